Context: an optimization exercise on an open-source flow, tuned for small area and a short achievable clock period. The choices shown serve that exercise and are no tape-out recipe. At most, simulation tests tie the RTL to the original design; equivalence was not proved. Order is by start time. A run may have started before the one above it ended, and the first run may already hold edits. Not every run is shown, and edits may drop behaviour that the tests do not exercise. Function not checked in runs 4 to 6, 9 to 12 and 18: the RTL went through the layout flow alone. Power figures rest on the tool's default switching activity, not on a simulated workload. The clock port is modelled as an ideal driver; clocking choices that lean on that would not hold on a real chip.

File: run.sh
#!/bin/bash
# synth_recipe.tcl (not shown) runs the flow's synth.tcl, then flattens the netlist and writes it again
# the make line also repeats each setting of config.mk as NAME=value (left out here)
make -C /OpenROAD-flow-scripts/flow DESIGN_CONFIG=/design/flow/config.mk WORK_HOME=/design/flow/orfs CLKGATE_MAP_FILE= SYNTH_SCRIPT=/design/flow/synth_recipe.tcl finish
File: design.v
module router_lpm_mc #(
   parameter int unsigned N_CH   = 4,
   parameter int unsigned DEPTH  = 16,
   parameter int unsigned PORT_W = 16,
   parameter int unsigned IP_W   = 32,
   localparam int unsigned CH_W  = (N_CH > 1) ? $clog2(N_CH) : 1,
   localparam int unsigned IDX_W = (DEPTH > 1) ? $clog2(DEPTH) : 1
) (
   input  logic                 clk,
   input  logic                 rst,
   input  logic [N_CH-1:0]      lkp_valid,
   output logic [N_CH-1:0]      lkp_ready,
   input  logic [N_CH*IP_W-1:0] lkp_dst_ip,
   output logic                 resp_valid,
   input  logic                 resp_ready,
   output logic [CH_W-1:0]      resp_ch,
   output logic                 resp_found,
   output logic                 resp_is_default,
   output logic [IDX_W-1:0]     resp_idx,
   output logic [PORT_W-1:0]    resp_out_port,
   output logic [IP_W-1:0]      resp_next_hop_ip,
   input  logic                 cfg_wr,
   input  logic [IDX_W-1:0]     cfg_idx,
   input  logic                 cfg_entry_valid,
   input  logic [IP_W-1:0]      cfg_prefix,
   input  logic [5:0]           cfg_prefix_len,
   input  logic [PORT_W-1:0]    cfg_out_port,
   input  logic [IP_W-1:0]      cfg_next_hop_ip,
   input  logic                 cfg_clear,
   output logic [31:0]          stat_lookups,
   output logic [31:0]          stat_misses
);
   localparam logic [5:0]      LEN_MAX = 6'(IP_W);
   localparam logic [IP_W-1:0] ONES    = '1;
   logic [DEPTH-1:0]  tbl_valid_q;
   logic [IP_W-1:0]   tbl_prefix_q [DEPTH];
   logic [5:0]        tbl_len_q    [DEPTH];
   logic [PORT_W-1:0] tbl_port_q   [DEPTH];
   logic [IP_W-1:0]   tbl_nh_q     [DEPTH];
   logic [5:0]        cfg_len_clamped;
   logic              stall, accept, grant_vld;
   logic [CH_W-1:0]   grant, rr_q, rr_d;
   logic              s1_valid_q, s1_valid_d;
   logic [CH_W-1:0]   s1_ch_q, s1_ch_d;
   logic [IP_W-1:0]   s1_ip_q, s1_ip_d;
   logic              hit;
   logic [5:0]        best_len;
   logic [IDX_W-1:0]  best_idx;
   logic              resp_valid_q, resp_valid_d;
   logic [CH_W-1:0]   resp_ch_q, resp_ch_d;
   logic              resp_found_q, resp_found_d;
   logic              resp_dflt_q, resp_dflt_d;
   logic [IDX_W-1:0]  resp_idx_q, resp_idx_d;
   logic [PORT_W-1:0] resp_port_q, resp_port_d;
   logic [IP_W-1:0]   resp_nh_q, resp_nh_d;
   logic [31:0]       stat_lookups_q, stat_misses_q;
   always_comb cfg_len_clamped = (cfg_prefix_len > LEN_MAX) ? LEN_MAX : cfg_prefix_len;
   always_ff @(posedge clk) begin
      if (rst || cfg_clear) tbl_valid_q <= '0;
      else if (cfg_wr)      tbl_valid_q[cfg_idx] <= cfg_entry_valid;
   end
   always_ff @(posedge clk) begin
      if (cfg_wr && !cfg_clear) begin
         tbl_prefix_q[cfg_idx] <= cfg_prefix;
         tbl_len_q[cfg_idx]    <= cfg_len_clamped;
         tbl_port_q[cfg_idx]   <= cfg_out_port;
         tbl_nh_q[cfg_idx]     <= cfg_next_hop_ip;
      end
   end
   assign stall  = resp_valid_q & ~resp_ready;
   assign accept = grant_vld & ~stall;
   always_comb begin
      int unsigned c;
      c         = 0;
      grant     = '0;
      grant_vld = 1'b0;
      for (int unsigned k = 0; k < N_CH; k++) begin
         c = 32'(rr_q) + k;
         if (c >= N_CH) c = c - N_CH;
         if (!grant_vld && lkp_valid[CH_W'(c)]) begin
            grant_vld = 1'b1;
            grant     = CH_W'(c);
         end
      end
   end
   always_comb begin
      lkp_ready = '0;
      if (accept) lkp_ready[grant] = 1'b1;
   end
   always_comb begin
      rr_d = rr_q;
      if (accept) rr_d = (32'(grant) == N_CH - 1) ? '0 : grant + 1'b1;
   end
   always_comb begin
      logic [IP_W-1:0] mask;
      mask     = '0;
      hit      = 1'b0;
      best_len = '0;
      best_idx = '0;
      for (int unsigned i = 0; i < DEPTH; i++) begin
         mask = ~(ONES >> tbl_len_q[IDX_W'(i)]);
         if (tbl_valid_q[IDX_W'(i)] &&
             (((s1_ip_q ^ tbl_prefix_q[IDX_W'(i)]) & mask) == '0) &&
             (!hit || tbl_len_q[IDX_W'(i)] > best_len)) begin
            hit      = 1'b1;
            best_len = tbl_len_q[IDX_W'(i)];
            best_idx = IDX_W'(i);
         end
      end
   end
   always_comb begin
      s1_valid_d   = s1_valid_q;
      s1_ch_d      = s1_ch_q;
      s1_ip_d      = s1_ip_q;
      resp_valid_d = resp_valid_q;
      resp_ch_d    = resp_ch_q;
      resp_found_d = resp_found_q;
      resp_dflt_d  = resp_dflt_q;
      resp_idx_d   = resp_idx_q;
      resp_port_d  = resp_port_q;
      resp_nh_d    = resp_nh_q;
      if (!stall) begin
         s1_valid_d   = accept;
         s1_ch_d      = grant;
         s1_ip_d      = lkp_dst_ip[grant * IP_W +: IP_W];
         resp_valid_d = s1_valid_q;
         resp_ch_d    = s1_ch_q;
         resp_found_d = hit;
         resp_dflt_d  = hit && (best_len == '0);
         resp_idx_d   = best_idx;
         resp_port_d  = hit ? tbl_port_q[best_idx] : '0;
         resp_nh_d    = hit ? tbl_nh_q[best_idx] : '0;
      end
   end
   always_ff @(posedge clk) begin
      if (rst) begin
         rr_q           <= '0;
         s1_valid_q     <= 1'b0;
         s1_ch_q        <= '0;
         s1_ip_q        <= '0;
         resp_valid_q   <= 1'b0;
         resp_ch_q      <= '0;
         resp_found_q   <= 1'b0;
         resp_dflt_q    <= 1'b0;
         resp_idx_q     <= '0;
         resp_port_q    <= '0;
         resp_nh_q      <= '0;
         stat_lookups_q <= '0;
         stat_misses_q  <= '0;
      end else begin
         rr_q         <= rr_d;
         s1_valid_q   <= s1_valid_d;
         s1_ch_q      <= s1_ch_d;
         s1_ip_q      <= s1_ip_d;
         resp_valid_q <= resp_valid_d;
         resp_ch_q    <= resp_ch_d;
         resp_found_q <= resp_found_d;
         resp_dflt_q  <= resp_dflt_d;
         resp_idx_q   <= resp_idx_d;
         resp_port_q  <= resp_port_d;
         resp_nh_q    <= resp_nh_d;
         if (resp_valid_q && resp_ready) begin
            stat_lookups_q <= stat_lookups_q + 32'd1;
            if (!resp_found_q) stat_misses_q <= stat_misses_q + 32'd1;
         end
      end
   end
   assign resp_valid       = resp_valid_q;
   assign resp_ch          = resp_ch_q;
   assign resp_found       = resp_found_q;
   assign resp_is_default  = resp_dflt_q;
   assign resp_idx         = resp_idx_q;
   assign resp_out_port    = resp_port_q;
   assign resp_next_hop_ip = resp_nh_q;
   assign stat_lookups     = stat_lookups_q;
   assign stat_misses      = stat_misses_q;
endmodule
File: constraint.sdc
create_clock -name core_clock -period 29.0 [get_ports {clk}]
set_input_delay 5.8000 -clock core_clock [delete_from_list [all_inputs] [get_ports {clk}]]
set_output_delay 5.8000 -clock core_clock [all_outputs]
set_load 0.01 [all_outputs]
File: config.mk
export PLATFORM = sky130hd
export DESIGN_NAME = router_lpm_mc
export DESIGN_NICKNAME = router_lpm_mc
export VERILOG_FILES = /design/flow/design.v
export SDC_FILE = /design/flow/constraint.sdc
export NUM_CORES = 4
export LEC_CHECK = 0
export CAP_MARGIN = 20
export CORE_MARGIN = 2
export CORE_UTILIZATION = 40
export PLACE_DENSITY = 0.6
export SLEW_MARGIN = 20
==> summary.txt, run 1 <==
I/O Buffers: 352
synth-to-layout area growth: 19.6%
filler cell count in the final layout: 15400
placed cells: 8090
P_int: 3.94 mW
cell with the most instances after synthesis: edfxtp_1
Net Count, Synth: 5873
Non-Filler Instances: 8519
Synth area leaders: edfxtp_1, mux2i_1, dfxtp_1, xnor2_1, xor2_1
Reg area: 0.0448 sq mm
Clock Power Share: 0.415
Mean Syn Cell Area: 12.8 sq um
Leak: 27.5 nW
share of flip-flops with an asynchronous set or reset: 0
crit end category: flip-flop
Worst path max stage delay: 540 ps
top cells by count, synth: edfxtp_1, nand2_1, nor2_1, mux2i_1, xnor2_1
Congestion Overflow GR: 0
largest net degree at the start of global routing: 125
Vias: 50500
top cell type's share of synthesized area: 0.583
peak supply drop: 57.0 uV
final setup fails: 0
P_sw: 1.36 mW
crit path launch type: flip-flop
switching part of the total power: 0.256
CTS max path bufs: 3
Die Width: 425 microns
clk slew on worst S/H paths: 60 ps
IO Count: 353
worst setup margin: 1140 ps
drt pass-1 iters: 6
CP required: 29740 ps
Tmin final: 27860 ps
post-layout util: 0.482
htree depth: 4
die height: 425 microns
WP data arrival: 28590 ps
nets: 6323
Skew-Pair Late Insertion Delay: 820 ps
core area: 0.176 sq mm
Initial DRC Count: 6926
Top FF cell, synth: edfxtp_1
P per Cell Area: 62.4 mW/mm^2
setup TNS: 0 ps
Crit Path Max Fanout: 24
Comb pwr share: 0.114
Cell Area, Synth: 0.0709 sq mm
Antenna Nets Post-Route: 0
vias in the first global route: 47900
wire per inst: 29.8 microns
total power after layout: 5.29 mW
yosys warns: 1
footprint of the multi-input gates: 0.0251 sq mm
CP Class: flip-flop to flip-flop
Seq/Total Area, Yosys: 0.632
antenna violations before repair: 42
number of vias per cell: 5.93
CTS Buf Count: 167
Buf/Inv on CP: 17
Flop pwr share: 0.471
clk_skew: 55.9 ps
Pins Over Slew Limit: 0
Most common cell on crit path: o21a_1
status: no timing/DRC/antenna violations
CTS tree: built
Synth Register Bits: 1550
Crit path max-delay family: compound AO/OA/AOI/OAI gates
first-pass GRT wire length: 349 mm
post-synth cell types: 109
cell taking the most area after synthesis: edfxtp_1
cell count after synthesis: 5554
maxcap violations: 0
FP Rows: 154
Post-synth EDFFs: 1376
relative slew slack: 0.234
total clock sinks: 1550
Max Fclk: 0.0359 GHz
# DRC: 0
CTS root buf: clkbuf_16
Final Cycle Share: 0.961
pre-CTS setup slack: -362 ps
HP Class: flip-flop to flip-flop
Tightest Pin Transition: 1150 ps
total wire length: 254 mm
layout cell share with drive strength beyond 1: 0.128
final hold violation count: 0
RePlAce Congestion: 0.971
Final HPWL DP: 145 mm
All-Layer GR Usage: 0.270
Initial Util: 0.403
area of the die: 0.181 sq mm
slowest cell on the critical path: edfxtp_1
[cell usage in the layout (no fill, tap or decap), types with 34 or more instances in the layout]
| master | count |
|---|---|
| dfxtp_1 | 174 |
| a211oi_1 | 57 |
| clkbuf_1 | 39 |
| diode_2 | 34 |
| mux2_2 | 53 |
| o211ai_1 | 106 |
| nor3_1 | 156 |
| clkdlybuf4s50_1 | 319 |
| edfxtp_1 | 1376 |
| o22ai_1 | 128 |
| and3_1 | 52 |
| a31oi_1 | 39 |
| xor2_1 | 240 |
| clkbuf_16 | 183 |
| a311oi_1 | 35 |
| mux2i_1 | 355 |
| o21ai_0 | 180 |
| nor2_1 | 368 |
| inv_1 | 111 |
| a21oi_1 | 270 |
| xnor2_1 | 333 |
| ha_1 | 79 |
| nand3_1 | 73 |
| buf_4 | 192 |
| nand4_1 | 44 |
| nand2_1 | 397 |
[flip-flops by register name, indices dropped and copies added, names as in the netlist, named ones only]
signal / cells
resp_ch_q: 2
resp_dflt_q: 1
resp_found_q: 1
resp_idx_q: 4
resp_nh_q: 32
resp_port_q: 16
resp_valid_q: 1
rr_q: 1
s1_ch_q: 2
s1_ip_q: 32
s1_valid_q: 1
stat_lookups_q: 32
stat_misses_q: 32
tbl_len_q: 96
tbl_nh_q: 512
tbl_port_q: 256
tbl_prefix_q: 512
tbl_valid_q: 16
[routing by layer]
layer  up-vias  part of all wire  GRT usage
met3       672             0.091     0.0536
met4        14             0.060      0.154
met5         -           0.00039          0
li1      21800                 -          -
met2      2836              0.47      0.431
met1     25200              0.38      0.342
[worst reg2reg max path: cells and delay by family (launching register included)]
family,cells,cell delay [ps]
AO/OA/AOI/OAI,81,14060
AND/OR/NAND/NOR,41,5610
adder cells (fa/ha/maj),15,3830
buffers and inverters,17,1910
multiplexers,6,1860
flip-flops,1,540
[path summary, 6_finish.rpt]
check | from | to | slack, ps | cells past startpoint
setup reg to reg | tbl_len_q[0][1] | resp_nh_q[4] | 1140 | 160
setup / recovery | tbl_len_q[0][1] | resp_nh_q[4] | 1140 | 160
hold reg to reg | resp_ch_q[0] | resp_ch_q[0] | 450 | 2
hold / removal | resp_ch_q[0] | resp_ch_q[0] | 450 | 2
[final cells by class]
type,count,area share
flip-flops and latches,1550,0.528
clock buffers,227,0.0552
inverters,123,0.00547
multi-input cells,3564,0.296
diodes,34,0.00100
repair buffers,598,0.0688
clock inverters,83,0.0114
well taps,2340,0.0345
[cells by family after synthesis]
group,synth area share
DFF,0.632
and+or+nand+nor,0.0883
AOI/OAI and AO/OA,0.105
xor gates and xnor gates,0.0709
buffers and inverters,0.0271
muxes,0.0603
adders and majority gates,0.0172
[timing repair]
item,CTS,global route
gates resized for setup,8,191
endpoints found under the setup margin,48,53
setup buffers,1,71
pin swaps,0,89
hold buffers,0,0
gates cloned,0,13
[power by group through the flow]
stage	Clock (mW)	Sequential, mW	Combinational, mW
2_1_floorplan	0	2.52	0.316
3_3_place_gp	0	2.54	0.586
3_5_place_dp	0	2.54	0.586
4_1_cts	2.22	2.49	0.590
5_1_grt	2.32	2.49	0.628
6_report	2.20	2.49	0.604
[metrics by stage]
| step | cell area, sq um | hold WS [ps] |
|---|---|---|
| floorplan | 70900 | 432 |
| global placement | 77400 | 441 |
| detailed placement | 77400 | 451 |
| CTS | 83000 | 458 |
| global route | 84800 | 476 |
| finish | 84900 | 454 |
==> run 2, diff against run 1 <==
==> design.v (replaced) <==
module router_lpm_mc #(
   parameter int unsigned N_CH   = 4,
   parameter int unsigned DEPTH  = 16,
   parameter int unsigned PORT_W = 16,
   parameter int unsigned IP_W   = 32,
   localparam int unsigned CH_W  = (N_CH > 1) ? $clog2(N_CH) : 1,
   localparam int unsigned IDX_W = (DEPTH > 1) ? $clog2(DEPTH) : 1
) (
   input  logic                 clk,
   input  logic                 rst,
   input  logic [N_CH-1:0]      lkp_valid,
   output logic [N_CH-1:0]      lkp_ready,
   input  logic [N_CH*IP_W-1:0] lkp_dst_ip,
   output logic                 resp_valid,
   input  logic                 resp_ready,
   output logic [CH_W-1:0]      resp_ch,
   output logic                 resp_found,
   output logic                 resp_is_default,
   output logic [IDX_W-1:0]     resp_idx,
   output logic [PORT_W-1:0]    resp_out_port,
   output logic [IP_W-1:0]      resp_next_hop_ip,
   input  logic                 cfg_wr,
   input  logic [IDX_W-1:0]     cfg_idx,
   input  logic                 cfg_entry_valid,
   input  logic [IP_W-1:0]      cfg_prefix,
   input  logic [5:0]           cfg_prefix_len,
   input  logic [PORT_W-1:0]    cfg_out_port,
   input  logic [IP_W-1:0]      cfg_next_hop_ip,
   input  logic                 cfg_clear,
   output logic [31:0]          stat_lookups,
   output logic [31:0]          stat_misses
);
   localparam int unsigned DW = PORT_W + IP_W;    
   logic [IP_W-1:0] tbl_prefix_q [DEPTH];
   logic [5:0]      tbl_len_q    [DEPTH];
   logic [DW-1:0]   tbl_data_q   [DEPTH];
   logic       tbl_kill;
   logic [5:0] len_wdata;
   assign tbl_kill  = rst | cfg_clear;
   assign len_wdata = (tbl_kill | ~cfg_entry_valid) ? 6'h3F :
                      (cfg_prefix_len[5] ? 6'd32 : cfg_prefix_len);
   for (genvar i = 0; i < DEPTH; i++) begin : g_tbl
      logic we;
      assign we = cfg_wr & ~cfg_clear & (cfg_idx == IDX_W'(i));
      always_ff @(posedge clk) begin
         if (we | tbl_kill) tbl_len_q[i] <= len_wdata;
         if (we) begin
            tbl_prefix_q[i] <= cfg_prefix;
            tbl_data_q[i]   <= {cfg_out_port, cfg_next_hop_ip};
         end
      end
   end
   logic            stall, accept, grant_vld;
   logic [CH_W-1:0] grant, rr_q;
   assign stall  = resp_valid & ~resp_ready;
   assign accept = grant_vld & ~stall;
   always_comb begin
      logic [CH_W-1:0] c;
      grant     = '0;
      grant_vld = 1'b0;
      for (int unsigned k = 0; k < N_CH; k++) begin
         c = rr_q + CH_W'(k);
         if (!grant_vld && lkp_valid[c]) begin
            grant_vld = 1'b1;
            grant     = c;
         end
      end
   end
   always_comb begin
      lkp_ready = '0;
      if (accept) lkp_ready[grant] = 1'b1;
   end
   logic            s1_valid_q;
   logic [CH_W-1:0] s1_ch_q;
   logic [IP_W-1:0] s1_ip_q;
   always_ff @(posedge clk) begin
      if (rst) begin
         rr_q       <= '0;
         s1_valid_q <= 1'b0;
      end else if (!stall) begin
         s1_valid_q <= grant_vld;
         if (grant_vld) rr_q <= grant + 1'b1;
      end
      if (!stall) begin
         s1_ch_q <= grant;
         s1_ip_q <= lkp_dst_ip[grant * IP_W +: IP_W];
      end
   end
   logic [DEPTH-1:0] match;
   for (genvar i = 0; i < DEPTH; i++) begin : g_match
      logic [5:0]      len;
      logic [IP_W-1:0] diff;
      logic [3:0]      full, part, miss;
      logic [7:0]      lead;
      assign len  = tbl_len_q[i];
      assign diff = s1_ip_q ^ tbl_prefix_q[i];
      always_comb begin
         for (int unsigned a = 0; a < 4; a++) begin
            full[a] = (len[5:3] > 3'(a));
            part[a] = (len[5:3] == 3'(a));
         end
         for (int unsigned b = 0; b < 8; b++) lead[b] = (len[2:0] > 3'(b));
         for (int unsigned a = 0; a < 4; a++) begin
            logic any_d, lead_d;
            any_d  = 1'b0;
            lead_d = 1'b0;
            for (int unsigned b = 0; b < 8; b++) begin
               any_d  = any_d | diff[31-8*a-b];
               lead_d = lead_d | (diff[31-8*a-b] & lead[b]);
            end
            miss[a] = (full[a] & any_d) | (part[a] & lead_d);
         end
      end
      assign match[i] = ~(len[5] & len[0]) & ~|miss;
   end
   localparam int unsigned NN = 2 * DEPTH - 1;
   logic             t_hit [NN];
   logic             t_win [NN];
   logic [5:0]       t_len [NN];
   logic [IDX_W-1:0] t_idx [NN];
   for (genvar i = 0; i < DEPTH; i++) begin : g_leaf
      assign t_hit[DEPTH-1+i] = match[i];
      assign t_len[DEPTH-1+i] = tbl_len_q[i];
      assign t_idx[DEPTH-1+i] = IDX_W'(i);
   end
   for (genvar n = DEPTH - 2; n >= 0; n--) begin : g_node
      logic pick_b;
      assign pick_b       = t_hit[2*n+2] & (~t_hit[2*n+1] | (t_len[2*n+2] > t_len[2*n+1]));
      assign t_hit[n]     = t_hit[2*n+1] | t_hit[2*n+2];
      assign t_len[n]     = pick_b ? t_len[2*n+2] : t_len[2*n+1];
      assign t_idx[n]     = pick_b ? t_idx[2*n+2] : t_idx[2*n+1];
      assign t_win[2*n+1] = t_win[n] & ~pick_b;
      assign t_win[2*n+2] = t_win[n] & pick_b;
   end
   assign t_win[0] = t_hit[0];
   logic [DW-1:0] win_dat;
   always_comb begin
      win_dat = '0;
      for (int unsigned i = 0; i < DEPTH; i++)
         if (t_win[DEPTH-1+i]) win_dat = win_dat | tbl_data_q[i];
   end
   logic             resp_valid_q, resp_found_q, resp_dflt_q;
   logic [CH_W-1:0]  resp_ch_q;
   logic [IDX_W-1:0] resp_idx_q;
   logic [DW-1:0]    resp_dat_q;
   logic [31:0]      stat_lookups_q, stat_misses_q;
   always_ff @(posedge clk) begin
      if (rst)         resp_valid_q <= 1'b0;
      else if (!stall) resp_valid_q <= s1_valid_q;
      if (!stall) begin
         resp_ch_q    <= s1_ch_q;
         resp_found_q <= t_hit[0];
         resp_dflt_q  <= t_hit[0] & (t_len[0] == 6'd0);
         resp_idx_q   <= t_idx[0];
         resp_dat_q   <= win_dat;
      end
   end
   always_ff @(posedge clk) begin
      if (rst) begin
         stat_lookups_q <= '0;
         stat_misses_q  <= '0;
      end else if (resp_valid_q && resp_ready) begin
         stat_lookups_q <= stat_lookups_q + 32'd1;
         if (!resp_found_q) stat_misses_q <= stat_misses_q + 32'd1;
      end
   end
   assign resp_valid       = resp_valid_q;
   assign resp_ch          = resp_ch_q;
   assign resp_found       = resp_found_q;
   assign resp_is_default  = resp_dflt_q;
   assign resp_idx         = resp_idx_q;
   assign {resp_out_port, resp_next_hop_ip} = resp_dat_q;
   assign stat_lookups     = stat_lookups_q;
   assign stat_misses      = stat_misses_q;
endmodule
--- a/config.mk
+++ b/config.mk
@@ -6,4 +6,5 @@
 export NUM_CORES = 4
 export LEC_CHECK = 0
+export ABC_AREA = 1
 export CAP_MARGIN = 20
 export CORE_MARGIN = 2
==> run 2 against run 1 <==
  * Still clean on timing, DRC and antenna
  * Die area up 6.0%
  * Clock skew increased by 6.7 ps
  * Global-route usage is 0.40 points higher
  * Final area increased by 2.2%
  * Maximum frequency increased by 86%
  * Critical path type is now input port to output port
  * Largest power group unchanged
==> summary.txt, run 2 <==
status: no timing/DRC/antenna violations
CTS max path bufs: 3 (unchanged)
CTS tree: built
Top FF cell, synth: edfxtp_1
total power after layout: 6.43 mW (+22%)
CTS resizes: 0 (-8)
setup TNS: 0 ps (unchanged)
area of the die: 0.192 sq mm (+6.0%)
core area: 0.187 sq mm (+6.4%)
CP Class: input port to output port
Min Hold Slack: 429 ps (-25.5 ps)
Leak: 36.1 nW (+31%)
nets: 8761 (+39%)
post-layout util: 0.463 (-0.0190)
largest net degree at the start of global routing: 196 (+57%)
CP required: 23200 ps (-6540 ps)
RePlAce Congestion: 0.966 (-0.46%)
post-synth cell types: 55 (-50%)
drt pass-1 iters: 6 (unchanged)
Seq/Total Area, Yosys: 0.603 (-0.0282)
Die Width: 438 microns (+2.9%)
P_sw: 2.22 mW (+63%)
clk_skew: 62.6 ps (+6.72 ps)
P per Cell Area: 74.1 mW/mm^2 (+19%)
P_int: 4.22 mW (+7.1%)
Crit Path Max Fanout: 67 (+180%)
Non-Filler Instances: 11100 (+30%)
Post-CTS Setup Repair Bufs: 0 (-1)
IO Count: 353 (unchanged)
cell taking the most area after synthesis: edfxtp_1
htree depth: 4 (unchanged)
I/O Buffers: 352 (unchanged)
relative slew slack: 0.0157 (-0.218)
Tmin final: 14980 ps (-12880 ps)
Flop pwr share: 0.399 (-0.072)
Top reg by flops: tbl_data_q
vias in the first global route: 56700 (+18%)
Net Count, Synth: 8405 (+43%)
top cell type's share of synthesized area: 0.585 (+0.00276)
peak supply drop: 67.3 uV (+18%)
HP Class: flip-flop to flip-flop
maxcap violations: 0 (unchanged)
cell count after synthesis: 8081 (+45%)
top cells by count, synth: nand2_1, edfxtp_1, nand3_1, inv_1, nor2_1
reg2reg setup slack: 16930 ps (+15790 ps)
Reg area: 0.0454 sq mm (+1.3%)
crit end category: output port
Initial DRC Count: 6188 (-11%)
Largest register FFs: 768
post-route cell area: 0.0867 sq mm (+2.2%)
crit path launch type: input port
footprint of the multi-input gates: 0.0251 sq mm (-0.16%)
most common cell after layout, fill and taps aside: nand2_1
Congestion Overflow GR: 0 (unchanged)
Mean Syn Cell Area: 9.31 sq um (-27%)
worst setup margin: 14020 ps (+12880 ps)
Antenna Nets Post-Route: 0 (unchanged)
antenna violations before repair: 22 (-48%)
FP Rows: 159 (+3.2%)
Post-synth EDFFs: 1466 (+6.5%)
WP data arrival: 9180 ps (-19410 ps)
first-pass GRT wire length: 382 mm (+9.3%)
Final Cycle Share: 0.517 (-0.444)
pre-CTS setup slack: 14050 ps (+14410 ps)
Cell Area, Synth: 0.0752 sq mm (+6.0%)
Placed Area: 0.0813 sq mm (+5.1%)
final hold violation count: 0 (unchanged)
Initial Util: 0.401 (-0.00141)
Clock Power Share: 0.330 (-0.085)
total clock sinks: 1534 (-1.0%)
hold_buf cts: 0 (unchanged)
placed cells: 10800 (+33%)
RSZ-0062 raised after global routing: false
wire per inst: 24.3 microns (-19%)
Vias: 59700 (+18%)
synth-to-layout area growth: 15.3%
filler cell count in the final layout: 17500 (+14%)
Pins Over Slew Limit: 0 (unchanged)
Largest regs: tbl_data_q: 768 flops, tbl_prefix_q: 512 flops, tbl_len_q: 96 flops
number of vias per cell: 5.39 (-9.2%)
Skew-Pair Late Insertion Delay: 850 ps (+30 ps)
Comb pwr share: 0.271 (+0.157)
commonest cells after routing, fill and taps aside: nand2_1, edfxtp_1, nand3_1
clk slew on worst S/H paths: 60 ps (about the same)
Final HPWL DP: 173 mm (+20%)
Max Fclk: 0.0668 GHz (+86%)
# DRC: 0 (unchanged)
switching part of the total power: 0.345 (+0.0884)
All-Layer GR Usage: 0.274 (+0.00399)
final setup fails: 0 (unchanged)
Synth Register Bits: 1534 (-1.0%)
total wire length: 269 mm (+5.9%)
layout cell share with drive strength beyond 1: 0.0596 (-0.0680)
cell with the most instances after synthesis: nand2_1
share of flip-flops with an asynchronous set or reset: 0 (unchanged)
CTS root buf: clkbuf_16
die height: 438 microns (+2.9%)
Tightest Pin Transition: 1480 ps (+327 ps)
Synth area leaders: edfxtp_1, nand2_1, nand3_1, inv_1, nor2_1
yosys warns: 8 (+7)
CTS Buf Count: 165 (-1.2%)
## run 2: changes by cell type in the layout (fill, tap and decap cells not counted), moves of 100 or more
cell      before   now
inv_1        111   823
nor2_1       368   659
nand3_1       73   841
xor2_1       240    52
a21oi_1      270   135
xnor2_1      333   135
nand2_1      397  2804
o211ai_1     106     6
dfxtp_1      174    68
nand4_1       44   238
o22ai_1      128     0
mux2i_1      355     4
## run 2: area by class of cell
| cell class | instances | area share |
|---|---|---|
| diodes | 14 | 0.000404 |
| clock buffers | 198 | 0.0490 |
| clock inverters | 105 | 0.0131 |
| inverters | 865 | 0.0375 |
| multi-input cells | 5386 | 0.289 |
| flip-flops and latches | 1534 | 0.523 |
| well taps | 2495 | 0.0360 |
| repair buffers | 485 | 0.0519 |
## run 2: logic make-up (layout without fill, tap and decap cells)
family / Yosys count / count (layout) / share of synthesized area
and+or+nand+nor: 4755 / 4755 / 0.266
AOI/OAI and AO/OA: 344 / 344 / 0.0261
xor gates and xnor gates: 187 / 187 / 0.0218
DFF: 1534 / 1534 / 0.603
buffers and inverters: 1161 / 1653 / 0.0664
other: 0 / 14 / 0
adders and majority gates: 96 / 96 / 0.0160
muxes: 4 / 4 / 0.000532
## run 2: power groups by stage
stage | clock network (mW) | registers [mW] | logic [mW]
finish | 2.12 | 2.57 | 1.74
global placement | 0 | 2.61 | 1.70
floorplan | 0 | 2.60 | 1.11
detailed placement | 0 | 2.61 | 1.71
global route | 2.23 | 2.57 | 1.89
CTS | 2.15 | 2.57 | 1.72
## run 2: worst max-delay path, stage by stage
cell             delay (ps)
clkdlybuf4s50_1         430
or2_1                   230
o21ai_0                 110
inv_1                    70
a21oi_1                 240
nor3b_1                 300
o21ai_0                 270
o211ai_1                180
nand2_2                  60
buf_4                   320
inv_2                   270
ha_1                    180
inv_1                    50
nor2_1                  110
clkdlybuf4s50_1         550
## run 2: path summary, 6_finish.rpt
| check | startpoint | to | depth (start not counted) |
|---|---|---|---|
| setup / recovery | lkp_valid[0] | lkp_ready[1] | 15 |
| hold / removal | s1_ch_q[0] | resp_ch_q[0] | 0 |
| setup reg to reg | s1_ip_q[23] | resp_dat_q[1] | 51 |
| hold reg to reg | s1_ch_q[0] | resp_ch_q[0] | 0 |
## run 2: metal layers
layer / wire length (microns) / GRT usage
met1: 104000 / 0.345
met2: 125000 / 0.448
met3: 22900 / 0.0450
met4: 16500 / 0.156
met5: 115 / 0
==> run 3, diff against run 2 <==
==> flow/run.sh (new file) <==
#!/bin/bash
set -e
bash standard.sh finish > standard.log 2>&1
==> standard.sh (new file) <==
#!/bin/bash
# synth_recipe.tcl (not shown) runs the flow's synth.tcl, then flattens the netlist and writes it again
# the make line also repeats each setting of config.mk as NAME=value (left out here)
make -C /OpenROAD-flow-scripts/flow DESIGN_CONFIG=/design/flow/config.mk WORK_HOME=/design/flow/orfs CLKGATE_MAP_FILE= SYNTH_SCRIPT=/design/flow/synth_recipe.tcl "${@:-finish}"
removed: run.sh
==> run 3 against run 2 <==
  * Global-route usage unchanged
  * Area after synthesis is the same
  * Clock power is essentially flat
  * Core utilization unchanged
  * Flip-flop and latch count stayed put
  * Maximum frequency is the same
  * Hold slack is the same
  * Count of clock-buffer cells in the layout is the same
  * Worst setup slack did not move
  * Via count unchanged
  * Cell count stayed put
  * Critical path type unchanged
==> summary.txt, run 3 <==
status: no timing/DRC/antenna violations
R2R Path End: resp_dat_q[1]
area of the die: 0.192 sq mm (unchanged)
nets: 8761 (unchanged)
largest net degree at the start of global routing: 196 (unchanged)
CTS tree: built
largest family of logic cells by synthesized area: simple AND/OR/NAND/NOR gates
yosys warns: 8 (unchanged)
Worst Reg2Reg Path Length in Cells: 51 (unchanged)
post-synthesis compound-gate area fraction: 0.0261 (unchanged)
cell with the most instances after synthesis: nand2_1
most common cell after layout, fill and taps aside: nand2_1
Synth Register Bits: 1534 (unchanged)
Largest register FFs: 768 (unchanged)
post-route cell area: 0.0867 sq mm (unchanged)
Top FF cell, synth: edfxtp_1
first-pass GRT wire length: 382 mm (unchanged)
Synth area leaders: edfxtp_1, nand2_1, nand3_1, inv_1, nor2_1
core area: 0.187 sq mm (unchanged)
Mean Syn Cell Area: 9.31 sq um (unchanged)
RSZ-0062 raised after global routing: false
drt pass-1 iters: 6 (unchanged)
Tightest Pin Transition: 1480 ps (unchanged)
Tmin final: 14980 ps (unchanged)
FP Rows: 159 (unchanged)
Final HPWL DP: 173 mm (unchanged)
cell count after synthesis: 8081 (unchanged)
Seq/Total Area, Yosys: 0.603 (unchanged)
Antenna Nets Post-Route: 0 (unchanged)
total clock sinks: 1534 (unchanged)
die height: 438 microns (unchanged)
CP Class: input port to output port
WP data arrival: 9180 ps (about the same)
hold_buf cts: 0 (unchanged)
pre-CTS setup slack: 14050 ps (unchanged)
CTS root buf: clkbuf_16
cell taking the most area after synthesis: edfxtp_1
HP Start: s1_ch_q[0]
Crit Path Max Fanout: 67 (unchanged)
Min-Delay Endpoint: resp_ch_q[0]
Die Width: 438 microns (unchanged)
Initial DRC Count: 6188 (unchanged)
Congestion Overflow GR: 0 (unchanged)
IO Count: 353 (unchanged)
Largest regs: tbl_data_q: 768 flops, tbl_prefix_q: 512 flops, tbl_len_q: 96 flops
vias in the first global route: 56700 (unchanged)
worst setup margin: 14020 ps (unchanged)
post-layout util: 0.463 (unchanged)
Placed Area: 0.0813 sq mm (unchanged)
relative slew slack: 0.0157 (unchanged)
RePlAce Congestion: 0.966 (unchanged)
commonest cells after routing, fill and taps aside: nand2_1, edfxtp_1, nand3_1
Final Cycle Share: 0.517 (unchanged)
Cell Area, Synth: 0.0752 sq mm (unchanged)
Max Fclk: 0.0668 GHz (unchanged)
top cell type's share of synthesized area: 0.585 (unchanged)
hold depth: 0 (unchanged)
CTS Buf Count: 165 (unchanged)
placed cells: 10800 (unchanged)
share of flip-flops with an asynchronous set or reset: 0 (unchanged)
synth-to-layout area growth: 15.3% (unchanged)
Post-CTS Setup Repair Bufs: 0 (unchanged)
post-synth cell types: 55 (unchanged)
CP required: 23200 ps (about the same)
Worst path max stage delay: 550 ps (about the same)
Net Count, Synth: 8405 (unchanged)
I/O Buffers: 352 (unchanged)
P per Cell Area: 74.1 mW/mm^2 (unchanged)
crit path launch type: input port
Min Hold Slack: 429 ps (unchanged)
layout cell share with drive strength beyond 1: 0.0596 (unchanged)
peak supply drop: 67.3 uV (unchanged)
CP Cell Sequence: clkdlybuf4s50_1, or2_1, o21ai_0, inv_1, a21oi_1, nor3b_1, o21ai_0, o211ai_1, nand2_2, buf_4, inv_2, ha_1, inv_1, nor2_1, clkdlybuf4s50_1
Skew-Pair Late Insertion Delay: 850 ps (about the same)
worst reg2reg startpoint: s1_ip_q[23]
total power after layout: 6.43 mW (unchanged)
Pins Over Slew Limit: 0 (unchanged)
Adder-Cell Fraction of Synth Area: 0.0160 (unchanged)
Initial Util: 0.401 (unchanged)
antenna violations before repair: 22 (unchanged)
crit end category: output port
clk_skew: 62.6 ps (unchanged)
XOR/XNOR share of the synthesized area: 0.0218 (unchanged)
clk slew on worst S/H paths: 60 ps (about the same)
CTS max path bufs: 3 (unchanged)
HP Class: flip-flop to flip-flop
Post-synth EDFFs: 1466 (unchanged)
post-synthesis simple-gate area fraction: 0.266 (unchanged)
maxcap violations: 0 (unchanged)
Top reg by flops: tbl_data_q
multiplexer area fraction after synthesis: 0.000532 (unchanged)
final hold violation count: 0 (unchanged)
top cells by count, synth: nand2_1, edfxtp_1, nand3_1, inv_1, nor2_1
final setup fails: 0 (unchanged)
setup TNS: 0 ps (unchanged)
Non-Filler Instances: 11100 (unchanged)
reg2reg setup slack: 16930 ps (about the same)
Leak: 36.1 nW (unchanged)
htree depth: 4 (unchanged)
slowest cell on the critical path: clkdlybuf4s50_1
wire per inst: 24.3 microns (unchanged)
# DRC: 0 (unchanged)
total wire length: 269 mm (unchanged)
All-Layer GR Usage: 0.274 (unchanged)
number of vias per cell: 5.39 (unchanged)
Vias: 59700 (unchanged)
CTS resizes: 0 (unchanged)
==> run 3: worst max-delay path, delay by kind of cell <==
kind	cells	cell delay (ps)
simple gates	4	700
buf+inv	6	1690
compound gates	4	800
fa+ha+maj	1	180
==> run 3: logic make-up (layout without fill, tap and decap cells) <==
kind of cell | Yosys count | in the layout
AO/OA/AOI/OAI | 344 | 344
buffers and inverters | 1161 | 1653
flip-flops | 1534 | 1534
multiplexers | 4 | 4
other | 0 | 14
AND/OR/NAND/NOR | 4755 | 4755
XOR/XNOR | 187 | 187
adder cells (fa/ha/maj) | 96 | 96
==> run 3: worst max-delay path by stage <==
stage / startpoint / endpoint / cells after the start
finish: lkp_valid[0] / lkp_ready[1] / 15
global route: lkp_valid[0] / lkp_ready[2] / 14
CTS: lkp_valid[0] / lkp_ready[2] / 14
detailed placement: lkp_valid[0] / lkp_ready[2] / 14
global placement: lkp_valid[0] / lkp_ready[2] / 14
floorplan: resp_ready / lkp_ready[0] / 4
==> run 3: where the power goes <==
group | switching [mW] | total, mW | leakage, nW | internal (mW)
Clock | 0.931 | 2.12 | 2.60 | 1.19
Combinational | 1.24 | 1.74 | 19.5 | 0.502
Sequential | 0.0444 | 2.57 | 14.0 | 2.52
Total | 2.22 | 6.43 | 36.1 | 4.22
==> run 3: final cells by class <==
type | count | area, sq um
diodes | 14 | 35.0
clock inverters | 105 | 1130
flip-flops and latches | 1534 | 45400
multi-input cells | 5386 | 25100
clock buffers | 198 | 4250
inverters | 865 | 3250
fillers | 17500 | 101000
repair buffers | 485 | 4500
well taps | 2495 | 3120
==> run 3: routing by layer <==
metal / wire length (microns) / part of all wire / vias to the layer above / GRT usage
met1: 104000 / 0.39 / 28700 / 0.345
met5: 115 / 0.00043 / - / 0
met3: 22900 / 0.085 / 632 / 0.0450
li1: - / - / 27500 / -
met2: 125000 / 0.47 / 2859 / 0.448
met4: 16500 / 0.062 / 18 / 0.156
==> run 4, diff against run 3 <==
--- a/design.v
+++ b/design.v
@@ -72,6 +72,7 @@
    end
    logic            s1_valid_q;
-   logic [CH_W-1:0] s1_ch_q;
+   logic [CH_W-1:0] s1_ch;
    logic [IP_W-1:0] s1_ip_q;
+   assign s1_ch = rr_q - 1'b1;
    always_ff @(posedge clk) begin
       if (rst) begin
@@ -82,8 +83,5 @@
          if (grant_vld) rr_q <= grant + 1'b1;
       end
-      if (!stall) begin
-         s1_ch_q <= grant;
-         s1_ip_q <= lkp_dst_ip[grant * IP_W +: IP_W];
-      end
+      if (!stall) s1_ip_q <= lkp_dst_ip[grant * IP_W +: IP_W];
    end
    logic [DEPTH-1:0] match;
@@ -149,5 +147,5 @@
       else if (!stall) resp_valid_q <= s1_valid_q;
       if (!stall) begin
-         resp_ch_q    <= s1_ch_q;
+         resp_ch_q    <= s1_ch;
          resp_found_q <= t_hit[0];
          resp_dflt_q  <= t_hit[0] & (t_len[0] == 6'd0);
==> flow/run.sh (replaced) <==
#!/bin/bash
# Layout flow: the standard flow, with
#  - synthesis mapped by this flow's ABC script (area oriented, no delay target); the
#    registers come out of the standard steps unchanged,
#  - extra ORFS settings appended to config.mk (port buffer cell, clock tree options).
# Each step's full output goes to a log file here; ORFS's own logs are under orfs/logs.
set -euo pipefail
WORK=$(pwd)
FL=$WORK/flow

# synth_core.tcl: ORFS's synth.tcl with its abc call pointed at this flow's script
python3 - "$FLOW_HOME/scripts/synth.tcl" "$WORK/synth_core.tcl" <<'PY'
import sys
s = open(sys.argv[1]).read()
old = "  log_cmd abc {*}$abc_args\n"
assert s.count(old) == 1
new = ("  set my_abc_args [list -script $::env(MY_ABC_SCRIPT) {*}$lib_args {*}$lib_dont_use_args \\\n"
       "    -constr $::env(OBJECTS_DIR)/abc.constr]\n"
       "  log_cmd abc {*}$my_abc_args\n")
open(sys.argv[2], "w").write(s.replace(old, new))
PY

cat "$FL/extra.mk" >> config.mk

sed "s#SYNTH_SCRIPT=[^ ]*#SYNTH_SCRIPT=$FL/my_synth.tcl MY_FLOW_DIR=$WORK MY_ABC_SCRIPT=$FL/abc_area.script#" \
    standard.sh > my_standard.sh
grep -q "MY_ABC_SCRIPT" my_standard.sh

bash my_standard.sh synth > synth.log 2>&1
bash my_standard.sh finish > layout.log 2>&1
test -f out/final.def
==> flow/abc_area.script (new file) <==
strash
&get -n
&fraig -x
&put
scorr
dc2
strash
&get -n
&dch -f
&nf -R 1000
&put
strash
dc2
&get -n
&dch -f
&nf -R 1000
&put
==> flow/extra.mk (new file) <==
export BUFFER_PORTS_ARGS = -buffer_cell sky130_fd_sc_hd__buf_2
==> flow/my_synth.tcl (new file) <==
# synth_recipe.tcl with this flow's copy of the ORFS synthesis script (synth_core.tcl, made by
# run.sh), which differs from the original only in its ABC mapping script.
proc synth {args} { yosys synth -nofsm -noshare {*}$args }
source $::env(MY_FLOW_DIR)/synth_core.tcl
# left out here: clear keep_hierarchy, flatten, clean up, hide names made inside functions, write 1_2_yosys.v
--- a/config.mk
+++ b/config.mk
@@ -12,2 +12,3 @@
 export PLACE_DENSITY = 0.6
 export SLEW_MARGIN = 20
+export BUFFER_PORTS_ARGS = -buffer_cell sky130_fd_sc_hd__buf_2
==> run 4 against run 3 <==
  * Register-to-register slack better by 220 ps
  * Synthesized cell count is 48% lower
  * Clock skew grew 16 ps
  * Maximum frequency rose by 3.8%
  * Die area fell by 15%
  * Power shrank 5.3%
  * Final area shrank 14%
  * Routed wire length fell by 21%
  * Core utilization is 0.79 points higher
  * Worst setup slack better by 550 ps
  * Count of clock-buffer cells in the layout rose by 1
==> summary.txt, run 4 <==
status: no timing/DRC/antenna violations
wire per inst: 30.3 microns (+25%)
Seq/Total Area, Yosys: 0.712 (+0.109)
CTS resizes: 0 (unchanged)
Synth Register Bits: 1532 (-0.13%)
P per Cell Area: 81.8 mW/mm^2 (+10%)
hold_buf cts: 0 (unchanged)
Max Fclk: 0.0693 GHz (+3.8%)
nets: 5128 (-41%)
Buf/Inv on CP: 4 (-2)
Clock Power Share: 0.348 (+0.018)
maxcap violations: 0 (unchanged)
Worst Reg2Reg Path Length in Cells: 47 (-7.8%)
Tmin final: 14430 ps (-553 ps)
CTS Buf Count: 159 (-3.6%)
Post-CTS Setup Repair Bufs: 0 (unchanged)
crit end category: output port
Initial Util: 0.402 (+0.000935)
top cell type's share of synthesized area: 0.691 (+0.105)
RSZ-0062 raised after global routing: false
Cell Area, Synth: 0.0636 sq mm (-15%)
worst reg2reg startpoint: s1_ip_q[6]
Min-Delay Endpoint: stat_lookups_q[31]
hold depth: 1 (+1)
R2R Path End: resp_dat_q[8]
met1 Use GR: 0.355 (+0.0106)
yosys warns: 8 (unchanged)
Post-synth EDFFs: 1464 (-0.14%)
CP Class: input port to output port
top cells by count, synth: edfxtp_1, xnor2_1, nor2_1, a21oi_1, xor2_1
relative slew slack: 0.205 (+0.189)
Worst path max stage delay: 570 ps (+20 ps)
post-synth cell types: 63 (+15%)
IO Count: 353 (unchanged)
busiest grt layer: met2
CTS max path bufs: 3 (unchanged)
share of flip-flops with an asynchronous set or reset: 0 (unchanged)
WP data arrival: 8630 ps (-550 ps)
drt pass-1 iters: 8 (+2)
Crit Path Max Fanout: 36 (-46%)
final hold violation count: 0 (unchanged)
RePlAce Congestion: 0.920 (-4.8%)
Tightest Pin Transition: 1190 ps (-285 ps)
Vias: 42900 (-28%)
CP Cell Sequence: buf_2, mux2_1, and2_0, nor4_1, o21ai_0, a32oi_4, buf_4, clkinv_1, ha_1, and2_0, buf_2
setup TNS: 0 ps (unchanged)
largest net degree at the start of global routing: 70 (-64%)
CTS root buf: clkbuf_16
die height: 403 microns (-7.9%)
Largest register FFs: 768 (unchanged)
Leak: 24.6 nW (-32%)
synth-to-layout area growth: 17.0%
cell with the most instances after synthesis: edfxtp_1
Final HPWL DP: 115 mm (-33%)
Congestion Overflow GR: 0 (unchanged)
HP Class: flip-flop to flip-flop
final setup fails: 0 (unchanged)
clk slew on worst S/H paths: 50 ps (about the same)
HP Start: stat_lookups_q[31]
CP required: 23200 ps (about the same)
reg2reg setup slack: 17150 ps (+220 ps)
Largest regs: tbl_data_q: 768 flops, tbl_prefix_q: 512 flops, tbl_len_q: 96 flops
Crit path max-delay family: buffers and inverters
post-layout util: 0.471 (+0.00786)
clk_skew: 79.1 ps (+16.4 ps)
antenna violations before repair: 31 (+41%)
GR Util met2: 0.392 (-0.0556)
Comb pwr share: 0.230 (-0.041)
M3 GR Usage: 0.0515 (+0.00652)
vias in the first global route: 41000 (-28%)
CTS tree: built
Die Width: 403 microns (-7.9%)
All-Layer GR Usage: 0.256 (-0.0184)
commonest cells after routing, fill and taps aside: edfxtp_1, buf_2, xnor2_1
Final Cycle Share: 0.497 (-0.0191)
Top reg by flops: tbl_data_q
number of vias per cell: 6.13 (+14%)
first-pass GRT wire length: 296 mm (-22%)
Top FF cell, synth: edfxtp_1
layout cell share with drive strength beyond 1: 0.151 (+0.0913)
Mean Syn Cell Area: 15.2 sq um (+63%)
Initial DRC Count: 6673 (+7.8%)
Synth area leaders: edfxtp_1, xnor2_1, a222oi_1, xor2_1, dfxtp_1
total wire length: 212 mm (-21%)
Pins Over Slew Limit: 0 (unchanged)
Net Count, Synth: 4518 (-46%)
P_sw: 1.89 mW (-15%)
P_int: 4.20 mW (-0.25%)
total clock sinks: 1532 (-0.13%)
Flop pwr share: 0.422 (+0.023)
# DRC: 0 (unchanged)
crit path launch type: input port
core area: 0.158 sq mm (-16%)
cell taking the most area after synthesis: edfxtp_1
area of the die: 0.162 sq mm (-15%)
slowest cell on the critical path: buf_4
most common cell after layout, fill and taps aside: edfxtp_1
cell count after synthesis: 4194 (-48%)
htree depth: 4 (unchanged)
Crit path depth: 11 (-4)
peak supply drop: 69.7 uV (+3.5%)
I/O Buffers: 352 (unchanged)
switching part of the total power: 0.310 (-0.0350)
Skew-Pair Late Insertion Delay: 820 ps (-30 ps)
Antenna Nets Post-Route: 0 (unchanged)
FP Rows: 146 (-8.2%)
[run 4: layout make-up]
| cell class | instances | area, sq um |
|---|---|---|
| Inverter | 101 | 384 |
| Fill cell | 13800 | 83700 |
| Antenna cell | 6 | 15.0 |
| Sequential cell | 1532 | 45300 |
| Tap cell | 2072 | 2590 |
| Timing Repair Buffer | 449 | 2510 |
| Clock inverter | 88 | 1270 |
| Multi-Input combinational cell | 2561 | 18200 |
| Clock buffer | 199 | 4170 |
[run 4: metal layers]
| layer | part of all wire | vias up |
|---|---|---|
| li1 | - | 18200 |
| met1 | 0.40 | 21700 |
| met2 | 0.45 | 2616 |
| met3 | 0.11 | 461 |
| met4 | 0.041 | 24 |
| met5 | 0.00078 | - |
[run 4: cells by family after synthesis]
| kind of cell | count (synthesis) | synth area share |
|---|---|---|
| adder cells (fa/ha/maj) | 96 | 0.0189 |
| flip-flops | 1532 | 0.712 |
| buffers and inverters | 101 | 0.00596 |
| AO/OA/AOI/OAI | 912 | 0.0998 |
| XOR/XNOR | 506 | 0.0696 |
| multiplexers | 52 | 0.0145 |
| AND/OR/NAND/NOR | 995 | 0.0790 |
[run 4: power groups by stage]
stage                     clock network [mW]  logic (mW)  registers, mW
after floorplan                            0       0.707           2.73
after global placement                     0        1.37           2.61
after detailed placement                   0        1.37           2.61
after CTS                               2.15        1.38           2.57
after global routing                    2.23        1.48           2.57
final                                   2.12        1.40           2.57
[run 4: worst max-delay path by stage]
stage	startpoint	endpoint	slack, ps
final	lkp_valid[3]	lkp_ready[2]	14570
after global routing	lkp_valid[2]	lkp_ready[2]	14270
after CTS	lkp_valid[3]	lkp_ready[2]	14510
after detailed placement	lkp_valid[3]	lkp_ready[2]	14510
after global placement	lkp_valid[3]	lkp_ready[2]	14520
after floorplan	lkp_valid[3]	lkp_ready[2]	12380
[run 4: stage by stage]
| step | total power, mW | cell area [sq um] | cells | hold WS (ps) | setup WS [ps] |
|---|---|---|---|---|---|
| after global routing | 6.28 | 74500 | 7003 | 470 | 14270 |
| after global placement | 3.98 | 68900 | 6711 | 438 | 14520 |
| final | 6.09 | 74500 | 7008 | 458 | 14570 |
| after detailed placement | 3.99 | 69000 | 6711 | 458 | 14510 |
| after CTS | 6.09 | 74400 | 6998 | 466 | 14510 |
| after floorplan | 3.44 | 63600 | 4194 | 441 | 12380 |
==> run 5, diff against run 4 <==
--- a/design.v
+++ b/design.v
@@ -51,23 +51,34 @@
       end
    end
-   logic            stall, accept, grant_vld;
-   logic [CH_W-1:0] grant, rr_q;
-   assign stall  = resp_valid & ~resp_ready;
-   assign accept = grant_vld & ~stall;
+   logic            stall, grant_vld;
+   logic [CH_W-1:0] rr_q, rr_next;
+   logic [N_CH-1:0] gnt;
+   assign stall     = resp_valid & ~resp_ready;
+   assign grant_vld = |lkp_valid;
    always_comb begin
-      logic [CH_W-1:0] c;
-      grant     = '0;
-      grant_vld = 1'b0;
-      for (int unsigned k = 0; k < N_CH; k++) begin
-         c = rr_q + CH_W'(k);
-         if (!grant_vld && lkp_valid[c]) begin
-            grant_vld = 1'b1;
-            grant     = c;
-         end
+      logic [N_CH-1:0] ahead;
+      for (int unsigned c = 0; c < N_CH; c++) begin
+         for (int unsigned j = 0; j < N_CH; j++)
+            ahead[j] = (CH_W'(CH_W'(j) - rr_q) < CH_W'(CH_W'(c) - rr_q));
+         gnt[c] = lkp_valid[c] & ~|(ahead & lkp_valid);
       end
    end
+   assign lkp_ready = stall ? '0 : gnt;
    always_comb begin
-      lkp_ready = '0;
-      if (accept) lkp_ready[grant] = 1'b1;
+      rr_next = '0;
+      for (int unsigned c = 0; c < N_CH; c++)
+         if (gnt[c]) rr_next = rr_next | CH_W'(c + 1);
+   end
+   logic [CH_W-1:0] gnt_ch;
+   logic [IP_W-1:0] gnt_ip;
+   always_comb begin
+      gnt_ch = '0;
+      for (int unsigned c = 0; c < N_CH; c++)
+         if (gnt[c]) gnt_ch = gnt_ch | CH_W'(c);
+   end
+   always_comb begin
+      gnt_ip = '0;
+      for (int unsigned c = 0; c < N_CH; c++)
+         if (gnt_ch == CH_W'(c)) gnt_ip = lkp_dst_ip[c * IP_W +: IP_W];
    end
    logic            s1_valid_q;
@@ -81,7 +92,7 @@
       end else if (!stall) begin
          s1_valid_q <= grant_vld;
-         if (grant_vld) rr_q <= grant + 1'b1;
+         if (grant_vld) rr_q <= rr_next;
       end
-      if (!stall) s1_ip_q <= lkp_dst_ip[grant * IP_W +: IP_W];
+      if (!stall) s1_ip_q <= gnt_ip;
    end
    logic [DEPTH-1:0] match;
@@ -112,4 +123,9 @@
       assign match[i] = ~(len[5] & len[0]) & ~|miss;
    end
+   function automatic logic len_gt(input logic [5:0] a, input logic [5:0] b);
+      len_gt = 1'b0;
+      for (int unsigned k = 0; k < 6; k++)
+         len_gt = (a[k] & ~b[k]) | (~(a[k] ^ b[k]) & len_gt);
+   endfunction
    localparam int unsigned NN = 2 * DEPTH - 1;
    logic             t_hit [NN];
@@ -124,5 +140,5 @@
    for (genvar n = DEPTH - 2; n >= 0; n--) begin : g_node
       logic pick_b;
-      assign pick_b       = t_hit[2*n+2] & (~t_hit[2*n+1] | (t_len[2*n+2] > t_len[2*n+1]));
+      assign pick_b       = t_hit[2*n+2] & (~t_hit[2*n+1] | len_gt(t_len[2*n+2], t_len[2*n+1]));
       assign t_hit[n]     = t_hit[2*n+1] | t_hit[2*n+2];
       assign t_len[n]     = pick_b ? t_len[2*n+2] : t_len[2*n+1];
==> flow/abc_area.script (replaced) <==
strash
&get -n
&fraig -x
&put
scorr
dc2
strash
&get -n
&dch -f
&nf
&put
==> flow/extra.mk (replaced) <==
export BUFFER_PORTS_ARGS = -buffer_cell sky130_fd_sc_hd__buf_2
export CTS_ARGS = -sink_clustering_enable -repair_clock_nets -buf_list {sky130_fd_sc_hd__clkbuf_8} -root_buf sky130_fd_sc_hd__clkbuf_16 -sink_clustering_size 18 -sink_clustering_max_diameter 60 -dont_use_dummy_load
--- a/config.mk
+++ b/config.mk
@@ -9,6 +9,7 @@
 export CAP_MARGIN = 20
 export CORE_MARGIN = 2
-export CORE_UTILIZATION = 40
-export PLACE_DENSITY = 0.6
+export CORE_UTILIZATION = 55
+export PLACE_DENSITY = 0.7
 export SLEW_MARGIN = 20
 export BUFFER_PORTS_ARGS = -buffer_cell sky130_fd_sc_hd__buf_2
+export CTS_ARGS = -sink_clustering_enable -repair_clock_nets -buf_list {sky130_fd_sc_hd__clkbuf_8} -root_buf sky130_fd_sc_hd__clkbuf_16 -sink_clustering_size 18 -sink_clustering_max_diameter 60 -dont_use_dummy_load
==> run 5 against run 4 <==
  * First-iteration DRC count up 17%
  * Via count up 0.56%
  * Combinational power down 58%
  * Register-to-register slack worse by 40 ps
  * Critical path depth down 5
  * Global-route usage up 10 points
  * Clock power down about 50%
  * Cell count down 11%
  * Highest routed layer unchanged
  * Non-clock buffer count up 15
  * Critical endpoint unchanged
  * Final area down 6.3%
  * Area after synthesis down 0.50%
==> summary.txt, run 5 <==
status: no timing/DRC/antenna violations
cell count after synthesis: 4165 (-0.69%)
total clock sinks: 1532 (unchanged)
setup TNS: 0 ps (unchanged)
Top reg by flops: tbl_data_q
Skew-Pair Late Insertion Delay: 710 ps (-110 ps)
top cell type's share of synthesized area: 0.694 (+0.00345)
All-Layer GR Usage: 0.355 (+0.0996)
Worst path max stage delay: 480 ps (-90 ps)
Final Cycle Share: 0.449 (-0.0489)
# DRC: 0 (unchanged)
nets: 5053 (-1.5%)
Congestion Overflow GR: 0 (unchanged)
Clock Power Share: 0.252 (-0.096)
hold_buf cts: 0 (unchanged)
XOR/XNOR share of the synthesized area: 0.0690 (-0.000620)
htree depth: 3 (-1)
top cells by count, synth: edfxtp_1, xnor2_1, xor2_1, a222oi_1, nor2_1
Adder-Cell Fraction of Synth Area: 0.0156 (-0.00326)
share of flip-flops with an asynchronous set or reset: 0 (unchanged)
peak supply drop: 42.3 uV (-39%)
total wire length: 212 mm (-0.13%)
largest family of logic cells by synthesized area: compound AO/OA/AOI/OAI gates
P per Cell Area: 59.5 mW/mm^2 (-27%)
CP Cell Sequence: buf_2, o21ai_0, a211oi_4, buf_4, and2_0, buf_2
CTS resizes: 0 (unchanged)
Vias: 43200 (+0.56%)
Top FF cell, synth: edfxtp_1
Tmin final: 13010 ps (-1420 ps)
clk slew on worst S/H paths: 110 ps (+60 ps)
Tightest Pin Transition: 1170 ps (-23.7 ps)
Largest register FFs: 768 (unchanged)
CTS max path bufs: 3 (unchanged)
synth-to-layout area growth: 10.2%
cell with the most instances after synthesis: edfxtp_1
FP Rows: 124 (-15%)
Most common cell on crit path: buf_2
crit path launch type: input port
Largest regs: tbl_data_q: 768 flops, tbl_prefix_q: 512 flops, tbl_len_q: 96 flops
Seq/Total Area, Yosys: 0.716 (+0.00356)
Initial DRC Count: 7788 (+17%)
Synth area leaders: edfxtp_1, a222oi_1, xnor2_1, xor2_1, dfxtp_1
RSZ-0062 raised after global routing: false
CTS tree: built
wire per inst: 33.9 microns (+12%)
Crit path max-delay family: buffers and inverters
Synth Register Bits: 1532 (unchanged)
switching part of the total power: 0.269 (-0.0408)
Die Width: 343 microns (-15%)
Pins Over Slew Limit: 0 (unchanged)
Crit Path Max Fanout: 35 (-2.8%)
Net Count, Synth: 4472 (-1.0%)
IO Count: 353 (unchanged)
antenna violations before repair: 29 (-6.5%)
CTS root buf: clkbuf_16
largest net degree at the start of global routing: 70 (unchanged)
final hold violation count: 0 (unchanged)
core area: 0.114 sq mm (-28%)
RePlAce Congestion: 1.05 (+14%)
worst setup margin: 15990 ps (+1420 ps)
area of the die: 0.118 sq mm (-27%)
clk_skew: 94.6 ps (+15.5 ps)
cell taking the most area after synthesis: edfxtp_1
relative slew slack: 0.213 (+0.00840)
CTS Buf Count: 115 (-28%)
WP data arrival: 7210 ps (-1420 ps)
P_sw: 1.12 mW (-41%)
Flop pwr share: 0.606 (+0.184)
slowest cell on the critical path: buf_4
drt pass-1 iters: 10 (+2)
final setup fails: 0 (unchanged)
Buf/Inv on CP: 3 (-1)
I/O Buffers: 352 (unchanged)
post-synthesis simple-gate area fraction: 0.0774 (-0.00166)
post-synth cell types: 70 (+11%)
CP Class: input port to output port
Post-CTS Setup Repair Bufs: 0 (unchanged)
maxcap violations: 0 (unchanged)
P_int: 3.04 mW (-28%)
layout cell share with drive strength beyond 1: 0.130 (-0.0206)
yosys warns: 8 (unchanged)
pre-CTS setup slack: 15990 ps (+1480 ps)
total power after layout: 4.15 mW (-32%)
CP required: 23200 ps (about the same)
crit end category: output port
vias in the first global route: 41200 (+0.55%)
HP Class: flip-flop to flip-flop
post-synthesis compound-gate area fraction: 0.114 (+0.0145)
Comb pwr share: 0.142 (-0.088)
Cell Area, Synth: 0.0633 sq mm (-0.50%)
first-pass GRT wire length: 294 mm (-0.66%)
Leak: 23.3 nW (-5.4%)
Antenna Nets Post-Route: 0 (unchanged)
multiplexer area fraction after synthesis: 0.00213 (-0.0124)
Initial Util: 0.555 (+0.152)
die height: 343 microns (-15%)
commonest cells after routing, fill and taps aside: edfxtp_1, buf_2, xnor2_1
Max Fclk: 0.0769 GHz (+11%)
number of vias per cell: 6.90 (+13%)
post-layout util: 0.611 (+0.140)
most common cell after layout, fill and taps aside: edfxtp_1
Final HPWL DP: 127 mm (+10%)
Post-synth EDFFs: 1464 (unchanged)
Mean Syn Cell Area: 15.2 sq um (+0.20%)
run 5: path summary, 6_finish.rpt:
path / slack (ps) / endpoint / cells past startpoint / startpoint
setup reg to reg: 17110 / resp_dat_q[9] / 43 / tbl_len_q[9][2]
hold reg to reg: 470 / stat_misses_q[31] / 1 / stat_misses_q[31]
hold / removal: 470 / stat_misses_q[31] / 1 / stat_misses_q[31]
setup / recovery: 15990 / lkp_ready[2] / 6 / lkp_valid[2]
run 5: logic make-up after synthesis:
kind of cell,count (synthesis)
DFF,1532
adders and majority gates,79
and+or+nand+nor,963
AOI/OAI and AO/OA,981
xor gates and xnor gates,499
muxes,13
buffers and inverters,98
run 5: per-layer routing:
metal  GRT usage  wire length, microns  vias up
met5           0                    56        -
met1       0.480                 76800    21500
met2       0.551                 95900     3149
met4       0.181                 12300       10
met3      0.0718                 27200      575
li1            -                     -    17900
run 5: power by group through the flow:
stage	clock [mW]	sequential [mW]	combinational (mW)
floorplan	0	2.60	0.266
global placement	0	2.56	0.563
detailed placement	0	2.56	0.569
CTS	1.05	2.51	0.572
global route	1.13	2.52	0.619
finish	1.05	2.52	0.590
run 5: final cells by class:
cell class,instances,area [sq um]
Timing Repair Buffer,464,2620
Inverter,98,370
Antenna cell,2,5.00
Tap cell,1512,1890
Multi-Input combinational cell,2535,17900
Sequential cell,1532,45300
Fill cell,8789,44400
Clock buffer,115,1680
run 5: stage by stage:
step	area (sq um)	hold WS (ps)	instances
after global placement	68000	438	6139
final	69800	470	6258
after detailed placement	68000	455	6139
after floorplan	63300	431	4165
after CTS	69700	467	6254
after global routing	69800	488	6258
==> run 6, diff against run 5 <==
==> flow/extra.mk (replaced) <==
export BUFFER_PORTS_ARGS = -buffer_cell sky130_fd_sc_hd__buf_2
export CTS_ARGS = -sink_clustering_enable -repair_clock_nets -buf_list {sky130_fd_sc_hd__clkbuf_16} -root_buf sky130_fd_sc_hd__clkbuf_16 -sink_clustering_size 30 -sink_clustering_max_diameter 80 -dont_use_dummy_load
--- a/config.mk
+++ b/config.mk
@@ -13,3 +13,3 @@
 export SLEW_MARGIN = 20
 export BUFFER_PORTS_ARGS = -buffer_cell sky130_fd_sc_hd__buf_2
-export CTS_ARGS = -sink_clustering_enable -repair_clock_nets -buf_list {sky130_fd_sc_hd__clkbuf_8} -root_buf sky130_fd_sc_hd__clkbuf_16 -sink_clustering_size 18 -sink_clustering_max_diameter 60 -dont_use_dummy_load
+export CTS_ARGS = -sink_clustering_enable -repair_clock_nets -buf_list {sky130_fd_sc_hd__clkbuf_16} -root_buf sky130_fd_sc_hd__clkbuf_16 -sink_clustering_size 30 -sink_clustering_max_diameter 80 -dont_use_dummy_load
==> run 6 against run 5 <==
  * Register-to-register slack got worse by 30 ps
  * First-iteration DRC count fell by 2.3%
  * Sequential share of layout area rose by 0.14 points
  * Core utilization fell by 0.13 points
  * Clock skew fell by 26 ps
  * Sequential power barely moved
  * Cell count fell by 0.80%
  * Via count fell by 0.31%
  * Routed wire length fell by 0.56%
  * Global-route usage fell by 0.21 points
  * Critical path depth rose by 1
  * Worst setup slack improved by 3.1 ps
  * Critical path type unchanged
  * Largest cell class unchanged
  * Largest power group unchanged
==> summary.txt, run 6 <==
crit end category: output port
post-synth cell types: 70 (unchanged)
P_int: 3.03 mW (-0.26%)
total clock sinks: 1532 (unchanged)
cell with the most instances after synthesis: edfxtp_1
Crit Path Max Fanout: 35 (unchanged)
Tightest Pin Transition: 1210 ps (+43.5 ps)
Antenna Nets Post-Route: 0 (unchanged)
Cell Area, Synth: 0.0633 sq mm (unchanged)
top cells by count, synth: edfxtp_1, xnor2_1, xor2_1, a222oi_1, nor2_1
Pins Over Slew Limit: 0 (unchanged)
CTS resizes: 0 (unchanged)
maxcap violations: 0 (unchanged)
CP Cell Sequence: buf_2, nand2_1, o21ai_0, a211oi_4, buf_4, and2_0, buf_2
CP required: 23200 ps (about the same)
Crit path depth: 7 (+1)
largest net degree at the start of global routing: 70 (unchanged)
Clock Power Share: 0.246 (-0.006)
Most common cell on crit path: buf_2
commonest cells after routing, fill and taps aside: edfxtp_1, buf_2, xnor2_1
cell count after synthesis: 4165 (unchanged)
Die Width: 343 microns (unchanged)
worst reg2reg startpoint: tbl_len_q[9][2]
final hold violation count: 0 (unchanged)
setup TNS: 0 ps (unchanged)
filler cell count in the final layout: 8789 (unchanged)
Final Cycle Share: 0.448 (about the same)
layout cell share with drive strength beyond 1: 0.120 (-0.0102)
Net Count, Synth: 4472 (unchanged)
WP data arrival: 7210 ps (about the same)
CTS tree: built
number of vias per cell: 6.93 (+0.49%)
CP Class: input port to output port
top cell type's share of synthesized area: 0.694 (unchanged)
synth-to-layout area growth: 9.94%
Initial DRC Count: 7606 (-2.3%)
drt pass-1 iters: 9 (-1)
wire per inst: 34.0 microns (+0.24%)
Post-synth EDFFs: 1464 (unchanged)
Seq/Total Area, Yosys: 0.716 (unchanged)
Buf/Inv on CP: 3 (unchanged)
RePlAce Congestion: 1.05 (unchanged)
Top reg by flops: tbl_data_q
Crit path max-delay family: buffers and inverters
All-Layer GR Usage: 0.353 (-0.00210)
final setup fails: 0 (unchanged)
capture point of the critical path: lkp_ready[1]
Leak: 23.2 nW (-0.52%)
Skew-Pair Late Insertion Delay: 750 ps (+40 ps)
footprint of the multi-input gates: 0.0179 sq mm (about the same)
Mean Syn Cell Area: 15.2 sq um (unchanged)
RSZ-0062 raised after global routing: false
# DRC: 0 (unchanged)
switching part of the total power: 0.265 (-0.00380)
P_sw: 1.09 mW (-2.2%)
vias in the first global route: 40800 (-1.0%)
first-pass GRT wire length: 293 mm (-0.42%)
Tmin final: 13010 ps (-3.10 ps)
CTS Buf Count: 61 (-47%)
crit path launch type: input port
clk slew on worst S/H paths: 90 ps (-20 ps)
cell taking the most area after synthesis: edfxtp_1
Reg area: 0.0453 sq mm (unchanged)
antenna violations before repair: 29 (unchanged)
Post-CTS Setup Repair Bufs: 0 (unchanged)
Flop pwr share: 0.611 (+0.005)
reg2reg setup slack: 17080 ps (-30 ps)
core area: 0.114 sq mm (unchanged)
hold_buf cts: 0 (unchanged)
Largest register FFs: 768 (unchanged)
die height: 343 microns (unchanged)
Min Hold Slack: 465 ps (-5.77 ps)
P per Cell Area: 59.2 mW/mm^2 (-0.56%)
share of flip-flops with an asynchronous set or reset: 0 (unchanged)
Synth area leaders: edfxtp_1, a222oi_1, xnor2_1, xor2_1, dfxtp_1
Final HPWL DP: 127 mm (unchanged)
IO Count: 353 (unchanged)
Initial Util: 0.555 (unchanged)
FP Rows: 124 (unchanged)
HP Class: flip-flop to flip-flop
CTS max path bufs: 3 (unchanged)
HP Start: stat_misses_q[31]
R2R Path End: resp_dat_q[9]
most common cell after layout, fill and taps aside: edfxtp_1
total wire length: 211 mm (-0.56%)
I/O Buffers: 352 (unchanged)
Congestion Overflow GR: 0 (unchanged)
area of the die: 0.118 sq mm (unchanged)
relative slew slack: 0.182 (-0.0313)
htree depth: 2 (-1)
Critical Path Start: lkp_valid[3]
Worst path max stage delay: 490 ps (about the same)
clk_skew: 68.8 ps (-25.8 ps)
peak supply drop: 57.5 uV (+36%)
Synth Register Bits: 1532 (unchanged)
Comb pwr share: 0.143 (about the same)
Vias: 43000 (-0.31%)
Largest regs: tbl_data_q: 768 flops, tbl_prefix_q: 512 flops, tbl_len_q: 96 flops
Top FF cell, synth: edfxtp_1
nets: 4999 (-1.1%)
CTS root buf: clkbuf_16
Worst Reg2Reg Path Length in Cells: 43 (unchanged)
Max Fclk: 0.0769 GHz (about the same)
slowest cell on the critical path: buf_4
yosys warns: 8 (unchanged)
status: no timing/DRC/antenna violations
## run 6: worst min-delay path by stage
stage	slack, ps	depth (start not counted)	to
2_1_floorplan	430	2	s1_valid_q
3_3_place_gp	440	1	stat_misses_q[31]
3_5_place_dp	450	1	stat_misses_q[31]
4_1_cts	470	1	stat_misses_q[31]
5_1_grt	480	1	stat_misses_q[31]
6_report	460	1	stat_misses_q[31]
## run 6: routing by layer
metal	global-route usage	wire, microns	vias to the layer above
met5	0	62	-
met4	0.173	11700	12
met3	0.0656	26100	541
met2	0.555	96200	3101
met1	0.478	76900	21500
li1	-	-	17900
## run 6: cell type report
| type | count | area share |
|---|---|---|
| Antenna cell | 6 | 0.000216 |
| Clock buffer | 61 | 0.0219 |
| Inverter | 98 | 0.00532 |
| Multi-Input combinational cell | 2535 | 0.257 |
| Sequential cell | 1532 | 0.651 |
| Tap cell | 1512 | 0.0272 |
| Timing Repair Buffer | 464 | 0.0377 |
## run 6: worst register-to-register path, delay by kind of cell (launching register included)
kind	cells	cell delay [ps]
AO/OA/AOI/OAI	27	6330
AND/OR/NAND/NOR	9	2530
buffers and inverters	4	1370
adder cells (fa/ha/maj)	3	900
flip-flops	1	680
## run 6: power groups by stage
stage	Clock, mW	Combinational [mW]	Sequential [mW]
CTS	1.02	0.572	2.51
detailed placement	0	0.569	2.56
finish	1.02	0.589	2.52
global placement	0	0.563	2.56
floorplan	0	0.266	2.60
global route	1.09	0.619	2.52
## run 6: cell families (layout without fill, tap and decap cells)
group | after synthesis | in the layout | share of synthesized area
compound gates | 981 | 981 | 0.114
xor+xnor | 499 | 499 | 0.0690
fa+ha+maj | 79 | 79 | 0.0156
buf+inv | 98 | 623 | 0.00581
flops | 1532 | 1532 | 0.716
mux | 13 | 13 | 0.00213
other cells | 0 | 6 | 0
simple gates | 963 | 963 | 0.0774
## run 6: through the flow
step / power (mW) / utilization / worst slack [ps] / std cells / instance area [sq um]
final: 4.12 / 0.610 / 15990 / 6208 / 69600
after global placement: 3.13 / 0.596 / 15980 / 6139 / 68000
after global routing: 4.23 / 0.610 / 15880 / 6205 / 69600
after CTS: 4.11 / 0.609 / 15980 / 6200 / 69600
after floorplan: 2.87 / - / 14630 / 4165 / 63300
after detailed placement: 3.13 / 0.596 / 15990 / 6139 / 68000
==> run 7, diff against run 6 <==
--- a/design.v
+++ b/design.v
@@ -94,5 +94,5 @@
          if (grant_vld) rr_q <= rr_next;
       end
-      if (!stall) s1_ip_q <= gnt_ip;
+      if (!stall && grant_vld) s1_ip_q <= gnt_ip;
    end
    logic [DEPTH-1:0] match;
@@ -162,5 +162,5 @@
       if (rst)         resp_valid_q <= 1'b0;
       else if (!stall) resp_valid_q <= s1_valid_q;
-      if (!stall) begin
+      if (!stall && s1_valid_q) begin
          resp_ch_q    <= s1_ch;
          resp_found_q <= t_hit[0];
==> flow/run.sh (replaced) <==
#!/bin/bash
# Layout flow: the standard flow (standard.sh), with two changes.
#  1. Synthesis runs ORFS's own synthesis script except for the final ABC mapping: the
#     combinational cone of the lkp_ready outputs is mapped first, on its own, with a
#     speed script (abc_fast.script); the rest is then mapped with an area script
#     (abc_area.script) and without the half-adder extraction step. The registers come out
#     of the same steps as in the standard synthesis.
#  2. extra.mk adds ORFS settings: the port buffer cell and the clock tree options.
# Each step's full output goes to a log file here; ORFS's own logs are under orfs/logs.
set -euo pipefail
WORK=$(pwd)
FL=$WORK/flow

# synth_core.tcl: ORFS's synth.tcl with the abc call replaced as described above
python3 - "$FLOW_HOME/scripts/synth.tcl" "$WORK/synth_core.tcl" <<'PY'
import sys
s = open(sys.argv[1]).read()
old = "  log_cmd abc {*}$abc_args\n"
assert s.count(old) == 1
new = """  select -set my_cone o:lkp_ready %cie* {t:$_*_} %i
  select -count @my_cone
  log_cmd abc -script $::env(MY_FAST_SCRIPT) {*}$lib_args {*}$lib_dont_use_args \\
    -constr $::env(OBJECTS_DIR)/abc.constr @my_cone
  log_cmd abc -script $::env(MY_ABC_SCRIPT) {*}$lib_args {*}$lib_dont_use_args \\
    -constr $::env(OBJECTS_DIR)/abc.constr
"""
open(sys.argv[2], "w").write(s.replace(old, new))
PY

cat "$FL/extra.mk" >> config.mk

sed "s#SYNTH_SCRIPT=[^ ]*#SYNTH_SCRIPT=$FL/my_synth.tcl MY_FLOW_DIR=$WORK MY_ABC_SCRIPT=$FL/abc_area.script MY_FAST_SCRIPT=$FL/abc_fast.script#" \
    standard.sh > my_standard.sh
grep -q "MY_ABC_SCRIPT" my_standard.sh

bash my_standard.sh synth ADDER_MAP_FILE= > synth.log 2>&1
bash my_standard.sh finish > layout.log 2>&1
test -f out/final.def
==> flow/abc_area.script (replaced) <==
strash
&get -n
&fraig -x
&put
scorr
dc2
strash
&get -n
&dch -f
&nf -p -R 1000 -F 8
&put
==> flow/abc_fast.script (new file) <==
strash
&get -n
&st
&syn2
&if -g -K 6
&synch2
&nf
&put
buffer -c
topo
upsize -c
dnsize -c
--- a/config.mk
+++ b/config.mk
@@ -9,6 +9,6 @@
 export CAP_MARGIN = 20
 export CORE_MARGIN = 2
-export CORE_UTILIZATION = 55
-export PLACE_DENSITY = 0.7
+export CORE_UTILIZATION = 70
+export PLACE_DENSITY = 0.8
 export SLEW_MARGIN = 20
 export BUFFER_PORTS_ARGS = -buffer_cell sky130_fd_sc_hd__buf_2
==> run 7 against run 6 <==
  * Register-to-register slack worse by 390 ps
  * Worst setup slack better by 560 ps
  * Critical endpoint unchanged
  * Cell count decreased by 7.2%
  * Flip-flop and latch count did not move
==> summary.txt, run 7 <==
core area: 0.0884 sq mm (-23%)
Non-Filler Instances: 5763 (-7.2%)
Min Hold Slack: 512 ps (+47.5 ps)
first-pass GRT wire length: 272 mm (-7.2%)
share of flip-flops with an asynchronous set or reset: 0 (unchanged)
top cells by count, synth: edfxtp_1, nand2_1, xnor2_1, xor2_1, a222oi_1
final setup fails: 0 (unchanged)
maxcap violations: 0 (unchanged)
Tmin final: 12450 ps (-556 ps)
area of the die: 0.0915 sq mm (-22%)
Initial Util: 0.706 (+0.152)
Tightest Pin Transition: 1170 ps (-38.8 ps)
Worst Reg2Reg Path Length in Cells: 42 (-2.3%)
worst reg2reg startpoint: s1_ip_q[3]
die height: 303 microns (-12%)
Net Count, Synth: 4315 (-3.5%)
Post-CTS Setup Repair Bufs: 0 (unchanged)
HP Class: flip-flop to flip-flop
I/O Buffers: 352 (unchanged)
Final HPWL DP: 111 mm (-13%)
Largest regs: tbl_data_q: 768 flops, tbl_prefix_q: 512 flops, tbl_len_q: 96 flops
FP Rows: 109 (-12%)
post-route cell area: 0.0681 sq mm (-2.1%)
top cell type's share of synthesized area: 0.705 (+0.0103)
slowest cell on the critical path: o211a_1
nets: 4826 (-3.5%)
# DRC: 0 (unchanged)
Max Fclk: 0.0803 GHz (+4.5%)
CTS max path bufs: 3 (unchanged)
Leak: 22.4 nW (-3.3%)
Mean Syn Cell Area: 15.3 sq um (+0.42%)
wire per inst: 33.9 microns (-0.14%)
Antenna Nets Post-Route: 0 (unchanged)
Cell Area, Synth: 0.0624 sq mm (-1.5%)
hold depth: 1 (unchanged)
commonest cells after routing, fill and taps aside: edfxtp_1, buf_2, nand2_1
clk slew on worst S/H paths: 100 ps (about the same)
crit end category: output port
layout cell share with drive strength beyond 1: 0.120 (-0.000373)
Die Width: 303 microns (-12%)
reg2reg setup slack: 16690 ps (-390 ps)
total clock sinks: 1532 (unchanged)
Vias: 42500 (-1.2%)
P per Cell Area: 60.9 mW/mm^2 (+2.8%)
Most common cell on crit path: buf_2
CTS root buf: clkbuf_16
final hold violation count: 0 (unchanged)
Crit path depth: 5 (-2)
total power after layout: 4.15 mW (+0.63%)
Seq/Total Area, Yosys: 0.726 (+0.0106)
CP Cell Sequence: buf_2, o21ai_0, o211a_1, and2_1, buf_2
Post-synth EDFFs: 1464 (unchanged)
setup TNS: 0 ps (unchanged)
placed cells: 5700 (-7.2%)
Top reg by flops: tbl_data_q
Buf/Inv on CP: 2 (-1)
Crit Path Max Fanout: 8 (-77%)
vias in the first global route: 40000 (-1.9%)
relative slew slack: 0.218 (+0.0364)
Final Cycle Share: 0.429 (-0.0192)
largest net degree at the start of global routing: 70 (unchanged)
drt pass-1 iters: 10 (+1)
All-Layer GR Usage: 0.421 (+0.0684)
cell with the most instances after synthesis: edfxtp_1
synth-to-layout area growth: 9.17%
CP required: 23200 ps (about the same)
Worst path max stage delay: 270 ps (-220 ps)
IO Count: 353 (unchanged)
crit path launch type: input port
Top FF cell, synth: edfxtp_1
CTS resizes: 0 (unchanged)
htree depth: 2 (unchanged)
Synth Register Bits: 1532 (unchanged)
Placed Area: 0.0666 sq mm (-2.1%)
CTS Buf Count: 61 (unchanged)
Largest register FFs: 768 (unchanged)
clk_skew: 75.5 ps (+6.68 ps)
most common cell after layout, fill and taps aside: edfxtp_1
RePlAce Congestion: 1.01 (-4.3%)
number of vias per cell: 7.37 (+6.4%)
antenna violations before repair: 6 (-79%)
post-synth cell types: 71 (+1.4%)
yosys warns: 8 (unchanged)
Congestion Overflow GR: 0 (unchanged)
status: no timing/DRC/antenna violations
Synth area leaders: edfxtp_1, xnor2_1, a222oi_1, xor2_1, dfxtp_1
CP Class: input port to output port
Crit path max-delay family: compound AO/OA/AOI/OAI gates
RSZ-0062 raised after global routing: false
cell count after synthesis: 4087 (-1.9%)
peak supply drop: 55.5 uV (-3.5%)
Initial DRC Count: 8215 (+8.0%)
Skew-Pair Late Insertion Delay: 710 ps (-40 ps)
Min-Delay Endpoint: stat_lookups_q[17]
HP Start: stat_lookups_q[17]
R2R Path End: resp_dat_q[23]
total wire length: 196 mm (-7.3%)
hold_buf cts: 0 (unchanged)
CTS tree: built
WP data arrival: 6650 ps (-560 ps)
Pins Over Slew Limit: 0 (unchanged)
cell taking the most area after synthesis: edfxtp_1
-- run 7: changes by cell type in the layout (fill, tap and decap cells not counted), moves of 33 or more --
cell | before | now
nand2_1 | 193 | 274
ha_1 | 79 | 0
and3_1 | 108 | 34
a22o_1 | 52 | 4
a22oi_1 | 15 | 61
a221oi_1 | 59 | 17
mux2i_1 | 9 | 45
maj3_1 | 0 | 33
-- run 7: stage by stage --
stage / utilization / setup WS (ps)
finish: 0.771 / 16550
global route: 0.771 / 16020
CTS: 0.771 / 16540
detailed placement: 0.753 / 16540
global placement: 0.753 / 16560
floorplan: - / 16400
-- run 7: worst max path at each step --
stage                     slack [ps]               to    startpoint
final                          16550     lkp_ready[1]  lkp_valid[0]
after global routing           16020   resp_dat_q[18]    s1_ip_q[3]
after CTS                      16540     lkp_ready[1]  lkp_valid[0]
after detailed placement       16540     lkp_ready[1]  lkp_valid[0]
after global placement         16560     lkp_ready[1]  lkp_valid[0]
after floorplan                16400  tbl_len_q[0][0]        cfg_wr
-- run 7: kinds of logic (layout without fill, tap and decap cells) --
family,count (synthesis),after routing,synth area share
AO/OA/AOI/OAI,906,906,0.105
XOR/XNOR,499,499,0.0700
flip-flops,1532,1532,0.726
adder cells (fa/ha/maj),33,33,0.00529
buffers and inverters,85,594,0.00511
multiplexers,46,46,0.00740
AND/OR/NAND/NOR,986,986,0.0811
other,0,2,0
-- run 7: metal layers --
| metal | part of all wire | up-vias | track usage |
|---|---|---|---|
| met1 | 0.33 | 20600 | 0.571 |
| li1 | - | 17500 | - |
| met4 | 0.063 | 4 | 0.223 |
| met3 | 0.15 | 692 | 0.0967 |
| met5 | 0.00014 | - | 0 |
| met2 | 0.45 | 3699 | 0.647 |
-- run 7: layout make-up --
type,instances,area [sq um]
Antenna cell,2,5.00
Sequential cell,1532,45300
Clock buffer,61,1530
Tap cell,1165,1460
Inverter,85,319
Timing Repair Buffer,448,2480
Fill cell,5329,20300
Multi-Input combinational cell,2470,17000
-- run 7: power breakdown --
| part | internal, mW | switching [mW] |
|---|---|---|
| Combinational | 0.193 | 0.431 |
| Clock | 0.376 | 0.617 |
| Sequential | 2.48 | 0.0545 |
==> run 8, diff against run 7 <==
==> flow/extra.mk (replaced) <==
export BUFFER_PORTS_ARGS = -buffer_cell sky130_fd_sc_hd__buf_2
export CTS_ARGS = -sink_clustering_enable -repair_clock_nets -buf_list {sky130_fd_sc_hd__clkbuf_16} -root_buf sky130_fd_sc_hd__clkbuf_16 -sink_clustering_size 24 -sink_clustering_max_diameter 70 -dont_use_dummy_load
==> config.mk (replaced) <==
export PLATFORM = sky130hd
export DESIGN_NAME = router_lpm_mc
export DESIGN_NICKNAME = router_lpm_mc
export VERILOG_FILES = /design/flow/design.v
export SDC_FILE = /design/flow/constraint.sdc
export NUM_CORES = 4
export LEC_CHECK = 0
export ABC_AREA = 1
export CAP_MARGIN = 20
export CORE_MARGIN = 2
export CORE_UTILIZATION = 55
export PLACE_DENSITY = 0.7
export SLEW_MARGIN = 20
export BUFFER_PORTS_ARGS = -buffer_cell sky130_fd_sc_hd__buf_2
export CTS_ARGS = -sink_clustering_enable -repair_clock_nets -buf_list {sky130_fd_sc_hd__clkbuf_16} -root_buf sky130_fd_sc_hd__clkbuf_16 -sink_clustering_size 24 -sink_clustering_max_diameter 70 -dont_use_dummy_load
==> run 8 against run 7 <==
  * Area after synthesis did not move
  * Die area rose by 27%
  * Clock power rose by 23%
  * Routed wire length rose by 3.9%
  * Final area rose by 1.7%
  * Hold slack got worse by 21 ps
  * Sequential power barely moved
  * Count of clock-buffer cells in the layout rose by 28
  * Sequential share of layout area fell by 1.1 points
  * Critical path type unchanged
  * Largest cell class unchanged
  * Largest power group unchanged
  * Highest routed layer unchanged
==> summary.txt, run 8 <==
Tmin final: 12450 ps (+0.600 ps)
Synth Register Bits: 1532 (unchanged)
cell count after synthesis: 4087 (unchanged)
final hold violation count: 0 (unchanged)
synth-to-layout area growth: 11.0%
slowest cell on the critical path: o211a_1
CTS root buf: clkbuf_16
wire per inst: 33.1 microns (-2.4%)
RSZ-0062 raised after global routing: false
worst setup margin: 16550 ps (-0.600 ps)
total wire length: 203 mm (+3.9%)
clk_skew: 91.9 ps (+16.4 ps)
core area: 0.112 sq mm (+27%)
number of vias per cell: 6.91 (-6.3%)
Crit path depth: 5 (unchanged)
Mean Syn Cell Area: 15.3 sq um (unchanged)
final setup fails: 0 (unchanged)
Synth area leaders: edfxtp_1, xnor2_1, a222oi_1, xor2_1, dfxtp_1
Final HPWL DP: 119 mm (+7.2%)
cell with the most instances after synthesis: edfxtp_1
Antenna Nets Post-Route: 0 (unchanged)
Flop pwr share: 0.579 (-0.031)
area of the die: 0.116 sq mm (+27%)
Largest register FFs: 768 (unchanged)
HP Class: flip-flop to flip-flop
CP Cell Sequence: buf_2, o21ai_0, o211a_1, and2_1, buf_2
HP Start: stat_lookups_q[17]
Most common cell on crit path: buf_2
FP Rows: 123 (+13%)
nets: 4858 (+0.66%)
Seq/Total Area, Yosys: 0.726 (unchanged)
post-synth cell types: 71 (unchanged)
Tightest Pin Transition: 1160 ps (-15.3 ps)
WP data arrival: 6650 ps (about the same)
htree depth: 3 (+1)
top cell type's share of synthesized area: 0.705 (unchanged)
Min-Delay Endpoint: stat_lookups_q[17]
maxcap violations: 0 (unchanged)
CTS Buf Count: 89 (+46%)
setup TNS: 0 ps (unchanged)
All-Layer GR Usage: 0.344 (-0.0773)
CP required: 23200 ps (about the same)
P_int: 3.21 mW (+5.6%)
Leak: 22.8 nW (+1.6%)
post-route cell area: 0.0693 sq mm (+1.7%)
Largest regs: tbl_data_q: 768 flops, tbl_prefix_q: 512 flops, tbl_len_q: 96 flops
Crit path max-delay family: compound AO/OA/AOI/OAI gates
clk slew on worst S/H paths: 70 ps (-30 ps)
switching part of the total power: 0.264 (-0.00188)
Top reg by flops: tbl_data_q
Clock Power Share: 0.279 (+0.039)
total power after layout: 4.37 mW (+5.3%)
Crit Path Max Fanout: 8 (unchanged)
total clock sinks: 1532 (unchanged)
crit path launch type: input port
Post-CTS Setup Repair Bufs: 0 (unchanged)
Final Cycle Share: 0.429 (about the same)
first-pass GRT wire length: 283 mm (+4.1%)
worst reg2reg startpoint: tbl_len_q[13][1]
most common cell after layout, fill and taps aside: edfxtp_1
R2R Path End: resp_dat_q[45]
Reg area: 0.0453 sq mm (unchanged)
Min Hold Slack: 491 ps (-21.3 ps)
I/O Buffers: 352 (unchanged)
CP Class: input port to output port
CTS max path bufs: 3 (unchanged)
Net Count, Synth: 4315 (unchanged)
share of flip-flops with an asynchronous set or reset: 0 (unchanged)
hold depth: 1 (unchanged)
Max Fclk: 0.0803 GHz (about the same)
antenna violations before repair: 16 (+10)
relative slew slack: 0.221 (+0.00204)
Top FF cell, synth: edfxtp_1
RePlAce Congestion: 1.03 (+2.2%)
# DRC: 0 (unchanged)
cell taking the most area after synthesis: edfxtp_1
Critical Path Start: lkp_valid[0]
Placed Area: 0.0670 sq mm (+0.66%)
die height: 341 microns (+13%)
top cells by count, synth: edfxtp_1, nand2_1, xnor2_1, xor2_1, a222oi_1
Worst path max stage delay: 280 ps (about the same)
vias in the first global route: 39800 (-0.64%)
Die Width: 341 microns (+13%)
Pins Over Slew Limit: 0 (unchanged)
P per Cell Area: 63.0 mW/mm^2 (+3.5%)
CTS resizes: 0 (unchanged)
Buf/Inv on CP: 2 (unchanged)
status: no timing/DRC/antenna violations
crit end category: output port
footprint of the multi-input gates: 0.0170 sq mm (about the same)
Post-synth EDFFs: 1464 (unchanged)
Cell Area, Synth: 0.0624 sq mm (unchanged)
yosys warns: 8 (unchanged)
peak supply drop: 58.4 uV (+5.2%)
Comb pwr share: 0.143 (-0.007)
P_sw: 1.15 mW (+4.5%)
Skew-Pair Late Insertion Delay: 720 ps (about the same)
Vias: 42400 (-0.26%)
drt pass-1 iters: 7 (-3)
commonest cells after routing, fill and taps aside: edfxtp_1, buf_2, nand2_1
hold_buf cts: 0 (unchanged)
Worst Reg2Reg Path Length in Cells: 41 (-2.4%)
Initial Util: 0.555 (-0.151)
CTS tree: built
layout cell share with drive strength beyond 1: 0.126 (+0.00609)
filler cell count in the final layout: 8289 (+56%)
reg2reg setup slack: 16950 ps (+260 ps)
largest net degree at the start of global routing: 70 (unchanged)
IO Count: 353 (unchanged)
Congestion Overflow GR: 0 (unchanged)
Initial DRC Count: 7770 (-5.4%)
pre-CTS setup slack: 16560 ps (+12.7 ps)
-- run 8: worst max path at each step --
stage	to	slack [ps]
after CTS	lkp_ready[1]	16550
after global routing	resp_dat_q[45]	16290
after global placement	lkp_ready[1]	16550
final	lkp_ready[1]	16550
after detailed placement	lkp_ready[1]	16560
after floorplan	tbl_len_q[0][0]	16400
-- run 8: metrics by stage --
step                std cells   util
global placement         6038  0.596
detailed placement       6038  0.596
floorplan                4087      -
global route             6128  0.616
finish                   6133  0.616
CTS                      6127  0.616
-- run 8: routing by layer --
layer  share of wire  wire length (microns)  track usage
met4           0.055                  11200        0.162
met1            0.36                  73400        0.472
met3            0.13                  27000       0.0757
met5         0.00033                     68            0
met2            0.45                  91500        0.528
-- run 8: cell type report --
type,count,area share
inverters,85,0.00461
multi-input cells,2470,0.245
clock buffers,89,0.0321
repair buffers,452,0.0363
well taps,1500,0.0271
diodes,5,0.000181
flip-flops and latches,1532,0.654
-- run 8: logic make-up (layout without fill, tap and decap cells) --
group	count (synthesis)	after routing	synth area share
compound gates	906	906	0.105
mux	46	46	0.00740
xor+xnor	499	499	0.0700
buf+inv	85	626	0.00511
flops	1532	1532	0.726
fa+ha+maj	33	33	0.00529
simple gates	986	986	0.0811
other cells	0	5	0
-- run 8: power by group through the flow --
stage	sequential (mW)	combinational (mW)	clock, mW
2_1_floorplan	2.61	0.287	0
3_3_place_gp	2.57	0.594	0
3_5_place_dp	2.57	0.600	0
4_1_cts	2.52	0.603	1.23
5_1_grt	2.53	0.654	1.30
6_report	2.53	0.624	1.22
-- run 8: worst reg2reg max path: cells and delay by family (launching register included) --
family          cells  cell delay, ps
compound gates     20            4400
fa+ha+maj           5            1810
flops               1             690
buf+inv             3            1190
mux                 2             690
simple gates       11            3170
==> run 9, diff against run 8 <==
--- a/design.v
+++ b/design.v
@@ -32,19 +32,29 @@
 );
    localparam int unsigned DW = PORT_W + IP_W;    
-   logic [IP_W-1:0] tbl_prefix_q [DEPTH];
-   logic [5:0]      tbl_len_q    [DEPTH];
-   logic [DW-1:0]   tbl_data_q   [DEPTH];
+   localparam int unsigned PW = IP_W - 4;
+   localparam logic [5:0]  CODE_INV = 6'b100000;
+   logic [PW-1:0] tbl_prefix_q [DEPTH];
+   logic [5:0]    tbl_code_q   [DEPTH];
+   logic [DW-1:0] tbl_data_q   [DEPTH];
    logic       tbl_kill;
-   logic [5:0] len_wdata;
-   assign tbl_kill  = rst | cfg_clear;
-   assign len_wdata = (tbl_kill | ~cfg_entry_valid) ? 6'h3F :
-                      (cfg_prefix_len[5] ? 6'd32 : cfg_prefix_len);
+   logic [5:0] code_wdata;
+   assign tbl_kill = rst | cfg_clear;
+   always_comb begin
+      logic [3:0] p;
+      p = cfg_prefix[3:0];
+      if (cfg_prefix_len[5] || cfg_prefix_len == 6'd32) code_wdata = {2'b11, p[0], p[1], p[2], p[3]};
+      else if (cfg_prefix_len == 6'd31)                 code_wdata = {3'b101, p[1], p[2], p[3]};
+      else if (cfg_prefix_len == 6'd30)                 code_wdata = {4'b1001, p[2], p[3]};
+      else if (cfg_prefix_len == 6'd29)                 code_wdata = {5'b10001, p[3]};
+      else                                              code_wdata = cfg_prefix_len;
+      if (tbl_kill | ~cfg_entry_valid) code_wdata = CODE_INV;
+   end
    for (genvar i = 0; i < DEPTH; i++) begin : g_tbl
       logic we;
       assign we = cfg_wr & ~cfg_clear & (cfg_idx == IDX_W'(i));
       always_ff @(posedge clk) begin
-         if (we | tbl_kill) tbl_len_q[i] <= len_wdata;
+         if (we | tbl_kill) tbl_code_q[i] <= code_wdata;
          if (we) begin
-            tbl_prefix_q[i] <= cfg_prefix;
+            tbl_prefix_q[i] <= cfg_prefix[IP_W-1:4];
             tbl_data_q[i]   <= {cfg_out_port, cfg_next_hop_ip};
          end
@@ -98,14 +108,18 @@
    logic [DEPTH-1:0] match;
    for (genvar i = 0; i < DEPTH; i++) begin : g_match
-      logic [5:0]      len;
-      logic [IP_W-1:0] diff;
-      logic [3:0]      full, part, miss;
-      logic [7:0]      lead;
-      assign len  = tbl_len_q[i];
-      assign diff = s1_ip_q ^ tbl_prefix_q[i];
+      logic [5:0]    code;
+      logic [4:0]    len;       
+      logic [PW-1:0] diff;
+      logic [3:0]    full, part, miss, care_lo;
+      logic [7:0]    lead;
+      logic          valid, miss_lo;
+      assign code  = tbl_code_q[i];
+      assign valid = ~(code[5] & ~|code[4:1]);
+      assign len   = code[5] ? 5'd28 : code[4:0];
+      assign diff  = s1_ip_q[IP_W-1:4] ^ tbl_prefix_q[i];
       always_comb begin
          for (int unsigned a = 0; a < 4; a++) begin
-            full[a] = (len[5:3] > 3'(a));
-            part[a] = (len[5:3] == 3'(a));
+            full[a] = (len[4:3] > 2'(a));
+            part[a] = (len[4:3] == 2'(a));
          end
          for (int unsigned b = 0; b < 8; b++) lead[b] = (len[2:0] > 3'(b));
@@ -115,11 +129,20 @@
             lead_d = 1'b0;
             for (int unsigned b = 0; b < 8; b++) begin
-               any_d  = any_d | diff[31-8*a-b];
-               lead_d = lead_d | (diff[31-8*a-b] & lead[b]);
+               if (8*a + b < PW) begin
+                  any_d  = any_d | diff[PW-1-8*a-b];
+                  lead_d = lead_d | (diff[PW-1-8*a-b] & lead[b]);
+               end
             end
             miss[a] = (full[a] & any_d) | (part[a] & lead_d);
          end
-      end
-      assign match[i] = ~(len[5] & len[0]) & ~|miss;
+         care_lo[0] = code[5] & |code[4:1];
+         care_lo[1] = code[5] & |code[4:2];
+         care_lo[2] = code[5] & |code[4:3];
+         care_lo[3] = code[5] & code[4];
+         miss_lo = 1'b0;
+         for (int unsigned j = 0; j < 4; j++)
+            miss_lo = miss_lo | (care_lo[j] & (s1_ip_q[3-j] ^ code[j]));
+      end
+      assign match[i] = valid & ~|miss & ~miss_lo;
    end
    function automatic logic len_gt(input logic [5:0] a, input logic [5:0] b);
@@ -135,5 +158,5 @@
    for (genvar i = 0; i < DEPTH; i++) begin : g_leaf
       assign t_hit[DEPTH-1+i] = match[i];
-      assign t_len[DEPTH-1+i] = tbl_len_q[i];
+      assign t_len[DEPTH-1+i] = tbl_code_q[i];
       assign t_idx[DEPTH-1+i] = IDX_W'(i);
    end
==> flow/abc_area.script (replaced) <==
strash
&get -n
&fraig -x
&put
scorr
dc2
strash
&get -n
&dch -f
&nf -R 1000
&put
strash
dc2
&get -n
&dch -f
&nf -R 1000
&put
==> run 9 against run 8 <==
  * Combinational power increased by 3%
  * Critical endpoint unchanged
  * Critical path type unchanged
  * Maximum frequency is 0.21% lower
  * Power is 2.7% lower
  * Still clean
==> summary.txt, run 9 <==
Congestion Overflow GR: 0 (unchanged)
top cell type's share of synthesized area: 0.696 (-0.00891)
core area: 0.109 sq mm (-3.2%)
WP data arrival: 6680 ps (+30 ps)
Skew-Pair Late Insertion Delay: 700 ps (-20 ps)
number of vias per cell: 6.90 (-0.18%)
nets: 4832 (-0.54%)
antenna violations before repair: 23 (+7)
cell count after synthesis: 4065 (-0.54%)
maxcap violations: 0 (unchanged)
Tmin final: 12480 ps (+25.7 ps)
crit end category: output port
Largest regs: tbl_data_q: 768 flops, tbl_prefix_q: 448 flops, tbl_code_q: 96 flops
IO Count: 353 (unchanged)
relative slew slack: 0.124 (-0.0966)
RSZ-0062 raised after global routing: false
Reg area: 0.0434 sq mm (-4.2%)
CTS max path bufs: 3 (unchanged)
Seq/Total Area, Yosys: 0.718 (-0.00821)
Cell Area, Synth: 0.0604 sq mm (-3.1%)
CP Cell Sequence: buf_2, o21ai_0, o211a_1, and2_1, buf_2
peak supply drop: 44.1 uV (-24%)
vias in the first global route: 38800 (-2.4%)
filler cell count in the final layout: 8146 (-1.7%)
final setup fails: 0 (unchanged)
hold_buf cts: 0 (unchanged)
cell taking the most area after synthesis: edfxtp_1
Largest register FFs: 768 (unchanged)
first-pass GRT wire length: 270 mm (-4.5%)
Final Cycle Share: 0.430 (+0.000886)
top cells by count, synth: edfxtp_1, nor2_1, xnor2_1, nand2_1, xor2_1
cell with the most instances after synthesis: edfxtp_1
Tightest Pin Transition: 1310 ps (+157 ps)
synth-to-layout area growth: 11.2%
largest net degree at the start of global routing: 70 (unchanged)
RePlAce Congestion: 0.968 (-5.9%)
Post-CTS Setup Repair Bufs: 0 (unchanged)
total clock sinks: 1468 (-4.2%)
Post-synth EDFFs: 1400 (-4.4%)
CP Class: input port to output port
Worst path max stage delay: 280 ps (about the same)
# DRC: 0 (unchanged)
Synth Register Bits: 1468 (-4.2%)
Mean Syn Cell Area: 14.9 sq um (-2.6%)
CTS root buf: clkbuf_16
post-synth cell types: 71 (unchanged)
total wire length: 192 mm (-5.4%)
clk slew on worst S/H paths: 90 ps (+20 ps)
area of the die: 0.113 sq mm (-3.1%)
Leak: 22.0 nW (-3.6%)
most common cell after layout, fill and taps aside: edfxtp_1
setup TNS: 0 ps (unchanged)
Net Count, Synth: 4293 (-0.51%)
Most common cell on crit path: buf_2
Synth area leaders: edfxtp_1, xnor2_1, xor2_1, a222oi_1, dfxtp_1
CP required: 23200 ps (about the same)
Initial DRC Count: 7368 (-5.2%)
Top reg by flops: tbl_data_q
CTS resizes: 0 (unchanged)
Min Hold Slack: 472 ps (-19.2 ps)
yosys warns: 8 (unchanged)
htree depth: 3 (unchanged)
All-Layer GR Usage: 0.337 (-0.00730)
Max Fclk: 0.0802 GHz (-0.21%)
final hold violation count: 0 (unchanged)
Pins Over Slew Limit: 0 (unchanged)
crit path launch type: input port
Top FF cell, synth: edfxtp_1
slowest cell on the critical path: o211a_1
Crit Path Max Fanout: 8 (unchanged)
CTS tree: built
Antenna Nets Post-Route: 0 (unchanged)
FP Rows: 121 (-1.6%)
drt pass-1 iters: 9 (+2)
clk_skew: 72.2 ps (-19.7 ps)
share of flip-flops with an asynchronous set or reset: 0 (unchanged)
footprint of the multi-input gates: 0.0171 sq mm (+0.30%)
Final HPWL DP: 107 mm (-9.8%)
HP Class: flip-flop to flip-flop
post-layout util: 0.617 (+0.00142)
Vias: 41600 (-2.0%)
layout cell share with drive strength beyond 1: 0.126 (+0.000493)
die height: 335 microns (-1.6%)
commonest cells after routing, fill and taps aside: edfxtp_1, buf_2, xnor2_1
Die Width: 335 microns (-1.6%)
Initial Util: 0.555 (about the same)
CTS Buf Count: 85 (-4.5%)
P per Cell Area: 63.2 mW/mm^2 (+0.30%)
I/O Buffers: 352 (unchanged)
status: no timing/DRC/antenna violations
wire per inst: 31.9 microns (-3.7%)
[run 9: changes by cell type in the layout (fill, tap and decap cells not counted), moves of 22 or more]
cell      before   now
nor2_1       153   227
nand3_1       87    60
a22o_1         4    28
a222oi_1     216   144
a21oi_1      180   218
nand2_1      274   231
edfxtp_1    1464  1400
a22oi_1       61   160
o21ai_0      171   149
a221oi_1      17    43
[run 9: final cells by class]
class | instances | area share
Clock buffer | 85 | 0.0317
Sequential cell | 1468 | 0.646
Timing Repair Buffer | 452 | 0.0376
Inverter | 77 | 0.00430
Tap cell | 1414 | 0.0263
Multi-Input combinational cell | 2520 | 0.254
Antenna cell | 7 | 0.000261
[run 9: metal layers]
layer,GRT usage,wire length [microns]
met1,0.462,70000
met2,0.518,86300
met3,0.0672,25000
met4,0.165,10700
met5,0,84
[run 9: critical path: cells and delay by family]
kind	cells	cell delay (ps)
AO/OA/AOI/OAI	2	450
buffers and inverters	2	270
AND/OR/NAND/NOR	1	160
[run 9: path summary, 6_finish.rpt]
| check | start | endpoint | slack [ps] | cells past startpoint |
|---|---|---|---|---|
| max | lkp_valid[0] | lkp_ready[1] | 16520 | 5 |
| min | stat_lookups_q[31] | stat_lookups_q[31] | 470 | 1 |
| max reg2reg | s1_ip_q[30] | resp_dat_q[44] | 17190 | 44 |
| min reg2reg | stat_lookups_q[31] | stat_lookups_q[31] | 470 | 1 |
[run 9: metrics by stage]
stage / std cells / instance area, sq um / total power [mW] / worst slack, ps
6_report: 6023 / 67200 / 4.25 / 16520
3_5_place_dp: 5931 / 65000 / 3.11 / 16530
4_1_cts: 6016 / 67200 / 4.24 / 16530
3_3_place_gp: 5930 / 65000 / 3.10 / 16550
5_1_grt: 6017 / 67200 / 4.36 / 16420
2_1_floorplan: 4065 / 60400 / 2.82 / 16560
[run 9: kinds of logic (layout without fill, tap and decap cells)]
kind of cell / Yosys count / after routing / synth area share
compound gates: 1009 / 1009 / 0.118
fa+ha+maj: 21 / 21 / 0.00348
simple gates: 988 / 988 / 0.0821
flops: 1468 / 1468 / 0.718
buf+inv: 77 / 614 / 0.00478
other cells: 0 / 7 / 0
mux: 34 / 34 / 0.00565
xor+xnor: 468 / 468 / 0.0678
[run 9: power by group]
| group | internal, mW | leakage [nW] | total (mW) | switching, mW |
|---|---|---|---|---|
| Combinational | 0.209 | 7.50 | 0.643 | 0.434 |
| Sequential | 2.38 | 13.4 | 2.45 | 0.0650 |
| Clock | 0.521 | 1.05 | 1.16 | 0.637 |
==> run 10, diff against run 9 <==
--- a/flow/run.sh
+++ b/flow/run.sh
@@ -6,5 +6,6 @@
 #     (abc_area.script) and without the half-adder extraction step. The registers come out
 #     of the same steps as in the standard synthesis.
-#  2. extra.mk adds ORFS settings: the port buffer cell and the clock tree options.
+#  2. extra.mk adds ORFS settings: the port buffer cell, the clock tree options and a hook
+#     (port_buffers.tcl) that enlarges the buffers on the lkp_ready path's ports.
 # Each step's full output goes to a log file here; ORFS's own logs are under orfs/logs.
 set -euo pipefail
@@ -28,5 +29,5 @@
 PY
 
-cat "$FL/extra.mk" >> config.mk
+sed "s|\$(FLOW_DIR_OF_VERSION)|$FL|" "$FL/extra.mk" >> config.mk
 
 sed "s#SYNTH_SCRIPT=[^ ]*#SYNTH_SCRIPT=$FL/my_synth.tcl MY_FLOW_DIR=$WORK MY_ABC_SCRIPT=$FL/abc_area.script MY_FAST_SCRIPT=$FL/abc_fast.script#" \
==> flow/extra.mk (replaced) <==
export BUFFER_PORTS_ARGS = -buffer_cell sky130_fd_sc_hd__buf_1
export POST_GLOBAL_PLACE_TCL = $(FLOW_DIR_OF_VERSION)/port_buffers.tcl
export CTS_ARGS = -sink_clustering_enable -repair_clock_nets -buf_list {sky130_fd_sc_hd__clkbuf_16} -root_buf sky130_fd_sc_hd__clkbuf_16 -sink_clustering_size 24 -sink_clustering_max_diameter 70 -dont_use_dummy_load
==> flow/port_buffers.tcl (new file) <==
# Runs at the end of global placement (POST_GLOBAL_PLACE_TCL). The ports are buffered with
# buf_1; the buffers on the ports of the lkp_valid/resp_ready -> lkp_ready combinational
# path are made larger.
foreach port [get_ports {lkp_valid[*] resp_ready}] {
  set net [get_nets [get_full_name $port]]
  foreach pin [get_pins -of_objects $net -filter "direction==input"] {
    set inst [get_cells -of_objects $pin]
    puts "port [get_full_name $port]: [get_full_name $inst] -> sky130_fd_sc_hd__buf_4"
    replace_cell $inst sky130_fd_sc_hd__buf_4
  }
}
foreach port [get_ports {lkp_ready[*]}] {
  set net [get_nets [get_full_name $port]]
  foreach pin [get_pins -of_objects $net -filter "direction==output"] {
    set inst [get_cells -of_objects $pin]
    puts "port [get_full_name $port]: [get_full_name $inst] -> sky130_fd_sc_hd__buf_4"
    replace_cell $inst sky130_fd_sc_hd__buf_4
  }
}
estimate_parasitics -placement
--- a/config.mk
+++ b/config.mk
@@ -12,4 +12,5 @@
 export PLACE_DENSITY = 0.7
 export SLEW_MARGIN = 20
-export BUFFER_PORTS_ARGS = -buffer_cell sky130_fd_sc_hd__buf_2
+export BUFFER_PORTS_ARGS = -buffer_cell sky130_fd_sc_hd__buf_1
+export POST_GLOBAL_PLACE_TCL = /design/flow/flow/port_buffers.tcl
 export CTS_ARGS = -sink_clustering_enable -repair_clock_nets -buf_list {sky130_fd_sc_hd__clkbuf_16} -root_buf sky130_fd_sc_hd__clkbuf_16 -sink_clustering_size 24 -sink_clustering_max_diameter 70 -dont_use_dummy_load
==> run 10 against run 9 <==
  * Global-route usage is 0.14 points higher
  * Cell count hardly changed
  * Non-clock buffer count is 2 higher
  * Clock power is 3% higher
  * First-iteration DRC count is 1.1% lower
  * Highest routed layer unchanged
==> summary.txt, run 10 <==
status: no timing/DRC/antenna violations
CP required: 23200 ps (about the same)
Synth area leaders: edfxtp_1, xnor2_1, xor2_1, a222oi_1, dfxtp_1
htree depth: 3 (unchanged)
commonest cells after routing, fill and taps aside: edfxtp_1, buf_1, xnor2_1
antenna violations before repair: 12 (-48%)
Comb pwr share: 0.153 (+0.002)
Mean Syn Cell Area: 14.9 sq um (unchanged)
P_int: 3.14 mW (+0.83%)
CTS tree: built
cell with the most instances after synthesis: edfxtp_1
Final Cycle Share: 0.429 (-0.00137)
Leak: 21.1 nW (-4.1%)
CTS Buf Count: 90 (+5.9%)
most common cell after layout, fill and taps aside: edfxtp_1
Initial Util: 0.555 (unchanged)
setup TNS: 0 ps (unchanged)
share of flip-flops with an asynchronous set or reset: 0 (unchanged)
Crit Path Max Fanout: 8 (unchanged)
peak supply drop: 62.6 uV (+42%)
Tmin final: 12440 ps (-39.8 ps)
met3 WL: 24.1 mm (-3.5%)
area of the die: 0.113 sq mm (unchanged)
Placed Area: 0.0646 sq mm (-0.61%)
Tightest Pin Transition: 1240 ps (-73.8 ps)
Skew-Pair Late Insertion Delay: 710 ps (about the same)
multiplexer area fraction after synthesis: 0.00565 (unchanged)
post-layout util: 0.615 (-0.00187)
All-Layer GR Usage: 0.338 (+0.00136)
# DRC: 0 (unchanged)
Final HPWL DP: 106 mm (-1.5%)
metal2 WL: 87.8 mm (+1.7%)
final hold violation count: 0 (unchanged)
top cells by count, synth: edfxtp_1, nor2_1, xnor2_1, nand2_1, xor2_1
Antenna Nets Post-Route: 0 (unchanged)
post-synthesis simple-gate area fraction: 0.0821 (unchanged)
Clock Power Share: 0.280 (+0.007)
cell taking the most area after synthesis: edfxtp_1
Post-CTS Setup Repair Bufs: 0 (unchanged)
hold_buf cts: 0 (unchanged)
Cell Area, Synth: 0.0604 sq mm (unchanged)
RSZ-0062 raised after global routing: false
first-pass GRT wire length: 271 mm (+0.18%)
CP Class: input port to output port
Top FF cell, synth: edfxtp_1
yosys warns: 8 (unchanged)
top cell type's share of synthesized area: 0.696 (unchanged)
crit end category: output port
CTS resizes: 0 (unchanged)
FP Rows: 121 (unchanged)
WP data arrival: 6640 ps (-40 ps)
Die Width: 335 microns (unchanged)
Post-synth EDFFs: 1400 (unchanged)
wire per inst: 32.1 microns (+0.50%)
switching part of the total power: 0.269 (+0.00148)
final setup fails: 0 (unchanged)
Pins Over Slew Limit: 0 (unchanged)
Synth Register Bits: 1468 (unchanged)
Seq/Total Area, Yosys: 0.718 (unchanged)
Max Fclk: 0.0804 GHz (+0.32%)
cell count after synthesis: 4065 (unchanged)
IO Count: 353 (unchanged)
vias in the first global route: 38500 (-0.97%)
drt pass-1 iters: 11 (+2)
I/O Buffers: 352 (unchanged)
layout cell share with drive strength beyond 1: 0.0597 (-0.0666)
crit path launch type: input port
post-synth cell types: 71 (unchanged)
Congestion Overflow GR: 0 (unchanged)
HP Class: flip-flop to flip-flop
Adder-Cell Fraction of Synth Area: 0.00348 (unchanged)
maxcap violations: 0 (unchanged)
Largest regs: tbl_data_q: 768 flops, tbl_prefix_q: 448 flops, tbl_code_q: 96 flops
clk slew on worst S/H paths: 90 ps (about the same)
largest family of logic cells by synthesized area: compound AO/OA/AOI/OAI gates
Flop pwr share: 0.567 (-0.009)
synth-to-layout area growth: 10.8%
total clock sinks: 1468 (unchanged)
total wire length: 193 mm (+0.53%)
P_sw: 1.15 mW (+1.6%)
highest routed layer: met5
Initial DRC Count: 7288 (-1.1%)
Net Count, Synth: 4293 (unchanged)
die height: 335 microns (unchanged)
largest net degree at the start of global routing: 70 (unchanged)
post-route met1 wirelength: 70.5 mm (+0.77%)
core area: 0.109 sq mm (unchanged)
XOR/XNOR share of the synthesized area: 0.0678 (unchanged)
post-synthesis compound-gate area fraction: 0.118 (unchanged)
CTS root buf: clkbuf_16
number of vias per cell: 6.85 (-0.75%)
CTS max path bufs: 3 (unchanged)
clk_skew: 104 ps (+32.0 ps)
P per Cell Area: 64.1 mW/mm^2 (+1.3%)
post-route cell area: 0.0670 sq mm (-0.30%)
nets: 4839 (+0.14%)
Top reg by flops: tbl_data_q
Vias: 41300 (-0.72%)
relative slew slack: 0.173 (+0.0492)
Largest register FFs: 768 (unchanged)
-- run 10: worst paths after layout --
| kind | from | endpoint | slack (ps) | cells after the start |
|---|---|---|---|---|
| max reg2reg | s1_ip_q[10] | resp_dat_q[23] | 17270 | 43 |
| max | lkp_valid[0] | lkp_ready[1] | 16560 | 5 |
| min reg2reg | stat_lookups_q[31] | stat_lookups_q[31] | 480 | 1 |
| min | stat_lookups_q[31] | stat_lookups_q[31] | 480 | 1 |
-- run 10: kinds of logic after synthesis --
logic type,Yosys count
AO/OA/AOI/OAI,1009
flip-flops,1468
buffers and inverters,77
XOR/XNOR,468
AND/OR/NAND/NOR,988
adder cells (fa/ha/maj),21
multiplexers,34
-- run 10: power groups by stage --
stage                     logic [mW]  registers (mW)  clock network, mW
final                          0.656            2.43               1.20
after global routing           0.689            2.44               1.28
after CTS                      0.632            2.43               1.21
after detailed placement       0.628            2.48                  0
after global placement         0.621            2.48                  0
after floorplan                0.306            2.52                  0
-- run 10: routing by layer --
metal  global-route usage  vias to the layer above
li1                     -                    17400
met1                0.452                    20300
met2                0.528                     2990
met3               0.0754                      583
met4                0.164                       10
met5                    0                        -
-- run 10: cell type report --
type / count / area (sq um)
antenna: 2 / 5.00
clock buffer: 90 / 2250
fill: 8200 / 41900
inverter: 77 / 289
multi-input combinational: 2520 / 17100
sequential: 1468 / 43400
tap: 1414 / 1770
timing repair buffer: 454 / 2200
-- run 10: worst max-delay path: stages --
cell and delay, ps:
buf_4 140, o21ai_0 150, o211a_1 270, and2_1 150
buf_4 120
-- run 10: through the flow --
step	cells	hold slack, ps	total power [mW]	setup WS (ps)
after floorplan	4065	471	2.82	16560
after global placement	5929	442	3.10	16470
after detailed placement	5929	475	3.11	16570
after CTS	6019	488	4.27	16560
after global routing	6024	519	4.40	16450
final	6025	478	4.29	16560
==> run 11, diff against run 10 <==
--- a/design.v
+++ b/design.v
@@ -151,15 +151,42 @@
          len_gt = (a[k] & ~b[k]) | (~(a[k] ^ b[k]) & len_gt);
    endfunction
-   localparam int unsigned NN = 2 * DEPTH - 1;
+   localparam int unsigned GS = 4;
+   localparam int unsigned NG = DEPTH / GS;
+   localparam int unsigned NN = 2 * NG - 1;
    logic             t_hit [NN];
    logic             t_win [NN];
    logic [5:0]       t_len [NN];
    logic [IDX_W-1:0] t_idx [NN];
-   for (genvar i = 0; i < DEPTH; i++) begin : g_leaf
-      assign t_hit[DEPTH-1+i] = match[i];
-      assign t_len[DEPTH-1+i] = tbl_code_q[i];
-      assign t_idx[DEPTH-1+i] = IDX_W'(i);
-   end
-   for (genvar n = DEPTH - 2; n >= 0; n--) begin : g_node
+   logic [DEPTH-1:0] win;
+   for (genvar g = 0; g < NG; g++) begin : g_grp
+      logic [GS-1:0] m, w;
+      logic [GS-1:0] beats [GS];    
+      assign m = match[g*GS +: GS];
+      always_comb begin
+         for (int unsigned i = 0; i < GS; i++) begin
+            beats[i] = '0;
+            for (int unsigned j = i + 1; j < GS; j++)
+               beats[i][j] = ~len_gt(tbl_code_q[g*GS+j], tbl_code_q[g*GS+i]);
+         end
+         for (int unsigned i = 0; i < GS; i++) begin
+            w[i] = m[i];
+            for (int unsigned j = 0; j < GS; j++) begin
+               if (j < i) w[i] = w[i] & ~(m[j] & beats[j][i]);
+               if (j > i) w[i] = w[i] & ~(m[j] & ~beats[i][j]);
+            end
+         end
+      end
+      assign t_hit[NG-1+g] = |m;
+      always_comb begin
+         t_len[NG-1+g] = '0;
+         t_idx[NG-1+g] = '0;
+         for (int unsigned i = 0; i < GS; i++) begin
+            if (w[i]) t_len[NG-1+g] = t_len[NG-1+g] | tbl_code_q[g*GS+i];
+            if (w[i]) t_idx[NG-1+g] = t_idx[NG-1+g] | IDX_W'(g*GS+i);
+         end
+      end
+      assign win[g*GS +: GS] = w & {GS{t_win[NG-1+g]}};
+   end
+   for (genvar n = NG - 2; n >= 0; n--) begin : g_node
       logic pick_b;
       assign pick_b       = t_hit[2*n+2] & (~t_hit[2*n+1] | len_gt(t_len[2*n+2], t_len[2*n+1]));
@@ -175,5 +202,5 @@
       win_dat = '0;
       for (int unsigned i = 0; i < DEPTH; i++)
-         if (t_win[DEPTH-1+i]) win_dat = win_dat | tbl_data_q[i];
+         if (win[i]) win_dat = win_dat | tbl_data_q[i];
    end
    logic             resp_valid_q, resp_found_q, resp_dflt_q;
==> run 11 against run 10 <==
  * Via count rose by 3.5%
  * Area after synthesis rose by 0.73%
  * Critical endpoint unchanged
  * Global-route usage rose by 0.41 points
  * Maximum frequency fell by 0.12%
  * Synthesized cell count rose by 1.5%
  * Still clean
  * Register-to-register slack improved by 630 ps
==> summary.txt, run 11 <==
nets: 4889 (+1.0%)
Post-synth EDFFs: 1400 (unchanged)
post-synthesis compound-gate area fraction: 0.131 (+0.0128)
cell count after synthesis: 4127 (+1.5%)
Die Width: 337 microns (+0.36%)
antenna violations before repair: 14 (+2)
Synth Register Bits: 1468 (unchanged)
vias in the first global route: 39400 (+2.5%)
synth-to-layout area growth: 10.5%
CP required: 23200 ps (about the same)
Tightest Pin Transition: 1180 ps (-58.5 ps)
Clock Power Share: 0.276 (-0.004)
Synth area leaders: edfxtp_1, xor2_1, xnor2_1, a222oi_1, dfxtp_1
largest family of logic cells by synthesized area: compound AO/OA/AOI/OAI gates
CTS Buf Count: 85 (-5.6%)
largest net degree at the start of global routing: 70 (unchanged)
commonest cells after routing, fill and taps aside: edfxtp_1, buf_1, nand2_1
number of vias per cell: 6.94 (+1.4%)
cell with the most instances after synthesis: edfxtp_1
top cells by count, synth: edfxtp_1, nand2_1, xor2_1, nor2_1, xnor2_1
CTS resizes: 0 (unchanged)
FP Rows: 122 (+0.83%)
Worst Reg2Reg Path Length in Cells: 35 (-19%)
Leak: 21.0 nW (about the same)
Congestion Overflow GR: 0 (unchanged)
switching part of the total power: 0.266 (-0.00299)
P per Cell Area: 62.2 mW/mm^2 (-2.8%)
Buf/Inv on CP: 2 (unchanged)
status: no timing/DRC/antenna violations
HP Class: flip-flop to flip-flop
Post-CTS Setup Repair Bufs: 0 (unchanged)
most common cell after layout, fill and taps aside: edfxtp_1
XOR/XNOR share of the synthesized area: 0.0673 (-0.000492)
yosys warns: 18 (+10)
Most common cell on crit path: buf_4
wire per inst: 32.2 microns (+0.34%)
Crit path depth: 5 (unchanged)
htree depth: 3 (unchanged)
Initial Util: 0.552 (-0.00283)
core area: 0.110 sq mm (+1.2%)
Final HPWL DP: 110 mm (+4.0%)
final setup fails: 0 (unchanged)
CTS tree: built
clk slew on worst S/H paths: 70 ps (-20 ps)
Largest regs: tbl_data_q: 768 flops, tbl_prefix_q: 448 flops, tbl_code_q: 96 flops
Final Cycle Share: 0.429 (+0.000500)
# DRC: 0 (unchanged)
area of the die: 0.113 sq mm (+0.72%)
CP Class: input port to output port
crit end category: output port
relative slew slack: 0.210 (+0.0371)
post-synthesis simple-gate area fraction: 0.0785 (-0.00362)
Max Fclk: 0.0803 GHz (-0.12%)
Worst path max stage delay: 290 ps (+20 ps)
slowest cell on the critical path: o211a_1
Tmin final: 12450 ps (+14.5 ps)
peak supply drop: 51.3 uV (-18%)
Crit path max-delay family: compound AO/OA/AOI/OAI gates
Largest register FFs: 768 (unchanged)
Initial DRC Count: 7369 (+1.1%)
Vias: 42700 (+3.5%)
layout cell share with drive strength beyond 1: 0.0564 (-0.00322)
Top FF cell, synth: edfxtp_1
Cell Area, Synth: 0.0609 sq mm (+0.73%)
top cell type's share of synthesized area: 0.691 (-0.00505)
worst setup margin: 16550 ps (-14.5 ps)
total clock sinks: 1468 (unchanged)
Net Count, Synth: 4355 (+1.4%)
RSZ-0062 raised after global routing: false
Seq/Total Area, Yosys: 0.713 (-0.00521)
Antenna Nets Post-Route: 0 (unchanged)
hold_buf cts: 0 (unchanged)
I/O Buffers: 352 (unchanged)
first-pass GRT wire length: 276 mm (+1.9%)
Top reg by flops: tbl_data_q
drt pass-1 iters: 13 (+2)
All-Layer GR Usage: 0.342 (+0.00407)
multiplexer area fraction after synthesis: 0.000843 (-0.00481)
maxcap violations: 0 (unchanged)
Pins Over Slew Limit: 0 (unchanged)
die height: 337 microns (+0.36%)
IO Count: 353 (unchanged)
P_int: 3.07 mW (-2.0%)
final hold violation count: 0 (unchanged)
cell taking the most area after synthesis: edfxtp_1
share of flip-flops with an asynchronous set or reset: 0 (unchanged)
crit path launch type: input port
Crit Path Max Fanout: 8 (unchanged)
CTS max path bufs: 3 (unchanged)
hold depth: 1 (unchanged)
Skew-Pair Late Insertion Delay: 720 ps (about the same)
P_sw: 1.11 mW (-3.5%)
CP Cell Sequence: buf_4, o21ai_0, o211a_1, and2_1, buf_4
CTS root buf: clkbuf_16
Mean Syn Cell Area: 14.8 sq um (-0.78%)
post-synth cell types: 72 (+1.4%)
WP data arrival: 6650 ps (about the same)
total wire length: 198 mm (+2.4%)
setup TNS: 0 ps (unchanged)
Flop pwr share: 0.579 (+0.012)
Adder-Cell Fraction of Synth Area: 0.00312 (-0.000354)
Comb pwr share: 0.144 (-0.009)
pre-CTS setup slack: 16550 ps (-16.8 ps)
clk_skew: 80.7 ps (-23.6 ps)
-- run 11: cell types whose count changed after synthesis, sizes merged, moves of 36 or more --
cell | previous run | this run
a222oi | 144 | 199
o22ai | 80 | 131
nand4 | 77 | 33
a221oi | 45 | 81
nand3 | 60 | 96
a22oi | 160 | 67
-- run 11: worst paths after layout --
path                startpoint                 to  slack (ps)
min reg2reg  stat_misses_q[30]  stat_misses_q[30]         490
min          stat_misses_q[30]  stat_misses_q[30]         490
max reg2reg  tbl_code_q[14][2]      resp_dat_q[8]       17900
max               lkp_valid[0]       lkp_ready[1]       16550
-- run 11: final cells by class --
type / instances / area, sq um
diodes: 4 / 10.0
clock buffers: 85 / 2130
fillers: 8458 / 42900
inverters: 105 / 394
multi-input cells: 2554 / 17400
flip-flops and latches: 1468 / 43400
well taps: 1488 / 1860
repair buffers: 447 / 2120
-- run 11: cells by family (layout without fill, tap and decap cells) --
group | after synthesis | after routing
buf+inv | 105 | 637
mux | 5 | 5
simple gates | 970 | 970
fa+ha+maj | 19 | 19
flops | 1468 | 1468
compound gates | 1092 | 1092
other cells | 0 | 4
xor+xnor | 468 | 468
-- run 11: routing by layer --
| layer | wire, microns | GRT usage | share of wire |
|---|---|---|---|
| met1 | 71800 | 0.465 | 0.36 |
| met2 | 88500 | 0.524 | 0.45 |
| met3 | 26900 | 0.0782 | 0.14 |
| met4 | 10600 | 0.168 | 0.054 |
| met5 | 65 | 0 | 0.00033 |
-- run 11: per-stage QoR --
step / cell area (sq um) / instances / hold slack [ps] / util / power [mW]
floorplan: 60900 / 4127 / 471 / - / 2.78
global placement: 65100 / 6061 / 462 / 0.591 / 3.05
detailed placement: 65100 / 6061 / 476 / 0.591 / 3.05
CTS: 67300 / 6146 / 492 / 0.610 / 4.17
global route: 67300 / 6147 / 532 / 0.611 / 4.30
finish: 67300 / 6151 / 491 / 0.611 / 4.19
-- run 11: power groups by stage --
stage / Combinational (mW) / Clock, mW / Sequential, mW
global route: 0.630 / 1.24 / 2.43
detailed placement: 0.580 / 0 / 2.47
global placement: 0.576 / 0 / 2.47
CTS: 0.584 / 1.16 / 2.42
finish: 0.604 / 1.16 / 2.43
floorplan: 0.279 / 0 / 2.50
==> run 12, diff against run 11 <==
--- a/design.v
+++ b/design.v
@@ -151,42 +151,15 @@
          len_gt = (a[k] & ~b[k]) | (~(a[k] ^ b[k]) & len_gt);
    endfunction
-   localparam int unsigned GS = 4;
-   localparam int unsigned NG = DEPTH / GS;
-   localparam int unsigned NN = 2 * NG - 1;
+   localparam int unsigned NN = 2 * DEPTH - 1;
    logic             t_hit [NN];
    logic             t_win [NN];
    logic [5:0]       t_len [NN];
    logic [IDX_W-1:0] t_idx [NN];
-   logic [DEPTH-1:0] win;
-   for (genvar g = 0; g < NG; g++) begin : g_grp
-      logic [GS-1:0] m, w;
-      logic [GS-1:0] beats [GS];    
-      assign m = match[g*GS +: GS];
-      always_comb begin
-         for (int unsigned i = 0; i < GS; i++) begin
-            beats[i] = '0;
-            for (int unsigned j = i + 1; j < GS; j++)
-               beats[i][j] = ~len_gt(tbl_code_q[g*GS+j], tbl_code_q[g*GS+i]);
-         end
-         for (int unsigned i = 0; i < GS; i++) begin
-            w[i] = m[i];
-            for (int unsigned j = 0; j < GS; j++) begin
-               if (j < i) w[i] = w[i] & ~(m[j] & beats[j][i]);
-               if (j > i) w[i] = w[i] & ~(m[j] & ~beats[i][j]);
-            end
-         end
-      end
-      assign t_hit[NG-1+g] = |m;
-      always_comb begin
-         t_len[NG-1+g] = '0;
-         t_idx[NG-1+g] = '0;
-         for (int unsigned i = 0; i < GS; i++) begin
-            if (w[i]) t_len[NG-1+g] = t_len[NG-1+g] | tbl_code_q[g*GS+i];
-            if (w[i]) t_idx[NG-1+g] = t_idx[NG-1+g] | IDX_W'(g*GS+i);
-         end
-      end
-      assign win[g*GS +: GS] = w & {GS{t_win[NG-1+g]}};
-   end
-   for (genvar n = NG - 2; n >= 0; n--) begin : g_node
+   for (genvar i = 0; i < DEPTH; i++) begin : g_leaf
+      assign t_hit[DEPTH-1+i] = match[i];
+      assign t_len[DEPTH-1+i] = tbl_code_q[i];
+      assign t_idx[DEPTH-1+i] = IDX_W'(i);
+   end
+   for (genvar n = DEPTH - 2; n >= 0; n--) begin : g_node
       logic pick_b;
       assign pick_b       = t_hit[2*n+2] & (~t_hit[2*n+1] | len_gt(t_len[2*n+2], t_len[2*n+1]));
@@ -202,5 +175,5 @@
       win_dat = '0;
       for (int unsigned i = 0; i < DEPTH; i++)
-         if (win[i]) win_dat = win_dat | tbl_data_q[i];
+         if (t_win[DEPTH-1+i]) win_dat = win_dat | tbl_data_q[i];
    end
    logic             resp_valid_q, resp_found_q, resp_dflt_q;
==> flow/extra.mk (replaced) <==
export BUFFER_PORTS_ARGS = -buffer_cell sky130_fd_sc_hd__buf_1
export POST_GLOBAL_PLACE_TCL = $(FLOW_DIR_OF_VERSION)/port_buffers.tcl
export CTS_ARGS = -sink_clustering_enable -repair_clock_nets -buf_list {sky130_fd_sc_hd__clkbuf_16} -root_buf sky130_fd_sc_hd__clkbuf_16 -sink_clustering_size 28 -sink_clustering_max_diameter 100 -dont_use_dummy_load
--- a/config.mk
+++ b/config.mk
@@ -14,3 +14,3 @@
 export BUFFER_PORTS_ARGS = -buffer_cell sky130_fd_sc_hd__buf_1
 export POST_GLOBAL_PLACE_TCL = /design/flow/flow/port_buffers.tcl
-export CTS_ARGS = -sink_clustering_enable -repair_clock_nets -buf_list {sky130_fd_sc_hd__clkbuf_16} -root_buf sky130_fd_sc_hd__clkbuf_16 -sink_clustering_size 24 -sink_clustering_max_diameter 70 -dont_use_dummy_load
+export CTS_ARGS = -sink_clustering_enable -repair_clock_nets -buf_list {sky130_fd_sc_hd__clkbuf_16} -root_buf sky130_fd_sc_hd__clkbuf_16 -sink_clustering_size 28 -sink_clustering_max_diameter 100 -dont_use_dummy_load
==> run 12 against run 11 <==
  * Register-to-register slack got worse by 660 ps
  * Worst setup slack improved by 9.4 ps
  * Critical path type unchanged
  * Maximum frequency about the same
  * Still clean on timing, DRC and antenna
  * Die area shrank 0.72%
  * Core utilization down 0.24 points
  * Final area is 1.6% lower
  * Clock skew rose by 9.8 ps
  * Non-clock buffer count is 6 higher
  * Hold slack barely moved
==> summary.txt, run 12 <==
total clock sinks: 1468 (unchanged)
Congestion Overflow GR: 0 (unchanged)
# DRC: 0 (unchanged)
Net Count, Synth: 4293 (-1.4%)
post-synth cell types: 71 (-1.4%)
relative slew slack: 0.176 (-0.0340)
CTS root buf: clkbuf_16
total wire length: 192 mm (-2.7%)
most common cell after layout, fill and taps aside: edfxtp_1
P_int: 2.96 mW (-3.9%)
footprint of the multi-input gates: 0.0171 sq mm (-1.9%)
pre-CTS setup slack: 16570 ps (+16.8 ps)
number of vias per cell: 6.85 (-1.4%)
worst setup margin: 16560 ps (+9.40 ps)
antenna violations before repair: 13 (-1)
crit end category: output port
clk_skew: 90.5 ps (+9.83 ps)
final hold violation count: 0 (unchanged)
Worst Reg2Reg Path Length in Cells: 43 (+23%)
All-Layer GR Usage: 0.336 (-0.00662)
Clock Power Share: 0.241 (-0.035)
die height: 335 microns (-0.36%)
reg2reg setup slack: 17240 ps (-660 ps)
Seq/Total Area, Yosys: 0.718 (+0.00521)
Synth Register Bits: 1468 (unchanged)
cell count after synthesis: 4065 (-1.5%)
vias in the first global route: 38200 (-3.1%)
post-synthesis simple-gate area fraction: 0.0821 (+0.00362)
HP Class: flip-flop to flip-flop
Synth area leaders: edfxtp_1, xnor2_1, xor2_1, a222oi_1, dfxtp_1
Tightest Pin Transition: 1230 ps (+52.5 ps)
Die Width: 335 microns (-0.36%)
cell with the most instances after synthesis: edfxtp_1
status: no timing/DRC/antenna violations
CTS resizes: 0 (unchanged)
Max Fclk: 0.0804 GHz (about the same)
worst reg2reg startpoint: s1_ip_q[10]
HP Start: stat_lookups_q[31]
CTS Buf Count: 60 (-29%)
CTS max path bufs: 3 (unchanged)
Largest regs: tbl_data_q: 768 flops, tbl_prefix_q: 448 flops, tbl_code_q: 96 flops
Min-Delay Endpoint: stat_lookups_q[31]
Initial DRC Count: 7403 (+0.46%)
R2R Path End: resp_dat_q[18]
htree depth: 2 (-1)
crit path launch type: input port
placed cells: 5929 (-2.2%)
Cell Area, Synth: 0.0604 sq mm (-0.73%)
core area: 0.109 sq mm (-1.2%)
I/O Buffers: 352 (unchanged)
WP data arrival: 6640 ps (about the same)
Initial Util: 0.555 (+0.00283)
Non-Filler Instances: 5996 (-2.5%)
P_sw: 1.11 mW (about the same)
first-pass GRT wire length: 269 mm (-2.5%)
Final Cycle Share: 0.429 (about the same)
drt pass-1 iters: 12 (-1)
final setup fails: 0 (unchanged)
setup TNS: 0 ps (unchanged)
nets: 4808 (-1.7%)
switching part of the total power: 0.274 (+0.00788)
Mean Syn Cell Area: 14.9 sq um (+0.79%)
CP required: 23200 ps (about the same)
Flop pwr share: 0.598 (+0.019)
largest net degree at the start of global routing: 70 (unchanged)
layout cell share with drive strength beyond 1: 0.0533 (-0.00315)
Top FF cell, synth: edfxtp_1
filler cell count in the final layout: 8283 (-2.1%)
CP Class: input port to output port
clk slew on worst S/H paths: 100 ps (+30 ps)
Adder-Cell Fraction of Synth Area: 0.00348 (+0.000354)
Top reg by flops: tbl_data_q
XOR/XNOR share of the synthesized area: 0.0678 (+0.000492)
maxcap violations: 0 (unchanged)
IO Count: 353 (unchanged)
top cells by count, synth: edfxtp_1, nor2_1, xnor2_1, nand2_1, xor2_1
Post-synth EDFFs: 1400 (unchanged)
RSZ-0062 raised after global routing: false
Post-CTS Setup Repair Bufs: 0 (unchanged)
yosys warns: 8 (-10)
share of flip-flops with an asynchronous set or reset: 0 (unchanged)
Crit Path Max Fanout: 8 (unchanged)
Comb pwr share: 0.161 (+0.017)
FP Rows: 121 (-0.82%)
Tmin final: 12440 ps (-9.40 ps)
P per Cell Area: 61.5 mW/mm^2 (-1.2%)
Vias: 41100 (-3.9%)
peak supply drop: 53.6 uV (+4.5%)
Reg area: 0.0434 sq mm (unchanged)
Pins Over Slew Limit: 0 (unchanged)
Largest register FFs: 768 (unchanged)
top cell type's share of synthesized area: 0.696 (+0.00505)
synth-to-layout area growth: 9.55%
largest family of logic cells by synthesized area: compound AO/OA/AOI/OAI gates
hold_buf cts: 0 (unchanged)
Antenna Nets Post-Route: 0 (unchanged)
post-synthesis compound-gate area fraction: 0.118 (-0.0128)
commonest cells after routing, fill and taps aside: edfxtp_1, buf_1, xnor2_1
Final HPWL DP: 106 mm (-3.8%)
CTS tree: built
multiplexer area fraction after synthesis: 0.00565 (+0.00481)
cell taking the most area after synthesis: edfxtp_1
wire per inst: 32.1 microns (-0.23%)
Skew-Pair Late Insertion Delay: 750 ps (+30 ps)
area of the die: 0.113 sq mm (-0.72%)
hold depth: 1 (unchanged)
Leak: 20.7 nW (-1.7%)
[run 12: cell types whose count changed after synthesis, sizes merged, moves of 29 or more]
cell and delta:
a222oi -55, a221oi -36, a22oi +93, mux2i +29, o22ai -51, nand3 -36
nand4 +44
[run 12: power groups by stage]
| stage | Combinational (mW) | Clock [mW] | Sequential, mW |
|---|---|---|---|
| 6_report | 0.655 | 0.982 | 2.43 |
| 5_1_grt | 0.688 | 1.05 | 2.44 |
| 3_3_place_gp | 0.621 | 0 | 2.48 |
| 4_1_cts | 0.631 | 0.988 | 2.43 |
| 3_5_place_dp | 0.628 | 0 | 2.48 |
| 2_1_floorplan | 0.306 | 0 | 2.52 |
[run 12: kinds of logic (layout without fill, tap and decap cells)]
group / after synthesis / after routing
muxes: 34 / 34
buffers and inverters: 77 / 590
and+or+nand+nor: 988 / 988
AOI/OAI and AO/OA: 1009 / 1009
adders and majority gates: 21 / 21
DFF: 1468 / 1468
xor gates and xnor gates: 468 / 468
other: 0 / 4
[run 12: cell type report]
| cell class | count | area share |
|---|---|---|
| multi-input combinational | 2520 | 0.258 |
| inverter | 77 | 0.00437 |
| clock buffer | 60 | 0.0227 |
| sequential | 1468 | 0.656 |
| timing repair buffer | 453 | 0.0329 |
| antenna | 4 | 0.000151 |
| tap | 1414 | 0.0267 |
[run 12: worst max-delay path: stages]
cell,delay [ps]
buf_4,140
o21ai_0,160
o211a_1,270
and2_1,150
buf_4,120
[run 12: worst max path at each step]
| stage | slack, ps | cells after the start | start | endpoint |
|---|---|---|---|---|
| floorplan | 16560 | 4 | cfg_clear | tbl_code_q[0][0] |
| global placement | 16470 | 5 | lkp_valid[0] | lkp_ready[1] |
| detailed placement | 16570 | 5 | lkp_valid[0] | lkp_ready[1] |
| CTS | 16560 | 5 | lkp_valid[0] | lkp_ready[1] |
| global route | 16450 | 5 | lkp_valid[0] | lkp_ready[1] |
| finish | 16560 | 5 | lkp_valid[0] | lkp_ready[1] |
[run 12: stage by stage]
stage                     total power, mW  instance area [sq um]  hold slack, ps   util
after global routing                 4.18                  66200             521  0.608
after global placement               3.10                  64600             442  0.594
after floorplan                      2.82                  60400             471      -
final                                4.07                  66200             491  0.608
after detailed placement             3.11                  64600             475  0.594
after CTS                            4.05                  66100             491  0.608
[run 12: layer usage]
layer	up-vias	GRT usage	wire, microns
met3	500	0.0713	24100
met5	-	0	56
met1	20300	0.449	70200
met2	2959	0.528	88100
met4	8	0.158	9940
li1	17300	-	-
==> run 13, diff against run 12 <==
--- a/design.v
+++ b/design.v
@@ -75,16 +75,16 @@
    end
    assign lkp_ready = stall ? '0 : gnt;
-   always_comb begin
-      rr_next = '0;
-      for (int unsigned c = 0; c < N_CH; c++)
-         if (gnt[c]) rr_next = rr_next | CH_W'(c + 1);
-   end
    logic [CH_W-1:0] gnt_ch;
    logic [IP_W-1:0] gnt_ip;
    always_comb begin
-      gnt_ch = '0;
-      for (int unsigned c = 0; c < N_CH; c++)
-         if (gnt[c]) gnt_ch = gnt_ch | CH_W'(c);
-   end
+      logic [N_CH-1:0] rot;
+      logic [CH_W-1:0] first;
+      for (int unsigned k = 0; k < N_CH; k++) rot[k] = lkp_valid[CH_W'(rr_q + CH_W'(k))];
+      first = '0;
+      for (int k = N_CH - 1; k >= 0; k--)
+         if (rot[k]) first = CH_W'(k);
+      gnt_ch = rr_q + first;
+   end
+   assign rr_next = gnt_ch + 1'b1;
    always_comb begin
       gnt_ip = '0;
==> flow/extra.mk (replaced) <==
export BUFFER_PORTS_ARGS = -buffer_cell sky130_fd_sc_hd__buf_1
export POST_GLOBAL_PLACE_TCL = $(FLOW_DIR_OF_VERSION)/port_buffers.tcl
export CTS_ARGS = -sink_clustering_enable -repair_clock_nets -buf_list {sky130_fd_sc_hd__clkbuf_16} -root_buf sky130_fd_sc_hd__clkbuf_16 -sink_clustering_size 24 -sink_clustering_max_diameter 70 -dont_use_dummy_load
--- a/config.mk
+++ b/config.mk
@@ -14,3 +14,3 @@
 export BUFFER_PORTS_ARGS = -buffer_cell sky130_fd_sc_hd__buf_1
 export POST_GLOBAL_PLACE_TCL = /design/flow/flow/port_buffers.tcl
-export CTS_ARGS = -sink_clustering_enable -repair_clock_nets -buf_list {sky130_fd_sc_hd__clkbuf_16} -root_buf sky130_fd_sc_hd__clkbuf_16 -sink_clustering_size 28 -sink_clustering_max_diameter 100 -dont_use_dummy_load
+export CTS_ARGS = -sink_clustering_enable -repair_clock_nets -buf_list {sky130_fd_sc_hd__clkbuf_16} -root_buf sky130_fd_sc_hd__clkbuf_16 -sink_clustering_size 24 -sink_clustering_max_diameter 70 -dont_use_dummy_load
==> run 13 against run 12 <==
  * Maximum frequency grew 0.47%
  * Clock skew shrank 5.9 ps
  * Power rose by 23%
  * Global-route usage rose by 1.1 points
  * Critical path type unchanged
==> summary.txt, run 13 <==
final setup fails: 0 (unchanged)
FP Rows: 121 (unchanged)
total clock sinks: 1468 (unchanged)
Final Cycle Share: 0.427 (-0.00202)
Net Count, Synth: 4244 (-1.1%)
CTS max path bufs: 3 (unchanged)
drt pass-1 iters: 13 (+1)
crit path launch type: input port
Tightest Pin Transition: 1140 ps (-90.3 ps)
number of vias per cell: 6.92 (+1.0%)
HP Class: flip-flop to flip-flop
WP data arrival: 6580 ps (-60 ps)
Post-CTS Setup Repair Bufs: 0 (unchanged)
yosys warns: 8 (unchanged)
Mean Syn Cell Area: 15.0 sq um (+0.94%)
# DRC: 0 (unchanged)
antenna violations before repair: 11 (-2)
Pins Over Slew Limit: 0 (unchanged)
Largest register FFs: 768 (unchanged)
post-synth cell types: 64 (-9.9%)
first-pass GRT wire length: 275 mm (+2.3%)
wire per inst: 32.8 microns (+2.2%)
nets: 4786 (-0.46%)
area of the die: 0.112 sq mm (-0.27%)
multiplexer area fraction after synthesis: 0.00826 (+0.00261)
Congestion Overflow GR: 0 (unchanged)
CTS root buf: clkbuf_16
RSZ-0062 raised after global routing: false
status: no timing/DRC/antenna violations
die height: 335 microns (-0.14%)
relative slew slack: 0.237 (+0.0611)
Initial Util: 0.554 (-0.000746)
largest family of logic cells by synthesized area: compound AO/OA/AOI/OAI gates
largest net degree at the start of global routing: 70 (unchanged)
Synth area leaders: edfxtp_1, a222oi_1, xnor2_1, xor2_1, dfxtp_1
CTS tree: built
I/O Buffers: 352 (unchanged)
Antenna Nets Post-Route: 0 (unchanged)
synth-to-layout area growth: 10.6%
CTS resizes: 0 (unchanged)
htree depth: 3 (+1)
Seq/Total Area, Yosys: 0.720 (+0.00197)
CP Class: input port to output port
CP required: 23200 ps (about the same)
clk_skew: 84.6 ps (-5.93 ps)
layout cell share with drive strength beyond 1: 0.0586 (+0.00531)
Final HPWL DP: 110 mm (+3.6%)
post-synthesis compound-gate area fraction: 0.116 (-0.00163)
setup TNS: 0 ps (unchanged)
Adder-Cell Fraction of Synth Area: 0.00349 (+0.00000953)
total power after layout: 4.99 mW (+23%)
crit end category: output port
Die Width: 335 microns (-0.14%)
cell with the most instances after synthesis: edfxtp_1
total wire length: 196 mm (+1.9%)
Initial DRC Count: 7706 (+4.1%)
XOR/XNOR share of the synthesized area: 0.0683 (+0.000476)
top cell type's share of synthesized area: 0.698 (+0.00191)
Post-synth EDFFs: 1400 (unchanged)
P per Cell Area: 74.8 mW/mm^2 (+22%)
post-synthesis simple-gate area fraction: 0.0783 (-0.00382)
cell count after synthesis: 4016 (-1.2%)
IO Count: 353 (unchanged)
clk slew on worst S/H paths: 80 ps (-20 ps)
Max Fclk: 0.0808 GHz (+0.47%)
Vias: 41400 (+0.80%)
Synth Register Bits: 1468 (unchanged)
most common cell after layout, fill and taps aside: edfxtp_1
Top reg by flops: tbl_data_q
share of flip-flops with an asynchronous set or reset: 0 (unchanged)
maxcap violations: 0 (unchanged)
peak supply drop: 60.4 uV (+13%)
Cell Area, Synth: 0.0603 sq mm (-0.27%)
core area: 0.109 sq mm (-0.14%)
commonest cells after routing, fill and taps aside: edfxtp_1, buf_1, xnor2_1
CTS Buf Count: 88 (+47%)
cell taking the most area after synthesis: edfxtp_1
Crit Path Max Fanout: 7 (-1)
vias in the first global route: 38700 (+1.2%)
Top FF cell, synth: edfxtp_1
filler cell count in the final layout: 8208 (-0.91%)
final hold violation count: 0 (unchanged)
Largest regs: tbl_data_q: 768 flops, tbl_prefix_q: 448 flops, tbl_code_q: 96 flops
Leak: 21.0 nW (+1.5%)
Skew-Pair Late Insertion Delay: 710 ps (-40 ps)
Tmin final: 12380 ps (-58.7 ps)
All-Layer GR Usage: 0.346 (+0.0106)
hold_buf cts: 0 (unchanged)
top cells by count, synth: edfxtp_1, nor2_1, xnor2_1, a222oi_1, xor2_1
[run 13: cell types whose count changed after synthesis, sizes merged, moves of 8 or more]
cell	previous run	this run
nand3	60	76
and4	23	1
and3	35	80
a222oi	144	229
o2111ai	4	14
nand2	231	210
nand4b	19	7
a221oi	45	61
a21oi	218	203
a22oi	160	25
nand4	77	51
a22o	28	42
o221ai	28	20
mux2i	33	43
[run 13: report_power, final]
| part | switching [mW] | internal [mW] | total, mW |
|---|---|---|---|
| clock | 0.643 | 0.538 | 1.18 |
| sequential | 0.0957 | 2.42 | 2.51 |
| combinational | 0.887 | 0.411 | 1.30 |
[run 13: cell type report]
type                            instances  area (sq um)  share of cell area
Multi-Input combinational cell       2465         16800               0.252
Sequential cell                      1468         43400               0.651
Tap cell                             1414          1770              0.0265
Antenna cell                           12          30.0            0.000450
Timing Repair Buffer                  452          2140              0.0321
Clock buffer                           88          2200              0.0330
Inverter                               83           312             0.00467
[run 13: worst paths after layout]
kind                           start            endpoint  slack (ps)  cells after the start
hold / removal    stat_lookups_q[30]  stat_lookups_q[30]         490                      1
setup reg to reg         s1_ip_q[14]       resp_dat_q[9]       17140                     40
setup / recovery        lkp_valid[2]        lkp_ready[0]       16620                      5
hold reg to reg   stat_lookups_q[30]  stat_lookups_q[30]         490                      1
[run 13: worst max-delay path, stage by stage]
cell	delay, ps
buf_4	130
nand2b_4	60
and3b_1	160
o311a_1	280
buf_4	140
[run 13: per-layer routing]
metal	routed length (microns)	GRT usage	vias to the layer above
li1	-	-	17300
met1	73500	0.480	20500
met2	87100	0.524	3029
met3	25900	0.0844	555
met4	9630	0.152	2
met5	11	0	-
[run 13: logic make-up (layout without fill, tap and decap cells)]
logic type	Yosys count	in the layout
flip-flops	1468	1468
AND/OR/NAND/NOR	964	964
AO/OA/AOI/OAI	961	961
XOR/XNOR	470	470
buffers and inverters	83	623
multiplexers	49	49
adder cells (fa/ha/maj)	21	21
other	0	12
[run 13: per-stage QoR]
step	hold slack [ps]	cell area, sq um	utilization	setup slack [ps]	std cells
after floorplan	471	60300	-	16560	4016
after global placement	465	64400	0.593	16450	5882
after detailed placement	479	64500	0.593	16630	5882
after CTS	501	66700	0.613	16620	5970
after global routing	524	66700	0.613	16490	5971
final	494	66700	0.614	16620	5982
==> run 14, diff against run 13 <==
==> flow/extra.mk (replaced) <==
export BUFFER_PORTS_ARGS = -buffer_cell sky130_fd_sc_hd__buf_1
export POST_GLOBAL_PLACE_TCL = $(FLOW_DIR_OF_VERSION)/port_buffers.tcl
export CTS_ARGS = -sink_clustering_enable -repair_clock_nets -buf_list {sky130_fd_sc_hd__clkbuf_16} -root_buf sky130_fd_sc_hd__clkbuf_16 -sink_clustering_size 28 -sink_clustering_max_diameter 100 -dont_use_dummy_load
--- a/config.mk
+++ b/config.mk
@@ -14,3 +14,3 @@
 export BUFFER_PORTS_ARGS = -buffer_cell sky130_fd_sc_hd__buf_1
 export POST_GLOBAL_PLACE_TCL = /design/flow/flow/port_buffers.tcl
-export CTS_ARGS = -sink_clustering_enable -repair_clock_nets -buf_list {sky130_fd_sc_hd__clkbuf_16} -root_buf sky130_fd_sc_hd__clkbuf_16 -sink_clustering_size 24 -sink_clustering_max_diameter 70 -dont_use_dummy_load
+export CTS_ARGS = -sink_clustering_enable -repair_clock_nets -buf_list {sky130_fd_sc_hd__clkbuf_16} -root_buf sky130_fd_sc_hd__clkbuf_16 -sink_clustering_size 28 -sink_clustering_max_diameter 100 -dont_use_dummy_load
==> run 14 against run 13 <==
  * Non-clock buffer count stayed put
  * Clock skew up 17 ps
  * Critical path depth is the same
  * Register-to-register slack better by 90 ps
  * Global-route usage down 0.13 points
  * Power shrank 4.0%
  * Combinational power is essentially flat
  * Still clean on timing, DRC and antenna
  * Worst setup slack better by 3.3 ps
  * Count of clock-buffer cells in the layout decreased by 28
==> summary.txt, run 14 <==
status: no timing/DRC/antenna violations
Synth Register Bits: 1468 (unchanged)
IO Count: 353 (unchanged)
FP Rows: 121 (unchanged)
largest net degree at the start of global routing: 70 (unchanged)
hold_buf cts: 0 (unchanged)
Net Count, Synth: 4244 (unchanged)
P per Cell Area: 72.6 mW/mm^2 (-3.0%)
crit path launch type: input port
Largest register FFs: 768 (unchanged)
Top reg by flops: tbl_data_q
Tightest Pin Transition: 1160 ps (+14.6 ps)
WP data arrival: 6580 ps (about the same)
Congestion Overflow GR: 0 (unchanged)
CTS Buf Count: 60 (-32%)
Post-synth EDFFs: 1400 (unchanged)
I/O Buffers: 352 (unchanged)
drt pass-1 iters: 14 (+1)
Most common cell on crit path: buf_4
clk_skew: 101 ps (+16.5 ps)
top cells by count, synth: edfxtp_1, nor2_1, xnor2_1, a222oi_1, xor2_1
crit end category: output port
# DRC: 0 (unchanged)
Die Width: 335 microns (unchanged)
layout cell share with drive strength beyond 1: 0.0528 (-0.00582)
area of the die: 0.112 sq mm (unchanged)
die height: 335 microns (unchanged)
cell count after synthesis: 4016 (unchanged)
commonest cells after routing, fill and taps aside: edfxtp_1, buf_1, xnor2_1
most common cell after layout, fill and taps aside: edfxtp_1
antenna violations before repair: 17 (+6)
HP Class: flip-flop to flip-flop
Top FF cell, synth: edfxtp_1
Cell Area, Synth: 0.0603 sq mm (unchanged)
Antenna Nets Post-Route: 0 (unchanged)
Leak: 20.6 nW (-1.6%)
CP Class: input port to output port
top cell type's share of synthesized area: 0.698 (unchanged)
CP required: 23200 ps (about the same)
CTS tree: built
cell taking the most area after synthesis: edfxtp_1
Initial DRC Count: 7499 (-2.7%)
slowest cell on the critical path: o311a_1
total clock sinks: 1468 (unchanged)
wire per inst: 32.9 microns (+0.29%)
nets: 4758 (-0.59%)
cell with the most instances after synthesis: edfxtp_1
Crit Path Max Fanout: 7 (unchanged)
core area: 0.109 sq mm (unchanged)
CTS root buf: clkbuf_16
Min Hold Slack: 497 ps (+3.07 ps)
Initial Util: 0.554 (unchanged)
CP Cell Sequence: buf_4, nand2b_4, and3b_1, o311a_1, buf_4
share of flip-flops with an asynchronous set or reset: 0 (unchanged)
setup TNS: 0 ps (unchanged)
Final Cycle Share: 0.427 (about the same)
relative slew slack: 0.228 (-0.00972)
Max Fclk: 0.0808 GHz (about the same)
filler cell count in the final layout: 8285 (+0.94%)
Final HPWL DP: 110 mm (unchanged)
Pins Over Slew Limit: 0 (unchanged)
post-synth cell types: 64 (unchanged)
Post-CTS Setup Repair Bufs: 0 (unchanged)
final hold violation count: 0 (unchanged)
total wire length: 196 mm (-0.21%)
first-pass GRT wire length: 275 mm (-0.23%)
Vias: 41200 (-0.36%)
CTS max path bufs: 3 (unchanged)
synth-to-layout area growth: 9.48%
vias in the first global route: 38300 (-1.0%)
htree depth: 2 (-1)
Seq/Total Area, Yosys: 0.720 (unchanged)
Mean Syn Cell Area: 15.0 sq um (unchanged)
number of vias per cell: 6.93 (+0.14%)
Synth area leaders: edfxtp_1, a222oi_1, xnor2_1, xor2_1, dfxtp_1
All-Layer GR Usage: 0.345 (-0.00133)
Tmin final: 12380 ps (-3.30 ps)
RSZ-0062 raised after global routing: false
peak supply drop: 77.7 uV (+29%)
clk slew on worst S/H paths: 90 ps (about the same)
Skew-Pair Late Insertion Delay: 730 ps (+20 ps)
final setup fails: 0 (unchanged)
CTS resizes: 0 (unchanged)
Worst path max stage delay: 280 ps (about the same)
Largest regs: tbl_data_q: 768 flops, tbl_prefix_q: 448 flops, tbl_code_q: 96 flops
maxcap violations: 0 (unchanged)
yosys warns: 8 (unchanged)
## run 14: cell counts after synthesis
Identical to the previous run, type by type.
## run 14: metal layers
metal / global-route usage / part of all wire / vias up / routed length, microns
met5: 0 / 0.000066 / - / 13
met3: 0.0732 / 0.13 / 463 / 26000
met4: 0.140 / 0.043 / 2 / 8500
li1: - / - / 17200 / -
met1: 0.484 / 0.37 / 20500 / 73000
met2: 0.529 / 0.45 / 3108 / 88200
## run 14: cell type report
cell class	count	area (sq um)	share of cell area
multi-input combinational	2465	16800	0.255
sequential	1468	43400	0.658
clock buffer	60	1500	0.0228
tap	1414	1770	0.0268
antenna	10	25.0	0.000379
timing repair buffer	452	2140	0.0324
inverter	83	312	0.00472
## run 14: kinds of logic after synthesis
logic type,count (synthesis),share of synthesized area
AO/OA/AOI/OAI,961,0.116
XOR/XNOR,470,0.0683
adder cells (fa/ha/maj),21,0.00349
buffers and inverters,83,0.00517
flip-flops,1468,0.720
multiplexers,49,0.00826
AND/OR/NAND/NOR,964,0.0783
## run 14: worst max-delay path, delay by kind of cell
| family | cells | cell delay, ps |
|---|---|---|
| compound gates | 1 | 280 |
| buf+inv | 2 | 270 |
| simple gates | 2 | 220 |
## run 14: worst paths after layout
kind                      start                  to  slack (ps)  cells past startpoint
min reg2reg  stat_lookups_q[30]  stat_lookups_q[30]         500                      1
max reg2reg         s1_ip_q[14]      resp_dat_q[19]       17230                     40
max                lkp_valid[2]        lkp_ready[0]       16620                      5
min          stat_lookups_q[30]  stat_lookups_q[30]         500                      1
## run 14: where the power goes
group | leakage (nW) | switching (mW) | internal [mW]
clock network | 0.739 | 0.610 | 0.370
registers | 13.4 | 0.0961 | 2.41
logic | 6.50 | 0.887 | 0.411
total | 20.6 | 1.59 | 3.20
## run 14: stage by stage
stage	setup WS, ps	instance area (sq um)	power, mW	cells	util
2_1_floorplan	16560	60300	3.26	4016	-
3_3_place_gp	16450	64400	3.80	5882	0.593
3_5_place_dp	16630	64500	3.81	5882	0.593
4_1_cts	16620	66000	4.75	5942	0.607
5_1_grt	16570	66000	4.93	5945	0.607
6_report	16620	66000	4.79	5952	0.607
==> run 15, diff against run 14 <==
--- a/config.mk
+++ b/config.mk
@@ -10,4 +10,5 @@
 export CORE_MARGIN = 2
 export CORE_UTILIZATION = 55
+export GPL_TIMING_DRIVEN = 0
 export PLACE_DENSITY = 0.7
 export SLEW_MARGIN = 20
==> run 15 against run 14 <==
  * Synthesized cell count is the same
  * Power grew 3.1%
  * Routed wire length down 1.1%
  * Final area is 5.5% higher
  * Area after synthesis is the same
  * Worst setup slack got worse by 9.2 ps
  * Maximum frequency about the same
  * Sequential share of layout area is 3.4 points lower
  * Die area unchanged
  * First-iteration DRC count fell by 4.7%
  * Largest cell class unchanged
==> summary.txt, run 15 <==
commonest cells after routing, fill and taps aside: edfxtp_1, buf_1, xnor2_1
# DRC: 0 (unchanged)
RSZ-0062 raised after global routing: false
hold depth: 1 (unchanged)
first-pass GRT wire length: 272 mm (-1.0%)
CTS tree: built
Crit Path Max Fanout: 7 (unchanged)
CTS resizes: 0 (unchanged)
worst reg2reg startpoint: s1_ip_q[29]
peak supply drop: 64.4 uV (-17%)
Top reg by flops: tbl_data_q
cell taking the most area after synthesis: edfxtp_1
total clock sinks: 1468 (unchanged)
largest net degree at the start of global routing: 42 (-40%)
All-Layer GR Usage: 0.339 (-0.00544)
vias in the first global route: 39000 (+1.9%)
I/O Buffers: 352 (unchanged)
die height: 335 microns (unchanged)
CP required: 23200 ps (about the same)
footprint of the multi-input gates: 0.0168 sq mm (about the same)
Vias: 41600 (+0.76%)
final hold violation count: 0 (unchanged)
Max Fclk: 0.0807 GHz (about the same)
most common cell after layout, fill and taps aside: edfxtp_1
layout cell share with drive strength beyond 1: 0.0830 (+0.0302)
maxcap violations: 0 (unchanged)
CTS max path bufs: 3 (unchanged)
Mean Syn Cell Area: 15.0 sq um (unchanged)
Pins Over Slew Limit: 0 (unchanged)
Tightest Pin Transition: 1260 ps (+97.2 ps)
Top FF cell, synth: edfxtp_1
drt pass-1 iters: 10 (-4)
post-layout util: 0.640 (+0.0335)
placed cells: 6027 (+2.5%)
clk slew on worst S/H paths: 100 ps (about the same)
Synth Register Bits: 1468 (unchanged)
Post-synth EDFFs: 1400 (unchanged)
post-synth cell types: 64 (unchanged)
clk_skew: 110 ps (+8.73 ps)
capture point of the critical path: lkp_ready[0]
Antenna Nets Post-Route: 0 (unchanged)
top cell type's share of synthesized area: 0.698 (unchanged)
htree depth: 2 (unchanged)
Reg area: 0.0434 sq mm (unchanged)
Net Count, Synth: 4244 (unchanged)
Non-Filler Instances: 6101 (+2.5%)
HP Class: flip-flop to flip-flop
Skew-Pair Late Insertion Delay: 760 ps (+30 ps)
P per Cell Area: 70.9 mW/mm^2 (-2.3%)
antenna violations before repair: 20 (+3)
Initial DRC Count: 7145 (-4.7%)
status: no timing/DRC/antenna violations
filler cell count in the final layout: 7869 (-5.0%)
number of vias per cell: 6.81 (-1.7%)
Critical Path Start: lkp_valid[2]
CTS Buf Count: 59 (-1.7%)
R2R Path End: resp_dat_q[18]
Die Width: 335 microns (unchanged)
Tmin final: 12390 ps (+9.20 ps)
Initial Util: 0.554 (unchanged)
area of the die: 0.112 sq mm (unchanged)
final setup fails: 0 (unchanged)
Seq/Total Area, Yosys: 0.720 (unchanged)
CP Class: input port to output port
share of flip-flops with an asynchronous set or reset: 0 (unchanged)
relative slew slack: 0.163 (-0.0648)
core area: 0.109 sq mm (unchanged)
hold_buf cts: 0 (unchanged)
cell with the most instances after synthesis: edfxtp_1
Final HPWL DP: 134 mm (+22%)
reg2reg setup slack: 16700 ps (-530 ps)
FP Rows: 121 (unchanged)
IO Count: 353 (unchanged)
Synth area leaders: edfxtp_1, a222oi_1, xnor2_1, xor2_1, dfxtp_1
crit end category: output port
synth-to-layout area growth: 15.5%
Largest regs: tbl_data_q: 768 flops, tbl_prefix_q: 448 flops, tbl_code_q: 96 flops
Final Cycle Share: 0.427 (about the same)
total wire length: 194 mm (-1.1%)
crit path launch type: input port
Largest register FFs: 768 (unchanged)
Cell Area, Synth: 0.0603 sq mm (unchanged)
nets: 4903 (+3.0%)
top cells by count, synth: edfxtp_1, nor2_1, xnor2_1, a222oi_1, xor2_1
setup TNS: 0 ps (unchanged)
cell count after synthesis: 4016 (unchanged)
Worst Reg2Reg Path Length in Cells: 44 (+10%)
Congestion Overflow GR: 0 (unchanged)
WP data arrival: 6590 ps (about the same)
yosys warns: 8 (unchanged)
Leak: 22.2 nW (+7.4%)
wire per inst: 31.7 microns (-3.6%)
Post-CTS Setup Repair Bufs: 0 (unchanged)
CTS root buf: clkbuf_16
run 15: cell types whose count changed in the layout (fill, tap and decap cells not counted), moves of 3 or more:
| cell | change |
|---|---|
| buf_6 | +27 |
| buf_12 | +56 |
| buf_2 | +30 |
| diode_2 | +4 |
| buf_8 | +51 |
| buf_4 | -57 |
| o21ai_1 | +3 |
| o21ai_0 | -3 |
| buf_16 | +68 |
| clkbuf_2 | -28 |
run 15: through the flow:
step                      hold slack, ps  total power [mW]  area (sq um)  setup WS [ps]
after floorplan                      471              3.26         60300          16560
after global placement               467              3.75         63400           8730
after detailed placement             478              3.96         68100          16610
after CTS                            499              4.90         69600          16610
after global routing                 533              5.07         69600          15710
final                                501              4.93         69600          16610
run 15: cell families after synthesis:
group,after synthesis,share of synthesized area
buffers and inverters,83,0.00517
multiplexers,49,0.00826
adder cells (fa/ha/maj),21,0.00349
XOR/XNOR,470,0.0683
AO/OA/AOI/OAI,961,0.116
flip-flops,1468,0.720
AND/OR/NAND/NOR,964,0.0783
run 15: cell type report:
class	count	area share
tap	1414	0.0254
inverter	83	0.00447
antenna	14	0.000503
multi-input combinational	2465	0.242
sequential	1468	0.623
clock buffer	59	0.0212
timing repair buffer	598	0.0830
run 15: per-layer routing:
layer,vias to the layer above,share of wire,track usage
li1,17500,-,-
met1,20500,0.37,0.466
met2,3028,0.45,0.524
met3,493,0.13,0.0745
met4,4,0.048,0.152
met5,-,0.00014,0
run 15: worst min-delay path by stage:
| stage | start | to | slack (ps) |
|---|---|---|---|
| after floorplan | s1_valid_q | s1_valid_q | 470 |
| after global placement | stat_misses_q[30] | stat_misses_q[30] | 470 |
| after detailed placement | stat_misses_q[30] | stat_misses_q[30] | 480 |
| after CTS | stat_misses_q[30] | stat_misses_q[30] | 500 |
| after global routing | stat_lookups_q[12] | stat_lookups_q[12] | 530 |
| final | stat_misses_q[30] | stat_misses_q[30] | 500 |
run 15: worst max-delay path: stages:
cell	delay (ps)
buf_4	130
nand2b_4	60
and3b_1	160
o311a_1	290
buf_4	150
run 15: power by group:
group | switching, mW | internal, mW | total, mW
logic | 0.859 | 0.555 | 1.41
registers | 0.132 | 2.41 | 2.55
clock network | 0.610 | 0.364 | 0.974
==> run 16, diff against run 15 <==
--- a/config.mk
+++ b/config.mk
@@ -9,7 +9,6 @@
 export CAP_MARGIN = 20
 export CORE_MARGIN = 2
-export CORE_UTILIZATION = 55
-export GPL_TIMING_DRIVEN = 0
-export PLACE_DENSITY = 0.7
+export CORE_UTILIZATION = 65
+export PLACE_DENSITY = 0.75
 export SLEW_MARGIN = 20
 export BUFFER_PORTS_ARGS = -buffer_cell sky130_fd_sc_hd__buf_1
==> run 16 against run 15 <==
  * Critical path type unchanged
  * Final area is 5.6% lower
  * Critical path depth stayed put
  * Sequential share of layout area is 3.7 points higher
  * Cell count is 5.4% lower
  * Combinational power is 8% lower
  * Still clean on timing, DRC and antenna
  * Routed wire length is 4.6% lower
  * Core utilization is 7.5 points higher
  * Synthesized cell count stayed put
  * Power is 4.4% lower
==> summary.txt, run 16 <==
worst reg2reg startpoint: s1_ip_q[29]
Largest regs: tbl_data_q: 768 flops, tbl_prefix_q: 448 flops, tbl_code_q: 96 flops
CP required: 23200 ps (about the same)
Final HPWL DP: 103 mm (-23%)
cell with the most instances after synthesis: edfxtp_1
htree depth: 2 (unchanged)
top cell type's share of synthesized area: 0.698 (unchanged)
Placed Area: 0.0642 sq mm (-5.7%)
setup TNS: 0 ps (unchanged)
CTS resizes: 0 (unchanged)
HP Class: flip-flop to flip-flop
Crit path max-delay family: compound AO/OA/AOI/OAI gates
crit path launch type: input port
placed cells: 5701 (-5.4%)
wire per inst: 32.0 microns (+0.92%)
CTS root buf: clkbuf_16
Die Width: 309 microns (-7.9%)
Final Cycle Share: 0.427 (about the same)
cell count after synthesis: 4016 (unchanged)
Pins Over Slew Limit: 0 (unchanged)
CTS Buf Count: 58 (-1.7%)
antenna violations before repair: 9 (-55%)
Min Hold Slack: 505 ps (+4.04 ps)
capture point of the critical path: lkp_ready[0]
FP Rows: 111 (-8.3%)
WP data arrival: 6580 ps (about the same)
status: no timing/DRC/antenna violations
Initial Util: 0.657 (+0.102)
slowest cell on the critical path: o311a_1
Skew-Pair Late Insertion Delay: 710 ps (-50 ps)
total wire length: 185 mm (-4.6%)
most common cell after layout, fill and taps aside: edfxtp_1
Antenna Nets Post-Route: 0 (unchanged)
RSZ-0062 raised after global routing: false
core area: 0.0918 sq mm (-16%)
relative slew slack: 0.162 (-0.000919)
synth-to-layout area growth: 9.01%
Mean Syn Cell Area: 15.0 sq um (unchanged)
hold_buf cts: 0 (unchanged)
maxcap violations: 0 (unchanged)
post-synth cell types: 64 (unchanged)
cell taking the most area after synthesis: edfxtp_1
Max Fclk: 0.0808 GHz (about the same)
Tightest Pin Transition: 1250 ps (-4.11 ps)
nets: 4747 (-3.2%)
Synth area leaders: edfxtp_1, a222oi_1, xnor2_1, xor2_1, dfxtp_1
layout cell share with drive strength beyond 1: 0.0509 (-0.0321)
R2R Path End: resp_dat_q[10]
Post-CTS Setup Repair Bufs: 0 (unchanged)
CTS max path bufs: 3 (unchanged)
Net Count, Synth: 4244 (unchanged)
share of flip-flops with an asynchronous set or reset: 0 (unchanged)
# DRC: 0 (unchanged)
CP Class: input port to output port
Crit path depth: 5 (unchanged)
top cells by count, synth: edfxtp_1, nor2_1, xnor2_1, a222oi_1, xor2_1
final hold violation count: 0 (unchanged)
crit end category: output port
Crit Path Max Fanout: 7 (unchanged)
Seq/Total Area, Yosys: 0.720 (unchanged)
Synth Register Bits: 1468 (unchanged)
I/O Buffers: 352 (unchanged)
Post-synth EDFFs: 1400 (unchanged)
Congestion Overflow GR: 0 (unchanged)
reg2reg setup slack: 17520 ps (+820 ps)
total clock sinks: 1468 (unchanged)
Non-Filler Instances: 5769 (-5.4%)
post-route cell area: 0.0657 sq mm (-5.6%)
Largest register FFs: 768 (unchanged)
Leak: 20.6 nW (-7.2%)
area of the die: 0.0952 sq mm (-15%)
clk slew on worst S/H paths: 110 ps (about the same)
vias in the first global route: 37900 (-2.9%)
CP Cell Sequence: buf_4, nand2b_4, and3b_1, o311a_1, buf_4
P per Cell Area: 71.8 mW/mm^2 (+1.3%)
largest net degree at the start of global routing: 70 (+67%)
Critical Path Start: lkp_valid[2]
Tmin final: 12380 ps (-11.5 ps)
Worst path max stage delay: 290 ps (about the same)
commonest cells after routing, fill and taps aside: edfxtp_1, buf_1, xnor2_1
Cell Area, Synth: 0.0603 sq mm (unchanged)
Top reg by flops: tbl_data_q
number of vias per cell: 7.13 (+4.7%)
die height: 309 microns (-7.9%)
first-pass GRT wire length: 260 mm (-4.4%)
yosys warns: 8 (unchanged)
peak supply drop: 71.7 uV (+11%)
drt pass-1 iters: 14 (+4)
Worst Reg2Reg Path Length in Cells: 41 (-6.8%)
Vias: 41100 (-1.0%)
IO Count: 353 (unchanged)
CTS tree: built
Most common cell on crit path: buf_4
clk_skew: 91.9 ps (-17.9 ps)
Buf/Inv on CP: 2 (unchanged)
All-Layer GR Usage: 0.385 (+0.0452)
Top FF cell, synth: edfxtp_1
Initial DRC Count: 7169 (+0.34%)
final setup fails: 0 (unchanged)
==> run 16: cell counts after synthesis <==
No cell type changed its count.
==> run 16: through the flow <==
step                      power [mW]  utilization  setup WS (ps)
after floorplan                 3.26            -          16560
after global routing            4.85        0.716          16590
after global placement          3.75        0.699          16440
after detailed placement        3.76        0.699          16620
after CTS                       4.68        0.715          16630
final                           4.72        0.716          16620
==> run 16: cell families (layout without fill, tap and decap cells) <==
family                     after synthesis  in the layout  share of synthesized area
buffers and inverters                   83            584                    0.00517
muxes                                   49             49                    0.00826
DFF                                   1468           1468                      0.720
adders and majority gates               21             21                    0.00349
and+or+nand+nor                        964            964                     0.0783
other                                    0              9                          0
AOI/OAI and AO/OA                      961            961                      0.116
xor gates and xnor gates               470            470                     0.0683
==> run 16: routing by layer <==
metal / part of all wire / GRT usage / vias to the layer above
met1: 0.35 / 0.514 / 20100
met4: 0.064 / 0.225 / 8
met2: 0.45 / 0.592 / 3215
li1: - / - / 17200
met3: 0.13 / 0.0802 / 590
met5: 0.00031 / 0 / -
==> run 16: where the power goes <==
group	total [mW]	internal, mW	switching [mW]
combinational	1.30	0.410	0.890
sequential	2.46	2.41	0.0501
clock	0.952	0.359	0.594
==> run 16: worst min path at each step <==
stage,to,depth (start not counted),from,slack [ps]
after global routing,stat_misses_q[24],1,stat_misses_q[24],530
after floorplan,s1_valid_q,2,s1_valid_q,470
after CTS,stat_misses_q[26],2,stat_misses_q[26],510
after detailed placement,stat_misses_q[24],1,stat_misses_q[24],480
after global placement,stat_lookups_q[30],1,stat_lookups_q[30],470
final,stat_misses_q[30],1,stat_misses_q[30],500
==> run 16: final cells by class <==
cell class | count | area (sq um)
Timing Repair Buffer | 443 | 2100
Inverter | 83 | 312
Multi-Input combinational cell | 2465 | 16900
Clock buffer | 58 | 1450
Fill cell | 6111 | 26100
Sequential cell | 1468 | 43400
Antenna cell | 9 | 22.5
Tap cell | 1243 | 1560
==> run 16: worst reg2reg max path, delay by kind of cell (launching register included) <==
kind,cells,cell delay [ps]
fa+ha+maj,3,1070
buf+inv,4,1600
simple gates,11,3580
xor+xnor,1,260
mux,1,360
flops,1,340
compound gates,21,4230
==> run 17, diff against run 16 <==
--- a/config.mk
+++ b/config.mk
@@ -7,9 +7,9 @@
 export LEC_CHECK = 0
 export ABC_AREA = 1
-export CAP_MARGIN = 20
+export CAP_MARGIN = 5
 export CORE_MARGIN = 2
-export CORE_UTILIZATION = 65
-export PLACE_DENSITY = 0.75
-export SLEW_MARGIN = 20
+export CORE_UTILIZATION = 55
+export PLACE_DENSITY = 0.7
+export SLEW_MARGIN = 5
 export BUFFER_PORTS_ARGS = -buffer_cell sky130_fd_sc_hd__buf_1
 export POST_GLOBAL_PLACE_TCL = /design/flow/flow/port_buffers.tcl
==> run 17 against run 16 <==
  * Sequential share of layout area down 0.28 points
  * Clock power is 3.0% higher
  * Critical path depth unchanged
  * Largest cell class unchanged
  * Highest routed layer unchanged
  * Largest power group unchanged
  * Still clean
  * Synthesized cell count stayed put
  * Cell count rose by 3.2%
==> summary.txt, run 17 <==
Critical Path Start: lkp_valid[2]
CTS resizes: 0 (unchanged)
nets: 4758 (+0.23%)
CP required: 23200 ps (about the same)
wire per inst: 32.9 microns (+2.6%)
I/O Buffers: 352 (unchanged)
total wire length: 196 mm (+5.9%)
Antenna Nets Post-Route: 0 (unchanged)
Pins Over Slew Limit: 0 (unchanged)
CP Class: input port to output port
maxcap violations: 0 (unchanged)
Initial Util: 0.554 (-0.102)
Vias: 41400 (+0.58%)
Crit path depth: 5 (unchanged)
RSZ-0062 raised after global routing: false
commonest cells after routing, fill and taps aside: edfxtp_1, buf_1, xnor2_1
P per Cell Area: 72.6 mW/mm^2 (+1.1%)
Top reg by flops: tbl_data_q
# DRC: 0 (unchanged)
die height: 335 microns (+8.6%)
first-pass GRT wire length: 275 mm (+5.7%)
htree depth: 2 (unchanged)
yosys warns: 8 (unchanged)
Post-CTS Setup Repair Bufs: 0 (unchanged)
most common cell after layout, fill and taps aside: edfxtp_1
relative slew slack: 0.194 (+0.0326)
Initial DRC Count: 7636 (+6.5%)
Max Fclk: 0.0808 GHz (about the same)
area of the die: 0.112 sq mm (+18%)
antenna violations before repair: 17 (+8)
met1 Use GR: 0.484 (-0.0298)
top cells by count, synth: edfxtp_1, nor2_1, xnor2_1, a222oi_1, xor2_1
cell count after synthesis: 4016 (unchanged)
Largest register FFs: 768 (unchanged)
Synth Register Bits: 1468 (unchanged)
status: no timing/DRC/antenna violations
final setup fails: 0 (unchanged)
capture point of the critical path: lkp_ready[0]
Worst path max stage delay: 280 ps (about the same)
Final HPWL DP: 110 mm (+5.9%)
All-Layer GR Usage: 0.345 (-0.0398)
clk_skew: 103 ps (+10.6 ps)
Net Count, Synth: 4244 (unchanged)
share of flip-flops with an asynchronous set or reset: 0 (unchanged)
peak supply drop: 77.3 uV (+7.8%)
HP Start: stat_lookups_q[30]
core area: 0.109 sq mm (+18%)
cell with the most instances after synthesis: edfxtp_1
Leak: 20.6 nW (+0.30%)
setup TNS: 0 ps (unchanged)
drt pass-1 iters: 11 (-3)
vias in the first global route: 38300 (+1.1%)
Congestion Overflow GR: 0 (unchanged)
reg2reg setup slack: 17200 ps (-320 ps)
HP Class: flip-flop to flip-flop
Tightest Pin Transition: 1200 ps (-56.1 ps)
Largest regs: tbl_data_q: 768 flops, tbl_prefix_q: 448 flops, tbl_code_q: 96 flops
Die Width: 335 microns (+8.6%)
Worst Reg2Reg Path Length in Cells: 41 (unchanged)
Top FF cell, synth: edfxtp_1
cell taking the most area after synthesis: edfxtp_1
Synth area leaders: edfxtp_1, a222oi_1, xnor2_1, xor2_1, dfxtp_1
CTS Buf Count: 60 (+3.4%)
CTS root buf: clkbuf_16
Cell Area, Synth: 0.0603 sq mm (unchanged)
Skew-Pair Late Insertion Delay: 730 ps (+20 ps)
crit path launch type: input port
CTS max path bufs: 3 (unchanged)
post-layout util: 0.607 (-0.109)
R2R Path End: resp_dat_q[6]
Crit path max-delay family: compound AO/OA/AOI/OAI gates
Post-synth EDFFs: 1400 (unchanged)
slowest cell on the critical path: o311a_1
WP data arrival: 6580 ps (about the same)
M3 GR Usage: 0.0732 (-0.00698)
post-synth cell types: 64 (unchanged)
final hold violation count: 0 (unchanged)
Crit Path Max Fanout: 7 (unchanged)
crit end category: output port
Buf/Inv on CP: 2 (unchanged)
CTS tree: built
hold_buf cts: 0 (unchanged)
Seq/Total Area, Yosys: 0.720 (unchanged)
top cell type's share of synthesized area: 0.698 (unchanged)
CP Cell Sequence: buf_4, nand2b_4, and3b_1, o311a_1, buf_4
filler cell count in the final layout: 8285 (+36%)
total clock sinks: 1468 (unchanged)
largest net degree at the start of global routing: 70 (unchanged)
FP Rows: 121 (+9.0%)
clk slew on worst S/H paths: 90 ps (-20 ps)
synth-to-layout area growth: 9.47%
Final Cycle Share: 0.427 (about the same)
Mean Syn Cell Area: 15.0 sq um (unchanged)
busiest grt layer: met2
worst reg2reg startpoint: s1_ip_q[10]
number of vias per cell: 6.95 (-2.5%)
layout cell share with drive strength beyond 1: 0.0526 (+0.00164)
Tmin final: 12380 ps (+3.40 ps)
GR Util met2: 0.529 (-0.0625)
IO Count: 353 (unchanged)
Most common cell on crit path: buf_4
==> run 17: cell count changes in the layout (fill, tap and decap cells not counted), moves of 2 or more <==
cell	previous run	this run
buf_12	2	0
clkbuf_16	58	60
a211oi_2	0	2
buf_4	97	109
diode_2	9	11
a211oi_4	2	0
==> run 17: final cells by class <==
| type | count | area (sq um) | share of cell area |
|---|---|---|---|
| clock buffer | 60 | 1500 | 0.0228 |
| timing repair buffer | 452 | 2140 | 0.0324 |
| inverter | 83 | 312 | 0.00472 |
| sequential | 1468 | 43400 | 0.658 |
| antenna | 11 | 27.5 | 0.000417 |
| tap | 1414 | 1770 | 0.0268 |
| multi-input combinational | 2465 | 16800 | 0.255 |
==> run 17: per-layer routing <==
metal	vias to the layer above	share of wire
met1	20600	0.38
met2	3090	0.45
met3	462	0.13
met5	-	0.000061
li1	17200	-
met4	2	0.043
==> run 17: kinds of logic after synthesis <==
| family | share of synthesized area |
|---|---|
| buffers and inverters | 0.00517 |
| muxes | 0.00826 |
| and+or+nand+nor | 0.0783 |
| DFF | 0.720 |
| AOI/OAI and AO/OA | 0.116 |
| xor gates and xnor gates | 0.0683 |
| adders and majority gates | 0.00349 |
==> run 17: worst min path at each step <==
stage,end,cells after the start
final,stat_lookups_q[30],1
after global routing,stat_lookups_q[3],2
after CTS,stat_lookups_q[30],1
after detailed placement,stat_lookups_q[30],1
after global placement,stat_lookups_q[30],1
after floorplan,s1_valid_q,2
==> run 17: power breakdown <==
part	switching (mW)	total [mW]	internal [mW]
registers	0.0970	2.51	2.41
logic	0.886	1.30	0.411
clock network	0.611	0.981	0.370
total	1.59	4.79	3.20
==> run 17: stage by stage <==
step / cell area (sq um) / setup WS, ps / instances / power, mW / hold WS [ps]
2_1_floorplan: 60300 / 16560 / 4016 / 3.26 / 471
3_3_place_gp: 64400 / 16450 / 5882 / 3.80 / 465
4_1_cts: 66000 / 16620 / 5942 / 4.75 / 504
5_1_grt: 66000 / 16570 / 5945 / 4.93 / 527
3_5_place_dp: 64500 / 16630 / 5882 / 3.81 / 479
6_report: 66000 / 16620 / 5953 / 4.79 / 497
==> run 18, diff against run 17 <==
--- a/design.v
+++ b/design.v
@@ -151,15 +151,42 @@
          len_gt = (a[k] & ~b[k]) | (~(a[k] ^ b[k]) & len_gt);
    endfunction
-   localparam int unsigned NN = 2 * DEPTH - 1;
+   localparam int unsigned GS = 4;
+   localparam int unsigned NG = DEPTH / GS;
+   localparam int unsigned NN = 2 * NG - 1;
    logic             t_hit [NN];
    logic             t_win [NN];
    logic [5:0]       t_len [NN];
    logic [IDX_W-1:0] t_idx [NN];
-   for (genvar i = 0; i < DEPTH; i++) begin : g_leaf
-      assign t_hit[DEPTH-1+i] = match[i];
-      assign t_len[DEPTH-1+i] = tbl_code_q[i];
-      assign t_idx[DEPTH-1+i] = IDX_W'(i);
-   end
-   for (genvar n = DEPTH - 2; n >= 0; n--) begin : g_node
+   logic [DEPTH-1:0] win;
+   for (genvar g = 0; g < NG; g++) begin : g_grp
+      logic [GS-1:0] m, w;
+      logic [GS-1:0] beats [GS];    
+      assign m = match[g*GS +: GS];
+      always_comb begin
+         for (int unsigned i = 0; i < GS; i++) begin
+            beats[i] = '0;
+            for (int unsigned j = i + 1; j < GS; j++)
+               beats[i][j] = ~len_gt(tbl_code_q[g*GS+j], tbl_code_q[g*GS+i]);
+         end
+         for (int unsigned i = 0; i < GS; i++) begin
+            w[i] = m[i];
+            for (int unsigned j = 0; j < GS; j++) begin
+               if (j < i) w[i] = w[i] & ~(m[j] & beats[j][i]);
+               if (j > i) w[i] = w[i] & ~(m[j] & ~beats[i][j]);
+            end
+         end
+      end
+      assign t_hit[NG-1+g] = |m;
+      always_comb begin
+         t_len[NG-1+g] = '0;
+         t_idx[NG-1+g] = '0;
+         for (int unsigned i = 0; i < GS; i++) begin
+            if (w[i]) t_len[NG-1+g] = t_len[NG-1+g] | tbl_code_q[g*GS+i];
+            if (w[i]) t_idx[NG-1+g] = t_idx[NG-1+g] | IDX_W'(g*GS+i);
+         end
+      end
+      assign win[g*GS +: GS] = w & {GS{t_win[NG-1+g]}};
+   end
+   for (genvar n = NG - 2; n >= 0; n--) begin : g_node
       logic pick_b;
       assign pick_b       = t_hit[2*n+2] & (~t_hit[2*n+1] | len_gt(t_len[2*n+2], t_len[2*n+1]));
@@ -175,5 +202,5 @@
       win_dat = '0;
       for (int unsigned i = 0; i < DEPTH; i++)
-         if (t_win[DEPTH-1+i]) win_dat = win_dat | tbl_data_q[i];
+         if (win[i]) win_dat = win_dat | tbl_data_q[i];
    end
    logic             resp_valid_q, resp_found_q, resp_dflt_q;
==> flow/abc_fast.script (replaced) <==
strash
dch
map -D 10
buffer -c
upsize -c
dnsize -c
--- a/config.mk
+++ b/config.mk
@@ -7,9 +7,9 @@
 export LEC_CHECK = 0
 export ABC_AREA = 1
-export CAP_MARGIN = 5
+export CAP_MARGIN = 20
 export CORE_MARGIN = 2
 export CORE_UTILIZATION = 55
 export PLACE_DENSITY = 0.7
-export SLEW_MARGIN = 5
+export SLEW_MARGIN = 20
 export BUFFER_PORTS_ARGS = -buffer_cell sky130_fd_sc_hd__buf_1
 export POST_GLOBAL_PLACE_TCL = /design/flow/flow/port_buffers.tcl
==> run 18 against run 17 <==
  * Still clean on timing, DRC and antenna
  * Count of clock-buffer cells in the layout shrank 1
  * Synthesized cell count increased by 3.5%
  * Combinational power fell by 9%
  * First-iteration DRC count decreased by 9.8%
  * Final area rose by 1.2%
  * Sequential power shrank 2%
  * Sequential share of layout area shrank 0.78 points
  * Die area up 1.2%
  * Non-clock buffer count grew 4
  * Critical path depth did not move
  * Critical endpoint is now lkp_ready[2]
==> summary.txt, run 18 <==
nets: 4902 (+3.0%)
maxcap violations: 0 (unchanged)
cell with the most instances after synthesis: edfxtp_1
Cell Area, Synth: 0.0610 sq mm (+1.2%)
P per Cell Area: 69.1 mW/mm^2 (-4.8%)
htree depth: 2 (unchanged)
CTS tree: built
RSZ-0062 raised after global routing: false
final setup fails: 0 (unchanged)
Final HPWL DP: 114 mm (+3.8%)
Min Hold Slack: 504 ps (+7.27 ps)
crit path launch type: input port
M3 GR Usage: 0.0694 (-0.00385)
filler cell count in the final layout: 8442 (+1.9%)
relative slew slack: 0.104 (-0.0900)
busiest grt layer: met2
status: no timing/DRC/antenna violations
footprint of the multi-input gates: 0.0174 sq mm (+3.6%)
slowest cell on the critical path: a21oi_1
Reg area: 0.0434 sq mm (unchanged)
CTS resizes: 0 (unchanged)
largest net degree at the start of global routing: 70 (unchanged)
clk_skew: 88.6 ps (-14.0 ps)
crit end category: output port
hold_buf cts: 0 (unchanged)
Non-Filler Instances: 6162 (+3.5%)
commonest cells after routing, fill and taps aside: edfxtp_1, buf_1, nand2_1
pre-CTS setup slack: 16780 ps (+152 ps)
core area: 0.110 sq mm (+1.5%)
number of vias per cell: 6.85 (-1.5%)
Top FF cell, synth: edfxtp_1
layout cell share with drive strength beyond 1: 0.0518 (-0.000764)
peak supply drop: 96.6 uV (+25%)
CTS Buf Count: 59 (-1.7%)
Initial Util: 0.553 (-0.00175)
final hold violation count: 0 (unchanged)
Post-CTS Setup Repair Bufs: 0 (unchanged)
Mean Syn Cell Area: 14.7 sq um (-2.2%)
HP Class: flip-flop to flip-flop
CP Cell Sequence: buf_4, a21oi_1, o21ai_1, a21oi_1, buf_4
post-layout util: 0.605 (-0.00199)
area of the die: 0.114 sq mm (+1.2%)
Tmin final: 12220 ps (-160 ps)
total clock sinks: 1468 (unchanged)
Largest regs: tbl_data_q: 768 flops, tbl_prefix_q: 448 flops, tbl_code_q: 96 flops
WP data arrival: 6420 ps (-160 ps)
Seq/Total Area, Yosys: 0.712 (-0.00860)
wire per inst: 31.1 microns (-5.2%)
drt pass-1 iters: 7 (-4)
FP Rows: 122 (+0.83%)
IO Count: 353 (unchanged)
vias in the first global route: 39300 (+2.7%)
CP required: 23200 ps (about the same)
clk slew on worst S/H paths: 90 ps (about the same)
post-synth cell types: 71 (+11%)
Net Count, Synth: 4385 (+3.3%)
Skew-Pair Late Insertion Delay: 740 ps (about the same)
Max Fclk: 0.0818 GHz (+1.3%)
yosys warns: 18 (+10)
synth-to-layout area growth: 9.46% (about the same)
Pins Over Slew Limit: 0 (unchanged)
Final Cycle Share: 0.421 (-0.00553)
CP Class: input port to output port
first-pass GRT wire length: 272 mm (-1.1%)
total wire length: 192 mm (-1.9%)
Tightest Pin Transition: 1330 ps (+135 ps)
cell count after synthesis: 4157 (+3.5%)
top cell type's share of synthesized area: 0.689 (-0.00833)
Die Width: 337 microns (+0.60%)
I/O Buffers: 352 (unchanged)
met1 Use GR: 0.455 (-0.0290)
Top reg by flops: tbl_data_q
cell taking the most area after synthesis: edfxtp_1
All-Layer GR Usage: 0.333 (-0.0121)
GR Util met2: 0.522 (-0.00675)
# DRC: 0 (unchanged)
Post-synth EDFFs: 1400 (unchanged)
antenna violations before repair: 6 (-11)
die height: 337 microns (+0.60%)
CTS max path bufs: 3 (unchanged)
Leak: 21.1 nW (+2.1%)
Largest register FFs: 768 (unchanged)
worst setup margin: 16780 ps (+160 ps)
Crit Path Max Fanout: 6 (-1)
Synth area leaders: edfxtp_1, xor2_1, xnor2_1, a222oi_1, dfxtp_1
top cells by count, synth: edfxtp_1, nand2_1, xor2_1, xnor2_1, nor2_1
placed cells: 6098 (+3.7%)
CTS root buf: clkbuf_16
most common cell after layout, fill and taps aside: edfxtp_1
setup TNS: 0 ps (unchanged)
Antenna Nets Post-Route: 0 (unchanged)
Initial DRC Count: 6889 (-9.8%)
Synth Register Bits: 1468 (unchanged)
share of flip-flops with an asynchronous set or reset: 0 (unchanged)
Congestion Overflow GR: 0 (unchanged)
Vias: 42200 (+2.0%)
Worst path max stage delay: 140 ps (-140 ps)
[run 18: stage by stage]
stage | total power [mW] | area (sq um)
4_1_cts | 4.59 | 66700
2_1_floorplan | 3.21 | 61000
6_report | 4.61 | 66800
3_5_place_dp | 3.66 | 65200
5_1_grt | 4.78 | 66800
3_3_place_gp | 3.65 | 65200
[run 18: critical path, delay by kind of cell]
family          cells  cell delay, ps
buf+inv             2             270
compound gates      3             340
[run 18: cell type report]
type                            count  area share
Sequential cell                  1468       0.650
Multi-Input combinational cell   2582       0.261
Timing Repair Buffer              456      0.0328
Tap cell                         1488      0.0279
Clock buffer                       59      0.0221
Inverter                          107     0.00602
Antenna cell                        2   0.0000750
[run 18: where the power goes]
group	switching (mW)	internal, mW	leakage (nW)
clock	0.600	0.364	0.727
combinational	0.797	0.388	6.94
sequential	0.0626	2.40	13.4
total	1.46	3.15	21.1
[run 18: path summary, 6_finish.rpt]
path	start	to	slack (ps)	cells after the start
worst min register to register	stat_misses_q[30]	stat_misses_q[30]	500	1
worst max-delay path	lkp_valid[3]	lkp_ready[2]	16780	5
worst min-delay path	stat_misses_q[30]	stat_misses_q[30]	500	1
worst max register to register	tbl_code_q[5][2]	resp_dat_q[14]	18860	35
[run 18: cells by family after synthesis]
kind of cell    Yosys count  synth area share
buf+inv                 107           0.00658
simple gates            967            0.0787
fa+ha+maj                16           0.00263
xor+xnor                464            0.0666
mux                      10           0.00170
compound gates         1125             0.132
flops                  1468             0.712
[run 18: metal layers]
layer,vias to the layer above,share of wire
met3,506,0.12
li1,17900,-
met4,8,0.048
met2,3029,0.45
met5,-,0.00029
met1,20800,0.38
==> run 19, diff against run 18 <==
--- a/design.v
+++ b/design.v
@@ -151,42 +151,15 @@
          len_gt = (a[k] & ~b[k]) | (~(a[k] ^ b[k]) & len_gt);
    endfunction
-   localparam int unsigned GS = 4;
-   localparam int unsigned NG = DEPTH / GS;
-   localparam int unsigned NN = 2 * NG - 1;
+   localparam int unsigned NN = 2 * DEPTH - 1;
    logic             t_hit [NN];
    logic             t_win [NN];
    logic [5:0]       t_len [NN];
    logic [IDX_W-1:0] t_idx [NN];
-   logic [DEPTH-1:0] win;
-   for (genvar g = 0; g < NG; g++) begin : g_grp
-      logic [GS-1:0] m, w;
-      logic [GS-1:0] beats [GS];    
-      assign m = match[g*GS +: GS];
-      always_comb begin
-         for (int unsigned i = 0; i < GS; i++) begin
-            beats[i] = '0;
-            for (int unsigned j = i + 1; j < GS; j++)
-               beats[i][j] = ~len_gt(tbl_code_q[g*GS+j], tbl_code_q[g*GS+i]);
-         end
-         for (int unsigned i = 0; i < GS; i++) begin
-            w[i] = m[i];
-            for (int unsigned j = 0; j < GS; j++) begin
-               if (j < i) w[i] = w[i] & ~(m[j] & beats[j][i]);
-               if (j > i) w[i] = w[i] & ~(m[j] & ~beats[i][j]);
-            end
-         end
-      end
-      assign t_hit[NG-1+g] = |m;
-      always_comb begin
-         t_len[NG-1+g] = '0;
-         t_idx[NG-1+g] = '0;
-         for (int unsigned i = 0; i < GS; i++) begin
-            if (w[i]) t_len[NG-1+g] = t_len[NG-1+g] | tbl_code_q[g*GS+i];
-            if (w[i]) t_idx[NG-1+g] = t_idx[NG-1+g] | IDX_W'(g*GS+i);
-         end
-      end
-      assign win[g*GS +: GS] = w & {GS{t_win[NG-1+g]}};
-   end
-   for (genvar n = NG - 2; n >= 0; n--) begin : g_node
+   for (genvar i = 0; i < DEPTH; i++) begin : g_leaf
+      assign t_hit[DEPTH-1+i] = match[i];
+      assign t_len[DEPTH-1+i] = tbl_code_q[i];
+      assign t_idx[DEPTH-1+i] = IDX_W'(i);
+   end
+   for (genvar n = DEPTH - 2; n >= 0; n--) begin : g_node
       logic pick_b;
       assign pick_b       = t_hit[2*n+2] & (~t_hit[2*n+1] | len_gt(t_len[2*n+2], t_len[2*n+1]));
@@ -202,5 +175,5 @@
       win_dat = '0;
       for (int unsigned i = 0; i < DEPTH; i++)
-         if (win[i]) win_dat = win_dat | tbl_data_q[i];
+         if (t_win[DEPTH-1+i]) win_dat = win_dat | tbl_data_q[i];
    end
    logic             resp_valid_q, resp_found_q, resp_dflt_q;
==> run 19 against run 18 <==
  * Worst setup slack improved by 15 ps
  * Clock skew fell by 10 ps
  * Final area fell by 1.2%
  * Count of clock-buffer cells in the layout rose by 1
  * Cell count fell by 3.5%
  * Largest power group unchanged
  * Core utilization rose by 0.12 points
  * Global-route usage rose by 1.1 points
  * First-iteration DRC count rose by 9.8%
==> summary.txt, run 19 <==
Synth area leaders: edfxtp_1, a222oi_1, xnor2_1, xor2_1, dfxtp_1
final setup fails: 0 (unchanged)
Initial Util: 0.554 (+0.00119)
commonest cells after routing, fill and taps aside: edfxtp_1, buf_1, xnor2_1
# DRC: 0 (unchanged)
setup TNS: 0 ps (unchanged)
peak supply drop: 76.2 uV (-21%)
Synth Register Bits: 1468 (unchanged)
htree depth: 2 (unchanged)
relative slew slack: 0.164 (+0.0598)
die height: 335 microns (-0.57%)
core area: 0.109 sq mm (-1.4%)
hold depth: 2 (+1)
CTS root buf: clkbuf_16
reg2reg setup slack: 17200 ps (-1660 ps)
WP data arrival: 6410 ps (about the same)
top cell type's share of synthesized area: 0.697 (+0.00807)
I/O Buffers: 352 (unchanged)
number of vias per cell: 6.91 (+0.96%)
Largest register FFs: 768 (unchanged)
Worst Reg2Reg Path Length in Cells: 39 (+11%)
IO Count: 353 (unchanged)
Top reg by flops: tbl_data_q
Critical Path Start: lkp_valid[3]
hold_buf cts: 0 (unchanged)
CP required: 23200 ps (about the same)
cell count after synthesis: 4021 (-3.3%)
first-pass GRT wire length: 273 mm (+0.53%)
crit path launch type: input port
layout cell share with drive strength beyond 1: 0.0530 (+0.00121)
Vias: 41100 (-2.6%)
antenna violations before repair: 8 (+2)
cell with the most instances after synthesis: edfxtp_1
synth-to-layout area growth: 9.44% (about the same)
yosys warns: 8 (-10)
Leak: 20.6 nW (-2.1%)
Cell Area, Synth: 0.0603 sq mm (-1.2%)
Post-synth EDFFs: 1400 (unchanged)
total power after layout: 4.74 mW (+2.8%)
CP Class: input port to output port
Net Count, Synth: 4249 (-3.1%)
Non-Filler Instances: 5947 (-3.5%)
crit end category: output port
clk_skew: 78.1 ps (-10.5 ps)
R2R Path End: resp_dat_q[24]
cell taking the most area after synthesis: edfxtp_1
worst reg2reg startpoint: s1_ip_q[20]
HP Start: stat_misses_q[8]
All-Layer GR Usage: 0.344 (+0.0112)
Crit Path Max Fanout: 6 (unchanged)
Die Width: 335 microns (-0.57%)
Seq/Total Area, Yosys: 0.720 (+0.00833)
FP Rows: 121 (-0.82%)
Max Fclk: 0.0819 GHz (+0.12%)
CTS resizes: 0 (unchanged)
Congestion Overflow GR: 0 (unchanged)
vias in the first global route: 38100 (-3.0%)
CTS tree: built
total wire length: 197 mm (+2.5%)
Final HPWL DP: 111 mm (-2.2%)
Tightest Pin Transition: 1250 ps (-78.8 ps)
placed cells: 5880 (-3.6%)
post-synth cell types: 67 (-5.6%)
largest net degree at the start of global routing: 70 (unchanged)
Final Cycle Share: 0.421 (-0.000503)
maxcap violations: 0 (unchanged)
Mean Syn Cell Area: 15.0 sq um (+2.2%)
clk slew on worst S/H paths: 90 ps (about the same)
CTS max path bufs: 3 (unchanged)
nets: 4758 (-2.9%)
Pins Over Slew Limit: 0 (unchanged)
Skew-Pair Late Insertion Delay: 740 ps (about the same)
HP Class: flip-flop to flip-flop
Initial DRC Count: 7563 (+9.8%)
RSZ-0062 raised after global routing: false
P per Cell Area: 71.9 mW/mm^2 (+4.1%)
share of flip-flops with an asynchronous set or reset: 0 (unchanged)
Largest regs: tbl_data_q: 768 flops, tbl_prefix_q: 448 flops, tbl_code_q: 96 flops
Tmin final: 12210 ps (-14.6 ps)
Min-Delay Endpoint: stat_misses_q[8]
Post-CTS Setup Repair Bufs: 0 (unchanged)
top cells by count, synth: edfxtp_1, nor2_1, xnor2_1, a222oi_1, xor2_1
drt pass-1 iters: 15 (+8)
Antenna Nets Post-Route: 0 (unchanged)
Top FF cell, synth: edfxtp_1
final hold violation count: 0 (unchanged)
CTS Buf Count: 60 (+1.7%)
wire per inst: 33.1 microns (+6.2%)
total clock sinks: 1468 (unchanged)
most common cell after layout, fill and taps aside: edfxtp_1
status: no timing/DRC/antenna violations
area of the die: 0.112 sq mm (-1.1%)
-- run 19: cell types whose count changed after synthesis, sizes merged, moves of 29 or more --
cell	before	now
a22oi	178	25
nand2	265	217
mux2i	7	43
a222oi	181	229
a22o	10	42
o22ai	102	73
and3	36	80
a211o	35	0
nor2	206	253
-- run 19: where the power goes --
group / internal [mW] / total [mW] / switching (mW)
registers: 2.41 / 2.48 / 0.0725
logic: 0.403 / 1.28 / 0.877
clock network: 0.370 / 0.979 / 0.609
-- run 19: worst max-delay path, stage by stage --
cell     delay [ps]
buf_4           130
a21oi_1         130
o21ai_1          80
a21oi_1         130
buf_4           140
-- run 19: area by class of cell --
cell class	count	area, sq um
sequential	1468	43400
fill	8369	42900
multi-input combinational	2466	16900
timing repair buffer	447	2110
tap	1414	1770
clock buffer	60	1500
inverter	87	327
antenna	5	12.5
-- run 19: kinds of logic after synthesis --
| group | Yosys count | share of synthesized area |
|---|---|---|
| mux | 49 | 0.00826 |
| xor+xnor | 469 | 0.0681 |
| buf+inv | 87 | 0.00542 |
| simple gates | 963 | 0.0783 |
| fa+ha+maj | 21 | 0.00349 |
| compound gates | 964 | 0.117 |
| flops | 1468 | 0.720 |
-- run 19: how the worst max path moves through the flow --
stage	end	slack, ps	depth (start not counted)
finish	lkp_ready[2]	16790	5
global route	resp_dat_q[24]	16730	39
CTS	lkp_ready[2]	16800	5
detailed placement	lkp_ready[2]	16790	5
global placement	lkp_ready[2]	16670	5
floorplan	tbl_code_q[0][0]	16560	4
-- run 19: metal layers --
layer	GRT usage	wire length [microns]
met4	0.173	11900
met2	0.533	87700
met5	0	24
met1	0.465	70700
met3	0.0710	26400
-- run 19: stage by stage --
| stage | hold slack, ps | util | instance area (sq um) | worst slack [ps] |
|---|---|---|---|---|
| 2_1_floorplan | 471 | - | 60300 | 16560 |
| 4_1_cts | 509 | 0.606 | 65900 | 16800 |
| 3_3_place_gp | 466 | 0.592 | 64400 | 16670 |
| 3_5_place_dp | 483 | 0.592 | 64400 | 16790 |
| 6_report | 506 | 0.606 | 66000 | 16790 |
| 5_1_grt | 527 | 0.606 | 66000 | 16730 |
==> run 20, diff against run 19 <==
==> flow/abc_area.script (replaced) <==
strash
&get -n
&fraig -x
&put
scorr
dc2
strash
&get -n
&dch -f
&nf -R 1000
&put
strash
&get -n
&dch -f
&nf -R 1000
&put
strash
&get -n
&dch -f
&nf -R 1000
&put
--- a/config.mk
+++ b/config.mk
@@ -9,6 +9,6 @@
 export CAP_MARGIN = 20
 export CORE_MARGIN = 2
-export CORE_UTILIZATION = 55
-export PLACE_DENSITY = 0.7
+export CORE_UTILIZATION = 65
+export PLACE_DENSITY = 0.75
 export SLEW_MARGIN = 20
 export BUFFER_PORTS_ARGS = -buffer_cell sky130_fd_sc_hd__buf_1
==> run 20 against run 19 <==
  * Flip-flop and latch count unchanged
  * Core utilization grew 11 points
  * Sequential share of layout area rose by 0.077 points
  * Routed wire length decreased by 1.5%
  * Via count grew 0.99%
  * Count of clock-buffer cells in the layout decreased by 1
  * Global-route usage up 6.0 points
  * Register-to-register slack got worse by 270 ps
  * Critical path type unchanged
  * Highest routed layer unchanged
==> summary.txt, run 20 <==
IO Count: 353 (unchanged)
I/O Buffers: 352 (unchanged)
Crit Path Max Fanout: 6 (unchanged)
Congestion Overflow GR: 0 (unchanged)
commonest cells after routing, fill and taps aside: edfxtp_1, buf_1, xor2_1
Mean Syn Cell Area: 15.0 sq um (about the same)
Placed Area: 0.0644 sq mm (-0.14%)
setup TNS: 0 ps (unchanged)
met1 Use GR: 0.547 (+0.0816)
Tightest Pin Transition: 1160 ps (-89.4 ps)
CTS tree: built
htree depth: 2 (unchanged)
top cells by count, synth: edfxtp_1, nor2_1, xor2_1, xnor2_1, a222oi_1
cell with the most instances after synthesis: edfxtp_1
Synth area leaders: edfxtp_1, a222oi_1, xor2_1, xnor2_1, dfxtp_1
Initial Util: 0.657 (+0.103)
filler cell count in the final layout: 6065 (-28%)
CTS max path bufs: 3 (unchanged)
yosys warns: 8 (unchanged)
wire per inst: 33.5 microns (+1.2%)
post-route cell area: 0.0659 sq mm (-0.12%)
core area: 0.0918 sq mm (-16%)
total clock sinks: 1468 (unchanged)
CTS Buf Count: 59 (-1.7%)
Vias: 41500 (+0.99%)
M3 GR Usage: 0.0856 (+0.0146)
busiest grt layer: met2
crit end category: output port
Reg area: 0.0434 sq mm (unchanged)
Top FF cell, synth: edfxtp_1
vias in the first global route: 38500 (+1.0%)
Cell Area, Synth: 0.0603 sq mm (about the same)
clk slew on worst S/H paths: 100 ps (about the same)
Leak: 20.8 nW (+0.57%)
area of the die: 0.0953 sq mm (-15%)
cell count after synthesis: 4022 (+0.025%)
FP Rows: 111 (-8.3%)
largest net degree at the start of global routing: 70 (unchanged)
WP data arrival: 6440 ps (+30 ps)
CP required: 23200 ps (about the same)
Die Width: 309 microns (-7.9%)
Worst path max stage delay: 150 ps (about the same)
peak supply drop: 72.8 uV (-4.4%)
Final Cycle Share: 0.422 (+0.00132)
layout cell share with drive strength beyond 1: 0.0549 (+0.00187)
first-pass GRT wire length: 270 mm (-1.2%)
share of flip-flops with an asynchronous set or reset: 0 (unchanged)
cell taking the most area after synthesis: edfxtp_1
Final HPWL DP: 111 mm (-0.42%)
slowest cell on the critical path: a21oi_1
Antenna Nets Post-Route: 0 (unchanged)
GR Util met2: 0.610 (+0.0767)
number of vias per cell: 7.17 (+3.8%)
status: no timing/DRC/antenna violations
Max Fclk: 0.0817 GHz (-0.31%)
die height: 309 microns (-7.9%)
Initial DRC Count: 7534 (-0.38%)
CP Class: input port to output port
Post-CTS Setup Repair Bufs: 0 (unchanged)
relative slew slack: 0.225 (+0.0605)
Post-synth EDFFs: 1400 (unchanged)
Min Hold Slack: 503 ps (-3.35 ps)
most common cell after layout, fill and taps aside: edfxtp_1
final setup fails: 0 (unchanged)
antenna violations before repair: 18 (+10)
Skew-Pair Late Insertion Delay: 730 ps (about the same)
Seq/Total Area, Yosys: 0.719 (about the same)
Pins Over Slew Limit: 0 (unchanged)
crit path launch type: input port
final hold violation count: 0 (unchanged)
reg2reg setup slack: 16930 ps (-270 ps)
nets: 4768 (+0.21%)
P per Cell Area: 73.6 mW/mm^2 (+2.4%)
post-synth cell types: 71 (+6.0%)
maxcap violations: 0 (unchanged)
All-Layer GR Usage: 0.404 (+0.0601)
Top reg by flops: tbl_data_q
Largest regs: tbl_data_q: 768 flops, tbl_prefix_q: 448 flops, tbl_code_q: 96 flops
# DRC: 0 (unchanged)
Net Count, Synth: 4250 (+0.024%)
total wire length: 194 mm (-1.5%)
clk_skew: 76.6 ps (-1.43 ps)
drt pass-1 iters: 10 (-5)
Largest register FFs: 768 (unchanged)
RSZ-0062 raised after global routing: false
Tmin final: 12240 ps (+38.2 ps)
CTS resizes: 0 (unchanged)
CP Cell Sequence: buf_4, a21oi_1, o21ai_1, a21oi_1, buf_4
hold_buf cts: 0 (unchanged)
Synth Register Bits: 1468 (unchanged)
CTS root buf: clkbuf_16
synth-to-layout area growth: 9.22%
top cell type's share of synthesized area: 0.697 (about the same)
footprint of the multi-input gates: 0.0169 sq mm (+0.27%)
total power after layout: 4.85 mW (+2.3%)
HP Class: flip-flop to flip-flop
-- run 20: path summary, 6_finish.rpt --
path                                         from                end  depth (start not counted)
worst min-delay path            stat_misses_q[19]  stat_misses_q[19]                          2
worst max-delay path                 lkp_valid[3]       lkp_ready[2]                          5
worst min register to register  stat_misses_q[19]  stat_misses_q[19]                          2
worst max register to register         s1_ip_q[8]     resp_dat_q[47]                         46
-- run 20: logic make-up after synthesis --
family | after synthesis | synth area share
multiplexers | 45 | 0.00753
AO/OA/AOI/OAI | 954 | 0.115
AND/OR/NAND/NOR | 966 | 0.0789
adder cells (fa/ha/maj) | 37 | 0.00614
flip-flops | 1468 | 0.719
XOR/XNOR | 467 | 0.0678
buffers and inverters | 85 | 0.00529
-- run 20: stage by stage --
step                       util  instances  setup WS [ps]
final                     0.718       5788          16760
after global routing      0.718       5782          16370
after CTS                 0.717       5778          16760
after detailed placement  0.701       5719          16770
after global placement    0.700       5718          16700
after floorplan               -       4022          16560
-- run 20: area by class of cell --
| type | instances | share of cell area |
|---|---|---|
| Inverter | 85 | 0.00484 |
| Tap cell | 1243 | 0.0236 |
| Multi-Input combinational cell | 2469 | 0.257 |
| Antenna cell | 7 | 0.000266 |
| Sequential cell | 1468 | 0.659 |
| Clock buffer | 59 | 0.0224 |
| Timing Repair Buffer | 457 | 0.0338 |
-- run 20: critical path, delay by kind of cell --
family                 cells  cell delay, ps
buffers and inverters      2             280
AO/OA/AOI/OAI              3             360
-- run 20: power breakdown --
part / internal [mW] / switching [mW] / total, mW
registers: 2.42 / 0.0874 / 2.51
clock network: 0.364 / 0.596 / 0.960
logic: 0.439 / 0.942 / 1.38
total: 3.23 / 1.63 / 4.85
-- run 20: routing by layer --
metal / part of all wire / up-vias
met5: 0.00031 / -
met4: 0.070 / 8
met3: 0.14 / 714
met2: 0.44 / 3510
met1: 0.35 / 20000
li1: - / 17300
==> run 21, diff against run 20 <==
--- a/config.mk
+++ b/config.mk
@@ -9,6 +9,6 @@
 export CAP_MARGIN = 20
 export CORE_MARGIN = 2
-export CORE_UTILIZATION = 65
-export PLACE_DENSITY = 0.75
+export CORE_UTILIZATION = 55
+export PLACE_DENSITY = 0.7
 export SLEW_MARGIN = 20
 export BUFFER_PORTS_ARGS = -buffer_cell sky130_fd_sc_hd__buf_1
==> run 21 against run 20 <==
  * Critical path type is now flip-flop to flip-flop
  * Count of clock-buffer cells in the layout grew 1
  * Critical path depth rose by 41
  * Synthesized cell count unchanged
  * Routed wire length rose by 2.7%
  * Largest power group unchanged
  * Core utilization down 11 points
==> summary.txt, run 21 <==
status: no timing/DRC/antenna violations
Crit Path Max Fanout: 28 (+22)
Worst Reg2Reg Path Length in Cells: 46 (unchanged)
worst reg2reg startpoint: s1_ip_q[8]
CTS tree: built
peak supply drop: 62.5 uV (-14%)
Mean Syn Cell Area: 15.0 sq um (unchanged)
hold depth: 1 (-1)
IO Count: 353 (unchanged)
Final Cycle Share: 0.436 (+0.0138)
final hold violation count: 0 (unchanged)
antenna violations before repair: 9 (-9)
filler cell count in the final layout: 8325 (+37%)
P_int: 3.23 mW (+0.11%)
slowest cell on the critical path: nor3_2
post-layout util: 0.607 (-0.111)
Most common cell on crit path: maj3_1
# DRC: 0 (unchanged)
P per Cell Area: 73.9 mW/mm^2 (+0.32%)
CTS Buf Count: 60 (+1.7%)
Leak: 20.7 nW (about the same)
Top reg by flops: tbl_data_q
Buf/Inv on CP: 6 (+4)
crit end category: flip-flop
CP Class: flip-flop to flip-flop
post-synth cell types: 71 (unchanged)
Post-synth EDFFs: 1400 (unchanged)
Antenna Nets Post-Route: 0 (unchanged)
clk slew on worst S/H paths: 110 ps (about the same)
Reg area: 0.0434 sq mm (unchanged)
CTS max path bufs: 3 (unchanged)
FP Rows: 121 (+9.0%)
Seq/Total Area, Yosys: 0.719 (unchanged)
Skew-Pair Late Insertion Delay: 750 ps (+20 ps)
WP data arrival: 13240 ps (+6800 ps)
Largest regs: tbl_data_q: 768 flops, tbl_prefix_q: 448 flops, tbl_code_q: 96 flops
RSZ-0062 raised after global routing: false
die height: 335 microns (+8.6%)
Largest register FFs: 768 (unchanged)
Initial DRC Count: 7091 (-5.9%)
nets: 4768 (unchanged)
Net Count, Synth: 4250 (unchanged)
Max Fclk: 0.0791 GHz (-3.2%)
share of flip-flops with an asynchronous set or reset: 0 (unchanged)
setup TNS: 0 ps (unchanged)
vias in the first global route: 38300 (-0.62%)
yosys warns: 8 (unchanged)
Tightest Pin Transition: 1200 ps (+39.1 ps)
Die Width: 335 microns (+8.6%)
top cell type's share of synthesized area: 0.697 (unchanged)
total wire length: 199 mm (+2.7%)
final setup fails: 0 (unchanged)
Tmin final: 12640 ps (+399 ps)
Congestion Overflow GR: 0 (unchanged)
footprint of the multi-input gates: 0.0169 sq mm (-0.12%)
commonest cells after routing, fill and taps aside: edfxtp_1, buf_1, xor2_1
Flop pwr share: 0.510 (-0.008)
switching part of the total power: 0.338 (+0.00330)
total clock sinks: 1468 (unchanged)
hold_buf cts: 0 (unchanged)
All-Layer GR Usage: 0.348 (-0.0561)
Vias: 41200 (-0.64%)
Initial Util: 0.554 (-0.103)
first-pass GRT wire length: 277 mm (+2.7%)
maxcap violations: 0 (unchanged)
CP required: 29600 ps (+6400 ps)
clk_skew: 93.3 ps (+16.7 ps)
synth-to-layout area growth: 9.53%
post-route cell area: 0.0661 sq mm (+0.29%)
I/O Buffers: 352 (unchanged)
Top FF cell, synth: edfxtp_1
Critical Path Start: s1_ip_q[8]
Synth Register Bits: 1468 (unchanged)
Crit path depth: 46 (+41)
Final HPWL DP: 113 mm (+2.2%)
Cell Area, Synth: 0.0603 sq mm (unchanged)
Crit path max-delay family: simple AND/OR/NAND/NOR gates
P_sw: 1.65 mW (+1.6%)
core area: 0.109 sq mm (+19%)
CTS resizes: 0 (unchanged)
drt pass-1 iters: 10 (unchanged)
most common cell after layout, fill and taps aside: edfxtp_1
htree depth: 2 (unchanged)
Worst path max stage delay: 820 ps (+670 ps)
Synth area leaders: edfxtp_1, a222oi_1, xor2_1, xnor2_1, dfxtp_1
Pins Over Slew Limit: 0 (unchanged)
Comb pwr share: 0.289 (+0.004)
number of vias per cell: 6.92 (-3.5%)
HP Start: stat_lookups_q[9]
Clock Power Share: 0.201 (+0.003)
largest net degree at the start of global routing: 70 (unchanged)
CTS root buf: clkbuf_16
layout cell share with drive strength beyond 1: 0.0546 (-0.000220)
top cells by count, synth: edfxtp_1, nor2_1, xor2_1, xnor2_1, a222oi_1
cell with the most instances after synthesis: edfxtp_1
HP Class: flip-flop to flip-flop
cell taking the most area after synthesis: edfxtp_1
Placed Area: 0.0645 sq mm (+0.28%)
relative slew slack: 0.199 (-0.0261)
crit path launch type: flip-flop
wire per inst: 33.4 microns (-0.31%)
cell count after synthesis: 4022 (unchanged)
area of the die: 0.112 sq mm (+18%)
Post-CTS Setup Repair Bufs: 0 (unchanged)
## run 21: layout make-up
type | count | area share
clock buffers | 60 | 0.0227
diodes | 10 | 0.000379
inverters | 85 | 0.00483
repair buffers | 456 | 0.0332
flip-flops and latches | 1468 | 0.657
well taps | 1414 | 0.0268
multi-input cells | 2469 | 0.255
## run 21: kinds of logic (layout without fill, tap and decap cells)
logic type,after synthesis,after routing,synth area share
multiplexers,45,45,0.00753
AND/OR/NAND/NOR,966,966,0.0789
XOR/XNOR,467,467,0.0678
buffers and inverters,85,601,0.00529
other,0,10,0
AO/OA/AOI/OAI,954,954,0.115
flip-flops,1468,1468,0.719
adder cells (fa/ha/maj),37,37,0.00614
## run 21: through the flow
step                      worst slack [ps]  hold slack (ps)  total power, mW  cells
after global placement               16730              470             3.90   5891
after floorplan                      16560              471             3.31   4022
final                                16360              492             4.88   5962
after detailed placement             16730              480             3.90   5891
after CTS                            16710              499             4.84   5951
after global routing                 15710              533             5.02   5952
## run 21: path summary, 6_finish.rpt
kind	end	slack [ps]
setup / recovery	resp_dat_q[22]	16360
hold / removal	stat_lookups_q[9]	490
setup reg to reg	resp_dat_q[22]	16360
hold reg to reg	stat_lookups_q[9]	490
## run 21: per-layer routing
| metal | wire length, microns | track usage | up-vias | share of wire |
|---|---|---|---|---|
| met5 | 27 | 0 | - | 0.00014 |
| met4 | 9830 | 0.163 | 4 | 0.049 |
| met3 | 24400 | 0.0728 | 513 | 0.12 |
| met2 | 90500 | 0.540 | 2934 | 0.45 |
| met1 | 74200 | 0.474 | 20500 | 0.37 |
| li1 | - | - | 17300 | - |
## run 21: power by group through the flow
stage / Combinational [mW] / Sequential (mW) / Clock [mW]
after floorplan: 0.666 / 2.64 / 0
after CTS: 1.37 / 2.49 / 0.988
after global routing: 1.47 / 2.49 / 1.05
after detailed placement: 1.36 / 2.53 / 0
after global placement: 1.36 / 2.53 / 0
final: 1.41 / 2.49 / 0.981
## run 21: worst reg2reg max path: cells and delay by family, from the launching register on
family / cells / cell delay [ps]
buffers and inverters: 6 / 2340
AO/OA/AOI/OAI: 14 / 2630
AND/OR/NAND/NOR: 15 / 3540
multiplexers: 3 / 850
flip-flops: 1 / 340
adder cells (fa/ha/maj): 8 / 2860
==> run 22, diff against run 21 <==
==> flow/abc_area.script (replaced) <==
strash
&get -n
&fraig -x
&put
scorr
dc2
strash
&get -n
&dch -f
&nf -R 1000
&put
strash
dc2
&get -n
&dch -f
&nf -R 1000
&put
--- a/flow/port_buffers.tcl
+++ b/flow/port_buffers.tcl
@@ -6,6 +6,6 @@
   foreach pin [get_pins -of_objects $net -filter "direction==input"] {
     set inst [get_cells -of_objects $pin]
-    puts "port [get_full_name $port]: [get_full_name $inst] -> sky130_fd_sc_hd__buf_4"
-    replace_cell $inst sky130_fd_sc_hd__buf_4
+    puts "port [get_full_name $port]: [get_full_name $inst] -> sky130_fd_sc_hd__buf_8"
+    replace_cell $inst sky130_fd_sc_hd__buf_8
   }
 }
@@ -14,6 +14,6 @@
   foreach pin [get_pins -of_objects $net -filter "direction==output"] {
     set inst [get_cells -of_objects $pin]
-    puts "port [get_full_name $port]: [get_full_name $inst] -> sky130_fd_sc_hd__buf_4"
-    replace_cell $inst sky130_fd_sc_hd__buf_4
+    puts "port [get_full_name $port]: [get_full_name $inst] -> sky130_fd_sc_hd__buf_8"
+    replace_cell $inst sky130_fd_sc_hd__buf_8
   }
 }
==> run 22 against run 21 <==
  * Worst setup slack improved by 410 ps
  * Critical endpoint is now lkp_ready[2]
  * Area after synthesis is essentially flat
  * Power decreased by 2.6%
  * Critical path depth down 41
  * Largest cell class unchanged
  * Global-route usage fell by 0.43 points
  * Via count barely moved
  * Critical path type is now input port to output port
  * Cell count hardly changed
  * Register-to-register slack better by 840 ps
==> summary.txt, run 22 <==
Net Count, Synth: 4249 (-0.024%)
maxcap violations: 0 (unchanged)
most common cell after layout, fill and taps aside: edfxtp_1
drt pass-1 iters: 9 (-1)
Die Width: 335 microns (about the same)
layout cell share with drive strength beyond 1: 0.0534 (-0.00122)
final hold violation count: 0 (unchanged)
Worst Reg2Reg Path Length in Cells: 39 (-15%)
# DRC: 0 (unchanged)
Critical Path Start: lkp_valid[3]
placed cells: 5880 (-0.19%)
Post-CTS Setup Repair Bufs: 0 (unchanged)
Congestion Overflow GR: 0 (unchanged)
CTS max path bufs: 3 (unchanged)
commonest cells after routing, fill and taps aside: edfxtp_1, buf_1, xnor2_1
Seq/Total Area, Yosys: 0.720 (about the same)
IO Count: 353 (unchanged)
antenna violations before repair: 11 (+2)
total power after layout: 4.75 mW (-2.6%)
Cell Area, Synth: 0.0603 sq mm (about the same)
first-pass GRT wire length: 273 mm (-1.4%)
relative slew slack: 0.203 (+0.00422)
HP Class: flip-flop to flip-flop
reg2reg setup slack: 17200 ps (+840 ps)
worst reg2reg startpoint: s1_ip_q[20]
Top FF cell, synth: edfxtp_1
Skew-Pair Late Insertion Delay: 760 ps (about the same)
top cell type's share of synthesized area: 0.697 (about the same)
Synth Register Bits: 1468 (unchanged)
total wire length: 196 mm (-1.3%)
HP Start: s1_valid_q
post-route met1 wirelength: 72.3 mm (-2.6%)
CTS tree: built
Min-Delay Endpoint: s1_valid_q
total clock sinks: 1468 (unchanged)
vias in the first global route: 37900 (-0.99%)
Final HPWL DP: 111 mm (-1.8%)
Initial DRC Count: 7277 (+2.6%)
largest net degree at the start of global routing: 70 (unchanged)
RSZ-0062 raised after global routing: false
Initial Util: 0.554 (about the same)
worst setup margin: 16770 ps (+415 ps)
Worst path max stage delay: 200 ps (-620 ps)
Top reg by flops: tbl_data_q
P per Cell Area: 71.9 mW/mm^2 (-2.7%)
Pins Over Slew Limit: 0 (unchanged)
pre-CTS setup slack: 16750 ps (+29.2 ps)
post-synth cell types: 67 (-5.6%)
filler cell count in the final layout: 8280 (-0.54%)
core area: 0.109 sq mm (unchanged)
Max Fclk: 0.0818 GHz (+3.4%)
metal2 WL: 89.0 mm (-1.6%)
htree depth: 2 (unchanged)
die height: 335 microns (about the same)
area of the die: 0.112 sq mm (about the same)
status: no timing/DRC/antenna violations
Vias: 41300 (+0.073%)
highest routed layer: met5
wire per inst: 33.0 microns (-1.2%)
clk slew on worst S/H paths: 50 ps (-60 ps)
CTS resizes: 0 (unchanged)
setup TNS: 0 ps (unchanged)
Buf/Inv on CP: 2 (-4)
yosys warns: 8 (unchanged)
Crit Path Max Fanout: 6 (-79%)
slowest cell on the critical path: a21oi_1
nets: 4759 (-0.19%)
Largest regs: tbl_data_q: 768 flops, tbl_prefix_q: 448 flops, tbl_code_q: 96 flops
Post-synth EDFFs: 1400 (unchanged)
synth-to-layout area growth: 9.64%
top cells by count, synth: edfxtp_1, nor2_1, xnor2_1, a222oi_1, xor2_1
cell taking the most area after synthesis: edfxtp_1
CP Cell Sequence: buf_8, a21oi_1, o21ai_1, a21oi_1, buf_8
Synth area leaders: edfxtp_1, a222oi_1, xnor2_1, xor2_1, dfxtp_1
CP Class: input port to output port
Leak: 20.7 nW (-0.40%)
clk_skew: 103 ps (+9.45 ps)
CP required: 23200 ps (-6400 ps)
Final Cycle Share: 0.422 (-0.0143)
peak supply drop: 84.8 uV (+36%)
met3 WL: 25.2 mm (+3.3%)
crit path launch type: input port
cell with the most instances after synthesis: edfxtp_1
Mean Syn Cell Area: 15.0 sq um (about the same)
Tmin final: 12230 ps (-415 ps)
Non-Filler Instances: 5958 (-0.067%)
crit end category: output port
CTS root buf: clkbuf_16
I/O Buffers: 352 (unchanged)
final setup fails: 0 (unchanged)
cell count after synthesis: 4021 (-0.025%)
Tightest Pin Transition: 1190 ps (-10.2 ps)
hold depth: 2 (+1)
FP Rows: 121 (unchanged)
hold_buf cts: 0 (unchanged)
Crit path max-delay family: compound AO/OA/AOI/OAI gates
number of vias per cell: 6.93 (+0.14%)
share of flip-flops with an asynchronous set or reset: 0 (unchanged)
All-Layer GR Usage: 0.344 (-0.00429)
Largest register FFs: 768 (unchanged)
R2R Path End: resp_dat_q[11]
WP data arrival: 6430 ps (-6810 ps)
CTS Buf Count: 60 (unchanged)
Antenna Nets Post-Route: 0 (unchanged)
-- run 22: cell count changes after synthesis, moves of 6 or more --
cell	change
a221oi_1	+8
a22oi_1	+8
and2_0	+6
and3_1	-8
maj3_1	-16
nand2_1	+7
nand3_1	-15
nand4_1	+15
nor3_1	-15
o21ai_0	+7
o22ai_1	-6
xnor2_1	+16
xor2_1	-14
-- run 22: area by class of cell --
cell class | count | area (sq um) | share of cell area
Sequential cell | 1468 | 43400 | 0.657
Tap cell | 1414 | 1770 | 0.0268
Antenna cell | 15 | 37.5 | 0.000568
Timing Repair Buffer | 448 | 2210 | 0.0334
Multi-Input combinational cell | 2466 | 16900 | 0.255
Clock buffer | 60 | 1500 | 0.0227
Inverter | 87 | 327 | 0.00494
-- run 22: kinds of logic (layout without fill, tap and decap cells) --
| kind of cell | Yosys count | in the layout | share of synthesized area |
|---|---|---|---|
| DFF | 1468 | 1468 | 0.720 |
| adders and majority gates | 21 | 21 | 0.00349 |
| xor gates and xnor gates | 469 | 469 | 0.0681 |
| AOI/OAI and AO/OA | 964 | 964 | 0.117 |
| other | 0 | 15 | 0 |
| muxes | 49 | 49 | 0.00826 |
| buffers and inverters | 87 | 595 | 0.00542 |
| and+or+nand+nor | 963 | 963 | 0.0783 |
-- run 22: layer usage --
| layer | track usage | up-vias |
|---|---|---|
| met5 | 0 | - |
| met1 | 0.471 | 20400 |
| li1 | - | 17200 |
| met3 | 0.0721 | 477 |
| met4 | 0.160 | 10 |
| met2 | 0.531 | 3110 |
-- run 22: how the worst max path moves through the flow --
stage                                   to  slack (ps)  cells past startpoint
final                         lkp_ready[2]       16770                      5
after floorplan           tbl_code_q[0][0]       16560                      4
after global routing        resp_dat_q[11]       16630                     39
after global placement        lkp_ready[2]       16670                      5
after detailed placement      lkp_ready[2]       16750                      5
after CTS                     lkp_ready[2]       16750                      5
-- run 22: metrics by stage --
step                      utilization  instance area, sq um  hold WS [ps]
final                           0.607                 66100           502
after global routing            0.607                 66100           527
after CTS                       0.606                 66000           503
after detailed placement        0.593                 64500           489
after global placement          0.592                 64400           466
after floorplan                     -                 60300           471
-- run 22: power by group --
part	switching [mW]	leakage (nW)	internal [mW]
Clock	0.616	0.739	0.370
Combinational	0.877	6.52	0.405
Sequential	0.0727	13.4	2.41
Total	1.57	20.7	3.19
-- run 22: tightest hold or removal path, cell delays in order, from the launching register on --
cell and delay [ps]:
dfxtp_1 310, nor2b_1 100, nor3_1 50

==> what the ideal ports hide <==
The flow's constraints put no driver on any port. The routed layouts listed below were extracted and timed again, unchanged, in two steps. Step 1 (the two cells are an assumption about what drives the block):
set clk [get_ports {clk}]
set_driving_cell -lib_cell sky130_fd_sc_hd__clkbuf_16 $clk
set_driving_cell -lib_cell sky130_fd_sc_hd__buf_2 [delete_from_list [all_inputs] $clk]
Step 2 adds t to the input delays and takes it off the output delays; t is the mean of the earliest and latest rising clock arrival at the registers after step 1. Input paths then give back, and output paths get back, about the clock's delay inside the block. Slacks: ideal / step 1 / step 2; pairs: ideal / step 1.
run	shift t [ns]	slack for setup (ns)	slew at the worst register clock pin (ns)
run 1	0.877	1.145 / 1.145 / 1.145	0.07 / 0.07
run 2	0.901	14.021 / 13.994 / 13.994	0.06 / 0.06
run 3	0.901	14.021 / 13.994 / 13.994	0.06 / 0.06
run 4	0.867	14.574 / 14.553 / 14.553	0.07 / 0.07
run 5	0.737	15.991 / 15.969 / 15.969	0.12 / 0.12
run 6	0.790	15.994 / 15.976 / 15.976	0.12 / 0.12
run 7	0.742	16.550 / 16.531 / 16.531	0.12 / 0.12
run 8	0.750	16.549 / 16.530 / 16.530	0.10 / 0.10
run 9	0.747	16.524 / 16.504 / 16.504	0.09 / 0.09
run 10	0.742	16.563 / 16.528 / 16.528	0.09 / 0.09
run 11	0.758	16.549 / 16.525 / 16.525	0.09 / 0.09
run 12	0.783	16.558 / 16.523 / 16.523	0.12 / 0.12
run 13	0.743	16.617 / 16.587 / 16.587	0.10 / 0.10
run 14	0.756	16.620 / 16.590 / 16.590	0.11 / 0.11
run 15	0.781	16.611 / 16.584 / 16.584	0.12 / 0.12
run 16	0.746	16.623 / 16.594 / 16.594	0.11 / 0.11
run 17	0.760	16.619 / 16.589 / 16.589	0.11 / 0.11
run 18	0.770	16.780 / 16.756 / 16.756	0.12 / 0.12
run 19	0.781	16.794 / 16.765 / 16.765	0.12 / 0.12
run 20	0.765	16.756 / 16.732 / 16.732	0.11 / 0.11
run 21	0.785	16.357 / 16.357 / 16.357	0.12 / 0.12
run 22	0.785	16.771 / 16.729 / 16.729	0.12 / 0.12
After both steps setup and hold are still met in every run listed. For run 22, which loses most, drivers alone change the setup slack by -0.042 ns; drivers and shift together by -0.042 ns.
